What follows belongs to an exercise in optimizing a design on an open flow for a short achievable clock period and few clock cycles; a production flow would make more cautious choices.
Where RTL was checked, it was by simulation tests only, not by an equivalence proof against the original.
The runs stand in the order in which they began. Some may have run side by side, so a run need not build on the results above it, and the first need not be the original design.
Not every run is shown, and edits may drop behaviour that the tests do not exercise.
The RTL of runs 3 and 4 was laid out without a check of its function.
Power and IR drop assume default switching activity.

==> design.v <==
`default_nettype none
package rv_pkg;
    localparam int xlen       = 32;
    localparam int count_w    = 40;
    localparam int reg_addr_w = 5;
    localparam logic [6:0] op_imm    = 7'b0010011;
    localparam logic [6:0] op_op     = 7'b0110011;
    localparam logic [6:0] op_lui    = 7'b0110111;
    localparam logic [6:0] op_auipc  = 7'b0010111;
    localparam logic [6:0] op_jal    = 7'b1101111;
    localparam logic [6:0] op_jalr   = 7'b1100111;
    localparam logic [6:0] op_branch = 7'b1100011;
    localparam logic [6:0] op_load   = 7'b0000011;
    localparam logic [6:0] op_store  = 7'b0100011;
    localparam logic [2:0] f3_add = 3'b000;
    localparam logic [2:0] f3_sll = 3'b001;
    localparam logic [2:0] f3_xor = 3'b100;
    localparam logic [2:0] f3_sra = 3'b101;
    localparam logic [2:0] f3_and = 3'b111;
    localparam logic [2:0] f3_beq = 3'b000;
    localparam logic [2:0] f3_bne = 3'b001;
    localparam logic [2:0] f3_blt = 3'b100;
    localparam logic [2:0] f3_bge = 3'b101;
    localparam logic [6:0] f7_base = 7'b0000000;
    localparam logic [6:0] f7_alt  = 7'b0100000;  
    typedef union packed {
        struct packed {
            logic [6:0]            funct7;
            logic [reg_addr_w-1:0] rs2;
            logic [reg_addr_w-1:0] rs1;
            logic [2:0]            funct3;
            logic [reg_addr_w-1:0] rd;
            logic [6:0]            opcode;
        } r;
        struct packed {
            logic [11:0]           imm;
            logic [reg_addr_w-1:0] rs1;
            logic [2:0]            funct3;
            logic [reg_addr_w-1:0] rd;
            logic [6:0]            opcode;
        } i;
        struct packed {
            logic [6:0]            imm_hi;
            logic [reg_addr_w-1:0] rs2;
            logic [reg_addr_w-1:0] rs1;
            logic [2:0]            funct3;
            logic [4:0]            imm_lo;
            logic [6:0]            opcode;
        } s;
        struct packed {
            logic [19:0]           imm;
            logic [reg_addr_w-1:0] rd;
            logic [6:0]            opcode;
        } u;
        struct packed {
            logic                  imm12;
            logic [5:0]            imm10_5;
            logic [reg_addr_w-1:0] rs2;
            logic [reg_addr_w-1:0] rs1;
            logic [2:0]            funct3;
            logic [3:0]            imm4_1;
            logic                  imm11;
            logic [6:0]            opcode;
        } b;
        struct packed {
            logic                  imm20;
            logic [9:0]            imm10_1;
            logic                  imm11;
            logic [7:0]            imm19_12;
            logic [reg_addr_w-1:0] rd;
            logic [6:0]            opcode;
        } j;
    } instr_t;
endpackage
`default_nettype wire
`timescale 1ns/100ps
`default_nettype none
import rv_pkg::*;
module rv_decode (
    input  wire rv_pkg::instr_t                 instr,
    output logic [6:0]                          opcode,
    output logic [2:0]                          funct3,
    output logic [6:0]                          funct7,
    output logic [rv_pkg::reg_addr_w-1:0]       rs1,
    output logic [rv_pkg::reg_addr_w-1:0]       rs2,
    output logic [rv_pkg::reg_addr_w-1:0]       rd,
    output logic [rv_pkg::xlen-1:0]             imm_i,
    output logic [rv_pkg::xlen-1:0]             imm_s,
    output logic [rv_pkg::xlen-1:0]             imm_u,
    output logic [rv_pkg::xlen-1:0]             imm_b,
    output logic [rv_pkg::xlen-1:0]             imm_j,
    output logic [rv_pkg::xlen-1:0]             shamt
);
    logic sign;
    assign sign = instr.r.funct7[6];  
    assign opcode = instr.r.opcode;
    assign funct3 = instr.r.funct3;
    assign funct7 = instr.r.funct7;
    assign rs1    = instr.r.rs1;
    assign rs2    = instr.r.rs2;
    assign rd     = instr.r.rd;
    assign imm_i = {{(xlen-12){sign}}, instr.i.imm};
    assign imm_s = {{(xlen-12){sign}}, instr.s.imm_hi, instr.s.imm_lo};
    assign imm_u = {instr.u.imm, 12'b0};
    assign imm_b = {{(xlen-13){sign}}, instr.b.imm12, instr.b.imm11,
                    instr.b.imm10_5, instr.b.imm4_1, 1'b0};
    assign imm_j = {{(xlen-21){sign}}, instr.j.imm20, instr.j.imm19_12,
                    instr.j.imm11, instr.j.imm10_1, 1'b0};
    assign shamt = {{(xlen-5){1'b0}}, instr.r.rs2};  
endmodule
`default_nettype wire
`timescale 1ns/100ps
`default_nettype none
import rv_pkg::*;
module rv_regfile #(
    parameter int mem_words = 262144
) (
    input  wire                            clk,
    input  wire                            rst,
    input  wire [rv_pkg::reg_addr_w-1:0]   rs1,
    input  wire [rv_pkg::reg_addr_w-1:0]   rs2,
    input  wire [rv_pkg::reg_addr_w-1:0]   rd,
    input  wire                            we,
    input  wire [rv_pkg::xlen-1:0]         wdata,
    output logic [rv_pkg::xlen-1:0]        rs1_val,
    output logic [rv_pkg::xlen-1:0]        rs2_val
);
    logic signed [xlen-1:0] regs [0:31];
    always_ff @(posedge clk) begin
        if (!rst) begin
            regs[0] <= '0;
            regs[2] <= xlen'(mem_words * 4);  
        end else if (we && rd != '0) begin
            regs[rd] <= wdata;
        end
    end
    assign rs1_val = regs[rs1];
    assign rs2_val = regs[rs2];
endmodule
`default_nettype wire
`timescale 1ns/100ps
`default_nettype none
import rv_pkg::*;
module rv_alu (
    input  wire [6:0]                  opcode,
    input  wire [2:0]                  funct3,
    input  wire [6:0]                  funct7,
    input  wire [rv_pkg::xlen-1:0]     pc,
    input  wire [rv_pkg::xlen-1:0]     rs1_val,
    input  wire [rv_pkg::xlen-1:0]     rs2_val,
    input  wire [rv_pkg::xlen-1:0]     imm_i,
    input  wire [rv_pkg::xlen-1:0]     imm_s,
    input  wire [rv_pkg::xlen-1:0]     imm_u,
    input  wire [rv_pkg::xlen-1:0]     imm_b,
    input  wire [rv_pkg::xlen-1:0]     imm_j,
    input  wire [rv_pkg::xlen-1:0]     shamt,
    output logic [rv_pkg::xlen-1:0]    rd_val,
    output logic [rv_pkg::xlen-1:0]    next_pc,
    output logic [rv_pkg::xlen-1:0]    mem_byte_addr,
    output logic                       writes_rd
);
    logic [xlen-1:0] pc_plus4;
    logic            taken;
    assign pc_plus4 = pc + xlen'(4);
    always_comb begin
        case (funct3)
            f3_beq:  taken = (rs1_val == rs2_val);
            f3_bne:  taken = (rs1_val != rs2_val);
            f3_blt:  taken = ($signed(rs1_val) < $signed(rs2_val));
            f3_bge:  taken = ($signed(rs1_val) >= $signed(rs2_val));
            default: taken = 1'b0;
        endcase
    end
    always_comb begin
        rd_val        = '0;
        next_pc       = pc_plus4;
        writes_rd     = 1'b1;
        mem_byte_addr = rs1_val + imm_i;  
        case (opcode)
            op_imm: begin
                case (funct3)
                    f3_add:  rd_val = rs1_val + imm_i;
                    f3_sll:  rd_val = rs1_val << shamt[4:0];
                    f3_xor:  rd_val = rs1_val ^ imm_i;
                    f3_sra:  rd_val = $signed(rs1_val) >>> shamt[4:0];
                    f3_and:  rd_val = rs1_val & imm_i;
                    default: rd_val = '0;
                endcase
            end
            op_op: begin
                if (funct3 == f3_add && funct7 == f7_alt) begin
                    rd_val = rs1_val - rs2_val;
                end else if (funct3 == f3_add && funct7 == f7_base) begin
                    rd_val = rs1_val + rs2_val;
                end else if (funct3 == f3_xor) begin
                    rd_val = rs1_val ^ rs2_val;
                end
            end
            op_lui:   rd_val = imm_u;
            op_auipc: rd_val = pc + imm_u;
            op_jal: begin
                rd_val  = pc_plus4;  
                next_pc = pc + imm_j;
            end
            op_jalr: begin
                rd_val  = pc_plus4;
                next_pc = (rs1_val + imm_i) & {{(xlen-1){1'b1}}, 1'b0};
            end
            op_branch: begin
                writes_rd = 1'b0;
                if (taken) begin
                    next_pc = pc + imm_b;
                end
            end
            op_load:  writes_rd = 1'b1;  
            op_store: begin
                writes_rd     = 1'b0;
                mem_byte_addr = rs1_val + imm_s;
            end
            default:  writes_rd = 1'b0;
        endcase
    end
endmodule
`default_nettype wire
`timescale 1ns/100ps
`default_nettype none
import rv_pkg::*;
module rv_control #(
    parameter int imem_addr_w = 15,
    parameter int dmem_addr_w = 18
) (
    input  wire                            clk,
    input  wire                            rst,
    input  wire [6:0]                      opcode,
    input  wire [rv_pkg::xlen-1:0]         rs1_val,
    input  wire [rv_pkg::xlen-1:0]         rs2_val,
    input  wire [rv_pkg::xlen-1:0]         rd_val,
    input  wire [rv_pkg::xlen-1:0]         next_pc,
    input  wire [rv_pkg::xlen-1:0]         mem_byte_addr,
    input  wire                            writes_rd,
    input  wire [rv_pkg::xlen-1:0]         dmem_rdata,
    output logic [rv_pkg::xlen-1:0]        pc,
    output logic [rv_pkg::xlen-1:0]        op_a,
    output logic [rv_pkg::xlen-1:0]        op_b,
    output logic [imem_addr_w-1:0]         imem_addr,
    output logic [dmem_addr_w-1:0]         dmem_addr,
    output logic [rv_pkg::xlen-1:0]        dmem_wdata,
    output logic                           dmem_we,
    output logic                           reg_we,
    output logic [rv_pkg::xlen-1:0]        rd_data,
    output logic                           halted,
    output logic [rv_pkg::count_w-1:0]     retired
);
    localparam logic [1:0] st_fetch   = 2'd0;
    localparam logic [1:0] st_operand = 2'd1;
    localparam logic [1:0] st_exec    = 2'd2;
    localparam logic [1:0] st_write   = 2'd3;
    logic [1:0]             state;
    logic [1:0]             wait_cnt;
    logic                   wb_en;
    logic                   exec_done;
    logic [imem_addr_w-1:0] fetch_word;
    assign fetch_word = pc[imem_addr_w+1:2];
    assign reg_we     = (state == st_write) && wb_en;
    always_comb begin
        case (opcode)
            op_load:  exec_done = (wait_cnt == 2'd2);
            op_store: exec_done = (wait_cnt == 2'd1);
            default:  exec_done = 1'b1;
        endcase
    end
    always_ff @(posedge clk) begin
        if (!rst) begin
            state     <= st_fetch;
            wait_cnt  <= '0;
            wb_en     <= 1'b0;
            pc        <= '0;
            imem_addr <= imem_addr_w'(1);  
            dmem_addr <= '0;
            dmem_we   <= 1'b0;
            halted    <= 1'b0;
            retired   <= '0;
        end else if (!halted) begin
            case (state)
                st_fetch: begin
                    if (wait_cnt == 2'd0) begin
                        if (fetch_word == imem_addr) begin
                            halted <= 1'b1;  
                        end
                        imem_addr <= fetch_word;
                        wait_cnt  <= 2'd1;
                    end else begin
                        wait_cnt <= 2'd0;
                        retired  <= retired + 1'b1;
                        state    <= st_operand;
                    end
                end
                st_operand: begin
                    op_a  <= rs1_val;
                    op_b  <= rs2_val;
                    state <= st_exec;
                end
                st_exec: begin
                    if (exec_done) begin
                        pc       <= next_pc;
                        wb_en    <= writes_rd;
                        rd_data  <= (opcode == op_load) ? dmem_rdata : rd_val;
                        dmem_we  <= 1'b0;
                        wait_cnt <= 2'd0;
                        state    <= st_write;
                    end else begin
                        wait_cnt <= wait_cnt + 2'd1;
                        if (wait_cnt == 2'd0) begin
                            dmem_addr  <= mem_byte_addr[dmem_addr_w+1:2];
                            dmem_wdata <= op_b;
                            dmem_we    <= (opcode == op_store);
                        end
                    end
                end
                default: begin
                    wb_en <= 1'b0;
                    state <= st_fetch;
                end
            endcase
        end
    end
endmodule
`default_nettype wire
`timescale 1ns/100ps
`default_nettype none
import rv_pkg::*;
module rv_core #(
    parameter int mem_words   = 262144,
    parameter int dmem_addr_w = 18,
    parameter int imem_addr_w = 15
) (
    input  wire                            clk,
    input  wire                            rst,
    output logic [imem_addr_w-1:0]         imem_addr,
    input  wire rv_pkg::instr_t            imem_data,
    output logic [dmem_addr_w-1:0]         dmem_addr,
    output logic [rv_pkg::xlen-1:0]        dmem_wdata,
    output logic                           dmem_we,
    input  wire [rv_pkg::xlen-1:0]         dmem_rdata,
    output logic                           halted,
    output logic [rv_pkg::count_w-1:0]     retired
);
    logic [6:0]            opcode;
    logic [2:0]            funct3;
    logic [6:0]            funct7;
    logic [reg_addr_w-1:0] rs1, rs2, rd;
    logic [xlen-1:0]       imm_i, imm_s, imm_u, imm_b, imm_j, shamt;
    logic [xlen-1:0]       rs1_val, rs2_val;
    logic [xlen-1:0]       op_a, op_b, pc;
    logic [xlen-1:0]       rd_val, next_pc, mem_byte_addr;
    logic                  writes_rd;
    logic                  reg_we;
    logic [xlen-1:0]       rd_data;
    rv_decode u_decode (
        .instr(imem_data), .opcode(opcode), .funct3(funct3), .funct7(funct7),
        .rs1(rs1), .rs2(rs2), .rd(rd),
        .imm_i(imm_i), .imm_s(imm_s), .imm_u(imm_u), .imm_b(imm_b), .imm_j(imm_j),
        .shamt(shamt)
    );
    rv_regfile #(.mem_words(mem_words)) u_regfile (
        .clk(clk), .rst(rst), .rs1(rs1), .rs2(rs2), .rd(rd),
        .we(reg_we), .wdata(rd_data), .rs1_val(rs1_val), .rs2_val(rs2_val)
    );
    rv_alu u_alu (
        .opcode(opcode), .funct3(funct3), .funct7(funct7), .pc(pc),
        .rs1_val(op_a), .rs2_val(op_b),  
        .imm_i(imm_i), .imm_s(imm_s), .imm_u(imm_u), .imm_b(imm_b), .imm_j(imm_j),
        .shamt(shamt), .rd_val(rd_val), .next_pc(next_pc),
        .mem_byte_addr(mem_byte_addr), .writes_rd(writes_rd)
    );
    rv_control #(
        .imem_addr_w(imem_addr_w),
        .dmem_addr_w(dmem_addr_w)
    ) u_control (
        .clk(clk), .rst(rst), .opcode(opcode),
        .rs1_val(rs1_val), .rs2_val(rs2_val), .rd_val(rd_val), .next_pc(next_pc),
        .mem_byte_addr(mem_byte_addr), .writes_rd(writes_rd), .dmem_rdata(dmem_rdata),
        .pc(pc), .op_a(op_a), .op_b(op_b),
        .imem_addr(imem_addr), .dmem_addr(dmem_addr), .dmem_wdata(dmem_wdata),
        .dmem_we(dmem_we), .reg_we(reg_we), .rd_data(rd_data),
        .halted(halted), .retired(retired)
    );
endmodule
`default_nettype wire
==> run.sh <==
#!/bin/bash
# synth_recipe.tcl (not shown) runs the flow's synth.tcl, then flattens the netlist and writes it again
# the make line also repeats each setting of config.mk as NAME=value (left out here)
make -C /OpenROAD-flow-scripts/flow DESIGN_CONFIG=/design/flow/config.mk WORK_HOME=/design/flow/orfs CLKGATE_MAP_FILE= SYNTH_SCRIPT=/design/flow/synth_recipe.tcl finish
==> config.mk <==
export PLATFORM = sky130hd
export DESIGN_NAME = rv_core
export DESIGN_NICKNAME = rv_core
export VERILOG_FILES = /design/flow/design.v
export SDC_FILE = /design/flow/constraint.sdc
export NUM_CORES = 4
export LEC_CHECK = 0
export CAP_MARGIN = 20
export CORE_MARGIN = 2
export CORE_UTILIZATION = 40
export PLACE_DENSITY = 0.6
export SLEW_MARGIN = 20
==> constraint.sdc <==
create_clock -name core_clock -period 6.0 [get_ports {clk}]
set_input_delay 1.2000 -clock core_clock [delete_from_list [all_inputs] [get_ports {clk}]]
set_output_delay 1.2000 -clock core_clock [all_outputs]
set_load 0.01 [all_outputs]
==> results by group, run 1 <==
Outcome
  • Status: timing/DRC/antenna clean

Layout
  • Reg area: 36500 µm²
  • Area occupied by multi-input gates: around 33000 µm²
  • Final Net Count: 5428
  • Filler cells: 15470
  • Most frequent cells in the layout: edfxtp_1 (1120), mux4_2 (672), nor2_1 (312)
  • Commonest non-fill, non-tap cell in the layout: edfxtp_1
  • Area Overhead vs Synth: 13.79%
  • Share of layout cells above drive strength 1: 0.2312

STA
  • Final setup viols: 0
  • Min cycle time layout: 4.968 ns
  • Worst-Margin Slew: between 1 and 1.5 ns
  • Unrepaired setup endpoints after global routing: false
  • Setup TNS: 0 ns
  • Hold Vio Cnt, Final: 0
  • Slew HR: 0.1602
  • Max Freq: 201.3 MHz
  • Final worst-path cycle share: 0.8280
  • Final Skew: 0.03988 ns
  • Slew Viols, Final: 0

Yosys
  • Synthesized cell area: between 70000 and 80000 µm²
  • Top_reg_cell synth: edfxtp_1
  • Netlist cell types: 91
  • Post-Synthesis Cells: a little over 5000
  • Synthesized flop and latch total: 1263
  • Post-synth EDFFs: roughly 1100
  • Syn_area_per_cell: 13.94 µm²
  • Syn_nets: around 5300
  • YS warnings: 3
  • Post-synth ARST share: 0
  • Sequential area share after synthesis: 0.5144

Global route
  • First-pass GRT wire length: about 360000 µm
  • GRT Util Overall: 0.2730
  • Initial antenna violation count: 8
  • Vias in the first global route: around 48000
  • Total grt overflow: 0
  • Pin count of the biggest net entering global routing: between 100 and 150

Floorplanning
  • DIE AREA: 180800 µm²
  • Total core area: 176100 µm²
  • # IOs: roughly 170
  • Row count: around 150
  • Effective utilization at floorplan: 0.4029
  • Die Y: around 430 µm
  • Die width: around 430 µm

Clock tree
  • Num CTS Buffers: ~140
  • H-tree levels: 4
  • Hold buffer count at CTS: 0
  • CTS Sinks: approximately 1300
  • CTS clk-pin slew, worst paths: 0.06 ns
  • Clk root buf: clkbuf_16
  • Clock Latency Late Sink: roughly 0.80 ns
  • Postcts setup bufs: 0
  • TritonCTS clock tree: done
  • Post-cts resize count: 0
  • Clock Tree Buf Depth: 3

Pwr
  • Pleak: between 20 and 25 nW
  • Net switching power: approximately 6.9 mW
  • Clock power frac: 0.368
  • Design Power: ~23 mW
  • Combinational share of power: 0.196
  • Cell-internal power: roughly 16 mW
  • Sw frac: 0.3010
  • Power Density: 284.6 nW/µm²
  • Seq pwr share: 0.436
  • Maximum vdd drop: between 0.2 and 0.3 mV

Worst setup path
  • Worst EP arrival: around 5.5 ns
  • Worst R2R Setup Slack: 1.03 ns
  • Critical Path End Type: flip-flop
  • Worst r2r src: u_control.op_a[0]
  • CP top delay family: compound AO/OA/AOI/OAI gates
  • Max FO, Critical Path: 7
  • R2r endpoint: u_control.rd_data[30]
  • Critical Path Slowest Stage Cell: edfxtp_1
  • Worst path bufs/invs: 1
  • Crit Path Class: reg -> reg
  • Req. time, crit path: approximately 6.5 ns
  • Worst path max stage delay: roughly 0.53 ns
  • R2r worst-path depth: 14
  • Setup crit start kind: flip-flop
  • Critical Path, Cell by Cell: buf_4 > ha_1 > fa_1 > nor2b_1 > o311ai_1 > a21oi_1 > a221o_1 > a31oi_2 > a31oi_1 > o41a_1 > a311oi_1 > mux2i_1 > a21oi_1 > a211o_1
  • Critical path's most frequent cell: a21oi_1

Hold path
  • Hold path startpoint: u_control.dmem_addr[0]
  • Hold depth: 2
  • Hold Path Class: reg -> reg
  • WHS Endpoint: u_control.dmem_addr[0]

Route
  • Drt wl/cell: 32.68 µm
  • Iteration-0 DRC count of the detailed router: about 6200
  • Vias after detailed routing: 49700
  • Drt pass-1 iters: 7
  • Antenna-violating nets left: 0
  • Drt drc: 0
  • Via/cell ratio: approximately 6.5
  • Total Routed Length: about 250000 µm

Placed design
  • Port buffer count: ~170
  • Gpl congestion: 1.009
  • Detailed Place HPWL: between 150000 and 200000 µm

Job
  • Maxcap violations: 0
[worst reg2reg max path, stage by stage (launching register included)]
cell,delay [ns]
edfxtp_1,0.53
buf_4,0.25
ha_1,0.25
fa_1,0.38
nor2b_1,0.18
o311ai_1,0.38
a21oi_1,0.22
a221o_1,0.49
a31oi_2,0.34
a31oi_1,0.19
o41a_1,0.49
a311oi_1,0.43
mux2i_1,0.24
a21oi_1,0.11
a211o_1,0.26
[Yosys cell counts, types with 24 or more instances]
library cell,number,area (µm²)
edfxtp_1,1120,33630
a211oi_1,35,262.8
a21oi_1,309,1546
xnor2_1,84,735.7
o21a_1,24,180.2
and3_1,40,250.2
a31oi_1,43,269.0
dfxtp_1,143,2863
and2_1,47,294.0
o221ai_1,24,210.2
o21ai_0,269,1346
nor2_1,347,1303
clkbuf_1,294,1104
a221oi_1,32,280.3
nor3_1,54,270.3
nor2b_1,25,156.4
ha_1,161,2014
o211ai_1,52,390.4
buf_1,72,270.3
mux2i_1,82,820.8
nand4_1,41,256.5
mux4_2,672,15130
xor2_1,107,937.2
inv_1,97,364.1
nand2b_1,53,331.6
nand3_1,79,395.4
mux2_2,79,889.6
a222oi_1,33,330.3
nand2_1,301,1130
a22oi_1,26,195.2
a21o_1,60,450.4
o21bai_1,31,232.7
[layout make-up]
class,count,area share
clock inverters,78,0.008896
flip-flops and latches,1263,0.4521
diodes,3,0.00009299
repair buffers,351,0.04433
well taps,2340,0.03627
clock buffers,175,0.04614
multi-input cells,3342,0.4076
inverters,99,0.004665
[metrics by stage]
stage / instance area [µm²] / cells / hold WS, ns / setup slack (ns) / utilization
floorplan: 70950 / 5089 / 0.4264 / 1.042 / -
global placement: 76230 / 7392 / 0.4444 / 0.5947 / 0.4328
detailed placement: 76230 / 7392 / 0.4483 / 0.6257 / 0.4328
CTS: 80670 / 7645 / 0.4568 / 1.091 / 0.4581
global route: 80720 / 7649 / 0.4651 / 0.8608 / 0.4584
finish: 80730 / 7651 / 0.4561 / 1.032 / 0.4584
[power groups by stage]
stage / clock [mW] / combinational (mW) / sequential [mW]
after CTS: 8.57 / 4.40 / 10.0
after global routing: 8.91 / 4.82 / 10.0
final: 8.45 / 4.50 / 10.0
after detailed placement: 0 / 4.38 / 10.2
after global placement: 0 / 4.40 / 10.2
after floorplan: 0 / 3.05 / 9.99
[worst max-delay path by stage]
| stage | from | end | slack (ns) | cells after the start |
|---|---|---|---|---|
| finish | u_control.op_a[0] | u_control.rd_data[30] | 1.03 | 14 |
| floorplan | imem_data[9] | u_regfile.regs[10][0] | 1.04 | 8 |
| CTS | u_control.op_a[0] | u_control.rd_data[30] | 1.09 | 14 |
| global route | u_control.op_a[0] | u_control.rd_data[30] | 0.86 | 14 |
| global placement | imem_data[8] | u_control.pc[23] | 0.59 | 14 |
| detailed placement | imem_data[25] | u_control.pc[25] | 0.63 | 13 |
[layer usage]
| layer | share of wire | global-route usage |
|---|---|---|
| met3 | 0.087 | 0.05080 |
| met1 | 0.39 | 0.3633 |
| met5 | 0.00015 | 0 |
| met4 | 0.052 | 0.1265 |
| met2 | 0.47 | 0.4344 |
[sequential cells by signal, summed over array words and instances, names as in the netlist]
register              flops
u_control.dmem_addr      18
u_control.dmem_wdata     32
u_control.dmem_we         1
u_control.halted          1
u_control.imem_addr      15
u_control.op_a           32
u_control.op_b           32
u_control.pc             31
u_control.rd_data        32
u_control.retired        40
u_control.state           2
u_control.wait_cnt        2
u_control.wb_en           1
u_regfile.regs         1024
[kinds of logic (layout without fill, tap and decap cells)]
| kind of cell | count (synthesis) | count (layout) | share of synthesized area |
|---|---|---|---|
| flops | 1263 | 1263 | 0.5144 |
| compound gates | 1088 | 1088 | 0.09876 |
| simple gates | 1063 | 1063 | 0.06962 |
| mux | 833 | 833 | 0.2374 |
| buf+inv | 484 | 703 | 0.02614 |
| xor+xnor | 191 | 191 | 0.02358 |
| fa+ha+maj | 167 | 167 | 0.03009 |
| other cells | 0 | 3 | 0 |
Testbench counts, summed over its fixed seeds: cycles 388,666.
==> run 2: changes to the inputs <==
==> design.v (replaced) <==
`default_nettype none
package rv_pkg;
    localparam int xlen       = 32;
    localparam int count_w    = 40;
    localparam int reg_addr_w = 5;
    localparam logic [6:0] op_imm    = 7'b0010011;
    localparam logic [6:0] op_op     = 7'b0110011;
    localparam logic [6:0] op_lui    = 7'b0110111;
    localparam logic [6:0] op_auipc  = 7'b0010111;
    localparam logic [6:0] op_jal    = 7'b1101111;
    localparam logic [6:0] op_jalr   = 7'b1100111;
    localparam logic [6:0] op_branch = 7'b1100011;
    localparam logic [6:0] op_load   = 7'b0000011;
    localparam logic [6:0] op_store  = 7'b0100011;
    localparam logic [2:0] f3_add = 3'b000;
    localparam logic [2:0] f3_sll = 3'b001;
    localparam logic [2:0] f3_xor = 3'b100;
    localparam logic [2:0] f3_sra = 3'b101;
    localparam logic [2:0] f3_and = 3'b111;
    localparam logic [2:0] f3_beq = 3'b000;
    localparam logic [2:0] f3_bne = 3'b001;
    localparam logic [2:0] f3_blt = 3'b100;
    localparam logic [2:0] f3_bge = 3'b101;
    localparam logic [6:0] f7_base = 7'b0000000;
    localparam logic [6:0] f7_alt  = 7'b0100000;  
    typedef union packed {
        struct packed {
            logic [6:0]            funct7;
            logic [reg_addr_w-1:0] rs2;
            logic [reg_addr_w-1:0] rs1;
            logic [2:0]            funct3;
            logic [reg_addr_w-1:0] rd;
            logic [6:0]            opcode;
        } r;
        struct packed {
            logic [11:0]           imm;
            logic [reg_addr_w-1:0] rs1;
            logic [2:0]            funct3;
            logic [reg_addr_w-1:0] rd;
            logic [6:0]            opcode;
        } i;
        struct packed {
            logic [6:0]            imm_hi;
            logic [reg_addr_w-1:0] rs2;
            logic [reg_addr_w-1:0] rs1;
            logic [2:0]            funct3;
            logic [4:0]            imm_lo;
            logic [6:0]            opcode;
        } s;
        struct packed {
            logic [19:0]           imm;
            logic [reg_addr_w-1:0] rd;
            logic [6:0]            opcode;
        } u;
        struct packed {
            logic                  imm12;
            logic [5:0]            imm10_5;
            logic [reg_addr_w-1:0] rs2;
            logic [reg_addr_w-1:0] rs1;
            logic [2:0]            funct3;
            logic [3:0]            imm4_1;
            logic                  imm11;
            logic [6:0]            opcode;
        } b;
        struct packed {
            logic                  imm20;
            logic [9:0]            imm10_1;
            logic                  imm11;
            logic [7:0]            imm19_12;
            logic [reg_addr_w-1:0] rd;
            logic [6:0]            opcode;
        } j;
    } instr_t;
endpackage
`default_nettype wire
`timescale 1ns/100ps
`default_nettype none
module rv_core #(
    parameter int mem_words   = 262144,
    parameter int dmem_addr_w = 18,
    parameter int imem_addr_w = 15
) (
    input  wire                            clk,
    input  wire                            rst,
    output logic [imem_addr_w-1:0]         imem_addr,
    input  wire [31:0]                     imem_data,
    output logic [dmem_addr_w-1:0]         dmem_addr,
    output logic [31:0]                    dmem_wdata,
    output logic                           dmem_we,
    input  wire [31:0]                     dmem_rdata,
    output logic                           halted,
    output logic [39:0]                    retired
);
    localparam int nbtb = 8;
    localparam logic [6:0] op_imm    = 7'b0010011;
    localparam logic [6:0] op_op     = 7'b0110011;
    localparam logic [6:0] op_lui    = 7'b0110111;
    localparam logic [6:0] op_auipc  = 7'b0010111;
    localparam logic [6:0] op_jal    = 7'b1101111;
    localparam logic [6:0] op_jalr   = 7'b1100111;
    localparam logic [6:0] op_branch = 7'b1100011;
    localparam logic [6:0] op_load   = 7'b0000011;
    localparam logic [6:0] op_store  = 7'b0100011;
    logic [31:0] pc_f;
    logic [31:0][31:0] rfv;    
    logic        ex_valid;
    logic [31:0] ex_pc, ex_pc4, ex_imm;
    logic [31:0] ex_a, ex_badd, ex_b2, ex_const;
    logic [4:0]  ex_shamt;
    logic [4:0]  ex_rd;
    logic        ex_wr, ex_load, ex_store, ex_jal, ex_jalr, ex_sub;
    logic        ex_beq, ex_bne, ex_blt, ex_bge;
    logic        ex_sel_add, ex_sel_xor, ex_sel_and, ex_sel_sll, ex_sel_sra;
    logic        ex_pred;
    logic [nbtb-1:0] ex_hit;
    logic        ex_sd_fwd;
    logic        mem_load;
    logic [4:0]  mem_rd;
    logic        mem_sd_fwd;
    logic [nbtb-1:0] btb_v;
    logic [31:0]     btb_tag [0:nbtb-1];
    logic [31:0]     btb_tgt [0:nbtb-1];
    logic [2:0] btb_ptr;
    assign imem_addr = pc_f[imem_addr_w+1:2];
    logic [31:0] sum, tgt, ex_res, x_xor, x_and, x_sll, x_sra;
    logic        eq, lt, taken, act_taken, redirect, halt_now;
    logic [31:0] redirect_pc;
    assign sum   = ex_a + ex_badd + {31'b0, ex_sub};
    assign tgt   = ex_pc + ex_imm;
    assign x_xor = ex_a ^ ex_b2;
    assign x_and = ex_a & ex_b2;
    assign x_sll = ex_a << ex_shamt;
    assign x_sra = $signed(ex_a) >>> ex_shamt;
    assign ex_res = ({32{ex_sel_add}} & sum) | ({32{ex_sel_xor}} & x_xor) |
                    ({32{ex_sel_and}} & x_and) | ({32{ex_sel_sll}} & x_sll) |
                    ({32{ex_sel_sra}} & x_sra) | ex_const;
    assign eq    = (ex_a == ex_b2);
    assign lt    = (ex_a[31] ^ ex_b2[31]) ? ex_a[31] : sum[31];
    assign taken = (ex_beq & eq) | (ex_bne & ~eq) | (ex_blt & lt) | (ex_bge & ~lt);
    assign act_taken = ex_jal | taken;
    assign redirect  = ex_valid & (ex_jalr | (act_taken != ex_pred));
    assign redirect_pc = ex_jalr ? {sum[31:1], 1'b0} : (act_taken ? tgt : ex_pc4);
    assign halt_now  = ex_valid & ((act_taken & (tgt[imem_addr_w+1:2] == ex_pc[imem_addr_w+1:2])) |
                                   (ex_jalr & (sum[imem_addr_w+1:2] == ex_pc[imem_addr_w+1:2])));
    logic [6:0] opc;
    logic [2:0] f3;
    logic [6:0] f7;
    logic [4:0] rs1, rs2, rd;
    logic       d_imm, d_op, d_lui, d_auipc, d_jal, d_jalr, d_br, d_load, d_store;
    logic [31:0] imm_i, imm_s, imm_u, imm_b, imm_j;
    assign opc = imem_data[6:0];
    assign rd  = imem_data[11:7];
    assign f3  = imem_data[14:12];
    assign rs1 = imem_data[19:15];
    assign rs2 = imem_data[24:20];
    assign f7  = imem_data[31:25];
    assign d_imm   = (opc == op_imm);
    assign d_op    = (opc == op_op);
    assign d_lui   = (opc == op_lui);
    assign d_auipc = (opc == op_auipc);
    assign d_jal   = (opc == op_jal);
    assign d_jalr  = (opc == op_jalr);
    assign d_br    = (opc == op_branch);
    assign d_load  = (opc == op_load);
    assign d_store = (opc == op_store);
    assign imm_i = {{20{imem_data[31]}}, imem_data[31:20]};
    assign imm_s = {{20{imem_data[31]}}, imem_data[31:25], imem_data[11:7]};
    assign imm_u = {imem_data[31:12], 12'b0};
    assign imm_b = {{19{imem_data[31]}}, imem_data[31], imem_data[7], imem_data[30:25],
                    imem_data[11:8], 1'b0};
    assign imm_j = {{11{imem_data[31]}}, imem_data[31], imem_data[19:12], imem_data[20],
                    imem_data[30:21], 1'b0};
    logic use1, use2, d_wr;
    assign use1 = d_imm | d_op | d_jalr | d_br | d_load | d_store;
    assign use2 = d_op | d_br | d_store;
    assign d_wr = (d_imm | d_op | d_lui | d_auipc | d_jal | d_jalr) & (rd != 5'd0);
    logic ex_fw1, ex_fw2, mem_fw1, mem_fw2, ld1, ld2, stall, sd_fwd;
    assign ex_fw1  = ex_valid & ex_wr & (ex_rd == rs1);
    assign ex_fw2  = ex_valid & ex_wr & (ex_rd == rs2);
    assign ld1     = ex_valid & ex_load & (ex_rd == rs1) & (rs1 != 5'd0);
    assign ld2     = ex_valid & ex_load & (ex_rd == rs2) & (rs2 != 5'd0);
    assign mem_fw1 = mem_load & (mem_rd == rs1);
    assign mem_fw2 = mem_load & (mem_rd == rs2);
    assign stall   = (use1 & ld1) | (use2 & ~d_store & ld2);
    assign sd_fwd  = d_store & ld2;
    logic [31:0] rf1, rf2, v1, v2;
    assign rf1 = rfv[rs1];
    assign rf2 = rfv[rs2];
    assign v1  = ex_fw1 ? ex_res : (mem_fw1 ? dmem_rdata : rf1);
    assign v2  = ex_fw2 ? ex_res : (mem_fw2 ? dmem_rdata : rf2);
    logic [nbtb-1:0] hit;
    logic            pred;
    logic [31:0]     pred_pc;
    always_comb begin
        pred_pc = '0;
        for (int i = 0; i < nbtb; i++) begin
            hit[i] = btb_v[i] & (btb_tag[i] == pc_f);
            pred_pc = pred_pc | ({32{hit[i]}} & btb_tgt[i]);
        end
    end
    assign pred = |hit;
    logic [31:0] pc_f4;
    assign pc_f4 = pc_f + 32'd4;
    logic d_sub, d_immb;
    assign d_sub  = (d_op & (f3 == 3'b000) & (f7 == 7'b0100000)) | d_br;
    assign d_immb = d_imm | d_load | d_store | d_auipc | d_jalr;
    logic fd_go;
    assign fd_go = ~halted & ~halt_now & ~redirect & ~stall;
    assign rfv[0] = 32'd0;
    for (genvar r = 1; r < 32; r++) begin : g_rf
        logic [31:0] q;
        always_ff @(posedge clk) begin
            if (r == 2 && !rst)
                q <= 32'(mem_words * 4);
            else if (ex_valid & ex_wr & (ex_rd == 5'(r)))
                q <= ex_res;
            else if (mem_load & (mem_rd == 5'(r)))
                q <= dmem_rdata;
        end
        assign rfv[r] = q;
    end
    always_ff @(posedge clk) begin
        ex_pc     <= pc_f;
        ex_pc4    <= pc_f4;
        ex_imm    <= d_jal ? imm_j : imm_b;
        ex_a      <= d_auipc ? pc_f : v1;
        ex_badd   <= d_immb ? (d_store ? imm_s : (d_auipc ? imm_u : imm_i)) : (d_sub ? ~v2 : v2);
        ex_b2     <= d_imm ? imm_i : v2;
        ex_shamt  <= rs2;
        ex_rd     <= rd;
        ex_wr     <= d_wr;
        ex_load   <= d_load;
        ex_store  <= d_store;
        ex_jal    <= d_jal;
        ex_jalr   <= d_jalr;
        ex_sub    <= d_sub;
        ex_beq    <= d_br & (f3 == 3'b000);
        ex_bne    <= d_br & (f3 == 3'b001);
        ex_blt    <= d_br & (f3 == 3'b100);
        ex_bge    <= d_br & (f3 == 3'b101);
        ex_sel_add <= (d_imm & (f3 == 3'b000)) | d_auipc |
                      (d_op & (f3 == 3'b000) & ((f7 == 7'b0000000) | (f7 == 7'b0100000)));
        ex_sel_xor <= (d_imm | d_op) & (f3 == 3'b100);
        ex_sel_and <= d_imm & (f3 == 3'b111);
        ex_sel_sll <= d_imm & (f3 == 3'b001);
        ex_sel_sra <= d_imm & (f3 == 3'b101);
        ex_const  <= d_lui ? imm_u : ((d_jal | d_jalr) ? pc_f4 : 32'd0);
        ex_pred   <= pred;
        ex_hit    <= hit;
        ex_sd_fwd <= sd_fwd;
        if (ex_load | ex_store) dmem_addr <= sum[dmem_addr_w+1:2];
        if (ex_store) dmem_wdata <= ex_sd_fwd ? dmem_rdata : ex_b2;
        mem_rd  <= ex_rd;
        if (!rst) begin
            pc_f     <= '0;
            ex_valid <= 1'b0;
            mem_load <= 1'b0;
            dmem_we  <= 1'b0;
            halted   <= 1'b0;
            retired  <= '0;
            btb_v    <= '0;
            btb_ptr  <= '0;
        end else begin
            ex_valid <= fd_go;
            mem_load <= ex_valid & ex_load & (ex_rd != 5'd0);
            dmem_we  <= ex_valid & ex_store;
            if (halt_now) halted <= 1'b1;
            if (ex_valid) retired <= retired + 40'd1;
            if (redirect)
                pc_f <= redirect_pc;
            else if (!stall)
                pc_f <= pred ? pred_pc : pc_f4;
            if (ex_valid) begin
                if (act_taken & ~ex_pred) begin
                    btb_v[btb_ptr]   <= 1'b1;
                    btb_tag[btb_ptr] <= ex_pc;
                    btb_tgt[btb_ptr] <= tgt;
                    btb_ptr          <= btb_ptr + 1'b1;
                end else if (~act_taken & ex_pred) begin
                    btb_v <= btb_v & ~ex_hit;
                end
            end
        end
    end
endmodule
`default_nettype wire
--- a/config.mk
+++ b/config.mk
@@ -5,8 +5,10 @@
 export SDC_FILE = /design/flow/constraint.sdc
 export NUM_CORES = 4
 export LEC_CHECK = 0
+export ABC_CLOCK_PERIOD_IN_PS = 2400
 export CAP_MARGIN = 20
 export CORE_MARGIN = 2
 export CORE_UTILIZATION = 40
 export PLACE_DENSITY = 0.6
+export SETUP_SLACK_MARGIN = 3.6
 export SLEW_MARGIN = 20
==> results by group, run 2 <==
Outcome
  • Status: timing/DRC/antenna clean

Layout
  • Max reg flops: 992 (-3.1%)
  • Most frequent cells in the layout: edfxtp_1 (1514), nor2_1 (940), mux4_2 (640)
  • Finished Core Util: 0.5479 (+0.08952)
  • Commonest non-fill, non-tap cell in the layout: edfxtp_1
  • Non-filler cells, final: 12880 (+68%)
  • Reg area: 53180 µm² (+46%)
  • Area Overhead vs Synth: 36.04%
  • Final Net Count: 9519 (+75%)
  • Share of layout cells above drive strength 1: 0.4172 (+0.1861)
  • Area occupied by multi-input gates: 52080 µm² (+58%)
  • Filler cells: 19980 (+29%)
  • Finished Cell Area: 136400 µm² (+69%)
  • Biggest regs: g_rf.q x992, btb_tag x256, btb_tgt x248
  • Biggest register: g_rf.q

STA
  • Setup TNS: 0 ns (unchanged)
  • Slew HR: 0.07853 (-0.08162)
  • Unrepaired setup endpoints after global routing: true
  • Worst-Margin Slew: 1.382 ns (+0.1224 ns)
  • WHS: 0.4287 ns (-0.02735 ns)
  • Min cycle time layout: 4.224 ns (-0.7443 ns)
  • Slew Viols, Final: 0 (unchanged)
  • Final setup viols: 0 (unchanged)
  • Final Skew: 0.1147 ns (+0.07483 ns)
  • Hold Vio Cnt, Final: 0 (unchanged)
  • Max Freq: 236.8 MHz (+18%)
  • Final worst-path cycle share: 0.7040 (-0.1241)

Pwr
  • Seq pwr share: 0.428 (-0.008)
  • Pleak: 48.79 nW (+100%)
  • Combinational share of power: 0.179 (-0.017)
  • Net switching power: 9.623 mW (+39%)
  • Power Density: 247.3 nW/µm² (-13%)
  • Clock power frac: 0.393 (+0.025)
  • Sw frac: 0.2853 (-0.01571)
  • Cell-internal power: 24.11 mW (+50%)
  • Maximum vdd drop: 0.3611 mV (+27%)

Route
  • Via/cell ratio: 6.800 (+4.7%)
  • Drt drc: 0 (unchanged)
  • Total Routed Length: 499000 µm (+100%)
  • Drt wl/cell: 38.75 µm (+19%)
  • Vias after detailed routing: 87560 (+76%)
  • Iteration-0 DRC count of the detailed router: 14690 (+140%)
  • Drt pass-1 iters: 7 (unchanged)
  • Antenna-violating nets left: 0 (unchanged)

Hold path
  • WHS Endpoint: btb_tag[0][25]
  • Hold Path Class: reg -> reg
  • Hold path startpoint: ex_pc[25]
  • Hold depth: 0 (-2)

Placed design
  • Placed cells: 11530 (+56%)
  • Gpl congestion: 1.034 (+2.4%)
  • Port buffer count: 172 (unchanged)
  • Detailed Place HPWL: 277300 µm (+71%)
  • Placed cell areas: 107600 µm² (+41%)

Yosys
  • Cell with the most instances after synthesis: edfxtp_1
  • Commonest cells post-synth: edfxtp_1 (1514), nor2_1 (1017), a21oi_1 (988), clkbuf_1 (669), mux4_2 (640)
  • Post-Synthesis Cells: 8474 (+67%)
  • Synth area leader: edfxtp_1
  • Top_reg_cell synth: edfxtp_1
  • Syn_nets: 8642 (+62%)
  • Post-synth ARST share: 0 (unchanged)
  • Post-synth EDFFs: 1514 (+35%)
  • Netlist cell types: 98 (+7.7%)
  • Share of the synthesized area in the top cell type: 0.4535 (-0.02053)
  • Syn_area_per_cell: 11.83 µm² (-15%)
  • Synthesized flop and latch total: 1883 (+49%)
  • Synthesized cell area: 100200 µm² (+41%)
  • YS warnings: 1 (-2)
  • Ranking of synthesized cells by area: edfxtp_1 (45%), mux4_2 (14%), dfxtp_1 (7.4%)
  • Sequential area share after synthesis: 0.5272 (+0.01281)

Job
  • Maxcap violations: 0 (unchanged)

Clock tree
  • Clk root buf: clkbuf_16
  • Clock Latency Late Sink: 0.95 ns (+0.15 ns)
  • CTS Sinks: 1883 (+49%)
  • H-tree levels: 4 (unchanged)
  • Hold buffer count at CTS: 0 (unchanged)
  • TritonCTS clock tree: done
  • CTS clk-pin slew, worst paths: 0.06 ns (about the same)
  • Num CTS Buffers: 204 (+48%)
  • Clock Tree Buf Depth: 3 (unchanged)

Worst setup path
  • Max FO, Critical Path: 6 (-1)
  • Crit Path Class: reg -> reg
  • Critical Path End Type: flip-flop
  • Critical Path Slowest Stage Cell: dfxtp_2
  • Worst r2r src: ex_badd[4]
  • Req. time, crit path: 6.81 ns (+0.28 ns)
  • Critical Path, Cell by Cell: ha_4 > o211ai_1 > o21ai_2 > a311oi_2 > a21bo_4 > and2_4 > buf_6 > nor4_4 > nor4b_4 > nor3_4 > inv_2 > ha_4 > inv_4 > o21ai_4 > buf_12 > buf_6 > nand2_8 > a31oi_4 > a31oi_1 > a311oi_1
  • R2r worst-path depth: 20 (+6)
  • Setup crit start kind: flip-flop
  • Worst EP arrival: 5.03 ns (-0.47 ns)
  • Critical path origin: ex_badd[4]
  • R2r endpoint: pc_f[0]
  • Worst path max stage delay: 0.37 ns (-0.16 ns)
  • Worst R2R Setup Slack: 1.78 ns (+0.74 ns)

Global route
  • GRT Util Overall: 0.3683 (+0.09530)
  • Vias in the first global route: 81170 (+68%)
  • Initial antenna violation count: 36 (+28)
  • Total grt overflow: 0 (unchanged)
  • Pin count of the biggest net entering global routing: 66 (-38%)
  • First-pass GRT wire length: 656300 µm (+84%)

Floorplanning
  • Die width: 504.6 µm (+19%)
  • Row count: 183 (+19%)
  • DIE AREA: 254600 µm² (+41%)
  • Die Y: 504.6 µm (+19%)
  • Effective utilization at floorplan: 0.4028 (about the same)
  • # IOs: 173 (unchanged)
  • Total core area: 248900 µm² (+41%)
run 2: cell types whose count changed in the layout (fill, tap and decap cells not counted), moves of 104 or more:
cell / delta
nor2_1: +628
buf_4: +492
a21oi_2: +435
edfxtp_1: +394
buf_6: +288
nand2_1: +248
o21ai_2: +213
buf_12: +187
a21oi_1: +176
buf_16: +139
xor2_1: +126
clkdlybuf4s50_1: -111
clkbuf_16: +104
run 2: worst max-delay path by stage:
stage | endpoint | slack (ns) | cells past startpoint
2_1_floorplan | btb_tag[1][0] | 0.88 | 16
3_3_place_gp | pc_f[16] | 0.76 | 16
3_5_place_dp | pc_f[20] | 0.65 | 16
4_1_cts | pc_f[20] | 1.76 | 19
5_1_grt | pc_f[25] | 1.72 | 20
6_report | pc_f[0] | 1.78 | 20
run 2: logic make-up (layout without fill, tap and decap cells):
family / after synthesis / count (layout) / synth area share
DFF: 1883 / 1883 / 0.5272
AOI/OAI and AO/OA: 2127 / 2131 / 0.1242
xor gates and xnor gates: 444 / 445 / 0.03922
and+or+nand+nor: 2073 / 2095 / 0.08807
adders and majority gates: 102 / 102 / 0.01296
muxes: 902 / 902 / 0.1709
other: 0 / 22 / 0
buffers and inverters: 943 / 1967 / 0.03744
run 2: worst max-delay path: cells and delay by family (launching register included):
kind | cells | cell delay, ns
buf+inv | 5 | 0.59
simple gates | 5 | 0.99
compound gates | 8 | 1.53
flops | 1 | 0.37
fa+ha+maj | 2 | 0.65
run 2: power groups by stage:
stage / registers, mW / logic (mW) / clock network, mW
finish: 14.4 / 6.05 / 13.2
global route: 14.4 / 6.17 / 13.7
CTS: 14.4 / 5.33 / 13.2
detailed placement: 14.7 / 4.28 / 0
global placement: 14.7 / 4.27 / 0
floorplan: 14.6 / 2.51 / 0
run 2: what timing repair did:
| item | 4_1_cts | 5_1_grt |
|---|---|---|
| resized for setup | 2254 | 1025 |
| endpoints found under the setup margin | 3031 | 2544 |
| cloned | 151 | 46 |
| pin swaps | 303 | 289 |
| setup buffers | 505 | 246 |
run 2: layout make-up:
type	instances	area share
timing repair inverter	1	0.00005505
timing repair buffer	1518	0.1439
multi-input combinational	5675	0.3819
clock inverter	95	0.008982
clock buffer	285	0.04200
sequential	1883	0.3900
tap	3330	0.03055
inverter	68	0.002202
antenna	22	0.0004037
run 2: layer usage:
| metal | wire (µm) | vias to the layer above | track usage |
|---|---|---|---|
| met5 | 332 | - | 0 |
| met4 | 45840 | 32 | 0.2585 |
| met3 | 79830 | 2165 | 0.1288 |
| met2 | 208000 | 7890 | 0.5323 |
| met1 | 165000 | 43480 | 0.4604 |
| li1 | - | 33990 | - |
run 2: metrics by stage:
stage,power (mW),setup slack [ns]
finish,33.73,1.776
detailed placement,19.01,0.6514
floorplan,17.10,0.8840
global placement,18.99,0.7602
CTS,32.96,1.759
global route,34.31,1.723
Testbench counts for the RTL of run 2, summed over its fixed seeds: cycles 79,038.
==> run 3: changes to the inputs <==
--- a/design.v
+++ b/design.v
@@ -75,6 +75,39 @@
 `default_nettype wire
 `timescale 1ns/100ps
 `default_nettype none
+module rv_ks_add #(
+    parameter int w = 32
+) (
+    input  wire [w-1:0]  a,
+    input  wire [w-1:0]  b,
+    input  wire          cin,
+    output logic [w-1:0] s,
+    output logic         cout
+);
+    localparam int nl = (w <= 2) ? 1 : (w <= 4) ? 2 : (w <= 8) ? 3 : (w <= 16) ? 4 :
+                        (w <= 32) ? 5 : 6;
+    logic [(nl+1)*w-1:0] g, p;
+    logic [w-1:0]        p0;
+    assign p0       = a ^ b;
+    assign g[w-1:0] = (a & b) | {{(w-1){1'b0}}, p0[0] & cin};
+    assign p[w-1:0] = p0;
+    for (genvar l = 0; l < nl; l++) begin : g_lvl
+        for (genvar i = 0; i < w; i++) begin : g_bit
+            if (i >= (1 << l)) begin : g_op
+                assign g[(l+1)*w+i] = g[l*w+i] | (p[l*w+i] & g[l*w+i-(1<<l)]);
+                assign p[(l+1)*w+i] = p[l*w+i] & p[l*w+i-(1<<l)];
+            end else begin : g_pass
+                assign g[(l+1)*w+i] = g[l*w+i];
+                assign p[(l+1)*w+i] = p[l*w+i];
+            end
+        end
+    end
+    assign s    = p0 ^ {g[nl*w +: w-1], cin};
+    assign cout = g[nl*w+w-1];
+endmodule
+`default_nettype wire
+`timescale 1ns/100ps
+`default_nettype none
 module rv_core #(
     parameter int mem_words   = 262144,
     parameter int dmem_addr_w = 18,
@@ -91,7 +124,7 @@
     output logic                           halted,
     output logic [39:0]                    retired
 );
-    localparam int nbtb = 8;
+    localparam int nbtb = 4;
     localparam logic [6:0] op_imm    = 7'b0010011;
     localparam logic [6:0] op_op     = 7'b0110011;
     localparam logic [6:0] op_lui    = 7'b0110111;
@@ -102,31 +135,37 @@
     localparam logic [6:0] op_load   = 7'b0000011;
     localparam logic [6:0] op_store  = 7'b0100011;
     logic [31:0] pc_f;
-    logic [31:0][31:0] rfv;    
+    logic [imem_addr_w-1:0] ia_n;    
     logic        ex_valid;
     logic [31:0] ex_pc, ex_pc4, ex_imm;
     logic [31:0] ex_a, ex_badd, ex_b2, ex_const;
     logic [4:0]  ex_shamt;
     logic [4:0]  ex_rd;
-    logic        ex_wr, ex_load, ex_store, ex_jal, ex_jalr, ex_sub;
+    logic        ex_wr, ex_load, ex_store, ex_jal, ex_jalr, ex_br, ex_sub, ex_self;
     logic        ex_beq, ex_bne, ex_blt, ex_bge;
     logic        ex_sel_add, ex_sel_xor, ex_sel_and, ex_sel_sll, ex_sel_sra;
     logic        ex_pred;
     logic [nbtb-1:0] ex_hit;
     logic        ex_sd_fwd;
-    logic        mem_load;
-    logic [4:0]  mem_rd;
-    logic        mem_sd_fwd;
+    logic        s2_wr, s2_load;
+    logic [4:0]  s2_rd;
+    logic [31:0] s2_res, s2_val;
     logic [nbtb-1:0] btb_v;
     logic [31:0]     btb_tag [0:nbtb-1];
     logic [31:0]     btb_tgt [0:nbtb-1];
-    logic [2:0] btb_ptr;
-    assign imem_addr = pc_f[imem_addr_w+1:2];
+    logic [1:0]      btb_ptr;
+    logic            bu_add, bu_del;
+    logic [31:0]     bu_pc, bu_tgt;
+    logic [nbtb-1:0] bu_hit;
+    assign imem_addr = ~ia_n;
     logic [31:0] sum, tgt, ex_res, x_xor, x_and, x_sll, x_sra;
-    logic        eq, lt, taken, act_taken, redirect, halt_now;
-    logic [31:0] redirect_pc;
-    assign sum   = ex_a + ex_badd + {31'b0, ex_sub};
-    assign tgt   = ex_pc + ex_imm;
+    logic        eq, lt, taken, act_taken, redirect, halt_now, jalr_self;
+    logic sum_co, tgt_co, ge_s;
+    logic [31:0] cmp_s;
+    rv_ks_add #(.w(32)) u_sum (.a(ex_a), .b(ex_badd), .cin(ex_sub), .s(sum), .cout(sum_co));
+    rv_ks_add #(.w(32)) u_tgt (.a(ex_pc), .b(ex_imm), .cin(1'b0), .s(tgt), .cout(tgt_co));
+    rv_ks_add #(.w(32)) u_cmp (.a({~ex_a[31], ex_a[30:0]}), .b({~ex_badd[31], ex_badd[30:0]}),
+                               .cin(1'b1), .s(cmp_s), .cout(ge_s));
     assign x_xor = ex_a ^ ex_b2;
     assign x_and = ex_a & ex_b2;
     assign x_sll = ex_a << ex_shamt;
@@ -135,13 +174,15 @@
                     ({32{ex_sel_and}} & x_and) | ({32{ex_sel_sll}} & x_sll) |
                     ({32{ex_sel_sra}} & x_sra) | ex_const;
     assign eq    = (ex_a == ex_b2);
-    assign lt    = (ex_a[31] ^ ex_b2[31]) ? ex_a[31] : sum[31];
+    assign lt    = ~ge_s;
     assign taken = (ex_beq & eq) | (ex_bne & ~eq) | (ex_blt & lt) | (ex_bge & ~lt);
     assign act_taken = ex_jal | taken;
-    assign redirect  = ex_valid & (ex_jalr | (act_taken != ex_pred));
-    assign redirect_pc = ex_jalr ? {sum[31:1], 1'b0} : (act_taken ? tgt : ex_pc4);
-    assign halt_now  = ex_valid & ((act_taken & (tgt[imem_addr_w+1:2] == ex_pc[imem_addr_w+1:2])) |
-                                   (ex_jalr & (sum[imem_addr_w+1:2] == ex_pc[imem_addr_w+1:2])));
+    assign redirect  = ex_valid & (ex_jalr | (act_taken ^ ex_pred));
+    assign jalr_self = (sum[imem_addr_w+1:2] == ex_pc[imem_addr_w+1:2]);
+    assign halt_now  = ex_valid & ((act_taken & ex_self) | (ex_jalr & jalr_self));
+    logic [39:0] ret_inc;
+    logic        ret_co;
+    rv_ks_add #(.w(40)) u_ret (.a(retired), .b(40'd1), .cin(1'b0), .s(ret_inc), .cout(ret_co));
     logic [6:0] opc;
     logic [2:0] f3;
     logic [6:0] f7;
@@ -170,24 +211,50 @@
                     imem_data[11:8], 1'b0};
     assign imm_j = {{11{imem_data[31]}}, imem_data[31], imem_data[19:12], imem_data[20],
                     imem_data[30:21], 1'b0};
+    logic [31:0] imm_bj;
+    logic        cy_bj, self_bj;
+    assign imm_bj  = d_jal ? imm_j : imm_b;
+    assign cy_bj   = imm_bj[1] & pc_f[1];
+    assign self_bj = cy_bj ? (&imm_bj[imem_addr_w+1:2]) : ~(|imm_bj[imem_addr_w+1:2]);
     logic use1, use2, d_wr;
     assign use1 = d_imm | d_op | d_jalr | d_br | d_load | d_store;
     assign use2 = d_op | d_br | d_store;
     assign d_wr = (d_imm | d_op | d_lui | d_auipc | d_jal | d_jalr) & (rd != 5'd0);
-    logic ex_fw1, ex_fw2, mem_fw1, mem_fw2, ld1, ld2, stall, sd_fwd;
-    assign ex_fw1  = ex_valid & ex_wr & (ex_rd == rs1);
-    assign ex_fw2  = ex_valid & ex_wr & (ex_rd == rs2);
-    assign ld1     = ex_valid & ex_load & (ex_rd == rs1) & (rs1 != 5'd0);
-    assign ld2     = ex_valid & ex_load & (ex_rd == rs2) & (rs2 != 5'd0);
-    assign mem_fw1 = mem_load & (mem_rd == rs1);
-    assign mem_fw2 = mem_load & (mem_rd == rs2);
-    assign stall   = (use1 & ld1) | (use2 & ~d_store & ld2);
-    assign sd_fwd  = d_store & ld2;
-    logic [31:0] rf1, rf2, v1, v2;
-    assign rf1 = rfv[rs1];
-    assign rf2 = rfv[rs2];
-    assign v1  = ex_fw1 ? ex_res : (mem_fw1 ? dmem_rdata : rf1);
-    assign v2  = ex_fw2 ? ex_res : (mem_fw2 ? dmem_rdata : rf2);
+    logic ex_fw1, ex_fw2, s2_fw1, s2_fw2, ld1, ld2, stall, sd_fwd;
+    assign ex_fw1 = ex_valid & ex_wr & (ex_rd == rs1);
+    assign ex_fw2 = ex_valid & ex_wr & (ex_rd == rs2);
+    assign ld1    = ex_valid & ex_load & (ex_rd == rs1) & (rs1 != 5'd0);
+    assign ld2    = ex_valid & ex_load & (ex_rd == rs2) & (rs2 != 5'd0);
+    assign s2_fw1 = s2_wr & (s2_rd == rs1);
+    assign s2_fw2 = s2_wr & (s2_rd == rs2);
+    assign s2_val = s2_load ? dmem_rdata : s2_res;
+    assign stall  = (use1 & ld1) | (use2 & ~d_store & ld2);
+    assign sd_fwd = d_store & ld2;
+    logic [31:0][31:0] q;    
+    logic [31:0] rf1, rf2, w1, w2;
+    always_comb begin
+        rf1 = '0;
+        rf2 = '0;
+        for (int r = 1; r < 32; r++) begin
+            rf1 = rf1 | ({32{rs1 == 5'(r)}} & q[r]);
+            rf2 = rf2 | ({32{rs2 == 5'(r)}} & q[r]);
+        end
+    end
+    assign w1 = s2_fw1 ? s2_val : rf1;
+    assign w2 = s2_fw2 ? s2_val : rf2;
+    logic d_sub, d_immb;
+    logic [31:0] immv;
+    assign d_sub  = (d_op & (f3 == 3'b000) & (f7 == 7'b0100000)) | d_br;
+    assign d_immb = d_imm | d_load | d_store | d_auipc | d_jalr;
+    assign immv   = d_store ? imm_s : (d_auipc ? imm_u : imm_i);
+    logic        fa, fb, fb2;
+    logic [31:0] a_early, b_early, b2_early;
+    assign fa       = ex_fw1 & ~d_auipc;
+    assign fb       = ex_fw2 & ~d_immb;
+    assign fb2      = ex_fw2 & ~d_imm;
+    assign a_early  = d_auipc ? pc_f : w1;
+    assign b_early  = d_immb ? immv : (d_sub ? ~w2 : w2);
+    assign b2_early = d_imm ? imm_i : w2;
     logic [nbtb-1:0] hit;
     logic            pred;
     logic [31:0]     pred_pc;
@@ -200,32 +267,45 @@
     end
     assign pred = |hit;
     logic [31:0] pc_f4;
-    assign pc_f4 = pc_f + 32'd4;
-    logic d_sub, d_immb;
-    assign d_sub  = (d_op & (f3 == 3'b000) & (f7 == 7'b0100000)) | d_br;
-    assign d_immb = d_imm | d_load | d_store | d_auipc | d_jalr;
+    logic        pc4_co;
+    rv_ks_add #(.w(30)) u_pc4 (.a(pc_f[31:2]), .b(30'd1), .cin(1'b0), .s(pc_f4[31:2]), .cout(pc4_co));
+    assign pc_f4[1:0] = pc_f[1:0];
+    logic [31:0] norm, x_t, x_nt, x_nb, pc_next;
+    assign norm = stall ? pc_f : (pred ? pred_pc : pc_f4);
+    assign x_t  = ex_pred ? norm : tgt;
+    assign x_nt = ex_pred ? ex_pc4 : norm;
+    always_comb begin
+        if (ex_valid & ex_jalr)
+            x_nb = {sum[31:1], 1'b0};
+        else if (ex_valid & ex_jal & ~ex_pred)
+            x_nb = tgt;
+        else if (ex_valid & ~ex_jal & ex_pred)
+            x_nb = ex_pc4;
+        else
+            x_nb = norm;
+    end
+    assign pc_next = (ex_valid & ex_br) ? (taken ? x_t : x_nt) : x_nb;
     logic fd_go;
-    assign fd_go = ~halted & ~halt_now & ~redirect & ~stall;
-    assign rfv[0] = 32'd0;
+    assign fd_go = ~halted & ~redirect & ~stall;
+    assign q[0] = 32'd0;
     for (genvar r = 1; r < 32; r++) begin : g_rf
-        logic [31:0] q;
+        logic [31:0] x;
         always_ff @(posedge clk) begin
             if (r == 2 && !rst)
-                q <= 32'(mem_words * 4);
-            else if (ex_valid & ex_wr & (ex_rd == 5'(r)))
-                q <= ex_res;
-            else if (mem_load & (mem_rd == 5'(r)))
-                q <= dmem_rdata;
+                x <= 32'(mem_words * 4);
+            else if (s2_wr & (s2_rd == 5'(r)))
+                x <= s2_val;
         end
-        assign rfv[r] = q;
+        assign q[r] = x;
     end
     always_ff @(posedge clk) begin
         ex_pc     <= pc_f;
         ex_pc4    <= pc_f4;
-        ex_imm    <= d_jal ? imm_j : imm_b;
-        ex_a      <= d_auipc ? pc_f : v1;
-        ex_badd   <= d_immb ? (d_store ? imm_s : (d_auipc ? imm_u : imm_i)) : (d_sub ? ~v2 : v2);
-        ex_b2     <= d_imm ? imm_i : v2;
+        ex_imm    <= imm_bj;
+        ex_self   <= self_bj;
+        ex_a      <= fa ? ex_res : a_early;
+        ex_badd   <= fb ? (d_sub ? ~ex_res : ex_res) : b_early;
+        ex_b2     <= fb2 ? ex_res : b2_early;
         ex_shamt  <= rs2;
         ex_rd     <= rd;
         ex_wr     <= d_wr;
@@ -233,6 +313,7 @@
         ex_store  <= d_store;
         ex_jal    <= d_jal;
         ex_jalr   <= d_jalr;
+        ex_br     <= d_br;
         ex_sub    <= d_sub;
         ex_beq    <= d_br & (f3 == 3'b000);
         ex_bne    <= d_br & (f3 == 3'b001);
@@ -250,35 +331,41 @@
         ex_sd_fwd <= sd_fwd;
         if (ex_load | ex_store) dmem_addr <= sum[dmem_addr_w+1:2];
         if (ex_store) dmem_wdata <= ex_sd_fwd ? dmem_rdata : ex_b2;
-        mem_rd  <= ex_rd;
+        s2_rd   <= ex_rd;
+        s2_res  <= ex_res;
+        s2_load <= ex_load;
+        bu_pc   <= ex_pc;
+        bu_tgt  <= tgt;
+        bu_hit  <= ex_hit;
         if (!rst) begin
             pc_f     <= '0;
+            ia_n     <= '1;
             ex_valid <= 1'b0;
-            mem_load <= 1'b0;
+            s2_wr    <= 1'b0;
+            bu_add   <= 1'b0;
+            bu_del   <= 1'b0;
             dmem_we  <= 1'b0;
             halted   <= 1'b0;
             retired  <= '0;
             btb_v    <= '0;
             btb_ptr  <= '0;
         end else begin
+            pc_f     <= pc_next;
+            ia_n     <= ~pc_next[imem_addr_w+1:2];
             ex_valid <= fd_go;
-            mem_load <= ex_valid & ex_load & (ex_rd != 5'd0);
+            s2_wr    <= ex_valid & (ex_wr | (ex_load & (ex_rd != 5'd0)));
             dmem_we  <= ex_valid & ex_store;
             if (halt_now) halted <= 1'b1;
-            if (ex_valid) retired <= retired + 40'd1;
-            if (redirect)
-                pc_f <= redirect_pc;
-            else if (!stall)
-                pc_f <= pred ? pred_pc : pc_f4;
-            if (ex_valid) begin
-                if (act_taken & ~ex_pred) begin
-                    btb_v[btb_ptr]   <= 1'b1;
-                    btb_tag[btb_ptr] <= ex_pc;
-                    btb_tgt[btb_ptr] <= tgt;
-                    btb_ptr          <= btb_ptr + 1'b1;
-                end else if (~act_taken & ex_pred) begin
-                    btb_v <= btb_v & ~ex_hit;
-                end
+            if (ex_valid) retired <= ret_inc;
+            bu_add <= ex_valid & act_taken & ~ex_pred;
+            bu_del <= ex_valid & ~act_taken & ex_pred;
+            if (bu_add) begin
+                btb_v[btb_ptr]   <= 1'b1;
+                btb_tag[btb_ptr] <= bu_pc;
+                btb_tgt[btb_ptr] <= bu_tgt;
+                btb_ptr          <= btb_ptr + 1'b1;
+            end else if (bu_del) begin
+                btb_v <= btb_v & ~bu_hit;
             end
         end
     end
==> results by group, run 3 <==
Outcome
  • Status: timing/DRC/antenna clean

STA
  • Hold Vio Cnt, Final: 0 (unchanged)
  • Slew HR: 0.2450 (+0.1665)
  • Final setup viols: 0 (unchanged)
  • Worst-Margin Slew: 1.132 ns (-0.2497 ns)
  • WHS: 0.3223 ns (-0.1065 ns)
  • Unrepaired setup endpoints after global routing: true
  • Slew Viols, Final: 0 (unchanged)
  • Final worst-path cycle share: 0.5934 (-0.1106)
  • Max Freq: 280.9 MHz (+19%)
  • Final Skew: 0.04445 ns (-0.07025 ns)
  • Setup WS post-layout: 2.440 ns (+0.6634 ns)
  • Min cycle time layout: 3.560 ns (-0.6634 ns)
  • Setup TNS: 0 ns (unchanged)

Placed design
  • Port buffer count: 172 (unchanged)
  • Detailed Place HPWL: 274200 µm (-1.1%)
  • DP Worst Slack: 0.1434 ns (-0.5079 ns)
  • Placed cells: 9314 (-19%)
  • Placed cell areas: 87010 µm² (-19%)
  • Gpl congestion: 1.015 (-1.8%)

Global route
  • Total grt overflow: 0 (unchanged)
  • Vias in the first global route: 69350 (-15%)
  • First-pass GRT wire length: 590800 µm (-10%)
  • Initial antenna violation count: 31 (-14%)
  • Pin count of the biggest net entering global routing: 64 (-3.0%)
  • GRT Util Overall: 0.4252 (+0.05686)

Pwr
  • Seq pwr share: 0.422 (-0.006)
  • Cell-internal power: 22.58 mW (-6.3%)
  • Power Density: 293.9 nW/µm² (+19%)
  • Maximum vdd drop: 0.3160 mV (-12%)
  • Pleak: 40.68 nW (-17%)
  • Design Power: 31.87 mW (-5.5%)
  • Sw frac: 0.2916 (+0.006310)
  • Net switching power: 9.294 mW (-3.4%)
  • Combinational share of power: 0.209 (+0.030)
  • Clock power frac: 0.369 (-0.024)

Worst setup path
  • Worst EP arrival: 4.33 ns (-0.70 ns)
  • R2r endpoint: ex_badd[19]
  • Setup crit start kind: flip-flop
  • Critical Path, Cell by Cell: ha_4 > a21oi_1 > o21ai_2 > or3_1 > o211a_4 > buf_6 > o21a_1 > o21ai_2 > mux2i_1 > a221o_2 > xnor2_2 > a21oi_1
  • Critical Path Slowest Stage Cell: dfxtp_4
  • R2r worst-path depth: 12 (-40%)
  • Worst R2R Setup Slack: 2.44 ns (+0.66 ns)
  • Critical Path End Type: flip-flop
  • CP top delay family: compound AO/OA/AOI/OAI gates
  • Max FO, Critical Path: 10 (+4)
  • Worst r2r src: ex_a[10]
  • Worst path bufs/invs: 1 (-4)
  • Cell depth of the worst setup path: 12 (-40%)
  • Worst path max stage delay: 0.50 ns (+0.13 ns)
  • Req. time, crit path: 6.77 ns (-0.04 ns)
  • Crit Path Class: reg -> reg

Floorplanning
  • Die width: 448.8 µm (-11%)
  • Total core area: 197000 µm² (-21%)
  • DIE AREA: 201400 µm² (-21%)
  • # IOs: 173 (unchanged)
  • Die Y: 448.8 µm (-11%)
  • Effective utilization at floorplan: 0.4017 (-0.001077)
  • Row count: 163 (-11%)

Clock tree
  • Clock Tree Buf Depth: 3 (unchanged)
  • Hold buffer count at CTS: 0 (unchanged)
  • CTS clk-pin slew, worst paths: 0.06 ns (about the same)
  • Clock Latency Late Sink: 0.89 ns (-0.06 ns)
  • H-tree levels: 4 (unchanged)
  • TritonCTS clock tree: done
  • Clk root buf: clkbuf_16
  • Num CTS Buffers: 184 (-9.8%)
  • CTS Sinks: 1741 (-7.5%)

Hold path
  • Hold path startpoint: ex_hit[2]
  • Hold Path Class: reg -> reg
  • WHS Endpoint: bu_hit[2]
  • Hold depth: 0 (unchanged)

Route
  • Drt drc: 0 (unchanged)
  • Via/cell ratio: 7.014 (+3.2%)
  • Total Routed Length: 449200 µm (-10%)
  • Drt wl/cell: 42.56 µm (+9.8%)
  • Vias after detailed routing: 74020 (-15%)
  • Iteration-0 DRC count of the detailed router: 14450 (-1.6%)
  • Antenna-violating nets left: 0 (unchanged)
  • Drt pass-1 iters: 10 (+3)

Yosys
  • Synthesized cell area: 79140 µm² (-21%)
  • Top_reg_cell synth: edfxtp_1
  • Post-Synthesis Cells: 6610 (-22%)
  • Syn_area_per_cell: 11.97 µm² (+1.2%)
  • Post-synth EDFFs: 1262 (-17%)
  • YS warnings: 1 (unchanged)
  • Commonest cells post-synth: edfxtp_1 (1262), a22oi_1 (874), nand2_1 (497), dfxtp_1 (479), nor2_1 (449)
  • Post-synth ARST share: 0 (unchanged)
  • Syn_nets: 6779 (-22%)
  • Sequential area share after synthesis: 0.6000 (+0.07282)
  • Synth area leader: edfxtp_1
  • Synthesized flop and latch total: 1741 (-7.5%)
  • Cell with the most instances after synthesis: edfxtp_1
  • Ranking of synthesized cells by area: edfxtp_1 (48%), dfxtp_1 (12%), a22oi_1 (8.3%)
  • Share of the synthesized area in the top cell type: 0.4789 (+0.02534)
  • Netlist cell types: 107 (+9.2%)

Layout
  • Final Net Count: 7901 (-17%)
  • Biggest regs: g_rf.x x992, btb_tag x128, btb_tgt x124
  • Max reg flops: 992 (unchanged)
  • Non-filler cells, final: 10550 (-18%)
  • Share of layout cells above drive strength 1: 0.3699 (-0.04735)
  • Commonest non-fill, non-tap cell in the layout: edfxtp_1
  • Most frequent cells in the layout: edfxtp_1 (1262), a22oi_1 (825), buf_4 (788)
  • Filler cells: 16170 (-19%)
  • Biggest register: g_rf.x
  • Area Overhead vs Synth: 37.03%
  • Finished Core Util: 0.5505 (+0.002550)
  • Finished Cell Area: 108400 µm² (-20%)

Job
  • Maxcap violations: 0 (unchanged)
==> run 3: cell type report <==
cell class                      instances  area (µm²)  area share
Antenna cell                           22       55.05   0.0005076
Clock buffer                          244        5049     0.04655
Clock inverter                        102        1117     0.01030
Inverter                               97       447.9    0.004130
Multi-Input combinational cell       4305       36010      0.3321
Sequential cell                      1741       47940      0.4420
Tap cell                             2640        3303     0.03046
Timing Repair Buffer                 1400       14480      0.1335
Timing Repair inverter                  3       45.04   0.0004153
==> run 3: what timing repair did <==
action                                  in CTS  in global routing
hold endpoints to repair                     0                  0
endpoints found under the setup margin     994                830
resized for setup                         1800                517
pin swaps                                  385                327
gates cloned                                33                  3
setup buffers                              627                208
==> run 3: logic make-up after synthesis <==
| group | after synthesis | synth area share |
|---|---|---|
| multiplexers | 206 | 0.03722 |
| buffers and inverters | 574 | 0.03004 |
| adder cells (fa/ha/maj) | 103 | 0.01657 |
| XOR/XNOR | 320 | 0.03541 |
| AO/OA/AOI/OAI | 1876 | 0.1721 |
| flip-flops | 1741 | 0.6000 |
| AND/OR/NAND/NOR | 1790 | 0.1087 |
==> run 3: metal layers <==
metal  track usage  share of wire  up-vias
met5       0.01563         0.0013        -
met4        0.3645           0.11       32
met3        0.1714           0.15     2447
met2        0.6094           0.41     7250
met1        0.4925           0.33    36110
li1              -              -    28190
==> run 3: worst max path at each step <==
| stage | startpoint | to | slack, ns |
|---|---|---|---|
| 6_report | ex_a[10] | ex_badd[19] | 2.44 |
| 5_1_grt | ex_a[10] | ex_badd[19] | 2.42 |
| 4_1_cts | ex_a[0] | ia_n[11] | 2.68 |
| 3_5_place_dp | imem_data[19] | ex_a[3] | 0.14 |
| 3_3_place_gp | imem_data[19] | ex_a[28] | -0.13 |
| 2_1_floorplan | imem_data[23] | ia_n[12] | 2.60 |
==> run 3: power by group through the flow <==
stage          logic, mW  registers [mW]  clock network, mW
6_report            6.65            13.4               11.8
5_1_grt             6.72            13.4               12.3
4_1_cts             5.64            13.4               11.8
3_5_place_dp        3.80            13.7                  0
3_3_place_gp        3.78            13.7                  0
2_1_floorplan       2.13            13.4                  0
==> run 4: changes to the inputs <==
--- a/design.v
+++ b/design.v
@@ -266,12 +266,17 @@
         end
     end
     assign pred = |hit;
+    logic        spred;
+    logic [31:0] spc;
+    logic        spc_co;
+    rv_ks_add #(.w(32)) u_spc (.a(pc_f), .b(imm_bj), .cin(1'b0), .s(spc), .cout(spc_co));
+    assign spred = d_jal | (d_br & imem_data[31]);
     logic [31:0] pc_f4;
     logic        pc4_co;
     rv_ks_add #(.w(30)) u_pc4 (.a(pc_f[31:2]), .b(30'd1), .cin(1'b0), .s(pc_f4[31:2]), .cout(pc4_co));
     assign pc_f4[1:0] = pc_f[1:0];
     logic [31:0] norm, x_t, x_nt, x_nb, pc_next;
-    assign norm = stall ? pc_f : (pred ? pred_pc : pc_f4);
+    assign norm = stall ? pc_f : (pred ? pred_pc : (spred ? spc : pc_f4));
     assign x_t  = ex_pred ? norm : tgt;
     assign x_nt = ex_pred ? ex_pc4 : norm;
     always_comb begin
@@ -326,7 +331,7 @@
         ex_sel_sll <= d_imm & (f3 == 3'b001);
         ex_sel_sra <= d_imm & (f3 == 3'b101);
         ex_const  <= d_lui ? imm_u : ((d_jal | d_jalr) ? pc_f4 : 32'd0);
-        ex_pred   <= pred;
+        ex_pred   <= pred | spred;
         ex_hit    <= hit;
         ex_sd_fwd <= sd_fwd;
         if (ex_load | ex_store) dmem_addr <= sum[dmem_addr_w+1:2];
@@ -353,12 +358,12 @@
             pc_f     <= pc_next;
             ia_n     <= ~pc_next[imem_addr_w+1:2];
             ex_valid <= fd_go;
-            s2_wr    <= ex_valid & (ex_wr | (ex_load & (ex_rd != 5'd0)));
-            dmem_we  <= ex_valid & ex_store;
+            s2_wr    <= ex_valid & ~halted & (ex_wr | (ex_load & (ex_rd != 5'd0)));
+            dmem_we  <= ex_valid & ~halted & ex_store;
             if (halt_now) halted <= 1'b1;
-            if (ex_valid) retired <= ret_inc;
-            bu_add <= ex_valid & act_taken & ~ex_pred;
-            bu_del <= ex_valid & ~act_taken & ex_pred;
+            if (ex_valid & ~halted) retired <= ret_inc;
+            bu_add <= ex_valid & ~halted & act_taken & ~ex_pred;
+            bu_del <= ex_valid & ~halted & ~act_taken & ex_pred;
             if (bu_add) begin
                 btb_v[btb_ptr]   <= 1'b1;
                 btb_tag[btb_ptr] <= bu_pc;
==> results by group, run 4 <==
Outcome
  • Status: timing/DRC/antenna clean

Global route
  • Initial antenna violation count: 36 (+16%)
  • GRT Util Overall: 0.4240 (-0.001204)
  • Vias in the first global route: 71400 (+3.0%)
  • Pin count of the biggest net entering global routing: 64 (unchanged)
  • First-pass GRT wire length: 600900 µm (+1.7%)
  • Total grt overflow: 0 (unchanged)

Worst setup path
  • Req. time, crit path: 6.74 ns (-0.03 ns)
  • Worst EP arrival: 5.01 ns (+0.68 ns)
  • Critical Path End Type: flip-flop
  • Max FO, Critical Path: 6 (-4)
  • Setup crit start kind: input port
  • Crit Path Class: in -> reg

Yosys
  • Post-synth EDFFs: 1262 (unchanged)
  • Sequential area share after synthesis: 0.5852 (-0.01479)
  • YS warnings: 1 (unchanged)
  • Syn_area_per_cell: 11.65 µm² (-2.7%)
  • Syn_nets: 7166 (+5.7%)
  • Synthesized flop and latch total: 1741 (unchanged)
  • Post-synth ARST share: 0 (unchanged)
  • Synth area leader: edfxtp_1
  • Commonest cells post-synth: edfxtp_1 (1262), a22oi_1 (888), nor2_1 (602), nand2_1 (518), dfxtp_1 (479)
  • Share of the synthesized area in the top cell type: 0.4671 (-0.01180)
  • Synthesized cell area: 81140 µm² (+2.5%)
  • Ranking of synthesized cells by area: edfxtp_1 (47%), dfxtp_1 (12%), a22oi_1 (8.2%)
  • Cell with the most instances after synthesis: edfxtp_1
  • Netlist cell types: 103 (-3.7%)
  • Top_reg_cell synth: edfxtp_1
  • Post-Synthesis Cells: 6966 (+5.4%)

Pwr
  • Design Power: 31.77 mW (-0.31%)
  • Maximum vdd drop: 0.3434 mV (+8.7%)
  • Power Density: 289.0 nW/µm² (-1.7%)
  • Pleak: 40.42 nW (-0.64%)

Clock tree
  • Hold buffer count at CTS: 0 (unchanged)
  • Clk root buf: clkbuf_16
  • Num CTS Buffers: 188 (+2.2%)
  • CTS clk-pin slew, worst paths: 0.06 ns (about the same)
  • TritonCTS clock tree: done
  • CTS Sinks: 1741 (unchanged)
  • Clock Latency Late Sink: 0.91 ns (+0.02 ns)
  • H-tree levels: 4 (unchanged)
  • Clock Tree Buf Depth: 3 (unchanged)

STA
  • Final setup viols: 0 (unchanged)
  • Min cycle time layout: 4.272 ns (+0.7113 ns)
  • Setup TNS: 0 ns (unchanged)
  • Slew Viols, Final: 0 (unchanged)
  • Final worst-path cycle share: 0.7119 (+0.1185)
  • Worst-Margin Slew: 1.156 ns (+0.02357 ns)
  • Unrepaired setup endpoints after global routing: true
  • Slew HR: 0.2293 (-0.01572)
  • Hold Vio Cnt, Final: 0 (unchanged)
  • Final Skew: 0.08459 ns (+0.04013 ns)
  • Max Freq: 234.1 MHz (-17%)

Route
  • Vias after detailed routing: 77640 (+4.9%)
  • Iteration-0 DRC count of the detailed router: 15810 (+9.4%)
  • Via/cell ratio: 7.128 (+1.6%)
  • Drt drc: 0 (unchanged)
  • Total Routed Length: 456600 µm (+1.7%)
  • Antenna-violating nets left: 0 (unchanged)
  • Drt pass-1 iters: 14 (+4)
  • Drt wl/cell: 41.92 µm (-1.5%)

Floorplanning
  • Die width: 454.4 µm (+1.2%)
  • Effective utilization at floorplan: 0.4019 (about the same)
  • DIE AREA: 206500 µm² (+2.5%)
  • # IOs: 173 (unchanged)
  • Total core area: 201900 µm² (+2.5%)
  • Row count: 165 (+1.2%)
  • Die Y: 454.4 µm (+1.2%)

Placed design
  • Port buffer count: 172 (unchanged)
  • Gpl congestion: 1.044 (+2.9%)
  • Detailed Place HPWL: 285800 µm (+4.2%)

Layout
  • Biggest register: g_rf.x
  • Most frequent cells in the layout: edfxtp_1 (1262), a22oi_1 (822), buf_4 (759)
  • Max reg flops: 992 (unchanged)
  • Commonest non-fill, non-tap cell in the layout: edfxtp_1
  • Final Net Count: 8230 (+4.2%)
  • Filler cells: 16700 (+3.3%)
  • Share of layout cells above drive strength 1: 0.3539 (-0.01596)
  • Biggest regs: g_rf.x x992, btb_tag x126, btb_tgt x126
  • Area Overhead vs Synth: 35.53%

Job
  • Maxcap violations: 0 (unchanged)

Hold path
  • Hold Path Class: reg -> reg
[run 4: area by class of cell]
| class | instances | area [µm²] | share of cell area |
|---|---|---|---|
| repair buffers | 1346 | 13600 | 0.1237 |
| inverters | 108 | 460.4 | 0.004187 |
| clock buffers | 244 | 5161 | 0.04694 |
| flip-flops and latches | 1741 | 47910 | 0.4357 |
| diodes | 22 | 55.05 | 0.0005006 |
| well taps | 2672 | 3343 | 0.03040 |
| clock inverters | 113 | 1349 | 0.01227 |
| multi-input cells | 4645 | 38080 | 0.3463 |
[run 4: critical path, cell delays in order]
cell	delay [ns]
buf_6	0.09
nand3b_1	0.21
nor2_4	0.20
buf_12	0.13
and3_4	0.18
buf_12	0.13
mux2_4	0.32
ha_4	0.17
fa_2	0.36
a21o_1	0.24
a221oi_2	0.35
o21ai_1	0.15
xnor2_1	0.15
nand2_1	0.08
o211ai_1	0.15
a31oi_4	0.20
mux2i_1	0.10
mux2_4	0.29
a221o_1	0.31
[run 4: cells by family after synthesis]
family | after synthesis | share of synthesized area
AOI/OAI and AO/OA | 2025 | 0.1809
and+or+nand+nor | 1948 | 0.1129
DFF | 1741 | 0.5852
buffers and inverters | 589 | 0.02953
xor gates and xnor gates | 334 | 0.03628
muxes | 195 | 0.03417
adders and majority gates | 134 | 0.02103
[run 4: through the flow]
stage | std cells | utilization | hold WS (ns) | setup slack, ns | cell area, µm²
after global routing | 10870 | 0.5444 | 0.3346 | 1.686 | 109900
after global placement | 9780 | 0.4458 | 0.3106 | 0.2351 | 90000
after floorplan | 6966 | - | 0.3096 | 1.133 | 84140
after CTS | 10700 | 0.5260 | 0.3254 | 1.816 | 106200
after detailed placement | 9781 | 0.4459 | 0.3121 | 0.1863 | 90030
final | 10890 | 0.5446 | 0.3235 | 1.728 | 110000
[run 4: power by group]
part / internal, mW / switching, mW
logic: 2.47 / 3.49
registers: 13.0 / 0.434
clock network: 6.97 / 5.37
total: 22.5 / 9.29
[run 4: path summary, 6_finish.rpt]
check,depth (start not counted),end,from,slack (ns)
setup / recovery,19,ia_n[7],imem_data[4],1.73
hold / removal,0,bu_hit[3],ex_hit[3],0.32
setup reg to reg,14,pc_f[28],ex_a[0],2.03
hold reg to reg,0,bu_hit[3],ex_hit[3],0.32
[run 4: repair_timing]
item | 4_1_cts | 5_1_grt
endpoints found under the setup margin | 1221 | 758
resized for setup | 1723 | 471
setup buffers | 544 | 165
pin swaps | 352 | 305
cloned | 13 | 9
[run 4: per-layer routing]
| layer | vias to the layer above | GRT usage | part of all wire |
|---|---|---|---|
| met5 | - | 0.004431 | 0.00057 |
| met4 | 28 | 0.3478 | 0.11 |
| met3 | 2540 | 0.1883 | 0.16 |
| met2 | 7908 | 0.5927 | 0.40 |
| met1 | 37710 | 0.4994 | 0.33 |
| li1 | 29450 | - | - |
==> run 5: changes to the inputs <==
--- a/design.v
+++ b/design.v
@@ -124,7 +124,7 @@
     output logic                           halted,
     output logic [39:0]                    retired
 );
-    localparam int nbtb = 4;
+    localparam int nbtb = 8;
     localparam logic [6:0] op_imm    = 7'b0010011;
     localparam logic [6:0] op_op     = 7'b0110011;
     localparam logic [6:0] op_lui    = 7'b0110111;
@@ -135,13 +135,13 @@
     localparam logic [6:0] op_load   = 7'b0000011;
     localparam logic [6:0] op_store  = 7'b0100011;
     logic [31:0] pc_f;
-    logic [imem_addr_w-1:0] ia_n;    
+    logic [31:0][31:0] rfv;    
     logic        ex_valid;
     logic [31:0] ex_pc, ex_pc4, ex_imm;
     logic [31:0] ex_a, ex_badd, ex_b2, ex_const;
     logic [4:0]  ex_shamt;
     logic [4:0]  ex_rd;
-    logic        ex_wr, ex_load, ex_store, ex_jal, ex_jalr, ex_br, ex_sub, ex_self;
+    logic        ex_wr, ex_load, ex_store, ex_jal, ex_jalr, ex_sub;
     logic        ex_beq, ex_bne, ex_blt, ex_bge;
     logic        ex_sel_add, ex_sel_xor, ex_sel_and, ex_sel_sll, ex_sel_sra;
     logic        ex_pred;
@@ -153,17 +153,18 @@
     logic [nbtb-1:0] btb_v;
     logic [31:0]     btb_tag [0:nbtb-1];
     logic [31:0]     btb_tgt [0:nbtb-1];
-    logic [1:0]      btb_ptr;
+    logic [2:0] btb_ptr;
     logic            bu_add, bu_del;
     logic [31:0]     bu_pc, bu_tgt;
     logic [nbtb-1:0] bu_hit;
-    assign imem_addr = ~ia_n;
+    assign imem_addr = pc_f[imem_addr_w+1:2];
     logic [31:0] sum, tgt, ex_res, x_xor, x_and, x_sll, x_sra;
-    logic        eq, lt, taken, act_taken, redirect, halt_now, jalr_self;
-    logic sum_co, tgt_co, ge_s;
-    logic [31:0] cmp_s;
+    logic        eq, lt, taken, act_taken, redirect, halt_now;
+    logic [31:0] redirect_pc;
+    logic sum_co, tgt_co, ge_s, pc4_co;
     rv_ks_add #(.w(32)) u_sum (.a(ex_a), .b(ex_badd), .cin(ex_sub), .s(sum), .cout(sum_co));
     rv_ks_add #(.w(32)) u_tgt (.a(ex_pc), .b(ex_imm), .cin(1'b0), .s(tgt), .cout(tgt_co));
+    logic [31:0] cmp_s;
     rv_ks_add #(.w(32)) u_cmp (.a({~ex_a[31], ex_a[30:0]}), .b({~ex_badd[31], ex_badd[30:0]}),
                                .cin(1'b1), .s(cmp_s), .cout(ge_s));
     assign x_xor = ex_a ^ ex_b2;
@@ -177,9 +178,10 @@
     assign lt    = ~ge_s;
     assign taken = (ex_beq & eq) | (ex_bne & ~eq) | (ex_blt & lt) | (ex_bge & ~lt);
     assign act_taken = ex_jal | taken;
-    assign redirect  = ex_valid & (ex_jalr | (act_taken ^ ex_pred));
-    assign jalr_self = (sum[imem_addr_w+1:2] == ex_pc[imem_addr_w+1:2]);
-    assign halt_now  = ex_valid & ((act_taken & ex_self) | (ex_jalr & jalr_self));
+    assign redirect  = ex_valid & (ex_jalr | (act_taken != ex_pred));
+    assign redirect_pc = ex_jalr ? {sum[31:1], 1'b0} : (act_taken ? tgt : ex_pc4);
+    assign halt_now  = ex_valid & ((act_taken & (tgt[imem_addr_w+1:2] == ex_pc[imem_addr_w+1:2])) |
+                                   (ex_jalr & (sum[imem_addr_w+1:2] == ex_pc[imem_addr_w+1:2])));
     logic [39:0] ret_inc;
     logic        ret_co;
     rv_ks_add #(.w(40)) u_ret (.a(retired), .b(40'd1), .cin(1'b0), .s(ret_inc), .cout(ret_co));
@@ -211,50 +213,25 @@
                     imem_data[11:8], 1'b0};
     assign imm_j = {{11{imem_data[31]}}, imem_data[31], imem_data[19:12], imem_data[20],
                     imem_data[30:21], 1'b0};
-    logic [31:0] imm_bj;
-    logic        cy_bj, self_bj;
-    assign imm_bj  = d_jal ? imm_j : imm_b;
-    assign cy_bj   = imm_bj[1] & pc_f[1];
-    assign self_bj = cy_bj ? (&imm_bj[imem_addr_w+1:2]) : ~(|imm_bj[imem_addr_w+1:2]);
     logic use1, use2, d_wr;
     assign use1 = d_imm | d_op | d_jalr | d_br | d_load | d_store;
     assign use2 = d_op | d_br | d_store;
     assign d_wr = (d_imm | d_op | d_lui | d_auipc | d_jal | d_jalr) & (rd != 5'd0);
-    logic ex_fw1, ex_fw2, s2_fw1, s2_fw2, ld1, ld2, stall, sd_fwd;
-    assign ex_fw1 = ex_valid & ex_wr & (ex_rd == rs1);
-    assign ex_fw2 = ex_valid & ex_wr & (ex_rd == rs2);
-    assign ld1    = ex_valid & ex_load & (ex_rd == rs1) & (rs1 != 5'd0);
-    assign ld2    = ex_valid & ex_load & (ex_rd == rs2) & (rs2 != 5'd0);
-    assign s2_fw1 = s2_wr & (s2_rd == rs1);
-    assign s2_fw2 = s2_wr & (s2_rd == rs2);
-    assign s2_val = s2_load ? dmem_rdata : s2_res;
-    assign stall  = (use1 & ld1) | (use2 & ~d_store & ld2);
-    assign sd_fwd = d_store & ld2;
-    logic [31:0][31:0] q;    
-    logic [31:0] rf1, rf2, w1, w2;
-    always_comb begin
-        rf1 = '0;
-        rf2 = '0;
-        for (int r = 1; r < 32; r++) begin
-            rf1 = rf1 | ({32{rs1 == 5'(r)}} & q[r]);
-            rf2 = rf2 | ({32{rs2 == 5'(r)}} & q[r]);
-        end
-    end
-    assign w1 = s2_fw1 ? s2_val : rf1;
-    assign w2 = s2_fw2 ? s2_val : rf2;
-    logic d_sub, d_immb;
-    logic [31:0] immv;
-    assign d_sub  = (d_op & (f3 == 3'b000) & (f7 == 7'b0100000)) | d_br;
-    assign d_immb = d_imm | d_load | d_store | d_auipc | d_jalr;
-    assign immv   = d_store ? imm_s : (d_auipc ? imm_u : imm_i);
-    logic        fa, fb, fb2;
-    logic [31:0] a_early, b_early, b2_early;
-    assign fa       = ex_fw1 & ~d_auipc;
-    assign fb       = ex_fw2 & ~d_immb;
-    assign fb2      = ex_fw2 & ~d_imm;
-    assign a_early  = d_auipc ? pc_f : w1;
-    assign b_early  = d_immb ? immv : (d_sub ? ~w2 : w2);
-    assign b2_early = d_imm ? imm_i : w2;
+    logic ex_fw1, ex_fw2, mem_fw1, mem_fw2, ld1, ld2, stall, sd_fwd;
+    assign ex_fw1  = ex_valid & ex_wr & (ex_rd == rs1);
+    assign ex_fw2  = ex_valid & ex_wr & (ex_rd == rs2);
+    assign ld1     = ex_valid & ex_load & (ex_rd == rs1) & (rs1 != 5'd0);
+    assign ld2     = ex_valid & ex_load & (ex_rd == rs2) & (rs2 != 5'd0);
+    assign mem_fw1 = s2_wr & (s2_rd == rs1);
+    assign mem_fw2 = s2_wr & (s2_rd == rs2);
+    assign s2_val  = s2_load ? dmem_rdata : s2_res;
+    assign stall   = (use1 & ld1) | (use2 & ~d_store & ld2);
+    assign sd_fwd  = d_store & ld2;
+    logic [31:0] rf1, rf2, v1, v2;
+    assign rf1 = rfv[rs1];
+    assign rf2 = rfv[rs2];
+    assign v1  = ex_fw1 ? ex_res : (mem_fw1 ? s2_val : rf1);
+    assign v2  = ex_fw2 ? ex_res : (mem_fw2 ? s2_val : rf2);
     logic [nbtb-1:0] hit;
     logic            pred;
     logic [31:0]     pred_pc;
@@ -266,51 +243,32 @@
         end
     end
     assign pred = |hit;
-    logic        spred;
-    logic [31:0] spc;
-    logic        spc_co;
-    rv_ks_add #(.w(32)) u_spc (.a(pc_f), .b(imm_bj), .cin(1'b0), .s(spc), .cout(spc_co));
-    assign spred = d_jal | (d_br & imem_data[31]);
     logic [31:0] pc_f4;
-    logic        pc4_co;
     rv_ks_add #(.w(30)) u_pc4 (.a(pc_f[31:2]), .b(30'd1), .cin(1'b0), .s(pc_f4[31:2]), .cout(pc4_co));
     assign pc_f4[1:0] = pc_f[1:0];
-    logic [31:0] norm, x_t, x_nt, x_nb, pc_next;
-    assign norm = stall ? pc_f : (pred ? pred_pc : (spred ? spc : pc_f4));
-    assign x_t  = ex_pred ? norm : tgt;
-    assign x_nt = ex_pred ? ex_pc4 : norm;
-    always_comb begin
-        if (ex_valid & ex_jalr)
-            x_nb = {sum[31:1], 1'b0};
-        else if (ex_valid & ex_jal & ~ex_pred)
-            x_nb = tgt;
-        else if (ex_valid & ~ex_jal & ex_pred)
-            x_nb = ex_pc4;
-        else
-            x_nb = norm;
-    end
-    assign pc_next = (ex_valid & ex_br) ? (taken ? x_t : x_nt) : x_nb;
+    logic d_sub, d_immb;
+    assign d_sub  = (d_op & (f3 == 3'b000) & (f7 == 7'b0100000)) | d_br;
+    assign d_immb = d_imm | d_load | d_store | d_auipc | d_jalr;
     logic fd_go;
-    assign fd_go = ~halted & ~redirect & ~stall;
-    assign q[0] = 32'd0;
+    assign fd_go = ~halted & ~halt_now & ~redirect & ~stall;
+    assign rfv[0] = 32'd0;
     for (genvar r = 1; r < 32; r++) begin : g_rf
-        logic [31:0] x;
+        logic [31:0] q;
         always_ff @(posedge clk) begin
             if (r == 2 && !rst)
-                x <= 32'(mem_words * 4);
+                q <= 32'(mem_words * 4);
             else if (s2_wr & (s2_rd == 5'(r)))
-                x <= s2_val;
+                q <= s2_val;
         end
-        assign q[r] = x;
+        assign rfv[r] = q;
     end
     always_ff @(posedge clk) begin
         ex_pc     <= pc_f;
         ex_pc4    <= pc_f4;
-        ex_imm    <= imm_bj;
-        ex_self   <= self_bj;
-        ex_a      <= fa ? ex_res : a_early;
-        ex_badd   <= fb ? (d_sub ? ~ex_res : ex_res) : b_early;
-        ex_b2     <= fb2 ? ex_res : b2_early;
+        ex_imm    <= d_jal ? imm_j : imm_b;
+        ex_a      <= d_auipc ? pc_f : v1;
+        ex_badd   <= d_immb ? (d_store ? imm_s : (d_auipc ? imm_u : imm_i)) : (d_sub ? ~v2 : v2);
+        ex_b2     <= d_imm ? imm_i : v2;
         ex_shamt  <= rs2;
         ex_rd     <= rd;
         ex_wr     <= d_wr;
@@ -318,7 +276,6 @@
         ex_store  <= d_store;
         ex_jal    <= d_jal;
         ex_jalr   <= d_jalr;
-        ex_br     <= d_br;
         ex_sub    <= d_sub;
         ex_beq    <= d_br & (f3 == 3'b000);
         ex_bne    <= d_br & (f3 == 3'b001);
@@ -331,7 +288,7 @@
         ex_sel_sll <= d_imm & (f3 == 3'b001);
         ex_sel_sra <= d_imm & (f3 == 3'b101);
         ex_const  <= d_lui ? imm_u : ((d_jal | d_jalr) ? pc_f4 : 32'd0);
-        ex_pred   <= pred | spred;
+        ex_pred   <= pred;
         ex_hit    <= hit;
         ex_sd_fwd <= sd_fwd;
         if (ex_load | ex_store) dmem_addr <= sum[dmem_addr_w+1:2];
@@ -344,7 +301,6 @@
         bu_hit  <= ex_hit;
         if (!rst) begin
             pc_f     <= '0;
-            ia_n     <= '1;
             ex_valid <= 1'b0;
             s2_wr    <= 1'b0;
             bu_add   <= 1'b0;
@@ -355,15 +311,17 @@
             btb_v    <= '0;
             btb_ptr  <= '0;
         end else begin
-            pc_f     <= pc_next;
-            ia_n     <= ~pc_next[imem_addr_w+1:2];
             ex_valid <= fd_go;
-            s2_wr    <= ex_valid & ~halted & (ex_wr | (ex_load & (ex_rd != 5'd0)));
-            dmem_we  <= ex_valid & ~halted & ex_store;
+            s2_wr    <= ex_valid & (ex_wr | (ex_load & (ex_rd != 5'd0)));
+            dmem_we  <= ex_valid & ex_store;
             if (halt_now) halted <= 1'b1;
-            if (ex_valid & ~halted) retired <= ret_inc;
-            bu_add <= ex_valid & ~halted & act_taken & ~ex_pred;
-            bu_del <= ex_valid & ~halted & ~act_taken & ex_pred;
+            if (ex_valid) retired <= ret_inc;
+            if (redirect)
+                pc_f <= redirect_pc;
+            else if (!stall)
+                pc_f <= pred ? pred_pc : pc_f4;
+            bu_add <= ex_valid & act_taken & ~ex_pred;
+            bu_del <= ex_valid & ~act_taken & ex_pred;
             if (bu_add) begin
                 btb_v[btb_ptr]   <= 1'b1;
                 btb_tag[btb_ptr] <= bu_pc;
==> results by group, run 5 <==
Outcome
  • Status: timing/DRC/antenna clean

Yosys
  • Commonest cells post-synth: edfxtp_1 (1514), mux4_2 (645), dfxtp_1 (475), a21oi_1 (332), nor2_1 (320)
  • Synthesized flop and latch total: 1989 (+14%)
  • Share of the synthesized area in the top cell type: 0.4937 (+0.02665)
  • Post-synth ARST share: 0 (unchanged)
  • Sequential area share after synthesis: 0.5970 (+0.01174)
  • Synthesized cell area: 92090 µm² (+13%)
  • Ranking of synthesized cells by area: edfxtp_1 (49%), mux4_2 (16%), dfxtp_1 (10%)
  • Netlist cell types: 89 (-14%)
  • Syn_area_per_cell: 15.02 µm² (+29%)
  • Syn_nets: 6299 (-12%)
  • Top_reg_cell synth: edfxtp_1
  • Post-synth EDFFs: 1514 (+20%)
  • Post-Synthesis Cells: 6129 (-12%)
  • Cell with the most instances after synthesis: edfxtp_1
  • YS warnings: 1 (unchanged)
  • Synth area leader: edfxtp_1

STA
  • Final worst-path cycle share: 0.5736 (-0.1383)
  • Max Freq: 290.5 MHz (+24%)
  • Final Skew: 0.05783 ns (-0.02675 ns)
  • Setup WS post-layout: 2.558 ns (+0.8297 ns)
  • Slew HR: 0.2613 (+0.03200)
  • Min cycle time layout: 3.442 ns (-0.8297 ns)
  • Unrepaired setup endpoints after global routing: true
  • Hold Vio Cnt, Final: 0 (unchanged)
  • Final setup viols: 0 (unchanged)
  • Slew Viols, Final: 0 (unchanged)
  • Worst-Margin Slew: 1.108 ns (-0.04800 ns)
  • Setup TNS: 0 ns (unchanged)

Clock tree
  • Clock Latency Late Sink: 0.89 ns (-0.02 ns)
  • CTS Sinks: 1989 (+14%)
  • H-tree levels: 4 (unchanged)
  • Clock Tree Buf Depth: 3 (unchanged)
  • Clk root buf: clkbuf_16
  • CTS clk-pin slew, worst paths: 0.06 ns (about the same)
  • Num CTS Buffers: 206 (+9.6%)
  • TritonCTS clock tree: done

Floorplanning
  • Die Y: 483.8 µm (+6.5%)
  • Total core area: 229500 µm² (+14%)
  • Row count: 176 (+6.7%)
  • Die width: 483.8 µm (+6.5%)
  • # IOs: 173 (unchanged)
  • DIE AREA: 234100 µm² (+13%)
  • Effective utilization at floorplan: 0.4013 (-0.0005501)

Pwr
  • Seq pwr share: 0.451 (+0.027)
  • Sw frac: 0.2646 (-0.02778)
  • Cell-internal power: 24.96 mW (+11%)
  • Pleak: 41.19 nW (+1.9%)
  • Maximum vdd drop: 0.2866 mV (-17%)
  • Power Density: 291.1 nW/µm² (+0.75%)
  • Clock power frac: 0.389 (about the same)
  • Net switching power: 8.980 mW (-3.3%)
  • Combinational share of power: 0.161 (-0.027)

Global route
  • Total grt overflow: 0 (unchanged)
  • Initial antenna violation count: 30 (-17%)
  • Vias in the first global route: 61850 (-13%)
  • First-pass GRT wire length: 497500 µm (-17%)
  • Pin count of the biggest net entering global routing: 64 (unchanged)
  • GRT Util Overall: 0.3032 (-0.1207)

Hold path
  • Hold Path Class: reg -> reg
  • Hold depth: 0 (unchanged)
  • Hold path startpoint: ex_hit[5]
  • WHS Endpoint: bu_hit[5]

Worst setup path
  • Setup crit start kind: flip-flop
  • Crit Path Class: reg -> reg
  • Worst EP arrival: 4.17 ns (-0.84 ns)
  • R2r endpoint: pc_f[5]
  • Worst R2R Setup Slack: 2.56 ns (+0.53 ns)
  • Max FO, Critical Path: 5 (-1)
  • Req. time, crit path: 6.73 ns (about the same)
  • Worst r2r src: ex_badd[1]
  • R2r worst-path depth: 13 (-1)
  • Critical Path End Type: flip-flop

Route
  • Drt wl/cell: 36.07 µm (-14%)
  • Drt drc: 0 (unchanged)
  • Drt pass-1 iters: 8 (-6)
  • Top sig layer: met5
  • Iteration-0 DRC count of the detailed router: 9179 (-42%)
  • Routed wl met2: 165600 µm (-9.6%)
  • Via/cell ratio: 6.386 (-10%)
  • Met3 wire length: 38200 µm (-48%)
  • Vias after detailed routing: 64100 (-17%)
  • M1 WL: 131100 µm (-13%)
  • Antenna-violating nets left: 0 (unchanged)
  • Total Routed Length: 362100 µm (-21%)

Placed design
  • Placed cell areas: 98360 µm² (+9.2%)
  • DP Worst Slack: 1.174 ns (+0.9880 ns)
  • Port buffer count: 172 (unchanged)
  • Detailed Place HPWL: 223000 µm (-22%)
  • Placed cells: 9118 (-6.8%)
  • Gpl congestion: 0.9901 (-5.2%)

Layout
  • Biggest regs: g_rf.q x992, btb_tag x256, btb_tgt x248
  • Final Net Count: 6989 (-15%)
  • Share of layout cells above drive strength 1: 0.3934 (+0.03949)
  • Commonest non-fill, non-tap cell in the layout: edfxtp_1
  • Non-filler cells, final: 10040 (-7.8%)
  • Finished Cell Area: 116600 µm² (+6.0%)
  • Max reg flops: 992 (unchanged)
  • Area Overhead vs Synth: 26.60%
  • Biggest register: g_rf.q
  • Most frequent cells in the layout: edfxtp_1 (1514), mux4_2 (645), buf_4 (453)

Job
  • Maxcap violations: 0 (unchanged)
run 5: cell types whose count changed in the layout (fill, tap and decap cells not counted), sizes merged, moves of 67 or more:
cell	delta
xor2	+114
a21oi	+78
a31oi	-67
nand2	-234
edfxtp	+252
nand3	-112
nor3	-104
mux2i	+150
nand4	-74
nor2	-280
mux4	+587
buf	-433
a22oi	-820
run 5: cell type report:
class | count | area [µm²]
multi-input cells | 3628 | 39970
diodes | 8 | 20.02
clock buffers | 292 | 5866
clock inverters | 100 | 1107
well taps | 3026 | 3786
inverters | 66 | 266.5
flip-flops and latches | 1989 | 55350
fillers | 18800 | 112900
repair buffers | 928 | 10210
run 5: worst max-delay path: stages (launching register included):
cell and delay (ns):
dfxtp_4 0.39, ha_4 0.21, nor2b_4 0.12, o211ai_1 0.30
a2111oi_4 0.13, or4b_1 0.48, a21o_1 0.25, and2_4 0.18
mux2i_4 0.31, buf_12 0.17, buf_16 0.14, mux2_2 0.35
mux2i_2 0.18, o32ai_2 0.10
run 5: repair_timing:
item | CTS | global route
pin swaps | 249 | 190
resized for setup | 1685 | 307
gates cloned | 43 | 1
hold buffers | 0 | 0
endpoints found under the setup margin | 1198 | 493
setup buffers | 377 | 98
run 5: worst max path at each step:
stage | start | endpoint | slack (ns) | cells after the start
after floorplan | rst | btb_tag[0][0] | 2.53 | 3
after global placement | imem_data[20] | ex_b2[29] | 1.19 | 9
after detailed placement | imem_data[20] | ex_b2[29] | 1.17 | 9
after CTS | ex_a[23] | pc_f[17] | 2.68 | 12
after global routing | ex_a[0] | pc_f[5] | 2.48 | 15
final | ex_badd[1] | pc_f[5] | 2.56 | 13
run 5: metrics by stage:
step / power (mW) / hold WS (ns) / util
6_report: 33.94 / 0.3287 / 0.5081
5_1_grt: 34.74 / 0.3313 / 0.5080
4_1_cts: 33.58 / 0.3277 / 0.4984
3_5_place_dp: 19.23 / 0.3121 / 0.4286
3_3_place_gp: 19.23 / 0.3134 / 0.4280
2_1_floorplan: 17.57 / 0.3096 / -
run 5: cell families after synthesis:
| family | Yosys count | share of synthesized area |
|---|---|---|
| compound gates | 1018 | 0.07122 |
| xor+xnor | 430 | 0.04105 |
| fa+ha+maj | 104 | 0.01438 |
| buf+inv | 520 | 0.02435 |
| flops | 1989 | 0.5970 |
| mux | 953 | 0.1926 |
| simple gates | 1115 | 0.05944 |
run 5: per-layer routing:
layer | GRT usage | vias to the layer above
met2 | 0.4717 | 4380
met1 | 0.3917 | 32960
met4 | 0.1833 | 12
met3 | 0.06287 | 1055
met5 | 0 | -
li1 | - | 25680
run 5: power by group through the flow:
| stage | Combinational (mW) | Sequential (mW) | Clock, mW |
|---|---|---|---|
| floorplan | 2.21 | 15.4 | 0 |
| global placement | 3.64 | 15.6 | 0 |
| detailed placement | 3.64 | 15.6 | 0 |
| CTS | 5.00 | 15.3 | 13.3 |
| global route | 5.60 | 15.3 | 13.8 |
| finish | 5.45 | 15.3 | 13.2 |
Testbench counts for the RTL of run 5, summed over its fixed seeds: cycles 79,038.
==> run 6: changes to the inputs <==
--- a/design.v
+++ b/design.v
@@ -106,6 +106,39 @@
     assign cout = g[nl*w+w-1];
 endmodule
 `default_nettype wire
+`default_nettype none
+module rv_ks_add_cl #(
+    parameter int w = 32
+) (
+    input  wire [w-1:0]  a,
+    input  wire [w-1:0]  b,
+    input  wire          cin,
+    output logic [w-1:0] s,
+    output logic         cout
+);
+    localparam int nl = (w <= 2) ? 1 : (w <= 4) ? 2 : (w <= 8) ? 3 : (w <= 16) ? 4 :
+                        (w <= 32) ? 5 : 6;
+    logic [(nl+1)*w-1:0] g, p;
+    logic [w-1:0]        p0, c;
+    assign p0       = a ^ b;
+    assign g[w-1:0] = a & b;
+    assign p[w-1:0] = p0;
+    for (genvar l = 0; l < nl; l++) begin : g_lvl
+        for (genvar i = 0; i < w; i++) begin : g_bit
+            if (i >= (1 << l)) begin : g_op
+                assign g[(l+1)*w+i] = g[l*w+i] | (p[l*w+i] & g[l*w+i-(1<<l)]);
+                assign p[(l+1)*w+i] = p[l*w+i] & p[l*w+i-(1<<l)];
+            end else begin : g_pass
+                assign g[(l+1)*w+i] = g[l*w+i];
+                assign p[(l+1)*w+i] = p[l*w+i];
+            end
+        end
+    end
+    assign c = g[nl*w +: w] | (p[nl*w +: w] & {w{cin}});
+    assign s    = p0 ^ {c[w-2:0], cin};
+    assign cout = c[w-1];
+endmodule
+`default_nettype wire
 `timescale 1ns/100ps
 `default_nettype none
 module rv_core #(
@@ -124,7 +157,7 @@
     output logic                           halted,
     output logic [39:0]                    retired
 );
-    localparam int nbtb = 8;
+    localparam int nbtb = 4;
     localparam logic [6:0] op_imm    = 7'b0010011;
     localparam logic [6:0] op_op     = 7'b0110011;
     localparam logic [6:0] op_lui    = 7'b0110111;
@@ -135,16 +168,16 @@
     localparam logic [6:0] op_load   = 7'b0000011;
     localparam logic [6:0] op_store  = 7'b0100011;
     logic [31:0] pc_f;
-    logic [31:0][31:0] rfv;    
+    logic [imem_addr_w-1:0] ia_n;    
     logic        ex_valid;
     logic [31:0] ex_pc, ex_pc4, ex_imm;
     logic [31:0] ex_a, ex_badd, ex_b2, ex_const;
     logic [4:0]  ex_shamt;
     logic [4:0]  ex_rd;
-    logic        ex_wr, ex_load, ex_store, ex_jal, ex_jalr, ex_sub;
+    logic        ex_wr, ex_load, ex_store, ex_jal, ex_jalr, ex_br, ex_sub, ex_self;
     logic        ex_beq, ex_bne, ex_blt, ex_bge;
     logic        ex_sel_add, ex_sel_xor, ex_sel_and, ex_sel_sll, ex_sel_sra;
-    logic        ex_pred;
+    logic        ex_pred, ex_predv;
     logic [nbtb-1:0] ex_hit;
     logic        ex_sd_fwd;
     logic        s2_wr, s2_load;
@@ -153,35 +186,34 @@
     logic [nbtb-1:0] btb_v;
     logic [31:0]     btb_tag [0:nbtb-1];
     logic [31:0]     btb_tgt [0:nbtb-1];
-    logic [2:0] btb_ptr;
+    logic [1:0]      btb_ptr;
     logic            bu_add, bu_del;
     logic [31:0]     bu_pc, bu_tgt;
     logic [nbtb-1:0] bu_hit;
-    assign imem_addr = pc_f[imem_addr_w+1:2];
+    assign imem_addr = ~ia_n;
     logic [31:0] sum, tgt, ex_res, x_xor, x_and, x_sll, x_sra;
-    logic        eq, lt, taken, act_taken, redirect, halt_now;
-    logic [31:0] redirect_pc;
-    logic sum_co, tgt_co, ge_s, pc4_co;
-    rv_ks_add #(.w(32)) u_sum (.a(ex_a), .b(ex_badd), .cin(ex_sub), .s(sum), .cout(sum_co));
-    rv_ks_add #(.w(32)) u_tgt (.a(ex_pc), .b(ex_imm), .cin(1'b0), .s(tgt), .cout(tgt_co));
+    logic        eq, lt, taken, act_taken, redirect, halt_now, jalr_self;
+    logic sum_co, tgt_co, ge_s;
     logic [31:0] cmp_s;
-    rv_ks_add #(.w(32)) u_cmp (.a({~ex_a[31], ex_a[30:0]}), .b({~ex_badd[31], ex_badd[30:0]}),
+    rv_ks_add_cl #(.w(32)) u_sum (.a(ex_a), .b(ex_badd), .cin(ex_sub), .s(sum), .cout(sum_co));
+    rv_ks_add #(.w(32)) u_tgt (.a(ex_pc), .b(ex_imm), .cin(1'b0), .s(tgt), .cout(tgt_co));
+    rv_ks_add_cl #(.w(32)) u_cmp (.a({~ex_a[31], ex_a[30:0]}), .b({~ex_badd[31], ex_badd[30:0]}),
                                .cin(1'b1), .s(cmp_s), .cout(ge_s));
     assign x_xor = ex_a ^ ex_b2;
     assign x_and = ex_a & ex_b2;
     assign x_sll = ex_a << ex_shamt;
     assign x_sra = $signed(ex_a) >>> ex_shamt;
-    assign ex_res = ({32{ex_sel_add}} & sum) | ({32{ex_sel_xor}} & x_xor) |
-                    ({32{ex_sel_and}} & x_and) | ({32{ex_sel_sll}} & x_sll) |
-                    ({32{ex_sel_sra}} & x_sra) | ex_const;
+    logic [31:0] res_oth;
+    assign res_oth = ({32{ex_sel_xor}} & x_xor) | ({32{ex_sel_and}} & x_and) |
+                     ({32{ex_sel_sll}} & x_sll) | ({32{ex_sel_sra}} & x_sra) | ex_const;
+    assign ex_res  = ({32{ex_sel_add}} & sum) | res_oth;
     assign eq    = (ex_a == ex_b2);
     assign lt    = ~ge_s;
     assign taken = (ex_beq & eq) | (ex_bne & ~eq) | (ex_blt & lt) | (ex_bge & ~lt);
     assign act_taken = ex_jal | taken;
-    assign redirect  = ex_valid & (ex_jalr | (act_taken != ex_pred));
-    assign redirect_pc = ex_jalr ? {sum[31:1], 1'b0} : (act_taken ? tgt : ex_pc4);
-    assign halt_now  = ex_valid & ((act_taken & (tgt[imem_addr_w+1:2] == ex_pc[imem_addr_w+1:2])) |
-                                   (ex_jalr & (sum[imem_addr_w+1:2] == ex_pc[imem_addr_w+1:2])));
+    assign redirect  = ex_valid & (ex_jalr | (act_taken ^ ex_predv) | (ex_pred & ~ex_predv));
+    assign jalr_self = (sum[imem_addr_w+1:2] == ex_pc[imem_addr_w+1:2]);
+    assign halt_now  = ex_valid & ((act_taken & ex_self) | (ex_jalr & jalr_self));
     logic [39:0] ret_inc;
     logic        ret_co;
     rv_ks_add #(.w(40)) u_ret (.a(retired), .b(40'd1), .cin(1'b0), .s(ret_inc), .cout(ret_co));
@@ -213,62 +245,113 @@
                     imem_data[11:8], 1'b0};
     assign imm_j = {{11{imem_data[31]}}, imem_data[31], imem_data[19:12], imem_data[20],
                     imem_data[30:21], 1'b0};
+    logic [31:0] imm_bj;
+    logic        cy_bj, self_bj;
+    assign imm_bj  = d_jal ? imm_j : imm_b;
+    assign cy_bj   = imm_bj[1] & pc_f[1];
+    assign self_bj = cy_bj ? (&imm_bj[imem_addr_w+1:2]) : ~(|imm_bj[imem_addr_w+1:2]);
     logic use1, use2, d_wr;
     assign use1 = d_imm | d_op | d_jalr | d_br | d_load | d_store;
     assign use2 = d_op | d_br | d_store;
     assign d_wr = (d_imm | d_op | d_lui | d_auipc | d_jal | d_jalr) & (rd != 5'd0);
-    logic ex_fw1, ex_fw2, mem_fw1, mem_fw2, ld1, ld2, stall, sd_fwd;
-    assign ex_fw1  = ex_valid & ex_wr & (ex_rd == rs1);
-    assign ex_fw2  = ex_valid & ex_wr & (ex_rd == rs2);
-    assign ld1     = ex_valid & ex_load & (ex_rd == rs1) & (rs1 != 5'd0);
-    assign ld2     = ex_valid & ex_load & (ex_rd == rs2) & (rs2 != 5'd0);
-    assign mem_fw1 = s2_wr & (s2_rd == rs1);
-    assign mem_fw2 = s2_wr & (s2_rd == rs2);
-    assign s2_val  = s2_load ? dmem_rdata : s2_res;
-    assign stall   = (use1 & ld1) | (use2 & ~d_store & ld2);
-    assign sd_fwd  = d_store & ld2;
-    logic [31:0] rf1, rf2, v1, v2;
-    assign rf1 = rfv[rs1];
-    assign rf2 = rfv[rs2];
-    assign v1  = ex_fw1 ? ex_res : (mem_fw1 ? s2_val : rf1);
-    assign v2  = ex_fw2 ? ex_res : (mem_fw2 ? s2_val : rf2);
-    logic [nbtb-1:0] hit;
-    logic            pred;
+    logic ex_fw1, ex_fw2, s2_fw1, s2_fw2, ld1, ld2, stall, sd_fwd;
+    assign ex_fw1 = ex_valid & ex_wr & (ex_rd == rs1);
+    assign ex_fw2 = ex_valid & ex_wr & (ex_rd == rs2);
+    assign ld1    = ex_valid & ex_load & (ex_rd == rs1) & (rs1 != 5'd0);
+    assign ld2    = ex_valid & ex_load & (ex_rd == rs2) & (rs2 != 5'd0);
+    assign s2_fw1 = s2_wr & (s2_rd == rs1);
+    assign s2_fw2 = s2_wr & (s2_rd == rs2);
+    assign s2_val = s2_load ? dmem_rdata : s2_res;
+    assign stall  = (use1 & ld1) | (use2 & ~d_store & ld2);
+    assign sd_fwd = d_store & ld2;
+    logic [31:0][31:0] q;    
+    logic [31:0] rf1, rf2, w1, w2;
+    always_comb begin
+        rf1 = '0;
+        rf2 = '0;
+        for (int r = 1; r < 32; r++) begin
+            rf1 = rf1 | ({32{rs1 == 5'(r)}} & q[r]);
+            rf2 = rf2 | ({32{rs2 == 5'(r)}} & q[r]);
+        end
+    end
+    assign w1 = s2_fw1 ? s2_val : rf1;
+    assign w2 = s2_fw2 ? s2_val : rf2;
+    logic d_sub, d_immb;
+    logic [31:0] immv;
+    assign d_sub  = (d_op & (f3 == 3'b000) & (f7 == 7'b0100000)) | d_br;
+    assign d_immb = d_imm | d_load | d_store | d_auipc | d_jalr;
+    assign immv   = d_store ? imm_s : (d_auipc ? imm_u : imm_i);
+    logic        fa, fb, fb2;
+    logic [31:0] a_early, b_early, b2_early;
+    assign fa       = ex_fw1 & ~d_auipc;
+    assign fb       = ex_fw2 & ~d_immb;
+    assign fb2      = ex_fw2 & ~d_imm;
+    assign a_early  = d_auipc ? pc_f : w1;
+    assign b_early  = d_immb ? immv : (d_sub ? ~w2 : w2);
+    assign b2_early = d_imm ? imm_i : w2;
+    logic [nbtb-1:0] hit, hit_full;
+    logic            pred, predv;
     logic [31:0]     pred_pc;
     always_comb begin
         pred_pc = '0;
         for (int i = 0; i < nbtb; i++) begin
-            hit[i] = btb_v[i] & (btb_tag[i] == pc_f);
+            hit[i] = btb_v[i] & (btb_tag[i][imem_addr_w+1:2] == pc_f[imem_addr_w+1:2]);
+            hit_full[i] = (btb_tag[i][31:imem_addr_w+2] == pc_f[31:imem_addr_w+2]) &
+                          (btb_tag[i][1:0] == pc_f[1:0]);
             pred_pc = pred_pc | ({32{hit[i]}} & btb_tgt[i]);
         end
     end
-    assign pred = |hit;
+    assign pred  = |hit;
+    assign predv = pred & ((hit & ~hit_full) == '0);
+    logic        spred, sp_co, hm_co;
+    logic [12:0] sp_lo;
+    logic [18:0] pc_hm1;
+    logic [31:0] spc;
+    rv_ks_add #(.w(13)) u_splo (.a(pc_f[12:0]), .b(imm_b[12:0]), .cin(1'b0), .s(sp_lo), .cout(sp_co));
+    rv_ks_add #(.w(19)) u_sphi (.a(pc_f[31:13]), .b('1), .cin(1'b0), .s(pc_hm1), .cout(hm_co));
+    assign spc   = {sp_co ? pc_f[31:13] : pc_hm1, sp_lo};
+    assign spred = d_br & imem_data[31] & ~f3[1];
     logic [31:0] pc_f4;
+    logic        pc4_co;
     rv_ks_add #(.w(30)) u_pc4 (.a(pc_f[31:2]), .b(30'd1), .cin(1'b0), .s(pc_f4[31:2]), .cout(pc4_co));
     assign pc_f4[1:0] = pc_f[1:0];
-    logic d_sub, d_immb;
-    assign d_sub  = (d_op & (f3 == 3'b000) & (f7 == 7'b0100000)) | d_br;
-    assign d_immb = d_imm | d_load | d_store | d_auipc | d_jalr;
+    logic [31:0] norm, x_t, x_nt, x_nb, pc_next;
+    assign norm = stall ? pc_f : (pred ? pred_pc : (spred ? spc : pc_f4));
+    assign x_t  = ex_predv ? norm : tgt;
+    assign x_nt = ex_pred ? ex_pc4 : norm;
+    always_comb begin
+        if (ex_valid & ex_jalr)
+            x_nb = {sum[31:1], 1'b0};
+        else if (ex_valid & ex_jal & ~ex_predv)
+            x_nb = tgt;
+        else if (ex_valid & ~ex_jal & ex_pred)
+            x_nb = ex_pc4;
+        else
+            x_nb = norm;
+    end
+    assign pc_next = (ex_valid & ex_br) ? (taken ? x_t : x_nt) : x_nb;
     logic fd_go;
-    assign fd_go = ~halted & ~halt_now & ~redirect & ~stall;
-    assign rfv[0] = 32'd0;
+    assign fd_go = ~halted & ~redirect & ~stall;
+    assign q[0] = 32'd0;
     for (genvar r = 1; r < 32; r++) begin : g_rf
-        logic [31:0] q;
+        logic [31:0] x;
         always_ff @(posedge clk) begin
             if (r == 2 && !rst)
-                q <= 32'(mem_words * 4);
+                x <= 32'(mem_words * 4);
             else if (s2_wr & (s2_rd == 5'(r)))
-                q <= s2_val;
+                x <= s2_val;
         end
-        assign rfv[r] = q;
+        assign q[r] = x;
     end
     always_ff @(posedge clk) begin
         ex_pc     <= pc_f;
         ex_pc4    <= pc_f4;
-        ex_imm    <= d_jal ? imm_j : imm_b;
-        ex_a      <= d_auipc ? pc_f : v1;
-        ex_badd   <= d_immb ? (d_store ? imm_s : (d_auipc ? imm_u : imm_i)) : (d_sub ? ~v2 : v2);
-        ex_b2     <= d_imm ? imm_i : v2;
+        ex_imm    <= imm_bj;
+        ex_self   <= self_bj;
+        ex_a      <= (fa & ex_sel_add) ? sum : (fa ? res_oth : a_early);
+        ex_badd   <= (fb & ex_sel_add) ? (d_sub ? ~sum : sum) :
+                     (fb ? (d_sub ? ~res_oth : res_oth) : b_early);
+        ex_b2     <= (fb2 & ex_sel_add) ? sum : (fb2 ? res_oth : b2_early);
         ex_shamt  <= rs2;
         ex_rd     <= rd;
         ex_wr     <= d_wr;
@@ -276,6 +359,7 @@
         ex_store  <= d_store;
         ex_jal    <= d_jal;
         ex_jalr   <= d_jalr;
+        ex_br     <= d_br;
         ex_sub    <= d_sub;
         ex_beq    <= d_br & (f3 == 3'b000);
         ex_bne    <= d_br & (f3 == 3'b001);
@@ -288,7 +372,8 @@
         ex_sel_sll <= d_imm & (f3 == 3'b001);
         ex_sel_sra <= d_imm & (f3 == 3'b101);
         ex_const  <= d_lui ? imm_u : ((d_jal | d_jalr) ? pc_f4 : 32'd0);
-        ex_pred   <= pred;
+        ex_pred   <= pred | spred;
+        ex_predv  <= predv | (~pred & spred);
         ex_hit    <= hit;
         ex_sd_fwd <= sd_fwd;
         if (ex_load | ex_store) dmem_addr <= sum[dmem_addr_w+1:2];
@@ -301,6 +386,7 @@
         bu_hit  <= ex_hit;
         if (!rst) begin
             pc_f     <= '0;
+            ia_n     <= '1;
             ex_valid <= 1'b0;
             s2_wr    <= 1'b0;
             bu_add   <= 1'b0;
@@ -311,17 +397,15 @@
             btb_v    <= '0;
             btb_ptr  <= '0;
         end else begin
+            pc_f     <= pc_next;
+            ia_n     <= ~pc_next[imem_addr_w+1:2];
             ex_valid <= fd_go;
-            s2_wr    <= ex_valid & (ex_wr | (ex_load & (ex_rd != 5'd0)));
-            dmem_we  <= ex_valid & ex_store;
+            s2_wr    <= ex_valid & ~halted & (ex_wr | (ex_load & (ex_rd != 5'd0)));
+            dmem_we  <= ex_valid & ~halted & ex_store;
             if (halt_now) halted <= 1'b1;
-            if (ex_valid) retired <= ret_inc;
-            if (redirect)
-                pc_f <= redirect_pc;
-            else if (!stall)
-                pc_f <= pred ? pred_pc : pc_f4;
-            bu_add <= ex_valid & act_taken & ~ex_pred;
-            bu_del <= ex_valid & ~act_taken & ex_pred;
+            if (ex_valid & ~halted) retired <= ret_inc;
+            bu_add <= ex_valid & ~halted & act_taken & ~ex_predv;
+            bu_del <= ex_valid & ~halted & ~act_taken & ex_pred;
             if (bu_add) begin
                 btb_v[btb_ptr]   <= 1'b1;
                 btb_tag[btb_ptr] <= bu_pc;
--- a/config.mk
+++ b/config.mk
@@ -5,6 +5,7 @@
 export SDC_FILE = /design/flow/constraint.sdc
 export NUM_CORES = 4
 export LEC_CHECK = 0
+export ABC_AREA = 1
 export ABC_CLOCK_PERIOD_IN_PS = 2400
 export CAP_MARGIN = 20
 export CORE_MARGIN = 2
==> results by group, run 6 <==
Hold path
  • Hold depth: 0 (unchanged)
  • WHS Endpoint: bu_hit[3]
  • Hold Path Class: reg -> reg
  • Hold path startpoint: ex_hit[3]

Worst setup path
  • Setup crit start kind: flip-flop
  • Worst path max stage delay: 0.48 ns (about the same)
  • Worst r2r src: ex_a[31]
  • Max FO, Critical Path: 8 (+3)
  • Crit Path Class: reg -> reg
  • Worst EP arrival: 3.82 ns (-0.35 ns)
  • Critical Path End Type: flip-flop
  • Req. time, crit path: 6.73 ns (about the same)
  • R2r endpoint: ia_n[0]
  • Worst R2R Setup Slack: 2.90 ns (+0.35 ns)
  • Critical Path Slowest Stage Cell: dfxtp_4
  • R2r worst-path depth: 14 (+1)
  • Critical Path, Cell by Cell: clkinvlp_4 > ha_4 > nand4_1 > nor3_4 > nand4_1 > nand4_1 > nand3_4 > buf_12 > buf_12 > inv_16 > buf_12 > nand3_4 > nand3_2 > nand3_2

Yosys
  • Syn_area_per_cell: 8.434 µm² (-44%)
  • Ranking of synthesized cells by area: edfxtp_1 (42%), nand2_1 (12%), dfxtp_1 (11%)
  • Netlist cell types: 73 (-18%)
  • Post-synth EDFFs: 1262 (-17%)
  • Top_reg_cell synth: edfxtp_1
  • Synthesized flop and latch total: 1742 (-12%)
  • YS warnings: 1 (unchanged)
  • Share of the synthesized area in the top cell type: 0.4242 (-0.06950)
  • Synthesized cell area: 89330 µm² (-3.0%)
  • Sequential area share after synthesis: 0.5318 (-0.06519)
  • Post-Synthesis Cells: 10590 (+73%)
  • Cell with the most instances after synthesis: nand2_1
  • Syn_nets: 10780 (+71%)
  • Commonest cells post-synth: nand2_1 (2855), inv_1 (1288), edfxtp_1 (1262), nor2_1 (919), nand3_1 (668)
  • Post-synth ARST share: 0 (unchanged)
  • Synth area leader: edfxtp_1

Floorplanning
  • Die width: 476.6 µm (-1.5%)
  • # IOs: 173 (unchanged)
  • Total core area: 222100 µm² (-3.2%)
  • Die Y: 476.6 µm (-1.5%)
  • DIE AREA: 227100 µm² (-3.0%)
  • Effective utilization at floorplan: 0.4022 (+0.0009316)
  • Row count: 173 (-1.7%)

STA
  • Max Freq: 322.9 MHz (+11%)
  • Slew Viols, Final: 0 (unchanged)
  • Worst-Margin Slew: 1.253 ns (+0.1447 ns)
  • Unrepaired setup endpoints after global routing: true
  • Final setup viols: 0 (unchanged)
  • WHS: 0.3259 ns (-0.002781 ns)
  • Final Skew: 0.1042 ns (+0.04641 ns)
  • Slew HR: 0.1648 (-0.09650)
  • Hold Vio Cnt, Final: 0 (unchanged)
  • Final worst-path cycle share: 0.5161 (-0.05753)
  • Min cycle time layout: 3.097 ns (-0.3452 ns)

Pwr
  • Pleak: 51.15 nW (+24%)
  • Maximum vdd drop: 0.3172 mV (+11%)
  • Design Power: 33.23 mW (-2.1%)
  • Power Density: 264.2 nW/µm² (-9.2%)

Layout
  • Biggest regs: g_rf.x x992, btb_tag x128, btb_tgt x124
  • Max reg flops: 992 (unchanged)
  • Area Overhead vs Synth: 40.77%
  • Non-filler cells, final: 15070 (+50%)
  • Final Net Count: 12040 (+72%)
  • Commonest non-fill, non-tap cell in the layout: nand2_1
  • Biggest register: g_rf.x
  • Filler cells: 19610 (+4.3%)
  • Most frequent cells in the layout: nand2_1 (2454), edfxtp_1 (1262), inv_1 (1144)
  • Share of layout cells above drive strength 1: 0.3095 (-0.08393)

Outcome
  • Status: timing/DRC/antenna clean

Clock tree
  • TritonCTS clock tree: done
  • Num CTS Buffers: 196 (-4.9%)
  • Hold buffer count at CTS: 0 (unchanged)
  • CTS Sinks: 1742 (-12%)
  • Clk root buf: clkbuf_16
  • CTS clk-pin slew, worst paths: 0.06 ns (about the same)
  • H-tree levels: 4 (unchanged)
  • Clock Tree Buf Depth: 3 (unchanged)
  • Clock Latency Late Sink: 0.95 ns (+0.06 ns)

Placed design
  • Gpl congestion: 1.076 (+8.7%)
  • Placed cells: 13660 (+50%)
  • Port buffer count: 172 (unchanged)
  • Detailed Place HPWL: 370800 µm (+66%)

Route
  • Antenna-violating nets left: 0 (unchanged)
  • Drt wl/cell: 39.07 µm (+8.3%)
  • Drt pass-1 iters: 15 (+7)
  • Vias after detailed routing: 97790 (+53%)
  • Total Routed Length: 588700 µm (+63%)
  • Via/cell ratio: 6.490 (+1.6%)
  • Iteration-0 DRC count of the detailed router: 17900 (+95%)
  • Drt drc: 0 (unchanged)

Global route
  • GRT Util Overall: 0.4970 (+0.1937)
  • Total grt overflow: 0 (unchanged)
  • Vias in the first global route: 88140 (+43%)
  • Pin count of the biggest net entering global routing: 67 (+4.7%)
  • First-pass GRT wire length: 767900 µm (+54%)
  • Initial antenna violation count: 51 (+70%)

Job
  • Maxcap violations: 0 (unchanged)
==> run 6: routing by layer <==
metal,part of all wire,global-route usage,up-vias
met2,0.40,0.6927,9080
met3,0.15,0.2077,3188
met4,0.11,0.4209,42
li1,-,-,38660
met5,0.0033,0.04286,-
met1,0.34,0.5866,46820
==> run 6: worst max path at each step <==
| stage | from | endpoint | slack [ns] |
|---|---|---|---|
| floorplan | imem_data[8] | ia_n[12] | 2.94 |
| global placement | imem_data[16] | ex_a[20] | -0.05 |
| detailed placement | imem_data[16] | ex_a[20] | 0.38 |
| CTS | ex_a[17] | pc_f[24] | 3.07 |
| global route | ex_a[31] | ia_n[0] | 2.92 |
| finish | ex_a[31] | ia_n[0] | 2.90 |
==> run 6: timing repair <==
item	CTS	global route
gates cloned	59	15
setup buffers	667	238
setup endpoints to repair	1357	817
pin swaps	552	506
resized for setup	2757	887
==> run 6: kinds of logic after synthesis <==
kind of cell / Yosys count / synth area share
flops: 1742 / 0.5318
buf+inv: 1805 / 0.08080
compound gates: 1828 / 0.1226
fa+ha+maj: 117 / 0.01664
mux: 7 / 0.0007844
xor+xnor: 120 / 0.01177
simple gates: 4973 / 0.2356
==> run 6: worst max-delay path: cells and delay by family (launching register included) <==
kind	cells	cell delay (ns)
buffers and inverters	5	0.77
and+or+nand+nor	8	1.30
DFF	1	0.48
adders and majority gates	1	0.31
==> run 6: area by class of cell <==
type                       count  area (µm²)  share of cell area
antenna                       66       165.2            0.001313
clock buffer                 242        5289             0.04206
clock inverter               125        1655             0.01316
inverter                    1360        5982             0.04757
multi-input combinational   7047       43880              0.3490
sequential                  1742       47860              0.3806
tap                         2975        3722             0.02960
timing repair buffer        1479       16940              0.1347
timing repair inverter        32       251.5            0.002000
==> run 6: metrics by stage <==
stage	TNS, ns	area [µm²]	worst slack, ns	utilization
2_1_floorplan	0	91490	2.936	-
3_3_place_gp	-0.04787	97410	-0.04787	0.4386
3_5_place_dp	0	97430	0.3814	0.4387
4_1_cts	0	119600	3.075	0.5386
5_1_grt	0	125600	2.916	0.5656
6_report	0	125800	2.903	0.5662
==> run 6: power breakdown <==
group	leakage, nW	internal, mW	total (mW)	switching [mW]
clock	3.37	7.57	13.1	5.57
combinational	31.6	2.41	6.60	4.18
sequential	16.2	13.0	13.5	0.449
Testbench counts for the RTL of run 6, summed over its fixed seeds: cycles 77,742.
==> run 7: changes to the inputs <==
--- a/design.v
+++ b/design.v
@@ -169,13 +169,13 @@
     localparam logic [6:0] op_store  = 7'b0100011;
     logic [31:0] pc_f;
     logic [imem_addr_w-1:0] ia_n;    
-    logic        ex_valid;
+    logic        ex_valid, ex_kill, ex_live;
+    logic        ex_bq, ex_bn, ex_bl, ex_bg, ex_brv;
     logic [31:0] ex_pc, ex_pc4, ex_imm;
     logic [31:0] ex_a, ex_badd, ex_b2, ex_const;
     logic [4:0]  ex_shamt;
     logic [4:0]  ex_rd;
     logic        ex_wr, ex_load, ex_store, ex_jal, ex_jalr, ex_br, ex_sub, ex_self;
-    logic        ex_beq, ex_bne, ex_blt, ex_bge;
     logic        ex_sel_add, ex_sel_xor, ex_sel_and, ex_sel_sll, ex_sel_sra;
     logic        ex_pred, ex_predv;
     logic [nbtb-1:0] ex_hit;
@@ -209,11 +209,12 @@
     assign ex_res  = ({32{ex_sel_add}} & sum) | res_oth;
     assign eq    = (ex_a == ex_b2);
     assign lt    = ~ge_s;
-    assign taken = (ex_beq & eq) | (ex_bne & ~eq) | (ex_blt & lt) | (ex_bge & ~lt);
+    assign ex_live = ex_valid & ~ex_kill;
+    assign taken = ~ex_kill & ((ex_bq & eq) | (ex_bn & ~eq) | (ex_bl & lt) | (ex_bg & ~lt));
     assign act_taken = ex_jal | taken;
-    assign redirect  = ex_valid & (ex_jalr | (act_taken ^ ex_predv) | (ex_pred & ~ex_predv));
+    assign redirect  = ex_live & (ex_jalr | (act_taken ^ ex_predv) | (ex_pred & ~ex_predv));
     assign jalr_self = (sum[imem_addr_w+1:2] == ex_pc[imem_addr_w+1:2]);
-    assign halt_now  = ex_valid & ((act_taken & ex_self) | (ex_jalr & jalr_self));
+    assign halt_now  = ex_live & ((act_taken & ex_self) | (ex_jalr & jalr_self));
     logic [39:0] ret_inc;
     logic        ret_co;
     rv_ks_add #(.w(40)) u_ret (.a(retired), .b(40'd1), .cin(1'b0), .s(ret_inc), .cout(ret_co));
@@ -255,10 +256,10 @@
     assign use2 = d_op | d_br | d_store;
     assign d_wr = (d_imm | d_op | d_lui | d_auipc | d_jal | d_jalr) & (rd != 5'd0);
     logic ex_fw1, ex_fw2, s2_fw1, s2_fw2, ld1, ld2, stall, sd_fwd;
-    assign ex_fw1 = ex_valid & ex_wr & (ex_rd == rs1);
-    assign ex_fw2 = ex_valid & ex_wr & (ex_rd == rs2);
-    assign ld1    = ex_valid & ex_load & (ex_rd == rs1) & (rs1 != 5'd0);
-    assign ld2    = ex_valid & ex_load & (ex_rd == rs2) & (rs2 != 5'd0);
+    assign ex_fw1 = ex_live & ex_wr & (ex_rd == rs1);
+    assign ex_fw2 = ex_live & ex_wr & (ex_rd == rs2);
+    assign ld1    = ex_live & ex_load & (ex_rd == rs1) & (rs1 != 5'd0);
+    assign ld2    = ex_live & ex_load & (ex_rd == rs2) & (rs2 != 5'd0);
     assign s2_fw1 = s2_wr & (s2_rd == rs1);
     assign s2_fw2 = s2_wr & (s2_rd == rs2);
     assign s2_val = s2_load ? dmem_rdata : s2_res;
@@ -266,14 +267,8 @@
     assign sd_fwd = d_store & ld2;
     logic [31:0][31:0] q;    
     logic [31:0] rf1, rf2, w1, w2;
-    always_comb begin
-        rf1 = '0;
-        rf2 = '0;
-        for (int r = 1; r < 32; r++) begin
-            rf1 = rf1 | ({32{rs1 == 5'(r)}} & q[r]);
-            rf2 = rf2 | ({32{rs2 == 5'(r)}} & q[r]);
-        end
-    end
+    assign rf1 = q[rs1];
+    assign rf2 = q[rs2];
     assign w1 = s2_fw1 ? s2_val : rf1;
     assign w2 = s2_fw2 ? s2_val : rf2;
     logic d_sub, d_immb;
@@ -320,18 +315,23 @@
     assign x_t  = ex_predv ? norm : tgt;
     assign x_nt = ex_pred ? ex_pc4 : norm;
     always_comb begin
-        if (ex_valid & ex_jalr)
+        if (ex_live & ex_jalr)
             x_nb = {sum[31:1], 1'b0};
-        else if (ex_valid & ex_jal & ~ex_predv)
+        else if (ex_live & ex_jal & ~ex_predv)
             x_nb = tgt;
-        else if (ex_valid & ~ex_jal & ex_pred)
+        else if (ex_live & ~ex_jal & ex_pred)
             x_nb = ex_pc4;
         else
             x_nb = norm;
     end
-    assign pc_next = (ex_valid & ex_br) ? (taken ? x_t : x_nt) : x_nb;
+    logic [31:0] xt2, xnt2;
+    logic        brv;
+    assign brv     = ex_brv & ~ex_kill;
+    assign xt2     = brv ? x_t : x_nb;
+    assign xnt2    = brv ? x_nt : x_nb;
+    assign pc_next = taken ? xt2 : xnt2;
     logic fd_go;
-    assign fd_go = ~halted & ~redirect & ~stall;
+    assign fd_go = ~halted & ~stall;
     assign q[0] = 32'd0;
     for (genvar r = 1; r < 32; r++) begin : g_rf
         logic [31:0] x;
@@ -361,10 +361,6 @@
         ex_jalr   <= d_jalr;
         ex_br     <= d_br;
         ex_sub    <= d_sub;
-        ex_beq    <= d_br & (f3 == 3'b000);
-        ex_bne    <= d_br & (f3 == 3'b001);
-        ex_blt    <= d_br & (f3 == 3'b100);
-        ex_bge    <= d_br & (f3 == 3'b101);
         ex_sel_add <= (d_imm & (f3 == 3'b000)) | d_auipc |
                       (d_op & (f3 == 3'b000) & ((f7 == 7'b0000000) | (f7 == 7'b0100000)));
         ex_sel_xor <= (d_imm | d_op) & (f3 == 3'b100);
@@ -388,6 +384,12 @@
             pc_f     <= '0;
             ia_n     <= '1;
             ex_valid <= 1'b0;
+            ex_kill  <= 1'b0;
+            ex_bq    <= 1'b0;
+            ex_bn    <= 1'b0;
+            ex_bl    <= 1'b0;
+            ex_bg    <= 1'b0;
+            ex_brv   <= 1'b0;
             s2_wr    <= 1'b0;
             bu_add   <= 1'b0;
             bu_del   <= 1'b0;
@@ -400,12 +402,18 @@
             pc_f     <= pc_next;
             ia_n     <= ~pc_next[imem_addr_w+1:2];
             ex_valid <= fd_go;
-            s2_wr    <= ex_valid & ~halted & (ex_wr | (ex_load & (ex_rd != 5'd0)));
-            dmem_we  <= ex_valid & ~halted & ex_store;
+            ex_kill  <= redirect;
+            ex_bq    <= fd_go & d_br & (f3 == 3'b000);
+            ex_bn    <= fd_go & d_br & (f3 == 3'b001);
+            ex_bl    <= fd_go & d_br & (f3 == 3'b100);
+            ex_bg    <= fd_go & d_br & (f3 == 3'b101);
+            ex_brv   <= fd_go & d_br;
+            s2_wr    <= ex_live & ~halted & (ex_wr | (ex_load & (ex_rd != 5'd0)));
+            dmem_we  <= ex_live & ~halted & ex_store;
             if (halt_now) halted <= 1'b1;
-            if (ex_valid & ~halted) retired <= ret_inc;
-            bu_add <= ex_valid & ~halted & act_taken & ~ex_predv;
-            bu_del <= ex_valid & ~halted & ~act_taken & ex_pred;
+            if (ex_live & ~halted) retired <= ret_inc;
+            bu_add <= ex_live & ~halted & act_taken & ~ex_predv;
+            bu_del <= ex_live & ~halted & ~act_taken & ex_pred;
             if (bu_add) begin
                 btb_v[btb_ptr]   <= 1'b1;
                 btb_tag[btb_ptr] <= bu_pc;
==> results by group, run 7 <==
Clock tree
  • Num CTS Buffers: 189 (-3.6%)
  • H-tree levels: 4 (unchanged)
  • TritonCTS clock tree: done
  • CTS Sinks: 1743 (+0.057%)
  • Hold buffer count at CTS: 0 (unchanged)
  • Clock Tree Buf Depth: 3 (unchanged)
  • Clock Latency Late Sink: 0.94 ns (about the same)
  • Clk root buf: clkbuf_16
  • CTS clk-pin slew, worst paths: 0.06 ns (about the same)

STA
  • Final Skew: 0.06361 ns (-0.04064 ns)
  • Setup TNS: 0 ns (unchanged)
  • Unrepaired setup endpoints after global routing: true
  • Final worst-path cycle share: 0.4825 (-0.03363)
  • Hold Vio Cnt, Final: 0 (unchanged)
  • Max Freq: 345.4 MHz (+7.0%)
  • WHS: 0.3258 ns (-0.0001030 ns)
  • Final setup viols: 0 (unchanged)
  • Setup WS post-layout: 3.105 ns (+0.2018 ns)
  • Slew Viols, Final: 0 (unchanged)
  • Min cycle time layout: 2.895 ns (-0.2018 ns)
  • Slew HR: 0.2272 (+0.06235)
  • Worst-Margin Slew: 1.152 ns (-0.1006 ns)

Layout
  • Most frequent cells in the layout: nand2_1 (1773), edfxtp_1 (1262), inv_1 (997)
  • Final Net Count: 11880 (-1.3%)
  • Commonest non-fill, non-tap cell in the layout: nand2_1
  • Area Overhead vs Synth: 41.07%
  • Share of layout cells above drive strength 1: 0.3280 (+0.01849)
  • Max reg flops: 992 (unchanged)
  • Non-filler cells, final: 14890 (-1.2%)
  • Biggest regs: g_rf.x x992, btb_tag x128, btb_tgt x124
  • Finished Core Util: 0.5661 (about the same)
  • Biggest register: g_rf.x
  • Finished Cell Area: 128300 µm² (+2.0%)

Yosys
  • Synth area leader: edfxtp_1
  • Synthesized cell area: 90940 µm² (+1.8%)
  • Sequential area share after synthesis: 0.5226 (-0.009174)
  • Post-Synthesis Cells: 10670 (+0.75%)
  • YS warnings: 1 (unchanged)
  • Syn_nets: 10850 (+0.73%)
  • Top_reg_cell synth: edfxtp_1
  • Commonest cells post-synth: nand2_1 (2249), edfxtp_1 (1262), o21ai_0 (1183), inv_1 (1115), nor2_1 (832)
  • Share of the synthesized area in the top cell type: 0.4167 (-0.007494)
  • Netlist cell types: 65 (-11%)
  • Syn_area_per_cell: 8.522 µm² (+1.0%)
  • Post-synth EDFFs: 1262 (unchanged)
  • Synthesized flop and latch total: 1743 (+0.057%)
  • Ranking of synthesized cells by area: edfxtp_1 (42%), dfxtp_1 (11%), nand2_1 (9.3%)
  • Post-synth ARST share: 0 (unchanged)
  • Cell with the most instances after synthesis: nand2_1

Global route
  • Initial antenna violation count: 39 (-24%)
  • GRT Util Overall: 0.4271 (-0.06988)
  • First-pass GRT wire length: 694200 µm (-9.6%)
  • Vias in the first global route: 88730 (+0.67%)
  • Pin count of the biggest net entering global routing: 75 (+12%)
  • Total grt overflow: 0 (unchanged)

Placed design
  • DP Worst Slack: 1.040 ns (+0.6586 ns)
  • Port buffer count: 172 (unchanged)
  • Detailed Place HPWL: 294200 µm (-21%)
  • Gpl congestion: 1.030 (-4.2%)
  • Placed cell areas: 96990 µm² (-0.45%)
  • Placed cells: 13450 (-1.5%)

Route
  • Total Routed Length: 524200 µm (-11%)
  • Vias after detailed routing: 96780 (-1.0%)
  • Drt drc: 0 (unchanged)
  • Antenna-violating nets left: 0 (unchanged)
  • Drt wl/cell: 35.22 µm (-9.9%)
  • Iteration-0 DRC count of the detailed router: 16740 (-6.5%)
  • Via/cell ratio: 6.502 (+0.18%)
  • Drt pass-1 iters: 8 (-7)

Worst setup path
  • Critical Path Slowest Stage Cell: nor2_4
  • Setup crit start kind: input port
  • Worst path max stage delay: 0.22 ns (-0.26 ns)
  • Critical Path End Type: flip-flop
  • Req. time, crit path: 6.79 ns (+0.06 ns)
  • Critical path's most frequent cell: buf_12
  • Max FO, Critical Path: 6 (-2)
  • Crit Path Class: in -> reg
  • Worst R2R Setup Slack: 3.16 ns (+0.26 ns)
  • Critical Path, Cell by Cell: buf_16 > nor2_4 > buf_6 > buf_12 > buf_16 > nand3_4 > nand4_1 > o21ai_4 > buf_12 > buf_12 > buf_6 > nor3_4 > nand2_1 > o21ai_2 > nand2_1 > nand2_2 > nand2_2 > nor2_1 > nor2_1
  • Worst EP arrival: 3.68 ns (-0.14 ns)

Job
  • Maxcap violations: 0 (unchanged)

Floorplanning
  • # IOs: 173 (unchanged)
  • Row count: 175 (+1.2%)
  • Die width: 480.8 µm (+0.89%)
  • Die Y: 480.8 µm (+0.89%)
  • Effective utilization at floorplan: 0.4013 (-0.0009659)
  • Total core area: 226600 µm² (+2.0%)
  • DIE AREA: 231200 µm² (+1.8%)

Pwr
  • Power Density: 255.6 nW/µm² (-3.3%)
  • Pleak: 50.88 nW (-0.52%)
  • Design Power: 32.78 mW (-1.3%)
  • Maximum vdd drop: 0.3629 mV (+14%)

Outcome
  • Status: timing/DRC/antenna clean

Hold path
  • Hold Path Class: reg -> reg
## run 7: cell types whose count changed after synthesis, sizes merged, moves of 86 or more
cell / previous run / this run
clkbuf: 195 / 426
nand4: 218 / 88
inv: 1337 / 1156
o21ai: 663 / 1193
a21oi: 369 / 815
o221ai: 28 / 335
o211ai: 94 / 180
nor2: 952 / 859
nand2: 2878 / 2262
o22ai: 351 / 66
## run 7: critical path: cells and delay by family
family                 cells  cell delay (ns)
and+or+nand+nor           10             1.20
AOI/OAI and AO/OA          2             0.21
buffers and inverters      7             1.02
## run 7: cell families after synthesis
logic type               Yosys count  share of synthesized area
XOR/XNOR                         128                    0.01249
multiplexers                      40                   0.004788
buffers and inverters           1798                    0.07691
flip-flops                      1743                     0.5226
AND/OR/NAND/NOR                 3999                     0.1822
AO/OA/AOI/OAI                   2846                     0.1846
adder cells (fa/ha/maj)          117                    0.01635
## run 7: worst paths after layout
path | start | cells after the start | endpoint
max | imem_data[20] | 19 | pc_f[11]
min | ex_hit[2] | 0 | bu_hit[2]
max reg2reg | ex_shamt[0] | 13 | ex_a[4]
min reg2reg | ex_hit[2] | 0 | bu_hit[2]
## run 7: final cells by class
cell class,instances,area (µm²)
fillers,19280,98340
clock buffers,276,5421
repair buffers,1430,17840
multi-input cells,7139,47100
flip-flops and latches,1743,47950
repair inverters,28,306.5
clock inverters,76,877.1
well taps,3009,3765
inverters,1166,4990
diodes,19,47.55
## run 7: timing repair
action                     in CTS  in global routing
pin swaps                     620                739
setup endpoints to repair     940                462
setup buffers                 646                243
cloned                        147                 25
resized for setup            3032               1158
## run 7: metal layers
| metal | up-vias | GRT usage | routed length [µm] |
|---|---|---|---|
| met5 | - | 0.005178 | 627 |
| met2 | 8551 | 0.6088 | 211400 |
| met4 | 38 | 0.3564 | 58170 |
| met1 | 46060 | 0.5127 | 178000 |
| met3 | 2822 | 0.1540 | 76070 |
| li1 | 39310 | - | - |
## run 7: power by group
part | internal [mW] | switching, mW
sequential | 13.0 | 0.325
clock | 6.81 | 5.33
combinational | 2.73 | 4.58
Testbench counts for the RTL of run 7, summed over its fixed seeds: cycles 77,742.
==> run 8: changes to the inputs <==
--- a/design.v
+++ b/design.v
@@ -157,7 +157,7 @@
     output logic                           halted,
     output logic [39:0]                    retired
 );
-    localparam int nbtb = 4;
+    localparam int nbtb = 2;
     localparam logic [6:0] op_imm    = 7'b0010011;
     localparam logic [6:0] op_op     = 7'b0110011;
     localparam logic [6:0] op_lui    = 7'b0110111;
@@ -186,7 +186,7 @@
     logic [nbtb-1:0] btb_v;
     logic [31:0]     btb_tag [0:nbtb-1];
     logic [31:0]     btb_tgt [0:nbtb-1];
-    logic [1:0]      btb_ptr;
+    logic [0:0]      btb_ptr;
     logic            bu_add, bu_del;
     logic [31:0]     bu_pc, bu_tgt;
     logic [nbtb-1:0] bu_hit;
==> results by group, run 8 <==
Yosys
  • YS warnings: 1 (unchanged)
  • Adder-cell share of the synthesized area: 0.01678 (+0.0004335)
  • Post-synthesis compound-gate area fraction: 0.1921 (+0.007496)
  • Cell with the most instances after synthesis: nand2_1
  • Synth area leader: edfxtp_1
  • Top_reg_cell synth: edfxtp_1
  • Syn_area_per_cell: 8.412 µm² (-1.3%)
  • Syn_nets: 10360 (-4.6%)
  • Commonest cells post-synth: nand2_1 (2191), edfxtp_1 (1136), o21ai_0 (1065), inv_1 (1018), a21oi_1 (827)
  • Share of the synthesized area in the top cell type: 0.3985 (-0.01824)
  • Post-Synthesis Cells: 10180 (-4.6%)
  • Largest family of logic cells by synthesized area: compound AO/OA/AOI/OAI gates
  • Netlist cell types: 75 (+15%)
  • Ranking of synthesized cells by area: edfxtp_1 (40%), dfxtp_1 (11%), nand2_1 (9.6%)
  • Synthesized cell area: 85610 µm² (-5.9%)
  • Post-synth EDFFs: 1136 (-10%)
  • Xor-xnor portion of the synthesized cell area: 0.01239 (-0.00009874)
  • Sequential area share after synthesis: 0.5093 (-0.01328)
  • Mux cell area share after synthesis: 0.005729 (+0.0009413)
  • Synthesized flop and latch total: 1610 (-7.6%)
  • Post-synth ARST share: 0 (unchanged)
  • Simple logic cell fraction of the synthesized area: 0.1854 (+0.003181)

Layout
  • Biggest regs: g_rf.x x992, btb_tag x64, btb_tgt x62
  • Finished Core Util: 0.5597 (-0.006403)
  • Finished Cell Area: 118900 µm² (-7.3%)
  • Share of layout cells above drive strength 1: 0.3083 (-0.01968)
  • Reg area: 44030 µm² (-8.2%)
  • Non-filler cells, final: 14060 (-5.5%)
  • Max reg flops: 992 (unchanged)
  • Biggest register: g_rf.x
  • Commonest non-fill, non-tap cell in the layout: nand2_1
  • Area Overhead vs Synth: 38.93%
  • Final Net Count: 11240 (-5.4%)
  • Area occupied by multi-input gates: 44270 µm² (-6.0%)
  • Most frequent cells in the layout: nand2_1 (1795), edfxtp_1 (1136), inv_1 (912)
  • Filler cells: 18240 (-5.4%)

Hold path
  • Hold Path Class: reg -> reg

Worst setup path
  • Worst EP arrival: 3.56 ns (-0.12 ns)
  • Critical Path, Cell by Cell: buf_16 > buf_12 > clkinv_16 > nand2_8 > buf_8 > buf_12 > buf_6 > o221ai_2 > o21ai_2 > o211ai_1 > nand3_4 > nand2_4 > a21oi_2 > o22ai_2
  • R2r endpoint: pc_f[8]
  • Critical Path Sink: ex_b2[20]
  • R2r worst-path depth: 15 (+2)
  • Critical Path Slowest Stage Cell: o211ai_1
  • Setup crit start kind: input port
  • Critical Path End Type: flip-flop
  • Crit Path Class: in -> reg
  • CP top delay family: compound AO/OA/AOI/OAI gates
  • Critical path's most frequent cell: buf_12
  • Worst path max stage delay: 0.37 ns (+0.15 ns)
  • Max FO, Critical Path: 7 (+1)
  • Req. time, crit path: 6.76 ns (-0.03 ns)
  • Cell depth of the worst setup path: 14 (-5)
  • Critical path origin: imem_data[21]
  • Worst path bufs/invs: 6 (-1)
  • Worst r2r src: ex_a[29]
  • Worst R2R Setup Slack: 3.22 ns (+0.06 ns)

STA
  • Worst-Margin Slew: 1.218 ns (+0.06606 ns)
  • Setup TNS: 0 ns (unchanged)
  • Slew Viols, Final: 0 (unchanged)
  • Final setup viols: 0 (unchanged)
  • Min cycle time layout: 2.798 ns (-0.09684 ns)
  • Max Freq: 357.4 MHz (+3.5%)
  • Slew HR: 0.1879 (-0.03929)
  • Unrepaired setup endpoints after global routing: true
  • Hold Vio Cnt, Final: 0 (unchanged)
  • Final Skew: 0.06314 ns (-0.0004684 ns)
  • Final worst-path cycle share: 0.4663 (-0.01614)

Global route
  • Vias in the first global route: 83040 (-6.4%)
  • Total grt overflow: 0 (unchanged)
  • First-pass GRT wire length: 643900 µm (-7.2%)
  • GRT Util Overall: 0.4197 (-0.007393)
  • Initial antenna violation count: 40 (+2.6%)
  • Pin count of the biggest net entering global routing: 77 (+2.7%)

Route
  • Drt wl/cell: 34.54 µm (-1.9%)
  • Top sig layer: met5
  • Drt pass-1 iters: 10 (+2)
  • Vias after detailed routing: 91210 (-5.8%)
  • Drt drc: 0 (unchanged)
  • Routed wl met2: 195200 µm (-7.7%)
  • M1 WL: 165900 µm (-6.8%)
  • Via/cell ratio: 6.485 (-0.26%)
  • Total Routed Length: 485800 µm (-7.3%)
  • Iteration-0 DRC count of the detailed router: 15880 (-5.1%)
  • Met3 wire length: 72760 µm (-4.4%)
  • Antenna-violating nets left: 0 (unchanged)

Floorplanning
  • Total core area: 212500 µm² (-6.2%)
  • Effective utilization at floorplan: 0.4028 (+0.001557)
  • Die width: 466.6 µm (-3.0%)
  • # IOs: 173 (unchanged)
  • Die Y: 466.6 µm (-3.0%)
  • Row count: 169 (-3.4%)
  • DIE AREA: 217700 µm² (-5.8%)

Job
  • Maxcap violations: 0 (unchanged)

Clock tree
  • Clock Tree Buf Depth: 3 (unchanged)
  • CTS Sinks: 1610 (-7.6%)
  • Clock Latency Late Sink: 0.89 ns (-0.05 ns)
  • Hold buffer count at CTS: 0 (unchanged)
  • CTS clk-pin slew, worst paths: 0.06 ns (about the same)
  • Clk root buf: clkbuf_16
  • Num CTS Buffers: 180 (-4.8%)
  • TritonCTS clock tree: done
  • H-tree levels: 4 (unchanged)

Pwr
  • Design Power: 30.92 mW (-5.7%)
  • Pleak: 46.82 nW (-8.0%)
  • Power Density: 260.0 nW/µm² (+1.7%)
  • Maximum vdd drop: 0.3396 mV (-6.4%)

Placed design
  • Gpl congestion: 1.010 (-2.0%)
  • Detailed Place HPWL: 275100 µm (-6.5%)
  • Port buffer count: 172 (unchanged)
  • Placed cells: 12780 (-5.0%)
  • Placed cell areas: 91410 µm² (-5.8%)

Outcome
  • Status: timing/DRC/antenna clean
## run 8: changes by cell type after synthesis, sizes merged, moves of 18 or more
cell,previous run,this run
a22oi,59,87
edfxtp,1262,1136
clkbuf,426,374
nand3b,7,27
nand4,88,51
a21oi,815,833
o211ai,180,216
buf,206,248
nor2,859,747
o221ai,335,280
nand2,2262,2207
inv,1156,1073
o21ai,1193,1135
o22ai,66,48
## run 8: logic make-up (layout without fill, tap and decap cells)
family / Yosys count / after routing
xor+xnor: 117 / 117
flops: 1610 / 1610
buf+inv: 1704 / 2736
simple gates: 3800 / 3811
mux: 45 / 45
other cells: 0 / 23
fa+ha+maj: 113 / 113
compound gates: 2788 / 2788
## run 8: worst register-to-register path, cell delays in order, from the launching register on
cell and delay (ns):
dfxtp_4 0.44, ha_4 0.26, a21o_1 0.21, a21boi_4 0.23, nand2_2 0.09, a21oi_4 0.22, nand2_1 0.10, nand2_2 0.08
nand3_4 0.19, nand2_8 0.16, buf_12 0.19, inv_16 0.09, o211ai_1 0.13, nand3_1 0.16, inv_1 0.10, nor2_1 0.04
## run 8: cell type report
| cell class | instances | share of cell area |
|---|---|---|
| antenna | 23 | 0.0004839 |
| timing repair buffer | 1280 | 0.1326 |
| tap | 2821 | 0.02968 |
| clock inverter | 90 | 0.008826 |
| timing repair inverter | 34 | 0.003082 |
| inverter | 1082 | 0.03974 |
| multi-input combinational | 6874 | 0.3722 |
| clock buffer | 250 | 0.04318 |
| sequential | 1610 | 0.3702 |
## run 8: how the worst min path moves through the flow
stage                    from   endpoint  slack, ns  cells after the start
floorplan           ex_hit[0]  bu_hit[0]       0.31                      0
global placement    ex_hit[1]  bu_hit[1]       0.31                      0
detailed placement  ex_hit[0]  bu_hit[0]       0.31                      0
CTS                 ex_hit[0]  bu_hit[0]       0.33                      0
global route        ex_hit[1]  bu_hit[1]       0.34                      0
finish              ex_hit[0]  bu_hit[0]       0.33                      0
## run 8: timing repair
action                     4_1_cts  5_1_grt
resized for setup             2486     1124
setup endpoints to repair     1392      503
pin swaps                      495      599
setup buffers                  534      228
gates cloned                   120       37
hold endpoints to repair         0        0
## run 8: power by group
group	internal, mW	switching [mW]	total [mW]
registers	12.0	0.267	12.2
logic	2.48	4.41	6.89
clock network	6.78	5.01	11.8
## run 8: routing by layer
layer,vias to the layer above,GRT usage
met5,-,0
met4,38,0.3386
met3,2545,0.1519
met2,8076,0.5966
met1,43190,0.5099
li1,37350,-
## run 8: per-stage QoR
step | hold WS, ns | worst slack [ns]
after floorplan | 0.3096 | 2.940
after global placement | 0.3119 | 1.130
after detailed placement | 0.3121 | 1.087
after CTS | 0.3258 | 3.228
after global routing | 0.3440 | 3.129
final | 0.3262 | 3.202
Testbench counts for the RTL of run 8, summed over its fixed seeds: cycles 77,747.

[port drivers added, routing unchanged]
The flow's constraints put no driver on any port. The routed layouts listed below were extracted and timed again, unchanged, in two steps.
Step 1, drivers: a clkbuf_16 drives clk and a buf_2 each remaining input, both assumed.
Step 2 times the ports against the registers' clock, not the clock port: input delays grow and output delays shrink by t, the midpoint of the rising clock arrivals with the driver on.
a / b / c = ideal ports / drivers / drivers and shift; a / b = the first two.
run	t (ns)	setup WS [ns]	latest minus earliest clock arrival (ns)
run 1	0.857	1.032 / 1.032 / 0.429	0.043 / 0.043
run 2	1.002	1.776 / 1.776 / 1.225	0.117 / 0.118
run 3	0.968	2.440 / 2.440 / 1.754	0.049 / 0.050
run 4	0.960	1.728 / 1.786 / 0.826	0.085 / 0.085
run 5	0.955	2.558 / 2.360 / 1.406	0.058 / 0.059
run 6	1.009	2.903 / 2.903 / 1.916	0.108 / 0.108
run 7	1.006	3.105 / 2.832 / 1.827	0.069 / 0.069
run 8	0.952	3.202 / 2.897 / 1.946	0.065 / 0.065
After both steps every run listed still meets setup and hold. The setup slack of run 7, which loses most, moves by -0.273 ns with the drivers and by -1.278 ns with both steps.
